Source: an optimization exercise on an open RTL-to-GDS flow (aim: small area, a short achievable clock period and few clock cycles per item). Production flows keep margins and buffers that such runs may drop. The RTL was checked by simulation tests, not by an equivalence proof against the original design. The runs stand in the order in which they began. Some may have run side by side, so a run need not build on the results above it, and the first need not be the original design. Some runs may be left out. An edit can pass the tests and still lose a function that they never use.

===== flow/config.mk =====
export PLATFORM = sky130hd
export DESIGN_NAME = gamepad_input_qualifier_top
export DESIGN_NICKNAME = gamepad_input_qualifier_top
export VERILOG_FILES = /design/flow/design.v
export SDC_FILE = /design/flow/constraint.sdc
export NUM_CORES = 4
export LEC_CHECK = 0
export CAP_MARGIN = 20
export CORE_MARGIN = 2
export CORE_UTILIZATION = 40
export SLEW_MARGIN = 20

===== flow/constraint.sdc =====
create_clock -name core_clock -period 8.0 [get_ports {clk_i}]
set_input_delay 1.6000 -clock core_clock [delete_from_list [all_inputs] [get_ports {clk_i}]]
set_output_delay 1.6000 -clock core_clock [all_outputs]
set_load 0.01 [all_outputs]

===== flow/design.v =====
`timescale 1ns / 1ps
package gpq_pkg;
  localparam int unsigned NUM_BUTTONS = 16;
  localparam int unsigned NUM_STICK   = 8;
  localparam int unsigned NUM_TRIG    = 2;
  localparam int unsigned NUM_HOLD    = NUM_BUTTONS + NUM_STICK;
  localparam int unsigned NUM_ALL     = NUM_HOLD + NUM_TRIG;
  localparam int unsigned AXIS_W  = 16;
  localparam int unsigned SCALE_W = 16;
  localparam int unsigned PULL_W  = 8;
  localparam int unsigned QIDX_W  = 5;
  localparam int unsigned QTIME_W = 16;
  localparam int unsigned FIRST_W = 6;
  localparam int unsigned IDX_L_UP    = NUM_BUTTONS + 0;
  localparam int unsigned IDX_L_DOWN  = NUM_BUTTONS + 1;
  localparam int unsigned IDX_L_RIGHT = NUM_BUTTONS + 2;
  localparam int unsigned IDX_L_LEFT  = NUM_BUTTONS + 3;
  localparam int unsigned IDX_R_UP    = NUM_BUTTONS + 4;
  localparam int unsigned IDX_R_DOWN  = NUM_BUTTONS + 5;
  localparam int unsigned IDX_R_RIGHT = NUM_BUTTONS + 6;
  localparam int unsigned IDX_R_LEFT  = NUM_BUTTONS + 7;
  localparam int unsigned IDX_L_TRIG  = NUM_HOLD + 0;
  localparam int unsigned IDX_R_TRIG  = NUM_HOLD + 1;
  localparam logic [FIRST_W-1:0] FIRST_NONE = '1;
  localparam logic [SCALE_W-1:0] FULL_SCALE_RST = 16'd32767;
  localparam logic [PULL_W-1:0]  TRIG_THR_RST   = 8'd127;
  localparam int unsigned CFG_IDX_W  = 2;
  localparam int unsigned CFG_DATA_W = 16;
  typedef enum logic [CFG_IDX_W-1:0] {
    CFG_FULL_SCALE_X   = 2'd0,
    CFG_FULL_SCALE_Y   = 2'd1,
    CFG_TRIG_THRESHOLD = 2'd2
  } cfg_reg_e;
  typedef enum logic [2:0] {
    ST_IDLE,
    ST_QUAL,
    ST_QUERY,
    ST_DIV,
    ST_DONE
  } state_e;
  typedef struct packed {
    logic [QTIME_W-1:0]       query_period;
    logic [QTIME_W-1:0]       query_delay;
    logic [QIDX_W-1:0]        query_index;
    logic [PULL_W-1:0]        right_pull;
    logic [PULL_W-1:0]        left_pull;
    logic signed [AXIS_W-1:0] right_y;
    logic signed [AXIS_W-1:0] right_x;
    logic signed [AXIS_W-1:0] left_y;
    logic signed [AXIS_W-1:0] left_x;
    logic [NUM_BUTTONS-1:0]   button_bits;
  } frame_t;
  typedef struct packed {
    logic                      repeat_fire;
    logic signed [FIRST_W-1:0] first_active;
    logic [NUM_ALL-1:0]        release_edges;
    logic [NUM_ALL-1:0]        press_edges;
    logic [NUM_ALL-1:0]        held_bits;
  } result_t;
  localparam int unsigned FRAME_W     = 2 * QTIME_W + QIDX_W + 2 * PULL_W + 4 * AXIS_W + NUM_BUTTONS;
  localparam int unsigned RESULT_W    = 1 + FIRST_W + 3 * NUM_ALL;
  localparam int unsigned IN_TDATA_W  = ((FRAME_W + 7) / 8) * 8;
  localparam int unsigned OUT_TDATA_W = ((RESULT_W + 7) / 8) * 8;
endpackage
`timescale 1ns / 1ps
module gpq_axis (
  input  logic signed [gpq_pkg::AXIS_W-1:0]  axis_i,
  input  logic        [gpq_pkg::SCALE_W-1:0] full_scale_i,
  output logic                               pos_o,
  output logic                               neg_o
);
  localparam int unsigned CW = gpq_pkg::AXIS_W + 2;
  logic signed [CW-1:0] twice;
  logic signed [CW-1:0] scale;
  assign twice = {axis_i[gpq_pkg::AXIS_W-1], axis_i, 1'b0};
  assign scale = $signed({2'b00, full_scale_i});
  assign pos_o = twice > scale;
  assign neg_o = twice < -scale;
endmodule
`timescale 1ns / 1ps
module gpq_lane #(
  parameter int unsigned HOLD_WIDTH = 16
) (
  input  logic                  clk_i,
  input  logic                  rst_ni,
  input  logic                  step_i,
  input  logic                  active_i,
  output logic [HOLD_WIDTH-1:0] hold_o
);
  logic [HOLD_WIDTH-1:0] hold_q;
  logic [HOLD_WIDTH-1:0] hold_d;
  always_comb begin
    hold_d = hold_q;
    if (step_i) begin
      if (!active_i) begin
        hold_d = '0;
      end else if (hold_q != '1) begin
        hold_d = hold_q + HOLD_WIDTH'(1);
      end
    end
  end
  always_ff @(posedge clk_i or negedge rst_ni) begin
    if (!rst_ni) begin
      hold_q <= '0;
    end else begin
      hold_q <= hold_d;
    end
  end
  assign hold_o = hold_q;
endmodule
`timescale 1ns / 1ps
module gpq_rem #(
  parameter int unsigned DW = 16,
  parameter int unsigned VW = 16
) (
  input  logic          clk_i,
  input  logic          rst_ni,
  input  logic          start_i,
  input  logic [DW-1:0] dividend_i,
  input  logic [VW-1:0] divisor_i,
  output logic          done_o,
  output logic [VW-1:0] rem_o
);
  localparam int unsigned CNT_W = $clog2(DW + 1);
  logic [DW-1:0]    dvd_q, dvd_d;
  logic [VW-1:0]    div_q, div_d;
  logic [VW-1:0]    rem_q, rem_d;
  logic [CNT_W-1:0] cnt_q, cnt_d;
  logic             busy_q, busy_d;
  logic             done_q, done_d;
  logic [VW:0]      trial;
  assign trial = {rem_q, dvd_q[DW-1]};
  always_comb begin
    dvd_d  = dvd_q;
    div_d  = div_q;
    rem_d  = rem_q;
    cnt_d  = cnt_q;
    busy_d = busy_q;
    done_d = 1'b0;
    if (start_i) begin
      dvd_d  = dividend_i;
      div_d  = divisor_i;
      rem_d  = '0;
      cnt_d  = CNT_W'(DW);
      busy_d = 1'b1;
    end else if (busy_q) begin
      dvd_d = dvd_q << 1;
      if (trial >= {1'b0, div_q}) begin
        rem_d = VW'(trial - {1'b0, div_q});
      end else begin
        rem_d = trial[VW-1:0];
      end
      cnt_d = cnt_q - CNT_W'(1);
      if (cnt_q == CNT_W'(1)) begin
        busy_d = 1'b0;
        done_d = 1'b1;
      end
    end
  end
  always_ff @(posedge clk_i or negedge rst_ni) begin
    if (!rst_ni) begin
      busy_q <= 1'b0;
      done_q <= 1'b0;
      cnt_q  <= '0;
    end else begin
      busy_q <= busy_d;
      done_q <= done_d;
      cnt_q  <= cnt_d;
    end
  end
  always_ff @(posedge clk_i) begin
    dvd_q <= dvd_d;
    div_q <= div_d;
    rem_q <= rem_d;
  end
  assign done_o = done_q;
  assign rem_o  = rem_q;
endmodule
`timescale 1ns / 1ps
module gamepad_input_qualifier_top #(
  parameter int unsigned HOLD_WIDTH = 16
) (
  input  logic                                  clk_i,
  input  logic                                  rst_ni,
  input  logic [gpq_pkg::IN_TDATA_W-1:0]        s_axis_tdata,
  input  logic                                  s_axis_tvalid,
  output logic                                  s_axis_tready,
  output logic [gpq_pkg::OUT_TDATA_W-1:0]       m_axis_tdata,
  output logic                                  m_axis_tvalid,
  input  logic                                  m_axis_tready,
  input  logic                                  cfg_valid_i,
  output logic                                  cfg_ready_o,
  input  logic [gpq_pkg::CFG_IDX_W-1:0]         cfg_index_i,
  input  logic [gpq_pkg::CFG_DATA_W-1:0]        cfg_data_i
);
  localparam int unsigned CMP_W = (HOLD_WIDTH > gpq_pkg::QTIME_W) ?
                                  HOLD_WIDTH : gpq_pkg::QTIME_W;
  gpq_pkg::state_e state_q, state_d;
  logic [gpq_pkg::SCALE_W-1:0] full_scale_x_q;
  logic [gpq_pkg::SCALE_W-1:0] full_scale_y_q;
  logic [gpq_pkg::PULL_W-1:0]  trig_thr_q;
  gpq_pkg::frame_t  frame_q;
  gpq_pkg::result_t result_q;
  logic             m_valid_q, m_valid_d;
  logic [gpq_pkg::NUM_ALL-1:0] prev_q;
  logic [gpq_pkg::NUM_ALL-1:0] held_q, press_q, rel_q;
  logic [gpq_pkg::FIRST_W-1:0] first_q, first_d;
  logic                        fire_q, fire_d;
  logic [gpq_pkg::NUM_ALL-1:0] act;
  logic [gpq_pkg::NUM_STICK-1:0] stick;
  logic [HOLD_WIDTH-1:0]       hold_w [gpq_pkg::NUM_HOLD];
  logic [HOLD_WIDTH-1:0]       hold_sel;
  logic [CMP_W-1:0]            diff;
  logic                        q_valid;
  logic                        in_xfer;
  logic                        lane_step;
  logic                        load_out;
  logic                        rem_start;
  logic                        rem_done;
  logic [gpq_pkg::QTIME_W-1:0] rem_val;
  assign cfg_ready_o = 1'b1;
  always_ff @(posedge clk_i or negedge rst_ni) begin
    if (!rst_ni) begin
      full_scale_x_q <= gpq_pkg::FULL_SCALE_RST;
      full_scale_y_q <= gpq_pkg::FULL_SCALE_RST;
      trig_thr_q     <= gpq_pkg::TRIG_THR_RST;
    end else if (cfg_valid_i && cfg_ready_o) begin
      unique case (cfg_index_i)
        gpq_pkg::CFG_FULL_SCALE_X:   full_scale_x_q <= cfg_data_i;
        gpq_pkg::CFG_FULL_SCALE_Y:   full_scale_y_q <= cfg_data_i;
        gpq_pkg::CFG_TRIG_THRESHOLD: trig_thr_q <= cfg_data_i[gpq_pkg::PULL_W-1:0];
        default: ;
      endcase
    end
  end
  gpq_axis u_axis_ly (
    .axis_i(frame_q.left_y), .full_scale_i(full_scale_y_q),
    .pos_o(stick[0]), .neg_o(stick[1])
  );
  gpq_axis u_axis_lx (
    .axis_i(frame_q.left_x), .full_scale_i(full_scale_x_q),
    .pos_o(stick[2]), .neg_o(stick[3])
  );
  gpq_axis u_axis_ry (
    .axis_i(frame_q.right_y), .full_scale_i(full_scale_y_q),
    .pos_o(stick[4]), .neg_o(stick[5])
  );
  gpq_axis u_axis_rx (
    .axis_i(frame_q.right_x), .full_scale_i(full_scale_x_q),
    .pos_o(stick[6]), .neg_o(stick[7])
  );
  always_comb begin
    act = '0;
    act[gpq_pkg::NUM_BUTTONS-1:0] = frame_q.button_bits;
    act[gpq_pkg::IDX_R_LEFT:gpq_pkg::IDX_L_UP] = stick;
    act[gpq_pkg::IDX_L_TRIG] = frame_q.left_pull > trig_thr_q;
    act[gpq_pkg::IDX_R_TRIG] = frame_q.right_pull > trig_thr_q;
  end
  for (genvar g = 0; g < gpq_pkg::NUM_HOLD; g++) begin : g_lane
    gpq_lane #(
      .HOLD_WIDTH(HOLD_WIDTH)
    ) u_lane (
      .clk_i   (clk_i),
      .rst_ni  (rst_ni),
      .step_i  (lane_step),
      .active_i(act[g]),
      .hold_o  (hold_w[g])
    );
  end
  always_comb begin
    first_d = gpq_pkg::FIRST_NONE;
    for (int i = gpq_pkg::NUM_ALL - 1; i >= 0; i--) begin
      if (act[i]) begin
        first_d = gpq_pkg::FIRST_W'(i);
      end
    end
  end
  assign q_valid  = frame_q.query_index < gpq_pkg::QIDX_W'(gpq_pkg::NUM_HOLD);
  assign hold_sel = q_valid ? hold_w[frame_q.query_index] : '0;
  assign diff     = CMP_W'(hold_sel) - CMP_W'(frame_q.query_delay);
  gpq_rem #(
    .DW(HOLD_WIDTH),
    .VW(gpq_pkg::QTIME_W)
  ) u_rem (
    .clk_i     (clk_i),
    .rst_ni    (rst_ni),
    .start_i   (rem_start),
    .dividend_i(diff[HOLD_WIDTH-1:0]),
    .divisor_i (frame_q.query_period),
    .done_o    (rem_done),
    .rem_o     (rem_val)
  );
  assign in_xfer = s_axis_tvalid && s_axis_tready;
  always_comb begin
    state_d       = state_q;
    s_axis_tready = 1'b0;
    lane_step     = 1'b0;
    rem_start     = 1'b0;
    load_out      = 1'b0;
    fire_d        = fire_q;
    unique case (state_q)
      gpq_pkg::ST_IDLE: begin
        s_axis_tready = 1'b1;
        if (s_axis_tvalid) begin
          state_d = gpq_pkg::ST_QUAL;
        end
      end
      gpq_pkg::ST_QUAL: begin
        lane_step = 1'b1;
        state_d   = gpq_pkg::ST_QUERY;
      end
      gpq_pkg::ST_QUERY: begin
        fire_d  = 1'b0;
        state_d = gpq_pkg::ST_DONE;
        if (q_valid) begin
          if (CMP_W'(hold_sel) > CMP_W'(frame_q.query_delay)) begin
            if (frame_q.query_period != '0) begin
              rem_start = 1'b1;
              state_d   = gpq_pkg::ST_DIV;
            end
          end else begin
            fire_d = hold_sel == HOLD_WIDTH'(1);
          end
        end
      end
      gpq_pkg::ST_DIV: begin
        if (rem_done) begin
          fire_d  = rem_val == '0;
          state_d = gpq_pkg::ST_DONE;
        end
      end
      gpq_pkg::ST_DONE: begin
        if (!m_valid_q || m_axis_tready) begin
          load_out = 1'b1;
          state_d  = gpq_pkg::ST_IDLE;
        end
      end
      default: state_d = gpq_pkg::ST_IDLE;
    endcase
  end
  always_comb begin
    m_valid_d = m_valid_q;
    if (load_out) begin
      m_valid_d = 1'b1;
    end else if (m_axis_tready) begin
      m_valid_d = 1'b0;
    end
  end
  always_ff @(posedge clk_i or negedge rst_ni) begin
    if (!rst_ni) begin
      state_q   <= gpq_pkg::ST_IDLE;
      m_valid_q <= 1'b0;
      prev_q    <= '0;
    end else begin
      state_q   <= state_d;
      m_valid_q <= m_valid_d;
      if (lane_step) begin
        prev_q <= act;
      end
    end
  end
  always_ff @(posedge clk_i) begin
    if (in_xfer) begin
      frame_q <= gpq_pkg::frame_t'(s_axis_tdata[gpq_pkg::FRAME_W-1:0]);
    end
    if (lane_step) begin
      held_q  <= act;
      press_q <= act & ~prev_q;
      rel_q   <= prev_q & ~act;
      first_q <= first_d;
    end
    fire_q <= fire_d;
    if (load_out) begin
      result_q.held_bits     <= held_q;
      result_q.press_edges   <= press_q;
      result_q.release_edges <= rel_q;
      result_q.first_active  <= first_q;
      result_q.repeat_fire   <= fire_d;
    end
  end
  assign m_axis_tvalid = m_valid_q;
  assign m_axis_tdata  = gpq_pkg::OUT_TDATA_W'(result_q);
endmodule

===== flow/run.sh =====
#!/bin/bash
# synth_recipe.tcl (not shown) runs the flow's synth.tcl, then flattens the netlist and writes it again
# the make line also repeats each setting of config.mk as NAME=value (left out here)
make -C /OpenROAD-flow-scripts/flow DESIGN_CONFIG=/design/flow/config.mk WORK_HOME=/design/flow/orfs CLKGATE_MAP_FILE= SYNTH_SCRIPT=/design/flow/synth_recipe.tcl finish

==> summary.md, run 1 <==
| Metric | Value |
|---|---|
| Core area | `103,300 µm²` |
| Proportion of synthesized flip-flops having asynchronous set or reset | `approximately 57%` |
| Setup repair bufs after CTS | `0` |
| Distinct cells, synth | `a little under 100` |
| Number of detailed-routing iterations run before antenna repair | `6` |
| Fraction of post-synthesis cell area in the top cell type by area | `between 20% and 30%` |
| Global-route wire length before repair | `195,100 µm` |
| Class of the worst hold path | `reg -> reg` |
| Post-synth EDFFs | `roughly 330` |
| Post-synth design cell area | `41,570 µm²` |
| Count of fill cells added during filler insertion | `9,670` |
| Final net count | `between 4,000 and 5,000` |
| Capturing element type of the critical path | `register` |
| Clock Root Buffer | `clkbuf_16` |
| Floorplan row count | `between 100 and 150` |
| Most instantiated flip-flop cell in the synthesis netlist | `dfrtp_1` |
| Final clock skew | `roughly 43 ps` |
| Cells after DPL | `roughly 5,500` |
| Kind of start point of the critical path | `register` |
| HPWL reported at the end of detailed placement | `100,300 µm` |
| Vias per Instance | `5.615` |
| Number of resized instances in the post-cts repair step | `0` |
| # setup viols final | `0` |
| Headroom to the max-slew limit | `between 20% and 30%` |
| Dominant cell by count in the synthesized netlist | `nor2_1` |
| Most area-consuming cells after synthesis | `dfrtp_1 (26%), edfxtp_1 (24%), ha_1 (5.9%), nor2_1 (4.4%), xor2_1 (3.6%)` |
| Post-synth top area cell | `dfrtp_1` |
| Final weighted congestion in routability-driven placement | `between 1 and 1.5` |
| Remaining Overflow, GRT | `0` |
| Max-cap viol count | `0` |
| DR WL/cell | `23.17 µm` |
| Number of global-route vias before repair | `between 30,000 and 40,000` |
| Boundary pin count | `250` |
| Cts hold-fix bufs | `0` |
| Worst path required time | `~8400 ps` |
| Final core area utilization | `47.19%` |
| H-tree depth | `3` |
| Total number of clock tree sinks | `around 800` |
| Synthesis-stage register bit count | `roughly 800` |
| Peak clock frequency supported by timing | `143.2 MHz` |
| Post-detailed-route DRC marker count | `0` |
| Clk slew on worst S/H paths | `60 ps` |
| Die height | `between 300 and 400 µm` |
| Die Area | `approximately 110,000 µm²` |
| Cell count after synthesis | `between 3,000 and 4,000` |
| Tmin final | `6985 ps` |
| ANT nets after route | `0` |
| RSZ-0062 raised after global routing | `false` |
| Pre-CTS setup slack | `between 1000 and 1500 ps` |
| Mean Syn Cell Area | `between 10 and 15 µm²` |
| Count of endpoints failing hold in the final timing report | `0` |
| Part of the cycle the worst path needs | `~87%` |
| Max Slew Vio Count | `0` |
| Result of the run | `no timing/DRC/antenna violations` |
| Die width | `between 300 and 400 µm` |
| Clock network latency to the later pin of the worst-skew pair | `roughly 700 ps` |
| Sequential cell area fraction in the yosys report | `52.81%` |
| Non-filler cells in the finished layout | `5,706` |
| Setup tns final | `0 ps` |
| Worst-path maximum fanout | `36` |
| Largest net degree at the start of global routing | `160` |
| Layout area overhead | `17.34%` |
| Arrival time worst endpoint | `between 7000 and 8000 ps` |
| CTS max path bufs | `3` |
| Worst slew pin tran | `around 1100 ps` |
| Final wirelength | `roughly 130,000 µm` |
| Commonest cells in the synthesized netlist | `nor2_1 (484), dfrtp_1 (424), nand2_1 (343), edfxtp_1 (334), ha_1 (195)` |
| Proportion of layout cells with a drive suffix above 1 | `7.799%` |
| Syn. warnings | `4` |
| Antenna violations before repair | `8` |
| Min setup slack post-route | `roughly 1000 ps` |
| CTS tree | `done` |
| Drt initial violations | `3,094` |
| Vias after detailed routing | `32,040` |
| Worst Path Class, Setup | `reg -> reg` |
| Total GRT Usage | `24.49%` |
| Number of buffers inserted during clock tree synthesis | `93` |
| Port Buffers | `between 200 and 250` |
| Initial standard-cell utilization of the core | `40.22%` |
[path summary, 6_finish.rpt]
kind	from	to	slack, ps	cells after the start
max	frame_q[96]$_DFFE_PP_	u_rem.dvd_q[14]$_DFFE_PP_	1010	16
min	press_q[10]$_DFFE_PP_	result_q[36]$_DFFE_PP_	410	0
max reg2reg	frame_q[96]$_DFFE_PP_	u_rem.dvd_q[14]$_DFFE_PP_	1010	16
min reg2reg	press_q[10]$_DFFE_PP_	result_q[36]$_DFFE_PP_	410	0
max in group asynchronous	rst_ni	g_lane[12].u_lane.hold_q[14]$_DFFE_PN0P_	5560	2
min in group asynchronous	rst_ni	trig_thr_q[7]$_DFFE_PN0P_	950	1
[state kept, by name, indices dropped and copies added, names as in the netlist, 3 cells and up]
register,flops
u_rem.dvd_q,16
press_q,26
prev_q,26
frame_q,133
u_rem.div_q,16
u_rem.rem_q,16
first_q,6
state_q,3
result_q,85
g_lane.u_lane.hold_q,384
held_q,26
full_scale_y_q,16
rel_q,26
trig_thr_q,8
u_rem.cnt_q,5
full_scale_x_q,16
[metal layers]
| layer | global-route usage (%) | up-vias | share of wire [%] |
|---|---|---|---|
| met2 | 39.40 | 1015 | 47 |
| li1 | - | 14990 | - |
| met5 | 0 | - | 0 |
| met3 | 4.154 | 233 | 6.6 |
| met1 | 32.89 | 15810 | 43 |
| met4 | 9.992 | 0 | 4.1 |
[critical path: stages (launching register included)]
cell       delay [ps]
edfxtp_1          890
nand2b_1          400
nor2_1            290
buf_4             250
a22oi_1           150
nand4_1           170
nor4b_1           700
nor3_1            190
ha_1              400
a211o_1           340
a2111oi_0         550
o31ai_1           190
o41ai_1           730
o22ai_1           240
and3b_2           550
buf_4             350
mux2_2            290
[cell usage in the layout (no fill, tap or decap), types with 27 or more instances in the layout]
| cell | Yosys | layout |
|---|---|---|
| nor2_1 | 484 | 482 |
| dfrtp_1 | 424 | 424 |
| nand2_1 | 343 | 343 |
| edfxtp_1 | 334 | 334 |
| clkdlybuf4s50_1 | 0 | 241 |
| ha_1 | 195 | 195 |
| o21ai_0 | 189 | 189 |
| xor2_1 | 172 | 172 |
| nand3_1 | 171 | 170 |
| inv_1 | 155 | 155 |
| a21oi_1 | 143 | 142 |
| xnor2_1 | 127 | 127 |
| a22oi_1 | 114 | 114 |
| nand4_1 | 108 | 108 |
| and3_1 | 95 | 94 |
| clkbuf_16 | 0 | 93 |
| nor3_1 | 74 | 74 |
| or3_1 | 66 | 66 |
| nor2b_1 | 65 | 65 |
| buf_4 | 5 | 49 |
| mux2_2 | 39 | 39 |
| and4_1 | 38 | 38 |
| dfstp_2 | 37 | 37 |
| and2_1 | 34 | 33 |
| a21o_1 | 29 | 29 |
| nor4_1 | 28 | 28 |
| a211oi_1 | 29 | 27 |
[final cells by class]
cell class	instances	area (µm²)	share of cell area, %
sequential	812	21950	45.01
multi-input combinational	2882	18500	37.93
timing repair buffer	295	2875	5.895
clock buffer	123	2540	5.207
tap	1380	1727	3.540
inverter	157	594.3	1.218
clock inverter	52	575.6	1.180
antenna	5	12.51	0.02565
[kinds of logic after synthesis]
group,count (synthesis),share of synthesized area [%]
simple gates,1598,18.95
flops,812,52.81
compound gates,727,11.61
xor+xnor,299,6.300
buf+inv,292,2.860
fa+ha+maj,197,5.966
mux,57,1.490
other cells,2,0.01807
[metrics by stage]
stage	instance area [µm²]	hold slack, ps
5_1_grt	48770	417.7
6_report	48780	412.8
4_1_cts	48760	414.4
3_3_place_gp	45640	400.4
2_1_floorplan	41570	400.3
3_5_place_dp	45650	404.5
Testbench counts, summed over its fixed seeds: cycles 51,406, items 4,800.
Power of run 1 is not shown: the default activity estimate is doubtful for this run.
==> inputs of run 2 (changes only) <==
==> flow/design.v (replaced) <==
`timescale 1ns / 1ps
package gpq_pkg;
  localparam int unsigned NUM_BUTTONS = 16;
  localparam int unsigned NUM_STICK   = 8;
  localparam int unsigned NUM_TRIG    = 2;
  localparam int unsigned NUM_HOLD    = NUM_BUTTONS + NUM_STICK;
  localparam int unsigned NUM_ALL     = NUM_HOLD + NUM_TRIG;
  localparam int unsigned AXIS_W  = 16;
  localparam int unsigned SCALE_W = 16;
  localparam int unsigned PULL_W  = 8;
  localparam int unsigned QIDX_W  = 5;
  localparam int unsigned QTIME_W = 16;
  localparam int unsigned FIRST_W = 6;
  localparam int unsigned IDX_L_UP    = NUM_BUTTONS + 0;
  localparam int unsigned IDX_L_DOWN  = NUM_BUTTONS + 1;
  localparam int unsigned IDX_L_RIGHT = NUM_BUTTONS + 2;
  localparam int unsigned IDX_L_LEFT  = NUM_BUTTONS + 3;
  localparam int unsigned IDX_R_UP    = NUM_BUTTONS + 4;
  localparam int unsigned IDX_R_DOWN  = NUM_BUTTONS + 5;
  localparam int unsigned IDX_R_RIGHT = NUM_BUTTONS + 6;
  localparam int unsigned IDX_R_LEFT  = NUM_BUTTONS + 7;
  localparam int unsigned IDX_L_TRIG  = NUM_HOLD + 0;
  localparam int unsigned IDX_R_TRIG  = NUM_HOLD + 1;
  localparam logic [FIRST_W-1:0] FIRST_NONE = '1;
  localparam logic [SCALE_W-1:0] FULL_SCALE_RST = 16'd32767;
  localparam logic [PULL_W-1:0]  TRIG_THR_RST   = 8'd127;
  localparam int unsigned CFG_IDX_W  = 2;
  localparam int unsigned CFG_DATA_W = 16;
  typedef enum logic [CFG_IDX_W-1:0] {
    CFG_FULL_SCALE_X   = 2'd0,
    CFG_FULL_SCALE_Y   = 2'd1,
    CFG_TRIG_THRESHOLD = 2'd2
  } cfg_reg_e;
  typedef enum logic [2:0] {
    ST_IDLE,
    ST_QUAL,
    ST_QUERY,
    ST_DIV,
    ST_DONE
  } state_e;
  typedef struct packed {
    logic [QTIME_W-1:0]       query_period;
    logic [QTIME_W-1:0]       query_delay;
    logic [QIDX_W-1:0]        query_index;
    logic [PULL_W-1:0]        right_pull;
    logic [PULL_W-1:0]        left_pull;
    logic signed [AXIS_W-1:0] right_y;
    logic signed [AXIS_W-1:0] right_x;
    logic signed [AXIS_W-1:0] left_y;
    logic signed [AXIS_W-1:0] left_x;
    logic [NUM_BUTTONS-1:0]   button_bits;
  } frame_t;
  typedef struct packed {
    logic                      repeat_fire;
    logic signed [FIRST_W-1:0] first_active;
    logic [NUM_ALL-1:0]        release_edges;
    logic [NUM_ALL-1:0]        press_edges;
    logic [NUM_ALL-1:0]        held_bits;
  } result_t;
  localparam int unsigned FRAME_W     = 2 * QTIME_W + QIDX_W + 2 * PULL_W + 4 * AXIS_W + NUM_BUTTONS;
  localparam int unsigned RESULT_W    = 1 + FIRST_W + 3 * NUM_ALL;
  localparam int unsigned IN_TDATA_W  = ((FRAME_W + 7) / 8) * 8;
  localparam int unsigned OUT_TDATA_W = ((RESULT_W + 7) / 8) * 8;
endpackage
`timescale 1ns / 1ps
module gpq_axis (
  input  logic signed [gpq_pkg::AXIS_W-1:0]  axis_i,
  input  logic        [gpq_pkg::SCALE_W-1:0] full_scale_i,
  output logic                               pos_o,
  output logic                               neg_o
);
  localparam int unsigned CW = gpq_pkg::AXIS_W + 2;
  logic signed [CW-1:0] twice;
  logic signed [CW-1:0] scale;
  assign twice = {axis_i[gpq_pkg::AXIS_W-1], axis_i, 1'b0};
  assign scale = $signed({2'b00, full_scale_i});
  assign pos_o = twice > scale;
  assign neg_o = twice < -scale;
endmodule
`timescale 1ns / 1ps
module gpq_lane #(
  parameter int unsigned HOLD_WIDTH = 16
) (
  input  logic                  clk_i,
  input  logic                  rst_ni,
  input  logic                  step_i,
  input  logic                  active_i,
  output logic [HOLD_WIDTH-1:0] hold_o
);
  logic [HOLD_WIDTH-1:0] hold_q;
  logic [HOLD_WIDTH-1:0] hold_d;
  always_comb begin
    hold_d = hold_q;
    if (step_i) begin
      if (!active_i) begin
        hold_d = '0;
      end else if (hold_q != '1) begin
        hold_d = hold_q + HOLD_WIDTH'(1);
      end
    end
  end
  always_ff @(posedge clk_i or negedge rst_ni) begin
    if (!rst_ni) begin
      hold_q <= '0;
    end else begin
      hold_q <= hold_d;
    end
  end
  assign hold_o = hold_q;
endmodule
`timescale 1ns / 1ps
module gpq_rem #(
  parameter int unsigned VW    = 16,
  parameter int unsigned NSTEP = 2
) (
  input  logic signed [VW+1:0] rem_i,    
  input  logic [NSTEP-1:0]     bits_i,   
  input  logic [VW-1:0]        div_i,
  output logic signed [VW+1:0] rem_o
);
  logic signed [VW+1:0] r;
  logic signed [VW+1:0] d;
  always_comb begin
    d = $signed({2'b00, div_i});
    r = rem_i;
    for (int i = NSTEP - 1; i >= 0; i--) begin
      if (!r[VW+1]) r = {r[VW:0], bits_i[i]} - d;
      else          r = {r[VW:0], bits_i[i]} + d;
    end
    rem_o = r;
  end
endmodule
`timescale 1ns / 1ps
module gamepad_input_qualifier_top #(
  parameter int unsigned HOLD_WIDTH = 16
) (
  input  logic                                  clk_i,
  input  logic                                  rst_ni,
  input  logic [gpq_pkg::IN_TDATA_W-1:0]        s_axis_tdata,
  input  logic                                  s_axis_tvalid,
  output logic                                  s_axis_tready,
  output logic [gpq_pkg::OUT_TDATA_W-1:0]       m_axis_tdata,
  output logic                                  m_axis_tvalid,
  input  logic                                  m_axis_tready,
  input  logic                                  cfg_valid_i,
  output logic                                  cfg_ready_o,
  input  logic [gpq_pkg::CFG_IDX_W-1:0]         cfg_index_i,
  input  logic [gpq_pkg::CFG_DATA_W-1:0]        cfg_data_i
);
  localparam int unsigned NA = gpq_pkg::NUM_ALL;
  localparam int unsigned NH = gpq_pkg::NUM_HOLD;
  localparam int unsigned TW = gpq_pkg::QTIME_W;
  localparam int unsigned RW = TW + 2;
  logic [gpq_pkg::SCALE_W-1:0] full_scale_x_q;
  logic [gpq_pkg::SCALE_W-1:0] full_scale_y_q;
  logic [gpq_pkg::PULL_W-1:0]  trig_thr_q;
  gpq_pkg::frame_t             frame;
  logic [NA-1:0]               act;
  logic [gpq_pkg::NUM_STICK-1:0] stick;
  logic [HOLD_WIDTH-1:0]       hold_w [NH];
  logic                        in_xfer;
  assign cfg_ready_o = 1'b1;
  always_ff @(posedge clk_i or negedge rst_ni) begin
    if (!rst_ni) begin
      full_scale_x_q <= gpq_pkg::FULL_SCALE_RST;
      full_scale_y_q <= gpq_pkg::FULL_SCALE_RST;
      trig_thr_q     <= gpq_pkg::TRIG_THR_RST;
    end else if (cfg_valid_i) begin
      unique case (cfg_index_i)
        gpq_pkg::CFG_FULL_SCALE_X:   full_scale_x_q <= cfg_data_i;
        gpq_pkg::CFG_FULL_SCALE_Y:   full_scale_y_q <= cfg_data_i;
        gpq_pkg::CFG_TRIG_THRESHOLD: trig_thr_q <= cfg_data_i[gpq_pkg::PULL_W-1:0];
        default: ;
      endcase
    end
  end
  assign frame = gpq_pkg::frame_t'(s_axis_tdata[gpq_pkg::FRAME_W-1:0]);
  gpq_axis u_axis_ly (
    .axis_i(frame.left_y), .full_scale_i(full_scale_y_q),
    .pos_o(stick[0]), .neg_o(stick[1])
  );
  gpq_axis u_axis_lx (
    .axis_i(frame.left_x), .full_scale_i(full_scale_x_q),
    .pos_o(stick[2]), .neg_o(stick[3])
  );
  gpq_axis u_axis_ry (
    .axis_i(frame.right_y), .full_scale_i(full_scale_y_q),
    .pos_o(stick[4]), .neg_o(stick[5])
  );
  gpq_axis u_axis_rx (
    .axis_i(frame.right_x), .full_scale_i(full_scale_x_q),
    .pos_o(stick[6]), .neg_o(stick[7])
  );
  always_comb begin
    act = '0;
    act[gpq_pkg::NUM_BUTTONS-1:0] = frame.button_bits;
    act[gpq_pkg::IDX_R_LEFT:gpq_pkg::IDX_L_UP] = stick;
    act[gpq_pkg::IDX_L_TRIG] = frame.left_pull > trig_thr_q;
    act[gpq_pkg::IDX_R_TRIG] = frame.right_pull > trig_thr_q;
  end
  for (genvar g = 0; g < NH; g++) begin : g_lane
    gpq_lane #(
      .HOLD_WIDTH(HOLD_WIDTH)
    ) u_lane (
      .clk_i   (clk_i),
      .rst_ni  (rst_ni),
      .step_i  (in_xfer),
      .active_i(act[g]),
      .hold_o  (hold_w[g])
    );
  end
  logic                        a_v, b0_v, b_v, o_v;
  logic                        a_adv, b0_adv, b_adv, o_load;
  logic                        a_free, b0_free, b_free, o_free;
  logic [NA-1:0]               a_act, b0_act, b_act;
  logic [gpq_pkg::QIDX_W-1:0]  a_qi;
  logic [TW-1:0]               a_qd, a_qp;
  logic [TW-1:0]               b0_x, b0_p;
  logic                        b0_need, b0_fire;
  logic [TW-1:0]               b_x, b_p;
  logic signed [RW-1:0]        b_r;
  logic [4:0]                  b_pos;
  logic                        b_div, b_fire;
  logic [NA-1:0]               o_held, o_press, o_rel;
  logic [gpq_pkg::FIRST_W-1:0] o_first;
  logic                        o_fire;
  logic [HOLD_WIDTH-1:0] h;
  logic                  qvalid, gt, pz;
  logic [TW-1:0]         x;
  assign qvalid = a_qi < gpq_pkg::QIDX_W'(NH);
  assign h      = qvalid ? hold_w[a_qi] : '0;
  assign gt     = TW'(h) > a_qd;
  assign x      = TW'(h) - a_qd;
  assign pz     = a_qp == '0;
  logic [4:0]            k_sel;
  logic signed [RW-1:0]  r_init;
  always_comb begin
    k_sel = 5'd16;
    if      ((b0_x >> 8) < b0_p) k_sel = 5'd8;
    if      ((b0_x >> 6) < b0_p) k_sel = 5'd6;
    if      ((b0_x >> 4) < b0_p) k_sel = 5'd4;
    if      ((b0_x >> 2) < b0_p) k_sel = 5'd2;
    if      (b0_x < b0_p)        k_sel = 5'd0;
    r_init = $signed({2'b00, b0_x >> k_sel});
  end
  logic [1:0]            b_bits;
  logic signed [RW-1:0]  b_r_nx;
  logic                  b_done, b_fire_nx;
  always_comb begin
    b_bits[1] = b_x[b_pos - 5'd1];
    b_bits[0] = b_x[b_pos - 5'd2];
  end
  gpq_rem #(
    .VW(TW),
    .NSTEP(2)
  ) u_rem (
    .rem_i (b_r),
    .bits_i(b_bits),
    .div_i (b_p),
    .rem_o (b_r_nx)
  );
  assign b_done    = !b_div || (b_pos == 5'd2);
  assign b_fire_nx = b_div ? ((b_r_nx == '0) || (b_r_nx == -$signed({2'b00, b_p}))) : b_fire;
  assign o_free  = !o_v || m_axis_tready;
  assign o_load  = b_v && b_done && o_free;
  assign b_free  = !b_v || o_load;
  assign b_adv   = b0_v && b_free;
  assign b0_free = !b0_v || b_adv;
  assign b0_adv  = a_v && b0_free;
  assign a_free  = !a_v || b0_adv;
  assign s_axis_tready = a_free;
  assign in_xfer       = s_axis_tvalid && a_free;
  always_ff @(posedge clk_i or negedge rst_ni) begin
    if (!rst_ni) begin
      a_v  <= 1'b0;
      b0_v <= 1'b0;
      b_v  <= 1'b0;
      o_v  <= 1'b0;
    end else begin
      if (a_free)  a_v  <= s_axis_tvalid;
      if (b0_free) b0_v <= a_v;
      if (b_free)  b_v  <= b0_v;
      if (o_free)  o_v  <= b_v && b_done;
    end
  end
  always_ff @(posedge clk_i) begin
    if (in_xfer) begin
      a_act <= act;
      a_qi  <= frame.query_index;
      a_qd  <= frame.query_delay;
      a_qp  <= frame.query_period;
    end
    if (b0_adv) begin
      b0_act  <= a_act;
      b0_x    <= x;
      b0_p    <= a_qp;
      b0_need <= qvalid && gt && !pz;
      b0_fire <= qvalid && !gt && (h == HOLD_WIDTH'(1));
    end
    if (b_adv) begin
      b_act  <= b0_act;
      b_x    <= b0_x;
      b_p    <= b0_p;
      b_r    <= r_init;
      b_pos  <= k_sel;
      b_div  <= b0_need && (k_sel != 5'd0);
      b_fire <= b0_fire;
    end else if (b_v && !b_done) begin
      b_r   <= b_r_nx;
      b_pos <= b_pos - 5'd2;
    end
    if (o_load) begin
      o_press <= b_act & ~o_held;
      o_rel   <= o_held & ~b_act;
      o_fire  <= b_fire_nx;
      o_first <= gpq_pkg::FIRST_NONE;
      for (int i = NA - 1; i >= 0; i--) begin
        if (b_act[i]) o_first <= gpq_pkg::FIRST_W'(i);
      end
    end
  end
  always_ff @(posedge clk_i or negedge rst_ni) begin
    if (!rst_ni) begin
      o_held <= '0;
    end else if (o_load) begin
      o_held <= b_act;
    end
  end
  assign m_axis_tvalid = o_v;
  assign m_axis_tdata  = gpq_pkg::OUT_TDATA_W'({o_fire, o_first, o_rel, o_press, o_held});
endmodule
==> summary.md, run 2 <==
| Metric | Value |
|---|---|
| Result of the run | `no timing/DRC/antenna violations` |
| Drt initial violations | `3,126 (+1.0%)` |
| Worst path required time | `8490 ps (+50 ps)` |
| Syn. warnings | `4 (unchanged)` |
| Vias after detailed routing | `33,410 (+4.3%)` |
| Initial standard-cell utilization of the core | `40.18% (-0.041 points)` |
| Post-synth top area cell | `dfrtp_1` |
| Clk slew on worst S/H paths | `60 ps (about the same)` |
| Post-synth design cell area | `41,410 µm² (-0.39%)` |
| Port Buffers | `242 (unchanged)` |
| Mean Syn Cell Area | `9.849 µm² (-5.6%)` |
| Core area | `103,100 µm² (-0.29%)` |
| Class of the worst hold path | `reg -> reg` |
| Most instantiated flip-flop cell in the synthesis netlist | `dfrtp_1` |
| # setup viols final | `0 (unchanged)` |
| DR WL/cell | `21.92 µm (-5.4%)` |
| Register containing the most flip-flops in the final layout | `g_lane.u_lane.hold_q` |
| Commonest non-fill, non-tap cell in the layout | `nor2_1` |
| HPWL reported at the end of detailed placement | `98,990 µm (-1.3%)` |
| Final core area utilization | `47.18% (about the same)` |
| Start of the worst register-to-register path | `b_p[0]$_DFFE_PP_` |
| Final clock skew | `28.58 ps (-14.64 ps)` |
| Die width | `325.7 µm (-0.19%)` |
| Synthesis-stage register bit count | `718 (-12%)` |
| Max-cap viol count | `0 (unchanged)` |
| Critical R2R Capture | `o_fire$_DFFE_PP_` |
| Commonest cells after routing, fill and taps aside | `nor2_1 (487), nand2_1 (430), dfrtp_1 (417)` |
| Number of detailed-routing iterations run before antenna repair | `6 (unchanged)` |
| Global-route wire length before repair | `197,200 µm (+1.1%)` |
| Remaining Overflow, GRT | `0 (unchanged)` |
| Min setup slack post-route | `421.8 ps (-592.7 ps)` |
| Fraction of post-synthesis cell area in the top cell type by area | `25.20% (-0.32 points)` |
| Die Area | `106,100 µm² (-0.39%)` |
| CTS max path bufs | `3 (unchanged)` |
| Count of endpoints failing hold in the final timing report | `0 (unchanged)` |
| Worst Hold Depth | `0 (unchanged)` |
| Largest net degree at the start of global routing | `177 (+11%)` |
| ANT nets after route | `0 (unchanged)` |
| Arrival time worst endpoint | `8070 ps (+640 ps)` |
| Pre-CTS setup slack | `179.7 ps (-917.3 ps)` |
| Cell count after synthesis | `4,204 (+5.5%)` |
| Final wirelength | `130,400 µm (-1.3%)` |
| Floorplan row count | `118 (unchanged)` |
| Distinct cells, synth | `85 (-14%)` |
| H-tree depth | `3 (unchanged)` |
| Dominant cell by count in the synthesized netlist | `nor2_1` |
| Total number of clock tree sinks | `718 (-12%)` |
| Launch instance of the worst min-delay path | `b0_act[20]$_DFFE_PP_` |
| Total GRT Usage | `24.21% (-0.28 points)` |
| Worst slew pin tran | `1082 ps (-14.17 ps)` |
| Headroom to the max-slew limit | `27.45% (+0.74 points)` |
| Slowest Stage Delay on Critical Path | `490 ps (-400 ps)` |
| Clock Root Buffer | `clkbuf_16` |
| Sequential cell area fraction in the yosys report | `46.65% (-6.2 points)` |
| Post-synth EDFFs | `262 (-22%)` |
| Cts hold-fix bufs | `0 (unchanged)` |
| Most area-consuming cells after synthesis | `dfrtp_1 (25%), edfxtp_1 (19%), ha_1 (8.2%), xor2_1 (4.4%), nor2_1 (4.4%)` |
| Proportion of synthesized flip-flops having asynchronous set or reset | `63.23% (+6.5 points)` |
| Combined area of the multi-input logic cells | `21,250 µm² (+15%)` |
| Peak clock frequency supported by timing | `132.0 MHz (-7.8%)` |
| Worst-path maximum fanout | `6 (-83%)` |
| Layout area overhead | `17.42% (about the same)` |
| Area of all placed cells without fillers | `48,620 µm² (-0.32%)` |
| Boundary pin count | `250 (unchanged)` |
| Endpoint with the worst hold slack | `b_act[20]$_DFFE_PP_` |
| Proportion of layout cells with a drive suffix above 1 | `7.266% (-0.53 points)` |
| Kind of start point of the critical path | `register` |
| Capturing element type of the critical path | `register` |
| Part of the cycle the worst path needs | `94.73% (+7.4 points)` |
| Clock network latency to the later pin of the worst-skew pair | `660 ps (-40 ps)` |
| Die height | `325.7 µm (-0.19%)` |
| Vias per Instance | `5.615 (about the same)` |
| Register area | `19,310 µm² (-12%)` |
| CTS tree | `done` |
| Max Slew Vio Count | `0 (unchanged)` |
| Max FFs per register | `384 (unchanged)` |
| Worst Path Class, Setup | `reg -> reg` |
| Placed Area | `45,700 µm² (+0.12%)` |
| Post-detailed-route DRC marker count | `0 (unchanged)` |
| Final net count | `4,930 (+7.2%)` |
| Cell type of the slowest stage on the worst timing path | `edfxtp_1` |
| Internal reg-to-reg setup slack | `420 ps (-590 ps)` |
| Tmin final | `7578 ps (+592.7 ps)` |
| Number of global-route vias before repair | `31,690 (+4.9%)` |
| Final weighted congestion in routability-driven placement | `1.012 (-1.7%)` |
| Number of buffers inserted during clock tree synthesis | `85 (-8.6%)` |
| Commonest cells in the synthesized netlist | `nor2_1 (487), nand2_1 (432), dfrtp_1 (417), ha_1 (272), edfxtp_1 (262)` |
| Antenna violations before repair | `6 (-2)` |
| Worst r2r path cells | `27 (+11)` |
| Count of fill cells added during filler insertion | `9,681 (+0.11%)` |
-- run 2: area by class of cell --
class                   instances  area share [%]
inverters                     148           1.150
repair buffers                306           6.001
well taps                    1380           3.551
flip-flops and latches        718           39.73
multi-input cells            3237           43.70
clock buffers                 138           5.335
diodes                          2         0.01029
clock inverters                22          0.5276
-- run 2: how the worst max path moves through the flow --
stage | from | to | slack, ps | cells after the start
2_1_floorplan | b_p[0]$_DFFE_PP_ | o_fire$_DFFE_PP_ | 490 | 28
3_3_place_gp | b_p[0]$_DFFE_PP_ | o_fire$_DFFE_PP_ | 240 | 27
3_5_place_dp | b_p[0]$_DFFE_PP_ | o_fire$_DFFE_PP_ | 180 | 27
4_1_cts | b_p[0]$_DFFE_PP_ | o_fire$_DFFE_PP_ | 140 | 27
5_1_grt | b_p[0]$_DFFE_PP_ | o_fire$_DFFE_PP_ | -80 | 27
6_report | b_p[0]$_DFFE_PP_ | o_fire$_DFFE_PP_ | 420 | 27
-- run 2: timing repair --
item / 4_1_cts / 5_1_grt
gates resized for setup: 0 / 8
setup buffers: 0 / 0
endpoints found under the setup margin: 0 / 2
hold endpoints to repair: 0 / 0
-- run 2: logic make-up (layout without fill, tap and decap cells) --
logic type	after synthesis	in the layout	share of synthesized area [%]
simple gates	1678	1678	19.35
compound gates	842	842	13.47
flops	718	718	46.65
xor+xnor	375	375	8.026
fa+ha+maj	275	275	8.364
buf+inv	251	614	2.363
mux	63	63	1.762
other cells	2	6	0.01814
-- run 2: metal layers --
metal | vias up | wire [µm] | share of wire, % | GRT usage (%)
met2 | 1146 | 57660 | 44 | 37.09
met4 | 2 | 6403 | 4.9 | 10.92
met1 | 16200 | 57670 | 44 | 33.80
met3 | 267 | 8696 | 6.7 | 3.794
met5 | - | 11 | 0.0084 | 0
li1 | 15800 | - | - | -
-- run 2: worst max-delay path, delay by kind of cell, from the launching register on --
family | cells | cell delay (ps)
buffers and inverters | 1 | 200
multiplexers | 1 | 380
XOR/XNOR | 3 | 810
adder cells (fa/ha/maj) | 2 | 840
flip-flops | 1 | 490
AND/OR/NAND/NOR | 9 | 2330
AO/OA/AOI/OAI | 11 | 2370
-- run 2: metrics by stage --
step           hold WS [ps]  TNS, ps  std cells
5_1_grt               424.3   -81.32       5951
3_5_place_dp          404.5        0       5787
3_3_place_gp          401.3        0       5787
4_1_cts               417.5        0       5947
2_1_floorplan         400.3        0       4206
6_report              417.3        0       5951
Testbench counts for the RTL of run 2, summed over its fixed seeds: cycles 6,196, items 4,800.
Power of run 2 is not shown: the default activity estimate is doubtful for this run.
==> inputs of run 3 (changes only) <==
--- a/flow/config.mk
+++ b/flow/config.mk
@@ -10,2 +10,3 @@
 export CORE_UTILIZATION = 40
+export SETUP_SLACK_MARGIN = 3
 export SLEW_MARGIN = 20
==> summary.md, run 3 <==
| Metric | Value |
|---|---|
| Clock Root Buffer | `clkbuf_16` |
| Clk slew on worst S/H paths | `70 ps (about the same)` |
| Commonest non-fill, non-tap cell in the layout | `nor2_1` |
| Sequential cell area fraction in the yosys report | `46.65% (unchanged)` |
| Global-route wire length before repair | `198,900 µm (+0.86%)` |
| Internal reg-to-reg setup slack | `1010 ps (+590 ps)` |
| Proportion of synthesized flip-flops having asynchronous set or reset | `63.23% (unchanged)` |
| Worst-path maximum fanout | `4 (-2)` |
| Total number of clock tree sinks | `718 (unchanged)` |
| Post-synth top area cell | `dfrtp_1` |
| Most area-consuming cells after synthesis | `dfrtp_1 (25%), edfxtp_1 (19%), ha_1 (8.2%), xor2_1 (4.4%), nor2_1 (4.4%)` |
| Core area | `103,100 µm² (unchanged)` |
| Final weighted congestion in routability-driven placement | `0.9956 (-1.6%)` |
| Peak clock frequency supported by timing | `143.1 MHz (+8.4%)` |
| Number of global-route vias before repair | `31,950 (+0.82%)` |
| Final net count | `4,990 (+1.2%)` |
| CTS tree | `done` |
| Initial standard-cell utilization of the core | `40.18% (unchanged)` |
| Commonest cells in the synthesized netlist | `nor2_1 (487), nand2_1 (432), dfrtp_1 (417), ha_1 (272), edfxtp_1 (262)` |
| Total GRT Usage | `24.41% (+0.21 points)` |
| ANT nets after route | `0 (unchanged)` |
| Slowest Stage Delay on Critical Path | `520 ps (+30 ps)` |
| Max Slew Vio Count | `0 (unchanged)` |
| Capturing element type of the critical path | `register` |
| CTS max path bufs | `3 (unchanged)` |
| DR WL/cell | `22.00 µm (+0.35%)` |
| RSZ-0062 raised after global routing | `true` |
| Kind of start point of the critical path | `register` |
| Synthesis-stage register bit count | `718 (unchanged)` |
| Result of the run | `no timing/DRC/antenna violations` |
| Proportion of layout cells with a drive suffix above 1 | `10.77% (+3.5 points)` |
| Setup tns final | `0 ps (unchanged)` |
| Die Area | `106,100 µm² (unchanged)` |
| Syn. warnings | `4 (unchanged)` |
| Post-synth EDFFs | `262 (unchanged)` |
| Remaining Overflow, GRT | `0 (unchanged)` |
| Worst slew pin tran | `1147 ps (+64.34 ps)` |
| Final clock skew | `32.25 ps (+3.673 ps)` |
| Register containing the most flip-flops in the final layout | `g_lane.u_lane.hold_q` |
| Die width | `325.7 µm (unchanged)` |
| Dominant cell by count in the synthesized netlist | `nor2_1` |
| Cells after DPL | `5,776 (-0.19%)` |
| Number of detailed-routing iterations run before antenna repair | `8 (+2)` |
| Die height | `325.7 µm (unchanged)` |
| Cts hold-fix bufs | `0 (unchanged)` |
| Max FFs per register | `384 (unchanged)` |
| Worst path required time | `8500 ps (about the same)` |
| Post-detailed-route DRC marker count | `0 (unchanged)` |
| Commonest cells after routing, fill and taps aside | `nor2_1 (472), nand2_1 (427), dfrtp_1 (417)` |
| Cell type of the slowest stage on the worst timing path | `or4bb_1` |
| Vias per Instance | `5.628 (+0.24%)` |
| Clock network latency to the later pin of the worst-skew pair | `670 ps (about the same)` |
| Largest net degree at the start of global routing | `163 (-7.9%)` |
| Final wirelength | `132,100 µm (+1.2%)` |
| Boundary pin count | `250 (unchanged)` |
| Fraction of post-synthesis cell area in the top cell type by area | `25.20% (unchanged)` |
| HPWL reported at the end of detailed placement | `99,190 µm (+0.20%)` |
| Antenna violations before repair | `6 (unchanged)` |
| Mean Syn Cell Area | `9.849 µm² (unchanged)` |
| Floorplan row count | `118 (unchanged)` |
| H-tree depth | `3 (unchanged)` |
| Max-cap viol count | `0 (unchanged)` |
| Layout area overhead | `20.36%` |
| Class of the worst hold path | `reg -> reg` |
| Part of the cycle the worst path needs | `87.35% (-7.4 points)` |
| Count of fill cells added during filler insertion | `9,573 (-1.1%)` |
| Most instantiated flip-flop cell in the synthesis netlist | `dfrtp_1` |
| Arrival time worst endpoint | `7490 ps (-580 ps)` |
| Vias after detailed routing | `33,790 (+1.1%)` |
| Post-synth design cell area | `41,410 µm² (unchanged)` |
| Worst Path Class, Setup | `reg -> reg` |
| Cell count after synthesis | `4,204 (unchanged)` |
| Drt initial violations | `3,070 (-1.8%)` |
| Distinct cells, synth | `85 (unchanged)` |
| Tmin final | `6988 ps (-589.9 ps)` |
| Count of endpoints failing hold in the final timing report | `0 (unchanged)` |
| # setup viols final | `0 (unchanged)` |
| Port Buffers | `242 (unchanged)` |
| Number of buffers inserted during clock tree synthesis | `82 (-3.5%)` |
| Min Hold Slack | `415.3 ps (-2.057 ps)` |
| Headroom to the max-slew limit | `23.09% (-4.4 points)` |
| Non-filler cells in the finished layout | `6,004 (+0.89%)` |
==> run 3: layer usage <==
metal	global-route usage (%)	vias up	routed length, µm
li1	-	15920	-
met1	34.05	16470	57840
met2	37.68	1111	59350
met3	3.684	285	8043
met4	10.80	2	6830
met5	0	-	12
==> run 3: path summary, 6_finish.rpt <==
| kind | from | end | cells past startpoint |
|---|---|---|---|
| min in group asynchronous | rst_ni | g_lane[1].u_lane.hold_q[12]$_DFFE_PN0P_ | 1 |
| setup / recovery | b_p[0]$_DFFE_PP_ | o_fire$_DFFE_PP_ | 29 |
| max in group asynchronous | rst_ni | trig_thr_q[7]$_DFFE_PN0P_ | 2 |
| hold reg to reg | b0_act[15]$_DFFE_PP_ | b_act[15]$_DFFE_PP_ | 0 |
| hold / removal | b0_act[15]$_DFFE_PP_ | b_act[15]$_DFFE_PP_ | 0 |
| setup reg to reg | b_p[0]$_DFFE_PP_ | o_fire$_DFFE_PP_ | 29 |
==> run 3: worst max-delay path, delay by kind of cell, from the launching register on <==
family          cells  cell delay (ps)
flops               1              460
buf+inv             4              530
xor+xnor            3              680
compound gates      9             1880
fa+ha+maj           3              680
simple gates        9             2310
mux                 1              310
==> run 3: what timing repair did <==
item / 4_1_cts / 5_1_grt
hold endpoints to repair: 0 / 0
setup buffers: 43 / 32
cloned: 0 / 0
resized for setup: 70 / 76
setup endpoints to repair: 31 / 97
pin swaps: 55 / 51
==> run 3: kinds of logic after synthesis <==
logic type | after synthesis | share of synthesized area (%)
muxes | 63 | 1.762
buffers and inverters | 251 | 2.363
adders and majority gates | 275 | 8.364
xor gates and xnor gates | 375 | 8.026
other | 2 | 0.01814
DFF | 718 | 46.65
AOI/OAI and AO/OA | 842 | 13.47
and+or+nand+nor | 1678 | 19.35
==> run 3: layout make-up <==
class                           instances  area, µm²  share of cell area (%)
Tap cell                             1380       1727                   3.465
Multi-Input combinational cell       3237      21980                   44.10
Timing Repair Buffer                  369       3487                   6.997
Clock buffer                          111       2313                   4.642
Sequential cell                       718      19310                   38.76
Antenna cell                            2      5.005                 0.01004
Clock inverter                         39      447.9                  0.8988
Inverter                              148      561.8                   1.127
==> run 3: stage by stage <==
stage	setup WS, ps	instance area (µm²)	utilization [%]
2_1_floorplan	1512	41580	-
3_5_place_dp	525.7	45780	44.42
5_1_grt	724.5	49840	48.36
3_3_place_gp	598.2	45780	44.42
6_report	1012	49840	48.36
4_1_cts	1119	49180	47.72
Power of run 3 is not shown: the default activity estimate is doubtful for this run.
==> inputs of run 4 (changes only) <==
--- a/flow/design.v
+++ b/flow/design.v
@@ -71,9 +71,11 @@
 );
-  localparam int unsigned CW = gpq_pkg::AXIS_W + 2;
-  logic signed [CW-1:0] twice;
-  logic signed [CW-1:0] scale;
-  assign twice = {axis_i[gpq_pkg::AXIS_W-1], axis_i, 1'b0};
-  assign scale = $signed({2'b00, full_scale_i});
-  assign pos_o = twice > scale;
-  assign neg_o = twice < -scale;
+  localparam int unsigned AW = gpq_pkg::AXIS_W;
+  logic           sgn;
+  logic [AW-1:0]  mag;
+  logic           gt;
+  assign sgn   = axis_i[AW-1];
+  assign mag   = {axis_i[AW-2:0] ^ {(AW-1){sgn}}, sgn};
+  assign gt    = {mag, sgn} > {full_scale_i, 1'b0};
+  assign pos_o = gt && !sgn;
+  assign neg_o = gt && sgn;
 endmodule
@@ -112,7 +114,6 @@
 module gpq_rem #(
-  parameter int unsigned VW    = 16,
-  parameter int unsigned NSTEP = 2
+  parameter int unsigned VW = 16
 ) (
   input  logic signed [VW+1:0] rem_i,    
-  input  logic [NSTEP-1:0]     bits_i,   
+  input  logic                 bit_i,    
   input  logic [VW-1:0]        div_i,
@@ -120,13 +121,7 @@
 );
-  logic signed [VW+1:0] r;
+  logic signed [VW+1:0] t;
   logic signed [VW+1:0] d;
-  always_comb begin
-    d = $signed({2'b00, div_i});
-    r = rem_i;
-    for (int i = NSTEP - 1; i >= 0; i--) begin
-      if (!r[VW+1]) r = {r[VW:0], bits_i[i]} - d;
-      else          r = {r[VW:0], bits_i[i]} + d;
-    end
-    rem_o = r;
-  end
+  assign d     = $signed({2'b00, div_i});
+  assign t     = {rem_i[VW:0], bit_i};
+  assign rem_o = rem_i[VW+1] ? t + d : t - d;
 endmodule
@@ -211,6 +206,6 @@
   end
-  logic                        a_v, b0_v, b_v, o_v;
-  logic                        a_adv, b0_adv, b_adv, o_load;
-  logic                        a_free, b0_free, b_free, o_free;
-  logic [NA-1:0]               a_act, b0_act, b_act;
+  logic                        a_v, b0_v, b1_v, b2_v, o_v;
+  logic                        b0_adv, b1_adv, b2_adv, o_load;
+  logic                        a_free, b0_free, b1_free, b2_free, o_free;
+  logic [NA-1:0]               a_act, b0_act, b1_act, b2_act;
   logic [gpq_pkg::QIDX_W-1:0]  a_qi;
@@ -219,6 +214,11 @@
   logic                        b0_need, b0_fire;
-  logic [TW-1:0]               b_x, b_p;
-  logic signed [RW-1:0]        b_r;
-  logic [4:0]                  b_pos;
-  logic                        b_div, b_fire;
+  logic [TW-1:0]               b1_x, b1_p;
+  logic signed [RW-1:0]        b1_r;
+  logic [3:0]                  b1_cnt;
+  logic                        b1_div, b1_fire;
+  logic [TW-3:0]               b2_x;
+  logic [TW-1:0]               b2_p;
+  logic signed [RW-1:0]        b2_r;
+  logic [3:0]                  b2_cnt;
+  logic                        b2_div, b2_fire;
   logic [NA-1:0]               o_held, o_press, o_rel;
@@ -234,36 +234,62 @@
   assign pz     = a_qp == '0;
-  logic [4:0]            k_sel;
+  logic [3:0]            cnt_sel;
   logic signed [RW-1:0]  r_init;
+  logic [TW-1:0]         x_init;
   always_comb begin
-    k_sel = 5'd16;
-    if      ((b0_x >> 8) < b0_p) k_sel = 5'd8;
-    if      ((b0_x >> 6) < b0_p) k_sel = 5'd6;
-    if      ((b0_x >> 4) < b0_p) k_sel = 5'd4;
-    if      ((b0_x >> 2) < b0_p) k_sel = 5'd2;
-    if      (b0_x < b0_p)        k_sel = 5'd0;
-    r_init = $signed({2'b00, b0_x >> k_sel});
+    cnt_sel = 4'd8;
+    r_init  = '0;
+    x_init  = b0_x;
+    if ((b0_x >> 8) < b0_p) begin
+      cnt_sel = 4'd4; r_init = RW'(b0_x >> 8); x_init = b0_x << 8;
+    end
+    if ((b0_x >> 6) < b0_p) begin
+      cnt_sel = 4'd3; r_init = RW'(b0_x >> 6); x_init = b0_x << 10;
+    end
+    if ((b0_x >> 4) < b0_p) begin
+      cnt_sel = 4'd2; r_init = RW'(b0_x >> 4); x_init = b0_x << 12;
+    end
+    if ((b0_x >> 2) < b0_p) begin
+      cnt_sel = 4'd1; r_init = RW'(b0_x >> 2); x_init = b0_x << 14;
+    end
+    if (b0_x < b0_p) begin
+      cnt_sel = 4'd0;
+    end
   end
-  logic [1:0]            b_bits;
-  logic signed [RW-1:0]  b_r_nx;
-  logic                  b_done, b_fire_nx;
+  logic signed [RW-1:0]  b1_r1, b1_r2;
+  gpq_rem #(.VW(TW)) u_rem1a (.rem_i(b1_r),  .bit_i(b1_x[TW-1]), .div_i(b1_p), .rem_o(b1_r1));
+  gpq_rem #(.VW(TW)) u_rem1b (.rem_i(b1_r1), .bit_i(b1_x[TW-2]), .div_i(b1_p), .rem_o(b1_r2));
+  logic signed [RW-1:0]  b2_r1, b2_r2, b2_t2;
+  logic signed [RW-1:0]  b2_pe, b2_ne;
+  logic                  b2_done, b2_fire_nx, b2_z0, b2_z1;
+  gpq_rem #(.VW(TW)) u_rem2a (.rem_i(b2_r),  .bit_i(b2_x[TW-3]), .div_i(b2_p), .rem_o(b2_r1));
+  gpq_rem #(.VW(TW)) u_rem2b (.rem_i(b2_r1), .bit_i(b2_x[TW-4]), .div_i(b2_p), .rem_o(b2_r2));
+  function automatic logic sum_zero(logic [RW-1:0] a, logic [RW-1:0] b);
+    logic ok;
+    ok = !(a[0] ^ b[0]);
+    for (int i = 1; i < RW; i++) ok = ok && ((a[i] ^ b[i]) == (a[i-1] | b[i-1]));
+    sum_zero = ok;
+  endfunction
+  assign b2_pe = $signed({2'b00, b2_p});
+  assign b2_t2 = {b2_r1[RW-2:0], b2_x[TW-4]};
   always_comb begin
-    b_bits[1] = b_x[b_pos - 5'd1];
-    b_bits[0] = b_x[b_pos - 5'd2];
+    if (b2_cnt == 4'd0) begin
+      b2_z0 = b2_r == '0;
+      b2_z1 = sum_zero(b2_r, b2_pe);
+    end else if (!b2_r1[RW-1]) begin
+      b2_z0 = b2_t2 == b2_pe;
+      b2_z1 = b2_t2 == '0;
+    end else begin
+      b2_z0 = sum_zero(b2_t2, b2_pe);
+      b2_z1 = sum_zero(b2_t2, b2_pe << 1);
+    end
   end
-  gpq_rem #(
-    .VW(TW),
-    .NSTEP(2)
-  ) u_rem (
-    .rem_i (b_r),
-    .bits_i(b_bits),
-    .div_i (b_p),
-    .rem_o (b_r_nx)
-  );
-  assign b_done    = !b_div || (b_pos == 5'd2);
-  assign b_fire_nx = b_div ? ((b_r_nx == '0) || (b_r_nx == -$signed({2'b00, b_p}))) : b_fire;
+  assign b2_done    = !b2_div || (b2_cnt <= 4'd1);
+  assign b2_fire_nx = b2_div ? (b2_z0 || b2_z1) : b2_fire;
   assign o_free  = !o_v || m_axis_tready;
-  assign o_load  = b_v && b_done && o_free;
-  assign b_free  = !b_v || o_load;
-  assign b_adv   = b0_v && b_free;
-  assign b0_free = !b0_v || b_adv;
+  assign o_load  = b2_v && b2_done && o_free;
+  assign b2_free = !b2_v || o_load;
+  assign b2_adv  = b1_v && b2_free;
+  assign b1_free = !b1_v || b2_adv;
+  assign b1_adv  = b0_v && b1_free;
+  assign b0_free = !b0_v || b1_adv;
   assign b0_adv  = a_v && b0_free;
@@ -276,3 +302,4 @@
       b0_v <= 1'b0;
-      b_v  <= 1'b0;
+      b1_v <= 1'b0;
+      b2_v <= 1'b0;
       o_v  <= 1'b0;
@@ -281,4 +308,5 @@
       if (b0_free) b0_v <= a_v;
-      if (b_free)  b_v  <= b0_v;
-      if (o_free)  o_v  <= b_v && b_done;
+      if (b1_free) b1_v <= b0_v;
+      if (b2_free) b2_v <= b1_v;
+      if (o_free)  o_v  <= b2_v && b2_done;
     end
@@ -299,21 +327,31 @@
     end
-    if (b_adv) begin
-      b_act  <= b0_act;
-      b_x    <= b0_x;
-      b_p    <= b0_p;
-      b_r    <= r_init;
-      b_pos  <= k_sel;
-      b_div  <= b0_need && (k_sel != 5'd0);
-      b_fire <= b0_fire;
-    end else if (b_v && !b_done) begin
-      b_r   <= b_r_nx;
-      b_pos <= b_pos - 5'd2;
+    if (b1_adv) begin
+      b1_act  <= b0_act;
+      b1_x    <= x_init;
+      b1_p    <= b0_p;
+      b1_r    <= r_init;
+      b1_cnt  <= cnt_sel;
+      b1_div  <= b0_need && (cnt_sel != 4'd0);
+      b1_fire <= b0_fire;
+    end
+    if (b2_adv) begin
+      b2_act  <= b1_act;
+      b2_x    <= b1_x[TW-3:0];
+      b2_p    <= b1_p;
+      b2_r    <= b1_r2;
+      b2_cnt  <= b1_cnt - 4'd1;
+      b2_div  <= b1_div;
+      b2_fire <= b1_fire;
+    end else if (b2_v && !b2_done) begin
+      b2_r   <= b2_r2;
+      b2_x   <= b2_x << 2;
+      b2_cnt <= b2_cnt - 4'd1;
     end
     if (o_load) begin
-      o_press <= b_act & ~o_held;
-      o_rel   <= o_held & ~b_act;
-      o_fire  <= b_fire_nx;
+      o_press <= b2_act & ~o_held;
+      o_rel   <= o_held & ~b2_act;
+      o_fire  <= b2_fire_nx;
       o_first <= gpq_pkg::FIRST_NONE;
       for (int i = NA - 1; i >= 0; i--) begin
-        if (b_act[i]) o_first <= gpq_pkg::FIRST_W'(i);
+        if (b2_act[i]) o_first <= gpq_pkg::FIRST_W'(i);
       end
@@ -325,3 +363,3 @@
     end else if (o_load) begin
-      o_held <= b_act;
+      o_held <= b2_act;
     end
--- a/flow/config.mk
+++ b/flow/config.mk
@@ -10,3 +10,2 @@
 export CORE_UTILIZATION = 40
-export SETUP_SLACK_MARGIN = 3
 export SLEW_MARGIN = 20
==> summary.md, run 4 <==
| Metric | Value |
|---|---|
| Post-synth design cell area | `46,540 µm² (+12%)` |
| Number of global-route vias before repair | `35,570 (+11%)` |
| Headroom to the max-slew limit | `25.77% (+2.7 points)` |
| Final clock skew | `44.75 ps (+12.50 ps)` |
| Critical R2R Capture | `b2_r[16]$_DFFE_PP_` |
| Worst slew pin tran | `1106 ps (-40.71 ps)` |
| Synthesis-stage register bit count | `795 (+11%)` |
| Cts hold-fix bufs | `0 (unchanged)` |
| Fraction of post-synthesis cell area in the top cell type by area | `22.48% (-2.7 points)` |
| Count of endpoints failing hold in the final timing report | `0 (unchanged)` |
| Part of the cycle the worst path needs | `74.46% (-13 points)` |
| Final net count | `5,473 (+9.7%)` |
| Tmin final | `5957 ps (-1032 ps)` |
| Cell count after synthesis | `4,746 (+13%)` |
| Endpoint with the worst hold slack | `b2_div$_DFFE_PP_` |
| Register area | `21,640 µm² (+12%)` |
| Proportion of synthesized flip-flops having asynchronous set or reset | `57.23% (-6.0 points)` |
| Clock network latency to the later pin of the worst-skew pair | `700 ps (+30 ps)` |
| Routed length on met3 | `10,060 µm (+25%)` |
| Floorplan row count | `125 (+5.9%)` |
| Post-synth EDFFs | `340 (+30%)` |
| Global-route wire length before repair | `217,300 µm (+9.2%)` |
| Commonest non-fill, non-tap cell in the layout | `nand2_1` |
| CP cell instances | `inv_1, ha_1, nor2_1, xnor2_1, ha_1, nor2b_1, o2111ai_1, nand3_1, a21o_1, a21oi_1, xnor2_1, ha_1, or4_1, nand3b_1, nor2_1, o211ai_1, a21oi_1, or2_2, a21oi_1, mux2i_1, xnor2_1, o21ai_1` |
| Peak clock frequency supported by timing | `167.9 MHz (+17%)` |
| Vias after detailed routing | `37,200 (+10%)` |
| ANT nets after route | `0 (unchanged)` |
| Arrival time worst endpoint | `6350 ps (-1140 ps)` |
| Kind of start point of the critical path | `register` |
| Boundary pin count | `250 (unchanged)` |
| Start of the worst register-to-register path | `b2_p[1]$_DFFE_PP_` |
| Capturing element type of the critical path | `register` |
| Internal reg-to-reg setup slack | `2040 ps (+1030 ps)` |
| Most area-consuming cells after synthesis | `dfrtp_1 (22%), edfxtp_1 (22%), ha_1 (8.3%), xor2_1 (4.3%), nor2_1 (3.9%)` |
| Routed metal-1 wirelength | `64,340 µm (+11%)` |
| Largest net degree at the start of global routing | `168 (+3.1%)` |
| Compound-gate portion of the synthesized area | `13.01% (-0.46 points)` |
| HPWL reported at the end of detailed placement | `107,700 µm (+8.6%)` |
| Max Slew Vio Count | `0 (unchanged)` |
| Antenna violations before repair | `7 (+1)` |
| Max FFs per register | `384 (unchanged)` |
| Worst Path Class, Setup | `reg -> reg` |
| Bufs and invs on worst path | `1 (-3)` |
| Result of the run | `no timing/DRC/antenna violations` |
| Area share of fa/ha/maj cells after synthesis | `8.512% (+0.15 points)` |
| Drt initial violations | `3,299 (+7.5%)` |
| Commonest cells in the synthesized netlist | `nor2_1 (488), nand2_1 (485), dfrtp_1 (418), edfxtp_1 (340), ha_1 (307)` |
| Number of resized instances in the post-cts repair step | `0 (-100%)` |
| Initial standard-cell utilization of the core | `40.21% (about the same)` |
| Worst-path maximum fanout | `9 (+5)` |
| Total number of clock tree sinks | `795 (+11%)` |
| CTS max path bufs | `3 (unchanged)` |
| Total GRT Usage | `23.57% (-0.85 points)` |
| Worst Hold Depth | `0 (unchanged)` |
| Setup tns final | `0 ps (unchanged)` |
| Cell type of the slowest stage on the worst timing path | `or4_1` |
| Most instantiated flip-flop cell in the synthesis netlist | `dfrtp_1` |
| Class of the worst hold path | `reg -> reg` |
| Register containing the most flip-flops in the final layout | `g_lane.u_lane.hold_q` |
| Met2 WL post-DR | `62,120 µm (+4.7%)` |
| # setup viols final | `0 (unchanged)` |
| Vias per Instance | `5.631 (about the same)` |
| Number of buffers inserted during clock tree synthesis | `93 (+13%)` |
| Share of synthesized area spent on multiplexers | `1.436% (-0.33 points)` |
| Die height | `345.1 µm (+5.9%)` |
| Port Buffers | `242 (unchanged)` |
| Core area | `115,700 µm² (+12%)` |
| CTS tree | `done` |
| Launch instance of the worst min-delay path | `b1_div$_DFFE_PP_` |
| Proportion of layout cells with a drive suffix above 1 | `6.829% (-3.9 points)` |
| Xor/xnor cell area share of the yosys netlist | `8.268% (+0.24 points)` |
| Die width | `345.1 µm (+5.9%)` |
| RSZ-0062 raised after global routing | `false` |
| Die Area | `119,100 µm² (+12%)` |
| Combined area of the multi-input logic cells | `23,540 µm² (+7.1%)` |
| Distinct cells, synth | `104 (+22%)` |
| Count of fill cells added during filler insertion | `10,900 (+14%)` |
| Clk slew on worst S/H paths | `60 ps (about the same)` |
| Dominant cell by count in the synthesized netlist | `nor2_1` |
| Uppermost layer routed | `met5` |
| Dominant combinational cell family by area after synthesis | `simple AND/OR/NAND/NOR gates` |
| Area fraction in and, or, nand and nor cells after synthesis | `19.13% (-0.22 points)` |
| Clock Root Buffer | `clkbuf_16` |
| Commonest cells after routing, fill and taps aside | `nand2_1 (485), nor2_1 (484), dfrtp_1 (418)` |
| Mean Syn Cell Area | `9.805 µm² (-0.45%)` |
| Syn. warnings | `3 (-1)` |
| Critical path's top delay family | `simple AND/OR/NAND/NOR gates` |
| Post-detailed-route DRC marker count | `0 (unchanged)` |
| H-tree depth | `3 (unchanged)` |
| Remaining Overflow, GRT | `0 (unchanged)` |
| Final weighted congestion in routability-driven placement | `1.014 (+1.9%)` |
| Max-cap viol count | `0 (unchanged)` |
| Post-synth top area cell | `dfrtp_1` |
| Layout area overhead | `15.93%` |
| Worst r2r path cells | `22 (-24%)` |
| Slowest Stage Delay on Critical Path | `600 ps (+80 ps)` |
| Number of detailed-routing iterations run before antenna repair | `7 (-1)` |
| Setup repair bufs after CTS | `0 (-100%)` |
| Final wirelength | `142,600 µm (+8.0%)` |
| DR WL/cell | `21.59 µm (-1.9%)` |
| Sequential cell area fraction in the yosys report | `46.51% (-0.14 points)` |
| Worst path required time | `8390 ps (-110 ps)` |
## run 4: final cells by class
cell class / count / share of cell area, %
Multi-Input combinational cell: 3581 / 43.63
Sequential cell: 795 / 40.12
Timing Repair Buffer: 289 / 5.191
Clock buffer: 120 / 4.650
Tap cell: 1524 / 3.535
Inverter: 241 / 1.684
Clock inverter: 55 / 1.190
Antenna cell: 1 / 0.004639
## run 4: cells by family (layout without fill, tap and decap cells)
logic type      Yosys count  count (layout)
simple gates           1849            1849
compound gates          918             918
flops                   795             795
xor+xnor                435             435
buf+inv                 372             705
fa+ha+maj               313             313
mux                      62              62
other cells               2               5
## run 4: routing by layer
| metal | up-vias | GRT usage, % |
|---|---|---|
| li1 | 17560 | - |
| met1 | 18050 | 33.49 |
| met2 | 1305 | 35.80 |
| met3 | 278 | 3.969 |
| met4 | 8 | 9.282 |
| met5 | - | 0 |
## run 4: stage by stage
step	setup slack [ps]	instance area [µm²]	utilization (%)	instances	hold slack [ps]
after CTS	2061	53940	46.61	6605	409.4
final	2043	53950	46.61	6606	412.0
after floorplan	1701	46540	-	4748	400.3
after detailed placement	2063	50790	43.88	6430	404.5
after global routing	1623	53950	46.61	6606	410.6
after global placement	2141	50790	43.88	6430	401.2
## run 4: how the worst max path moves through the flow
stage,slack [ps],endpoint,cells after the start,from
2_1_floorplan,1700,b1_act[0]$_DFFE_PP_,4,m_axis_tready
3_3_place_gp,2140,b2_r[16]$_DFFE_PP_,22,b1_p[1]$_DFFE_PP_
3_5_place_dp,2060,b2_r[16]$_DFFE_PP_,22,b1_p[1]$_DFFE_PP_
4_1_cts,2060,b2_r[16]$_DFFE_PP_,22,b1_p[1]$_DFFE_PP_
5_1_grt,1620,b2_r[16]$_DFFE_PP_,22,b1_p[1]$_DFFE_PP_
6_report,2040,b2_r[16]$_DFFE_PP_,22,b2_p[1]$_DFFE_PP_
Testbench counts for the RTL of run 4, summed over its fixed seeds: cycles 5,165, items 4,800.
Power of run 4 is not shown: the default activity estimate is doubtful for this run.
==> inputs of run 5 (changes only) <==
--- a/flow/config.mk
+++ b/flow/config.mk
@@ -10,2 +10,3 @@
 export CORE_UTILIZATION = 40
+export SETUP_SLACK_MARGIN = 3
 export SLEW_MARGIN = 20
==> summary.md, run 5 <==
| Metric | Value |
|---|---|
| Fraction of post-synthesis cell area in the top cell type by area | `22.48% (unchanged)` |
| RSZ-0062 raised after global routing | `true` |
| Part of the cycle the worst path needs | `62.58% (-12 points)` |
| Final net count | `5,553 (+1.5%)` |
| Tmin final | `5006 ps (-950.2 ps)` |
| Remaining Overflow, GRT | `0 (unchanged)` |
| Combined area of the multi-input logic cells | `24,270 µm² (+3.1%)` |
| Synthesis-stage register bit count | `795 (unchanged)` |
| DR WL/cell | `21.29 µm (-1.4%)` |
| Capturing element type of the critical path | `register` |
| CTS max path bufs | `3 (unchanged)` |
| Critical path launch point | `b2_p[1]$_DFFE_PP_` |
| Most instantiated flip-flop cell in the synthesis netlist | `dfrtp_1` |
| Post-detailed-route DRC marker count | `0 (unchanged)` |
| Worst r2r path cells | `24 (+9.1%)` |
| Internal reg-to-reg setup slack | `2990 ps (+950 ps)` |
| Die height | `345.1 µm (unchanged)` |
| Commonest cells in the synthesized netlist | `nor2_1 (488), nand2_1 (485), dfrtp_1 (418), edfxtp_1 (340), ha_1 (307)` |
| Antenna violations before repair | `4 (-3)` |
| Worst slew pin tran | `1069 ps (-37.14 ps)` |
| HPWL reported at the end of detailed placement | `106,900 µm (-0.72%)` |
| Register area | `21,640 µm² (unchanged)` |
| Post-synth top area cell | `dfrtp_1` |
| Max FFs per register | `384 (unchanged)` |
| Number of buffers inserted during clock tree synthesis | `92 (-1.1%)` |
| Initial standard-cell utilization of the core | `40.21% (unchanged)` |
| Distinct cells, synth | `104 (unchanged)` |
| Cell count after synthesis | `4,746 (unchanged)` |
| Die Area | `119,100 µm² (unchanged)` |
| Worst-path maximum fanout | `6 (-3)` |
| Count of fill cells added during filler insertion | `10,750 (-1.4%)` |
| Post-synth EDFFs | `340 (unchanged)` |
| Dominant cell by count in the synthesized netlist | `nor2_1` |
| Commonest non-fill, non-tap cell in the layout | `nand2_1` |
| Max-cap viol count | `0 (unchanged)` |
| Post-synth design cell area | `46,540 µm² (unchanged)` |
| Arrival time worst endpoint | `5410 ps (-940 ps)` |
| Floorplan row count | `125 (unchanged)` |
| Headroom to the max-slew limit | `28.74% (+3.0 points)` |
| Boundary pin count | `250 (unchanged)` |
| Clk slew on worst S/H paths | `60 ps (about the same)` |
| Number of global-route vias before repair | `35,710 (+0.42%)` |
| Final weighted congestion in routability-driven placement | `0.9879 (-2.6%)` |
| Commonest cells after routing, fill and taps aside | `nand2_1 (482), nor2_1 (471), dfrtp_1 (418)` |
| Vias per Instance | `5.609 (-0.39%)` |
| ANT nets after route | `0 (unchanged)` |
| Die width | `345.1 µm (unchanged)` |
| Mean Syn Cell Area | `9.805 µm² (unchanged)` |
| Final clock skew | `37.23 ps (-7.522 ps)` |
| Sequential cell area fraction in the yosys report | `46.51% (unchanged)` |
| Clock network latency to the later pin of the worst-skew pair | `690 ps (about the same)` |
| Most area-consuming cells after synthesis | `dfrtp_1 (22%), edfxtp_1 (22%), ha_1 (8.3%), xor2_1 (4.3%), nor2_1 (3.9%)` |
| Count of endpoints failing hold in the final timing report | `0 (unchanged)` |
| Max Slew Vio Count | `0 (unchanged)` |
| # setup viols final | `0 (unchanged)` |
| Worst path required time | `8400 ps (about the same)` |
| Critical R2R Capture | `b2_r[16]$_DFFE_PP_` |
| Final wirelength | `142,300 µm (-0.19%)` |
| Vias after detailed routing | `37,500 (+0.81%)` |
| H-tree depth | `3 (unchanged)` |
| Kind of start point of the critical path | `register` |
| Proportion of synthesized flip-flops having asynchronous set or reset | `57.23% (unchanged)` |
| Total GRT Usage | `23.47% (-0.096 points)` |
| Largest net degree at the start of global routing | `161 (-4.2%)` |
| Total number of clock tree sinks | `795 (unchanged)` |
| Setup tns final | `0 ps (unchanged)` |
| Start of the worst register-to-register path | `b2_p[1]$_DFFE_PP_` |
| Port Buffers | `242 (unchanged)` |
| Clock Root Buffer | `clkbuf_16` |
| Core area | `115,700 µm² (unchanged)` |
| Proportion of layout cells with a drive suffix above 1 | `10.62% (+3.8 points)` |
| Result of the run | `no timing/DRC/antenna violations` |
| Global-route wire length before repair | `216,900 µm (-0.17%)` |
| Layout area overhead | `18.68%` |
| Syn. warnings | `3 (unchanged)` |
| Peak clock frequency supported by timing | `199.7 MHz (+19%)` |
| Drt initial violations | `3,374 (+2.3%)` |
| Register containing the most flip-flops in the final layout | `g_lane.u_lane.hold_q` |
| Class of the worst hold path | `reg -> reg` |
| CTS tree | `done` |
| Number of detailed-routing iterations run before antenna repair | `6 (-1)` |
| Worst Path Class, Setup | `reg -> reg` |
| Crit path to | `b2_r[16]$_DFFE_PP_` |
==> run 5: cell counts after synthesis <==
No cell type changed its count.
==> run 5: worst min path at each step <==
stage	cells past startpoint	startpoint	to
after detailed placement	0	a_act[12]$_DFFE_PP_	b0_act[12]$_DFFE_PP_
after global placement	0	a_act[12]$_DFFE_PP_	b0_act[12]$_DFFE_PP_
after floorplan	0	a_act[0]$_DFFE_PP_	b0_act[0]$_DFFE_PP_
after global routing	0	a_act[21]$_DFFE_PP_	b0_act[21]$_DFFE_PP_
after CTS	0	a_act[2]$_DFFE_PP_	b0_act[2]$_DFFE_PP_
final	0	a_act[2]$_DFFE_PP_	b0_act[2]$_DFFE_PP_
==> run 5: repair_timing <==
| action | in CTS | in global routing |
|---|---|---|
| resized for setup | 75 | 109 |
| endpoints found under the setup margin | 32 | 74 |
| pin swaps | 24 | 44 |
| setup buffers | 45 | 38 |
| hold buffers | 0 | 0 |
==> run 5: logic make-up after synthesis <==
kind of cell	synth area share, %
simple gates	19.13
other cells	0.01614
flops	46.51
buf+inv	3.122
compound gates	13.01
mux	1.436
fa+ha+maj	8.512
xor+xnor	8.268
==> run 5: critical path: stages, from the launching register on <==
cell      delay, ps
edfxtp_1        420
buf_4           170
inv_2            70
ha_4            160
nand3_4         100
o31ai_2         240
xnor2_1         160
ha_2            340
a21oi_2         170
nand2_1          80
a21oi_1         170
o21ai_0         120
o31a_1          350
buf_4           170
ha_1            190
or3b_2          460
nand3b_1        150
nor2_1           80
o211ai_1        170
a21oi_1         110
or2_2           280
a21oi_1         150
mux2i_1         100
xnor2_1         200
o21ai_1          80
==> run 5: layer usage <==
layer / global-route usage (%) / vias to the layer above / wire length [µm]
met2: 35.61 / 1256 / 61800
li1: - / 17760 / -
met4: 9.667 / 0 / 6450
met5: 0 / - / 0
met1: 33.20 / 18200 / 64220
met3: 3.996 / 288 / 9885
==> run 5: layout make-up <==
type,count,share of cell area [%]
sequential,795,39.19
inverter,241,1.658
tap,1524,3.453
clock buffer,132,4.753
multi-input combinational,3581,43.95
clock inverter,42,0.7680
timing repair buffer,370,6.232
antenna,1,0.004531
==> run 5: through the flow <==
| stage | cells | hold slack [ps] | util (%) | cell area [µm²] | setup slack, ps |
|---|---|---|---|---|---|
| after floorplan | 4748 | 400.3 | - | 46550 | 3021 |
| after global placement | 6428 | 400.4 | 43.87 | 50770 | 1969 |
| after detailed placement | 6428 | 404.5 | 43.87 | 50780 | 2080 |
| after CTS | 6647 | 404.4 | 47.08 | 54480 | 2880 |
| after global routing | 6685 | 416.5 | 47.72 | 55230 | 2744 |
| final | 6686 | 407.1 | 47.72 | 55230 | 2994 |
Power of run 5 is not shown: the default activity estimate is doubtful for this run.
==> inputs of run 6 (changes only) <==
--- a/flow/design.v
+++ b/flow/design.v
@@ -116,12 +116,47 @@
 ) (
-  input  logic signed [VW+1:0] rem_i,    
-  input  logic                 bit_i,    
-  input  logic [VW-1:0]        div_i,
-  output logic signed [VW+1:0] rem_o
+  input  logic signed [VW+1:0] rem_i,
+  input  logic [1:0]           bits_i,    
+  input  logic [VW-1:0]        div_i,     
+  input  logic [VW+2:0]        div3_i,    
+  output logic signed [VW+1:0] rem_o,
+  output logic                 zero_o
 );
-  logic signed [VW+1:0] t;
-  logic signed [VW+1:0] d;
-  assign d     = $signed({2'b00, div_i});
-  assign t     = {rem_i[VW:0], bit_i};
-  assign rem_o = rem_i[VW+1] ? t + d : t - d;
+  localparam int unsigned RW = VW + 2;
+  localparam int unsigned TW = VW + 4;
+  logic                 s1, s2;
+  logic signed [RW-1:0] t1, r1;
+  logic [TW-1:0]        t, p, p2, p3, p4, op0, op1, c0, c1;
+  logic                 f0, f1;
+  function automatic logic sum_zero(logic [TW-1:0] a, logic [TW-1:0] b);
+    logic ok;
+    ok = !(a[0] ^ b[0]);
+    for (int i = 1; i < TW; i++) ok = ok && ((a[i] ^ b[i]) == (a[i-1] | b[i-1]));
+    sum_zero = ok;
+  endfunction
+  assign s1 = rem_i[RW-1];
+  assign t1 = {rem_i[RW-2:0], bits_i[1]};
+  logic [RW-1:0] pr;
+  assign pr = {2'b00, div_i};
+  assign r1 = t1 + (s1 ? pr : ~pr) + {{(RW-1){1'b0}}, !s1};
+  assign s2 = r1[RW-1];
+  assign t   = {rem_i, bits_i};
+  assign p   = {4'b0000, div_i};
+  assign p2  = {3'b000, div_i, 1'b0};
+  assign p3  = {1'b0, div3_i};
+  assign p4  = {2'b00, div_i, 2'b00};
+  assign op0 = s1 ? p  : ~p3;
+  assign op1 = s1 ? p3 : ~p;
+  assign c0  = t + op0 + {{(TW-1){1'b0}}, !s1};
+  assign c1  = t + op1 + {{(TW-1){1'b0}}, !s1};
+  assign rem_o = s2 ? c1[RW-1:0] : c0[RW-1:0];
+  always_comb begin
+    if (s1) begin
+      f0 = sum_zero(t, p)  || sum_zero(t, p2);
+      f1 = sum_zero(t, p3) || sum_zero(t, p4);
+    end else begin
+      f0 = (t == p3) || (t == p2);
+      f1 = (t == p)  || (t == '0);
+    end
+  end
+  assign zero_o = s2 ? f1 : f0;
 endmodule
@@ -195,19 +230,11 @@
   end
-  for (genvar g = 0; g < NH; g++) begin : g_lane
-    gpq_lane #(
-      .HOLD_WIDTH(HOLD_WIDTH)
-    ) u_lane (
-      .clk_i   (clk_i),
-      .rst_ni  (rst_ni),
-      .step_i  (in_xfer),
-      .active_i(act[g]),
-      .hold_o  (hold_w[g])
-    );
-  end
-  logic                        a_v, b0_v, b1_v, b2_v, o_v;
-  logic                        b0_adv, b1_adv, b2_adv, o_load;
-  logic                        a_free, b0_free, b1_free, b2_free, o_free;
-  logic [NA-1:0]               a_act, b0_act, b1_act, b2_act;
+  logic                        a_v, a2_v, b0_v, b1_v, b2_v, o_v;
+  logic                        a_adv, a2_adv, b0_adv, b1_adv;
+  logic                        a_free, a2_free, b0_free, b1_free, b2_free;
+  logic [NA-1:0]               a_act, a2_act, b0_act, b1_act, b2_act;
   logic [gpq_pkg::QIDX_W-1:0]  a_qi;
   logic [TW-1:0]               a_qd, a_qp;
+  logic [HOLD_WIDTH-1:0]       a2_hold;
+  logic                        a2_asel;
+  logic [TW-1:0]               a2_qd, a2_qp;
   logic [TW-1:0]               b0_x, b0_p;
@@ -215,2 +242,3 @@
   logic [TW-1:0]               b1_x, b1_p;
+  logic [TW+2:0]               b1_p3;
   logic signed [RW-1:0]        b1_r;
@@ -220,2 +248,3 @@
   logic [TW-1:0]               b2_p;
+  logic [TW+2:0]               b2_p3;
   logic signed [RW-1:0]        b2_r;
@@ -223,13 +252,24 @@
   logic                        b2_div, b2_fire;
-  logic [NA-1:0]               o_held, o_press, o_rel;
+  logic [NA-1:0]               o_held, o_prev, s_held;
+  logic                        o_fire, s_fire;
   logic [gpq_pkg::FIRST_W-1:0] o_first;
-  logic                        o_fire;
+  for (genvar g = 0; g < NH; g++) begin : g_lane
+    gpq_lane #(
+      .HOLD_WIDTH(HOLD_WIDTH)
+    ) u_lane (
+      .clk_i   (clk_i),
+      .rst_ni  (rst_ni),
+      .step_i  (a_adv),
+      .active_i(a_act[g]),
+      .hold_o  (hold_w[g])
+    );
+  end
+  logic qvalid;
+  assign qvalid = a_qi < gpq_pkg::QIDX_W'(NH);
   logic [HOLD_WIDTH-1:0] h;
-  logic                  qvalid, gt, pz;
+  logic                  gt;
   logic [TW-1:0]         x;
-  assign qvalid = a_qi < gpq_pkg::QIDX_W'(NH);
-  assign h      = qvalid ? hold_w[a_qi] : '0;
-  assign gt     = TW'(h) > a_qd;
-  assign x      = TW'(h) - a_qd;
-  assign pz     = a_qp == '0;
+  assign h  = !a2_asel ? '0 : (a2_hold == '1) ? a2_hold : a2_hold + HOLD_WIDTH'(1);
+  assign gt = TW'(h) > a2_qd;
+  assign x  = TW'(h) - a2_qd;
   logic [3:0]            cnt_sel;
@@ -257,41 +297,37 @@
   end
-  logic signed [RW-1:0]  b1_r1, b1_r2;
-  gpq_rem #(.VW(TW)) u_rem1a (.rem_i(b1_r),  .bit_i(b1_x[TW-1]), .div_i(b1_p), .rem_o(b1_r1));
-  gpq_rem #(.VW(TW)) u_rem1b (.rem_i(b1_r1), .bit_i(b1_x[TW-2]), .div_i(b1_p), .rem_o(b1_r2));
-  logic signed [RW-1:0]  b2_r1, b2_r2, b2_t2;
-  logic signed [RW-1:0]  b2_pe, b2_ne;
-  logic                  b2_done, b2_fire_nx, b2_z0, b2_z1;
-  gpq_rem #(.VW(TW)) u_rem2a (.rem_i(b2_r),  .bit_i(b2_x[TW-3]), .div_i(b2_p), .rem_o(b2_r1));
-  gpq_rem #(.VW(TW)) u_rem2b (.rem_i(b2_r1), .bit_i(b2_x[TW-4]), .div_i(b2_p), .rem_o(b2_r2));
-  function automatic logic sum_zero(logic [RW-1:0] a, logic [RW-1:0] b);
-    logic ok;
-    ok = !(a[0] ^ b[0]);
-    for (int i = 1; i < RW; i++) ok = ok && ((a[i] ^ b[i]) == (a[i-1] | b[i-1]));
-    sum_zero = ok;
-  endfunction
-  assign b2_pe = $signed({2'b00, b2_p});
-  assign b2_t2 = {b2_r1[RW-2:0], b2_x[TW-4]};
+  logic signed [RW-1:0]  b1_r2;
+  logic                  b1_zero;
+  gpq_rem #(.VW(TW)) u_rem1 (
+    .rem_i(b1_r), .bits_i(b1_x[TW-1:TW-2]), .div_i(b1_p), .div3_i(b1_p3),
+    .rem_o(b1_r2), .zero_o(b1_zero)
+  );
+  logic signed [RW-1:0]  b2_r2;
+  logic                  b2_zero, b2_done, b2_fire_nx, b2_rz;
+  logic [RW-1:0]         b2_pe;
+  gpq_rem #(.VW(TW)) u_rem2 (
+    .rem_i(b2_r), .bits_i(b2_x[TW-3:TW-4]), .div_i(b2_p), .div3_i(b2_p3),
+    .rem_o(b2_r2), .zero_o(b2_zero)
+  );
   always_comb begin
-    if (b2_cnt == 4'd0) begin
-      b2_z0 = b2_r == '0;
-      b2_z1 = sum_zero(b2_r, b2_pe);
-    end else if (!b2_r1[RW-1]) begin
-      b2_z0 = b2_t2 == b2_pe;
-      b2_z1 = b2_t2 == '0;
-    end else begin
-      b2_z0 = sum_zero(b2_t2, b2_pe);
-      b2_z1 = sum_zero(b2_t2, b2_pe << 1);
-    end
+    logic ok;
+    b2_pe = RW'(b2_p);
+    ok = !(b2_r[0] ^ b2_pe[0]);
+    for (int i = 1; i < RW; i++) ok = ok && ((b2_r[i] ^ b2_pe[i]) == (b2_r[i-1] | b2_pe[i-1]));
+    b2_rz = ok || (b2_r == '0);
   end
   assign b2_done    = !b2_div || (b2_cnt <= 4'd1);
-  assign b2_fire_nx = b2_div ? (b2_z0 || b2_z1) : b2_fire;
-  assign o_free  = !o_v || m_axis_tready;
-  assign o_load  = b2_v && b2_done && o_free;
-  assign b2_free = !b2_v || o_load;
-  assign b2_adv  = b1_v && b2_free;
-  assign b1_free = !b1_v || b2_adv;
-  assign b1_adv  = b0_v && b1_free;
-  assign b0_free = !b0_v || b1_adv;
-  assign b0_adv  = a_v && b0_free;
-  assign a_free  = !a_v || b0_adv;
+  assign b2_fire_nx = !b2_div ? b2_fire : (b2_cnt == 4'd0) ? b2_rz : b2_zero;
+  logic s_v, b2_ok, pop, push;
+  assign b2_ok   = b2_v && b2_done;
+  assign push    = b2_ok && !s_v;
+  assign pop     = o_v && m_axis_tready;
+  assign b2_free = !b2_v || push;
+  assign b1_free = !b1_v || b2_free;
+  assign b0_free = !b0_v || b1_free;
+  assign a2_free = !a2_v || b0_free;
+  assign a_free  = !a_v || a2_free;
+  assign b1_adv  = b1_v && b2_free;
+  assign b0_adv  = b0_v && b1_free;
+  assign a2_adv  = a2_v && b0_free;
+  assign a_adv   = a_v && a2_free;
   assign s_axis_tready = a_free;
@@ -301,2 +337,3 @@
       a_v  <= 1'b0;
+      a2_v <= 1'b0;
       b0_v <= 1'b0;
@@ -305,8 +342,16 @@
       o_v  <= 1'b0;
+      s_v  <= 1'b0;
     end else begin
       if (a_free)  a_v  <= s_axis_tvalid;
-      if (b0_free) b0_v <= a_v;
+      if (a2_free) a2_v <= a_v;
+      if (b0_free) b0_v <= a2_v;
       if (b1_free) b1_v <= b0_v;
       if (b2_free) b2_v <= b1_v;
-      if (o_free)  o_v  <= b2_v && b2_done;
+      if (pop) begin
+        o_v <= s_v || push;
+        s_v <= 1'b0;
+      end else begin
+        o_v <= o_v || push;
+        s_v <= s_v || (push && o_v);
+      end
     end
@@ -314,3 +359,3 @@
   always_ff @(posedge clk_i) begin
-    if (in_xfer) begin
+    if (a_free) begin
       a_act <= act;
@@ -320,10 +365,17 @@
     end
-    if (b0_adv) begin
-      b0_act  <= a_act;
+    if (a_adv) begin
+      a2_act  <= a_act;
+      a2_hold <= qvalid ? hold_w[a_qi] : '0;
+      a2_asel <= qvalid && a_act[a_qi];
+      a2_qd   <= a_qd;
+      a2_qp   <= a_qp;
+    end
+    if (a2_adv) begin
+      b0_act  <= a2_act;
       b0_x    <= x;
-      b0_p    <= a_qp;
-      b0_need <= qvalid && gt && !pz;
-      b0_fire <= qvalid && !gt && (h == HOLD_WIDTH'(1));
+      b0_p    <= a2_qp;
+      b0_need <= gt && (a2_qp != '0);
+      b0_fire <= a2_asel && (a2_hold == '0) && (a2_qd != '0);
     end
-    if (b1_adv) begin
+    if (b0_adv) begin
       b1_act  <= b0_act;
@@ -331,2 +383,3 @@
       b1_p    <= b0_p;
+      b1_p3   <= (TW+3)'(b0_p) + ((TW+3)'(b0_p) << 1);
       b1_r    <= r_init;
@@ -336,3 +389,3 @@
     end
-    if (b2_adv) begin
+    if (b1_adv) begin
       b2_act  <= b1_act;
@@ -340,2 +393,3 @@
       b2_p    <= b1_p;
+      b2_p3   <= b1_p3;
       b2_r    <= b1_r2;
@@ -349,10 +403,10 @@
     end
-    if (o_load) begin
-      o_press <= b2_act & ~o_held;
-      o_rel   <= o_held & ~b2_act;
-      o_fire  <= b2_fire_nx;
-      o_first <= gpq_pkg::FIRST_NONE;
-      for (int i = NA - 1; i >= 0; i--) begin
-        if (b2_act[i]) o_first <= gpq_pkg::FIRST_W'(i);
-      end
+    if (push && (!o_v || pop)) begin
+      o_fire <= b2_fire_nx;
+    end else if (pop) begin
+      o_fire <= s_fire;
+    end
+    if (push && o_v && !pop) begin
+      s_held <= b2_act;
+      s_fire <= b2_fire_nx;
     end
@@ -362,4 +416,18 @@
       o_held <= '0;
-    end else if (o_load) begin
-      o_held <= b2_act;
+      o_prev <= '0;
+    end else begin
+      if (push && (!o_v || pop)) begin
+        o_held <= b2_act;
+      end else if (pop) begin
+        o_held <= s_held;
+      end
+      if (pop) begin
+        o_prev <= o_held;
+      end
+    end
+  end
+  always_comb begin
+    o_first = gpq_pkg::FIRST_NONE;
+    for (int i = NA - 1; i >= 0; i--) begin
+      if (o_held[i]) o_first = gpq_pkg::FIRST_W'(i);
     end
@@ -367,3 +435,4 @@
   assign m_axis_tvalid = o_v;
-  assign m_axis_tdata  = gpq_pkg::OUT_TDATA_W'({o_fire, o_first, o_rel, o_press, o_held});
+  assign m_axis_tdata  = gpq_pkg::OUT_TDATA_W'({o_fire, o_first, o_prev & ~o_held,
+                                                o_held & ~o_prev, o_held});
 endmodule
==> summary.md, run 6 <==
| Metric | Value |
|---|---|
| Register containing the most flip-flops in the final layout | `g_lane.u_lane.hold_q` |
| Antenna violations before repair | `6 (+2)` |
| Die Area | `132,500 µm² (+11%)` |
| Number of detailed-routing iterations run before antenna repair | `6 (unchanged)` |
| Clock network latency to the later pin of the worst-skew pair | `730 ps (+40 ps)` |
| Max Slew Vio Count | `0 (unchanged)` |
| Port Buffers | `242 (unchanged)` |
| Post-synth design cell area | `51,840 µm² (+11%)` |
| Vias after detailed routing | `40,760 (+8.7%)` |
| Worst path required time | `6400 ps (-2000 ps)` |
| Final net count | `5,952 (+7.2%)` |
| Synthesis-stage register bit count | `901 (+13%)` |
| Vias per Instance | `5.619 (+0.18%)` |
| Internal reg-to-reg setup slack | `3370 ps (+380 ps)` |
| Syn. warnings | `4 (+1)` |
| Total GRT Usage | `23.14% (-0.33 points)` |
| Commonest non-fill, non-tap cell in the layout | `nand2_1` |
| Layout area overhead | `15.47%` |
| RSZ-0062 raised after global routing | `true` |
| Boundary pin count | `250 (unchanged)` |
| HPWL reported at the end of detailed placement | `116,700 µm (+9.2%)` |
| Sequential cell area fraction in the yosys report | `47.62% (+1.1 points)` |
| Die width | `364.0 µm (+5.5%)` |
| Remaining Overflow, GRT | `0 (unchanged)` |
| Tmin final | `4771 ps (-235.2 ps)` |
| Worst Path Class, Setup | `reg -> out` |
| Final weighted congestion in routability-driven placement | `1.015 (+2.7%)` |
| Peak clock frequency supported by timing | `209.6 MHz (+4.9%)` |
| Total number of clock tree sinks | `901 (+13%)` |
| CTS tree | `done` |
| Critical path's top delay family | `buffers and inverters` |
| CP cell instances | `inv_1, ha_1, nor2_1, o31a_1, o2111a_2, nand2_8, clkdlybuf4s50_1` |
| Distinct cells, synth | `85 (-18%)` |
| Count of endpoints failing hold in the final timing report | `0 (unchanged)` |
| Die height | `364.0 µm (+5.5%)` |
| Commonest cells in the synthesized netlist | `nand2_1 (467), nor2_1 (450), dfrtp_1 (446), edfxtp_1 (418), ha_1 (359)` |
| Worst slew pin tran | `1132 ps (+63.45 ps)` |
| Cell count after synthesis | `5,174 (+9.0%)` |
| Post-synth top area cell | `edfxtp_1` |
| Worst-path maximum fanout | `29 (+23)` |
| ANT nets after route | `0 (unchanged)` |
| Proportion of synthesized flip-flops having asynchronous set or reset | `53.61% (-3.6 points)` |
| Post-detailed-route DRC marker count | `0 (unchanged)` |
| Max-cap viol count | `0 (unchanged)` |
| Most instantiated flip-flop cell in the synthesis netlist | `dfrtp_1` |
| Final wirelength | `154,500 µm (+8.5%)` |
| Headroom to the max-slew limit | `24.51% (-4.2 points)` |
| Dominant cell by count in the synthesized netlist | `nand2_1` |
| Drt initial violations | `3,960 (+17%)` |
| Capturing element type of the critical path | `output port` |
| Global-route wire length before repair | `234,700 µm (+8.2%)` |
| Number of buffers inserted during clock tree synthesis | `101 (+9.8%)` |
| Largest net degree at the start of global routing | `124 (-23%)` |
| H-tree depth | `3 (unchanged)` |
| Initial standard-cell utilization of the core | `40.19% (about the same)` |
| Final clock skew | `32.31 ps (-4.917 ps)` |
| Proportion of layout cells with a drive suffix above 1 | `6.841% (-3.8 points)` |
| DR WL/cell | `21.30 µm (about the same)` |
| Bufs and invs on worst path | `2 (-1)` |
| Commonest cells after routing, fill and taps aside | `nand2_1 (465), dfrtp_1 (446), nor2_1 (439)` |
| Clk slew on worst S/H paths | `60 ps (about the same)` |
| Slowest Stage Delay on Critical Path | `610 ps (+150 ps)` |
| Post-synth EDFFs | `418 (+23%)` |
| # setup viols final | `0 (unchanged)` |
| Core area | `129,000 µm² (+11%)` |
| Part of the cycle the worst path needs | `59.64% (-2.9 points)` |
| Clock Root Buffer | `clkbuf_16` |
| Result of the run | `no timing/DRC/antenna violations` |
| Setup tns final | `0 ps (unchanged)` |
| Most area-consuming cells after synthesis | `edfxtp_1 (24%), dfrtp_1 (22%), ha_1 (8.7%), xnor2_1 (4.0%), nand2_1 (3.4%)` |
| CTS max path bufs | `3 (unchanged)` |
| Mean Syn Cell Area | `10.02 µm² (+2.2%)` |
| Floorplan row count | `132 (+5.6%)` |
| Fraction of post-synthesis cell area in the top cell type by area | `24.21% (+1.7 points)` |
| Number of global-route vias before repair | `38,820 (+8.7%)` |
| Arrival time worst endpoint | `3170 ps (-2240 ps)` |
| Cell type of the slowest stage on the worst timing path | `clkdlybuf4s50_1` |
| Class of the worst hold path | `reg -> reg` |
| Kind of start point of the critical path | `register` |
| Max FFs per register | `384 (unchanged)` |
run 6: timing repair:
item,in CTS,in global routing
hold buffers,0,0
setup buffers,0,1
endpoints found under the setup margin,2,8
gates resized for setup,2,3
run 6: area by class of cell:
cell class                      count  area, µm²
Tap cell                         1742       2180
Multi-Input combinational cell   3856      25650
Sequential cell                   901      24680
Antenna cell                        1      2.502
Timing Repair Buffer              294       2850
Fill cell                       12010      69140
Inverter                          274       1033
Clock inverter                     59      750.7
Clock buffer                      127       2705
run 6: layer usage:
layer / part of all wire, % / global-route usage, % / vias to the layer above
met3: 6.9 / 3.628 / 296
met1: 44 / 31.81 / 19790
met4: 4.2 / 9.885 / 4
met5: 0.013 / 0 / -
met2: 45 / 36.26 / 1333
li1: - / - / 19330
run 6: final timing paths:
kind | start | end | cells past startpoint
setup reg to reg | b2_r[17]$_DFFE_PP_ | b2_r[16]$_DFFE_PP_ | 12
hold reg to reg | b1_act[15]$_DFFE_PP_ | b2_act[15]$_DFFE_PP_ | 0
min in group asynchronous | rst_ni | full_scale_x_q[15]$_DFFE_PN0P_ | 1
max in group asynchronous | rst_ni | o_held[10]$_DFFE_PN0P_ | 2
setup / recovery | b2_cnt[0]$_DFFE_PP_ | s_axis_tready | 7
hold / removal | b1_act[15]$_DFFE_PP_ | b2_act[15]$_DFFE_PP_ | 0
run 6: per-stage QoR:
stage	hold slack, ps	cells	area (µm²)	worst slack (ps)	util [%]
after floorplan	400.3	5176	51840	3333	-
after global placement	400.3	7066	56350	3140	43.69
after detailed placement	404.5	7066	56350	3109	43.69
after CTS	399.8	7252	59820	2997	46.38
after global routing	419.1	7253	59850	2970	46.40
final	405.2	7254	59850	3229	46.40
run 6: kinds of logic (layout without fill, tap and decap cells):
group	count (synthesis)	after routing	share of synthesized area, %
AO/OA/AOI/OAI	1081	1081	13.29
buffers and inverters	419	754	3.102
flip-flops	901	901	47.62
XOR/XNOR	400	400	6.759
other	2	5	0.01449
adder cells (fa/ha/maj)	365	365	8.897
AND/OR/NAND/NOR	1889	1889	17.78
multiplexers	117	117	2.544
Testbench counts for the RTL of run 6, summed over its fixed seeds: cycles 5,173, items 4,800.
Power of run 6 is not shown: the default activity estimate is doubtful for this run.
==> inputs of run 7 (changes only) <==
--- a/flow/config.mk
+++ b/flow/config.mk
@@ -10,3 +10,3 @@
 export CORE_UTILIZATION = 40
-export SETUP_SLACK_MARGIN = 3
+export SETUP_SLACK_MARGIN = 4
 export SLEW_MARGIN = 20
==> summary.md, run 7 <==
| Metric | Value |
|---|---|
| Result of the run | `no timing/DRC/antenna violations` |
| Number of global-route vias before repair | `38,630 (-0.48%)` |
| Total number of clock tree sinks | `901 (unchanged)` |
| Clk slew on worst S/H paths | `60 ps (about the same)` |
| Capturing element type of the critical path | `output port` |
| Final wirelength | `157,200 µm (+1.7%)` |
| Most instantiated flip-flop cell in the synthesis netlist | `dfrtp_1` |
| Largest net degree at the start of global routing | `153 (+23%)` |
| Port Buffers | `242 (unchanged)` |
| Worst-path maximum fanout | `2 (-93%)` |
| Final weighted congestion in routability-driven placement | `1.007 (-0.79%)` |
| Die Area | `132,500 µm² (unchanged)` |
| Final net count | `5,974 (+0.37%)` |
| Mean Syn Cell Area | `10.02 µm² (unchanged)` |
| Core area | `129,000 µm² (unchanged)` |
| Syn. warnings | `4 (unchanged)` |
| Worst path required time | `6400 ps (about the same)` |
| Kind of start point of the critical path | `register` |
| Cts hold-fix bufs | `0 (unchanged)` |
| Die width | `364.0 µm (unchanged)` |
| Peak clock frequency supported by timing | `235.7 MHz (+12%)` |
| Floorplan row count | `132 (unchanged)` |
| Clock Root Buffer | `clkbuf_16` |
| # setup viols final | `0 (unchanged)` |
| Synthesis-stage register bit count | `901 (unchanged)` |
| Remaining Overflow, GRT | `0 (unchanged)` |
| H-tree depth | `3 (unchanged)` |
| Fraction of post-synthesis cell area in the top cell type by area | `24.21% (unchanged)` |
| Post-synth design cell area | `51,840 µm² (unchanged)` |
| Antenna violations before repair | `1 (-5)` |
| Most area-consuming cells after synthesis | `edfxtp_1 (24%), dfrtp_1 (22%), ha_1 (8.7%), xnor2_1 (4.0%), nand2_1 (3.4%)` |
| HPWL reported at the end of detailed placement | `117,200 µm (+0.40%)` |
| Max FFs per register | `384 (unchanged)` |
| Register area | `24,700 µm² (about the same)` |
| Tmin final | `4243 ps (-528.5 ps)` |
| Cell count after synthesis | `5,174 (unchanged)` |
| Part of the cycle the worst path needs | `53.03% (-6.6 points)` |
| Drt initial violations | `3,725 (-5.9%)` |
| Register containing the most flip-flops in the final layout | `g_lane.u_lane.hold_q` |
| DR WL/cell | `21.61 µm (+1.4%)` |
| Worst Path Class, Setup | `reg -> out` |
| RSZ-0062 raised after global routing | `true` |
| Clock network latency to the later pin of the worst-skew pair | `750 ps (+20 ps)` |
| Initial standard-cell utilization of the core | `40.19% (unchanged)` |
| CTS max path bufs | `3 (unchanged)` |
| Post-detailed-route DRC marker count | `0 (unchanged)` |
| Vias after detailed routing | `41,090 (+0.82%)` |
| Proportion of layout cells with a drive suffix above 1 | `8.025% (+1.2 points)` |
| Sequential cell area fraction in the yosys report | `47.62% (unchanged)` |
| Combined area of the multi-input logic cells | `25,820 µm² (+0.67%)` |
| Max-cap viol count | `0 (unchanged)` |
| CTS tree | `done` |
| Number of buffers inserted during clock tree synthesis | `102 (+0.99%)` |
| Commonest non-fill, non-tap cell in the layout | `nand2_1` |
| Proportion of synthesized flip-flops having asynchronous set or reset | `53.61% (unchanged)` |
| Commonest cells in the synthesized netlist | `nand2_1 (467), nor2_1 (450), dfrtp_1 (446), edfxtp_1 (418), ha_1 (359)` |
| Count of fill cells added during filler insertion | `12,020 (+0.075%)` |
| Worst slew pin tran | `1112 ps (-20.67 ps)` |
| Count of endpoints failing hold in the final timing report | `0 (unchanged)` |
| Setup tns final | `0 ps (unchanged)` |
| Layout area overhead | `16.10%` |
| Vias per Instance | `5.647 (+0.51%)` |
| Post-synth top area cell | `edfxtp_1` |
| Dominant cell by count in the synthesized netlist | `nand2_1` |
| ANT nets after route | `0 (unchanged)` |
| Final clock skew | `63.68 ps (+31.37 ps)` |
| Boundary pin count | `250 (unchanged)` |
| Headroom to the max-slew limit | `24.95% (+0.44 points)` |
| Die height | `364.0 µm (unchanged)` |
| Number of detailed-routing iterations run before antenna repair | `5 (-1)` |
| Class of the worst hold path | `reg -> reg` |
| Post-synth EDFFs | `418 (unchanged)` |
| Total GRT Usage | `23.38% (+0.24 points)` |
| Arrival time worst endpoint | `2640 ps (-530 ps)` |
| Commonest cells after routing, fill and taps aside | `nand2_1 (465), nor2_1 (433), dfrtp_1 (432)` |
| Global-route wire length before repair | `236,200 µm (+0.64%)` |
| Max Slew Vio Count | `0 (unchanged)` |
| Distinct cells, synth | `85 (unchanged)` |
[run 7: cell types whose count changed in the layout (fill, tap and decap cells not counted), sizes merged, moves of 4 or more]
cell / delta
buf: +22
clkbuf: +12
clkdlybuf4s50: -8
bufinv: -4
clkinvlp: -4
[run 7: cell type report]
type	instances	share of cell area (%)
timing repair buffer	314	4.969
clock buffer	137	4.765
antenna	1	0.004158
sequential	901	41.05
clock inverter	50	0.9418
tap	1742	3.622
multi-input combinational	3857	42.90
inverter	274	1.749
[run 7: routing by layer]
metal / track usage [%] / up-vias / part of all wire, %
li1: - / 19390 / -
met3: 3.746 / 297 / 6.8
met4: 9.836 / 0 / 4.3
met5: 0 / - / 0
met1: 32.00 / 20040 / 44
met2: 36.78 / 1369 / 45
[run 7: path summary, 6_finish.rpt]
check / from / to / slack (ps) / cells past startpoint
min reg2reg: a_qp[0]$_DFFE_PP_ / a2_qp[0]$_DFFE_PP_ / 400 / 0
min: a_qp[0]$_DFFE_PP_ / a2_qp[0]$_DFFE_PP_ / 400 / 0
max reg2reg: a_qi[0]$_DFFE_PP_ / a2_hold[2]$_SDFFCE_PP0P_ / 4110 / 8
max: o_held[25]$_DFFE_PN0P_ / m_axis_tdata[79] / 3760 / 10
min in group asynchronous: rst_ni / full_scale_x_q[15]$_DFFE_PN0P_ / 920 / 1
max in group asynchronous: rst_ni / o_held[16]$_DFFE_PN0P_ / 5460 / 2
[run 7: kinds of logic (layout without fill, tap and decap cells)]
family	count (synthesis)	count (layout)	share of synthesized area, %
AOI/OAI and AO/OA	1081	1081	13.29
xor gates and xnor gates	400	400	6.759
adders and majority gates	365	365	8.897
buffers and inverters	419	775	3.102
DFF	901	901	47.62
muxes	117	117	2.544
other	2	5	0.01449
and+or+nand+nor	1889	1890	17.78
[run 7: worst max-delay path, stage by stage, from the launching register on]
cell and delay (ps):
dfrtp_2 410, nor2_1 120, nor3_1 50, nor3_1 150, nor3_1 70, o31ai_1 230
nand2_1 130, a21boi_2 190, o31ai_2 80, a211oi_2 280, buf_2 200
[run 7: stage by stage]
stage / util (%) / worst slack [ps] / hold WS (ps) / instances / cell area, µm²
finish: 46.66 / 3757 / 399.9 / 7276 / 60180
global route: 46.65 / 3605 / 392.1 / 7275 / 60180
CTS: 46.51 / 3746 / 392.2 / 7265 / 59990
detailed placement: 43.70 / 3143 / 404.5 / 7066 / 56360
global placement: 43.70 / 3179 / 401.1 / 7066 / 56360
floorplan: - / 4008 / 400.3 / 5176 / 51850
[run 7: what timing repair did]
action,in CTS,in global routing
pin swaps,12,9
endpoints found under the setup margin,152,101
resized for setup,55,33
gates cloned,1,0
setup buffers,11,10
Power of run 7 is not shown: the default activity estimate is doubtful for this run.
==> inputs of run 8 (changes only) <==
--- a/flow/config.mk
+++ b/flow/config.mk
@@ -10,3 +10,3 @@
 export CORE_UTILIZATION = 40
-export SETUP_SLACK_MARGIN = 4
+export SETUP_SLACK_MARGIN = 5
 export SLEW_MARGIN = 20
==> summary.md, run 8 <==
| Metric | Value |
|---|---|
| CTS max path bufs | `3 (unchanged)` |
| Synthesis-stage register bit count | `901 (unchanged)` |
| Final wirelength | `171,300 µm (+9.0%)` |
| Final clock skew | `74.52 ps (+10.84 ps)` |
| Count of endpoints failing hold in the final timing report | `0 (unchanged)` |
| DR WL/cell | `22.45 µm (+3.9%)` |
| Remaining Overflow, GRT | `0 (unchanged)` |
| Commonest cells in the synthesized netlist | `nand2_1 (467), nor2_1 (450), dfrtp_1 (446), edfxtp_1 (418), ha_1 (359)` |
| Proportion of layout cells with a drive suffix above 1 | `23.14% (+15 points)` |
| # setup viols final | `0 (unchanged)` |
| Final core area utilization | `51.66% (+5.0 points)` |
| Number of global-route vias before repair | `40,080 (+3.7%)` |
| Most area-consuming cells after synthesis | `edfxtp_1 (24%), dfrtp_1 (22%), ha_1 (8.7%), xnor2_1 (4.0%), nand2_1 (3.4%)` |
| Commonest cells after routing, fill and taps aside | `nand2_1 (440), dfrtp_1 (420), edfxtp_1 (418)` |
| Final net count | `6,329 (+5.9%)` |
| Clock Root Buffer | `clkbuf_16` |
| Max Slew Vio Count | `0 (unchanged)` |
| Worst path required time | `6400 ps (about the same)` |
| Min setup slack post-route | `3768 ps (+10.74 ps)` |
| Drt initial violations | `4,217 (+13%)` |
| Worst Path Class, Setup | `reg -> out` |
| Setup tns final | `0 ps (unchanged)` |
| Boundary pin count | `250 (unchanged)` |
| Peak clock frequency supported by timing | `236.3 MHz (+0.25%)` |
| Proportion of synthesized flip-flops having asynchronous set or reset | `53.61% (unchanged)` |
| Floorplan row count | `132 (unchanged)` |
| Critical path launch point | `o_held[24]$_DFFE_PN0P_` |
| Arrival time worst endpoint | `2630 ps (about the same)` |
| Critical path's top delay family | `compound AO/OA/AOI/OAI gates` |
| Distinct cells, synth | `85 (unchanged)` |
| Bufs and invs on worst path | `2 (+1)` |
| Most numerous cell on the critical path | `nor3_1` |
| ANT nets after route | `0 (unchanged)` |
| Part of the cycle the worst path needs | `52.90% (-0.13 points)` |
| Count of fill cells added during filler insertion | `11,460 (-4.7%)` |
| Post-synth design cell area | `51,840 µm² (unchanged)` |
| Worst slew pin tran | `1067 ps (-44.43 ps)` |
| Start of the worst register-to-register path | `a2_hold[4]$_SDFFCE_PP0P_` |
| Number of cells on the critical path | `11 (+1)` |
| Global-route wire length before repair | `248,400 µm (+5.2%)` |
| Cell count after synthesis | `5,174 (unchanged)` |
| HPWL reported at the end of detailed placement | `117,300 µm (about the same)` |
| Result of the run | `no timing/DRC/antenna violations` |
| Core area | `129,000 µm² (unchanged)` |
| Crit path to | `m_axis_tdata[79]` |
| Kind of start point of the critical path | `register` |
| Worst r2r path cells | `17 (+9)` |
| Cts hold-fix bufs | `0 (unchanged)` |
| Clk slew on worst S/H paths | `60 ps (about the same)` |
| Max FFs per register | `384 (unchanged)` |
| Headroom to the max-slew limit | `27.95% (+3.0 points)` |
| Initial standard-cell utilization of the core | `40.19% (unchanged)` |
| Fraction of post-synthesis cell area in the top cell type by area | `24.21% (unchanged)` |
| Worst-path maximum fanout | `2 (unchanged)` |
| Combined area of the multi-input logic cells | `29,020 µm² (+12%)` |
| CP cell instances | `buf_6, nor2_1, nor3_1, nor3_1, nor3_1, o31ai_1, nand2_1, a21boi_4, o31ai_2, a211oi_2, buf_2` |
| Cell type of the slowest stage on the worst timing path | `dfrtp_2` |
| Register containing the most flip-flops in the final layout | `g_lane.u_lane.hold_q` |
| Die Area | `132,500 µm² (unchanged)` |
| Vias per Instance | `5.683 (+0.62%)` |
| Number of detailed-routing iterations run before antenna repair | `8 (+3)` |
| Commonest non-fill, non-tap cell in the layout | `nand2_1` |
| Die height | `364.0 µm (unchanged)` |
| Slowest Stage Delay on Critical Path | `400 ps (about the same)` |
| Vias after detailed routing | `43,370 (+5.5%)` |
| Post-synth top area cell | `edfxtp_1` |
| Most instantiated flip-flop cell in the synthesis netlist | `dfrtp_1` |
| Post-synth EDFFs | `418 (unchanged)` |
| Dominant cell by count in the synthesized netlist | `nand2_1` |
| Clock network latency to the later pin of the worst-skew pair | `760 ps (about the same)` |
| Antenna violations before repair | `7 (+6)` |
| Capturing element type of the critical path | `output port` |
| Tmin final | `4232 ps (-10.74 ps)` |
| Port Buffers | `242 (unchanged)` |
| Sequential cell area fraction in the yosys report | `47.62% (unchanged)` |
| CTS tree | `done` |
| Register area | `24,720 µm² (about the same)` |
| Syn. warnings | `4 (unchanged)` |
| Class of the worst hold path | `reg -> reg` |
| Internal reg-to-reg setup slack | `4420 ps (+310 ps)` |
| Final weighted congestion in routability-driven placement | `1.022 (+1.5%)` |
| Mean Syn Cell Area | `10.02 µm² (unchanged)` |
| Number of buffers inserted during clock tree synthesis | `101 (-0.98%)` |
| Layout area overhead | `28.55%` |
| RSZ-0062 raised after global routing | `true` |
| Pre-CTS setup slack | `3225 ps (+82.09 ps)` |
| H-tree depth | `3 (unchanged)` |
| Total GRT Usage | `24.70% (+1.3 points)` |
| Critical R2R Capture | `b0_x[14]$_DFFE_PP_` |
| Total number of clock tree sinks | `901 (unchanged)` |
| Post-detailed-route DRC marker count | `0 (unchanged)` |
| Max-cap viol count | `0 (unchanged)` |
| Largest net degree at the start of global routing | `145 (-5.2%)` |
| Die width | `364.0 µm (unchanged)` |
[run 8: cell counts after synthesis]
Identical to the previous run, type by type.
[run 8: how the worst min path moves through the flow]
stage	start	end	slack, ps	cells past startpoint
after detailed placement	a_qp[0]$_DFFE_PP_	a2_qp[0]$_DFFE_PP_	400	0
after global routing	b0_act[9]$_DFFE_PP_	b1_act[9]$_DFFE_PP_	420	0
final	a_qp[1]$_DFFE_PP_	a2_qp[1]$_DFFE_PP_	410	0
after floorplan	a_qd[0]$_DFFE_PP_	a2_qd[0]$_DFFE_PP_	400	0
after global placement	b0_act[16]$_DFFE_PP_	b1_act[16]$_DFFE_PP_	400	0
after CTS	a_qp[1]$_DFFE_PP_	a2_qp[1]$_DFFE_PP_	410	0
[run 8: per-stage QoR]
stage	cells	cell area [µm²]	hold WS, ps
after floorplan	5176	52330	400.3
after global placement	7061	56570	400.8
after detailed placement	7061	56570	404.5
after CTS	7433	62510	412.8
after global routing	7627	66620	416.2
final	7631	66630	410.6
[run 8: worst register-to-register path: stages, from the launching register on]
cell and delay, ps:
edfxtp_1 420, nand4_1 210, nor4_4 330, nand4_1 160, buf_6 170, xnor2_2 130, nand2_2 90, ha_4 210
fa_2 370, nor2b_4 120, o21ai_2 60, a21boi_2 170, o21ai_2 80, a21boi_2 210, o211ai_1 130, nand2_2 130
nor4_1 70, a311o_1 270
[run 8: kinds of logic (layout without fill, tap and decap cells)]
logic type | Yosys count | count (layout) | share of synthesized area [%]
other | 2 | 8 | 0.01449
multiplexers | 117 | 117 | 2.544
buffers and inverters | 419 | 1106 | 3.102
adder cells (fa/ha/maj) | 365 | 365 | 8.897
flip-flops | 901 | 901 | 47.62
XOR/XNOR | 400 | 400 | 6.759
AND/OR/NAND/NOR | 1889 | 1910 | 17.78
AO/OA/AOI/OAI | 1081 | 1082 | 13.29
[run 8: per-layer routing]
layer,global-route usage [%],wire (µm),vias up
li1,-,-,20130
met1,33.91,72410,21250
met2,38.43,78500,1618
met3,4.020,13080,367
met4,10.96,7348,0
met5,0,0,-
[run 8: cell type report]
cell class	instances	area share (%)
inverters	274	1.662
multi-input cells	3878	43.55
repair inverters	4	0.1446
diodes	4	0.01502
repair buffers	645	9.201
clock inverters	52	0.8262
flip-flops and latches	901	37.10
clock buffers	131	4.234
well taps	1742	3.271
[run 8: timing repair]
action | in CTS | in global routing
gates resized for setup | 704 | 613
setup buffers | 177 | 176
pin swaps | 125 | 255
hold endpoints to repair | 0 | 0
endpoints found under the setup margin | 780 | 633
cloned | 12 | 18
Power of run 8 is not shown: the default activity estimate is doubtful for this run.
==> inputs of run 9 (changes only) <==
--- a/flow/config.mk
+++ b/flow/config.mk
@@ -10,3 +10,3 @@
 export CORE_UTILIZATION = 40
-export SETUP_SLACK_MARGIN = 5
+export SETUP_SLACK_MARGIN = 4.5
 export SLEW_MARGIN = 20
==> summary.md, run 9 <==
| Metric | Value |
|---|---|
| Capturing element type of the critical path | `output port` |
| Max FFs per register | `384 (unchanged)` |
| Number of detailed-routing iterations run before antenna repair | `8 (unchanged)` |
| Total number of clock tree sinks | `901 (unchanged)` |
| Proportion of synthesized flip-flops having asynchronous set or reset | `53.61% (unchanged)` |
| Critical path launch point | `o_held[22]$_DFFE_PN0P_` |
| Most numerous cell on the critical path | `a21oi_1` |
| Arrival time worst endpoint | `2550 ps (-80 ps)` |
| Die height | `364.0 µm (unchanged)` |
| Max Slew Vio Count | `0 (unchanged)` |
| HPWL reported at the end of detailed placement | `116,400 µm (-0.75%)` |
| Distinct cells, synth | `85 (unchanged)` |
| Final weighted congestion in routability-driven placement | `1.032 (+0.96%)` |
| Result of the run | `no timing/DRC/antenna violations` |
| Die Area | `132,500 µm² (unchanged)` |
| Most instantiated flip-flop cell in the synthesis netlist | `dfrtp_1` |
| Kind of start point of the critical path | `register` |
| Headroom to the max-slew limit | `25.76% (-2.2 points)` |
| Antenna violations before repair | `5 (-2)` |
| Final clock skew | `61.35 ps (-13.17 ps)` |
| Worst r2r path cells | `18 (+1)` |
| Tmin final | `4148 ps (-83.47 ps)` |
| Clock Root Buffer | `clkbuf_16` |
| Register containing the most flip-flops in the final layout | `g_lane.u_lane.hold_q` |
| # setup viols final | `0 (unchanged)` |
| Total GRT Usage | `23.36% (-1.3 points)` |
| CTS tree | `done` |
| Final net count | `6,057 (-4.3%)` |
| Core area | `129,000 µm² (unchanged)` |
| Slowest Stage Delay on Critical Path | `450 ps (+50 ps)` |
| Count of endpoints failing hold in the final timing report | `0 (unchanged)` |
| Number of buffers inserted during clock tree synthesis | `102 (+0.99%)` |
| DR WL/cell | `21.29 µm (-5.2%)` |
| Fraction of post-synthesis cell area in the top cell type by area | `24.21% (unchanged)` |
| Sequential cell area fraction in the yosys report | `47.62% (unchanged)` |
| Post-synth EDFFs | `418 (unchanged)` |
| Commonest non-fill, non-tap cell in the layout | `nand2_1` |
| Cell count after synthesis | `5,174 (unchanged)` |
| H-tree depth | `3 (unchanged)` |
| Post-synth top area cell | `edfxtp_1` |
| Proportion of layout cells with a drive suffix above 1 | `10.55% (-13 points)` |
| Internal reg-to-reg setup slack | `4300 ps (-120 ps)` |
| Cts hold-fix bufs | `0 (unchanged)` |
| Syn. warnings | `4 (unchanged)` |
| Vias per Instance | `5.618 (-1.1%)` |
| Mean Syn Cell Area | `10.02 µm² (unchanged)` |
| Final wirelength | `156,800 µm (-8.5%)` |
| Clock network latency to the later pin of the worst-skew pair | `740 ps (-20 ps)` |
| Die width | `364.0 µm (unchanged)` |
| CP cell instances | `inv_1, a21oi_1, o21bai_1, a21oi_1, o21bai_1, a21oi_1, o21ai_2, a21oi_1, a211oi_2, buf_2` |
| Cell type of the slowest stage on the worst timing path | `dfrtp_2` |
| Clk slew on worst S/H paths | `60 ps (about the same)` |
| Largest net degree at the start of global routing | `141 (-2.8%)` |
| Post-synth design cell area | `51,840 µm² (unchanged)` |
| Setup tns final | `0 ps (unchanged)` |
| Boundary pin count | `250 (unchanged)` |
| Start of the worst register-to-register path | `a2_hold[2]$_SDFFCE_PP0P_` |
| Crit path to | `m_axis_tdata[78]` |
| Part of the cycle the worst path needs | `51.86% (-1.0 points)` |
| RSZ-0062 raised after global routing | `true` |
| Drt initial violations | `3,895 (-7.6%)` |
| Port Buffers | `242 (unchanged)` |
| Remaining Overflow, GRT | `0 (unchanged)` |
| Number of global-route vias before repair | `38,990 (-2.7%)` |
| CTS max path bufs | `3 (unchanged)` |
| Critical R2R Capture | `b0_x[10]$_DFFE_PP_` |
| Synthesis-stage register bit count | `901 (unchanged)` |
| Worst path required time | `6400 ps (about the same)` |
| Layout area overhead | `17.98%` |
| Post-detailed-route DRC marker count | `0 (unchanged)` |
| Global-route wire length before repair | `236,800 µm (-4.7%)` |
| Dominant cell by count in the synthesized netlist | `nand2_1` |
| Worst-path maximum fanout | `5 (+3)` |
| Initial standard-cell utilization of the core | `40.19% (unchanged)` |
| Peak clock frequency supported by timing | `241.1 MHz (+2.0%)` |
| Max-cap viol count | `0 (unchanged)` |
| Worst slew pin tran | `1100 ps (+32.46 ps)` |
| Vias after detailed routing | `41,390 (-4.6%)` |
| Commonest cells in the synthesized netlist | `nand2_1 (467), nor2_1 (450), dfrtp_1 (446), edfxtp_1 (418), ha_1 (359)` |
| Most area-consuming cells after synthesis | `edfxtp_1 (24%), dfrtp_1 (22%), ha_1 (8.7%), xnor2_1 (4.0%), nand2_1 (3.4%)` |
| Floorplan row count | `132 (unchanged)` |
| Class of the worst hold path | `reg -> reg` |
| Worst Path Class, Setup | `reg -> out` |
| Commonest cells after routing, fill and taps aside | `nand2_1 (463), nor2_1 (441), dfrtp_1 (420)` |
| ANT nets after route | `0 (unchanged)` |
run 9: kinds of logic after synthesis:
logic type / share of synthesized area [%]
fa+ha+maj: 8.897
mux: 2.544
buf+inv: 3.102
flops: 47.62
compound gates: 13.29
simple gates: 17.78
xor+xnor: 6.759
other cells: 0.01449
run 9: final cells by class:
| class | count | area [µm²] |
|---|---|---|
| Fill cell | 11960 | 67830 |
| Multi-Input combinational cell | 3856 | 26050 |
| Sequential cell | 901 | 24720 |
| Timing Repair Buffer | 398 | 3586 |
| Clock buffer | 133 | 2830 |
| Tap cell | 1742 | 2180 |
| Inverter | 274 | 1062 |
| Clock inverter | 61 | 723.2 |
| Antenna cell | 2 | 5.005 |
run 9: stage by stage:
step	utilization, %	setup WS, ps	hold slack, ps	area, µm²	cells
6_report	47.41	3852	395.5	61150	7367
5_1_grt	47.41	3663	400.1	61150	7365
4_1_cts	47.01	3793	392.3	60640	7329
3_5_place_dp	43.72	3113	404.5	56390	7067
3_3_place_gp	43.72	3203	401.3	56390	7067
2_1_floorplan	-	4299	400.3	51970	5176
run 9: how the worst min path moves through the flow:
| stage | startpoint | endpoint | slack (ps) | cells after the start |
|---|---|---|---|---|
| floorplan | a_qd[0]$_DFFE_PP_ | a2_qd[0]$_DFFE_PP_ | 400 | 0 |
| global placement | b0_act[0]$_DFFE_PP_ | b1_act[0]$_DFFE_PP_ | 400 | 0 |
| detailed placement | a_qd[14]$_DFFE_PP_ | a2_qd[14]$_DFFE_PP_ | 400 | 0 |
| CTS | a_qp[6]$_DFFE_PP_ | a2_qp[6]$_DFFE_PP_ | 390 | 0 |
| global route | a2_act[9]$_DFFE_PP_ | b0_act[9]$_DFFE_PP_ | 400 | 0 |
| finish | b1_act[8]$_DFFE_PP_ | b2_act[8]$_DFFE_PP_ | 400 | 0 |
run 9: repair_timing:
item                       CTS  global route
resized for setup          179            71
cloned                       0             0
pin swaps                   28            30
setup buffers               68            36
setup endpoints to repair  391           101
run 9: metal layers:
metal	vias to the layer above	global-route usage [%]	share of wire, %
li1	19540	-	-
met1	20100	32.02	43
met2	1432	35.88	45
met3	311	4.412	7.9
met4	4	10.46	4.5
met5	-	0	0.016
run 9: critical path, delay by kind of cell, from the launching register on:
kind / cells / cell delay [ps]
buffers and inverters: 2 / 290
flip-flops: 1 / 450
AO/OA/AOI/OAI: 8 / 1100
Power of run 9 is not shown: the default activity estimate is doubtful for this run.
==> inputs of run 10 (changes only) <==
--- a/flow/design.v
+++ b/flow/design.v
@@ -234,3 +234,3 @@
   logic [NA-1:0]               a_act, a2_act, b0_act, b1_act, b2_act;
-  logic [gpq_pkg::QIDX_W-1:0]  a_qi;
+  logic [NH-1:0]               a_qsel;    
   logic [TW-1:0]               a_qd, a_qp;
@@ -238,3 +238,3 @@
   logic                        a2_asel;
-  logic [TW-1:0]               a2_qd, a2_qp;
+  logic [TW-1:0]               a2_qdm, a2_qp;    
   logic [TW-1:0]               b0_x, b0_p;
@@ -251,6 +251,6 @@
   logic [3:0]                  b2_cnt;
-  logic                        b2_div, b2_fire;
+  logic                        b2_div, b2_fire, b2_fin;
   logic [NA-1:0]               o_held, o_prev, s_held;
   logic                        o_fire, s_fire;
-  logic [gpq_pkg::FIRST_W-1:0] o_first;
+  logic [gpq_pkg::FIRST_W-1:0] o_first, s_first, b2_first;
   for (genvar g = 0; g < NH; g++) begin : g_lane
@@ -266,10 +266,13 @@
   end
-  logic qvalid;
-  assign qvalid = a_qi < gpq_pkg::QIDX_W'(NH);
-  logic [HOLD_WIDTH-1:0] h;
-  logic                  gt;
+  logic [HOLD_WIDTH-1:0] hsel;
+  always_comb begin
+    hsel = '0;
+    for (int i = 0; i < NH; i++) hsel |= a_qsel[i] ? hold_w[i] : '0;
+  end
+  logic                  sat, qz, gt;
   logic [TW-1:0]         x;
-  assign h  = !a2_asel ? '0 : (a2_hold == '1) ? a2_hold : a2_hold + HOLD_WIDTH'(1);
-  assign gt = TW'(h) > a2_qd;
-  assign x  = TW'(h) - a2_qd;
+  assign sat = a2_hold == '1;
+  assign qz  = a2_qdm == '1;
+  assign gt  = a2_asel && (sat ? (a2_qdm != {{(TW-1){1'b1}}, 1'b0}) : (qz || (TW'(a2_hold) > a2_qdm)));
+  assign x   = TW'(a2_hold) + ~a2_qdm + TW'(!sat);
   logic [3:0]            cnt_sel;
@@ -317,3 +320,3 @@
   end
-  assign b2_done    = !b2_div || (b2_cnt <= 4'd1);
+  assign b2_done    = b2_fin;   
   assign b2_fire_nx = !b2_div ? b2_fire : (b2_cnt == 4'd0) ? b2_rz : b2_zero;
@@ -327,3 +330,3 @@
   assign a2_free = !a2_v || b0_free;
-  assign a_free  = !a_v || a2_free;
+  assign a_free  = rdy_q;   
   assign b1_adv  = b1_v && b2_free;
@@ -332,3 +335,19 @@
   assign a_adv   = a_v && a2_free;
-  assign s_axis_tready = a_free;
+  logic a_v_d, a2_v_d, b0_v_d, b1_v_d, b2_v_d, s_v_d, b2_fin_d, rdy_q;
+  assign a_v_d    = a_free  ? s_axis_tvalid : a_v;
+  assign a2_v_d   = a2_free ? a_v  : a2_v;
+  assign b0_v_d   = b0_free ? a2_v : b0_v;
+  assign b1_v_d   = b1_free ? b0_v : b1_v;
+  assign b2_v_d   = b2_free ? b1_v : b2_v;
+  assign s_v_d    = pop ? 1'b0 : (s_v || (push && o_v));
+  assign b2_fin_d = b1_adv ? (!b1_div || (b1_cnt <= 4'd2)) :
+                    (b2_v && !b2_done) ? (b2_cnt <= 4'd2) : b2_fin;
+  always_ff @(posedge clk_i or negedge rst_ni) begin
+    if (!rst_ni) begin
+      rdy_q <= 1'b1;
+    end else begin
+      rdy_q <= !a_v_d || !a2_v_d || !b0_v_d || !b1_v_d || !b2_v_d || (b2_fin_d && !s_v_d);
+    end
+  end
+  assign s_axis_tready = rdy_q;
   assign in_xfer       = s_axis_tvalid && a_free;
@@ -361,3 +380,3 @@
       a_act <= act;
-      a_qi  <= frame.query_index;
+      for (int i = 0; i < NH; i++) a_qsel[i] <= frame.query_index == gpq_pkg::QIDX_W'(i);
       a_qd  <= frame.query_delay;
@@ -367,5 +386,5 @@
       a2_act  <= a_act;
-      a2_hold <= qvalid ? hold_w[a_qi] : '0;
-      a2_asel <= qvalid && a_act[a_qi];
-      a2_qd   <= a_qd;
+      a2_hold <= hsel;
+      a2_asel <= |(a_qsel & a_act[NH-1:0]);
+      a2_qdm  <= a_qd - TW'(1);
       a2_qp   <= a_qp;
@@ -377,3 +396,3 @@
       b0_need <= gt && (a2_qp != '0);
-      b0_fire <= a2_asel && (a2_hold == '0) && (a2_qd != '0);
+      b0_fire <= a2_asel && (a2_hold == '0) && !qz;
     end
@@ -396,2 +415,3 @@
       b2_cnt  <= b1_cnt - 4'd1;
+      b2_fin  <= !b1_div || (b1_cnt <= 4'd2);
       b2_div  <= b1_div;
@@ -402,11 +422,15 @@
       b2_cnt <= b2_cnt - 4'd1;
+      b2_fin <= b2_cnt <= 4'd2;
     end
     if (push && (!o_v || pop)) begin
-      o_fire <= b2_fire_nx;
+      o_fire  <= b2_fire_nx;
+      o_first <= b2_first;
     end else if (pop) begin
-      o_fire <= s_fire;
+      o_fire  <= s_fire;
+      o_first <= s_first;
     end
     if (push && o_v && !pop) begin
-      s_held <= b2_act;
-      s_fire <= b2_fire_nx;
+      s_held  <= b2_act;
+      s_fire  <= b2_fire_nx;
+      s_first <= b2_first;
     end
@@ -429,5 +453,5 @@
   always_comb begin
-    o_first = gpq_pkg::FIRST_NONE;
+    b2_first = gpq_pkg::FIRST_NONE;
     for (int i = NA - 1; i >= 0; i--) begin
-      if (o_held[i]) o_first = gpq_pkg::FIRST_W'(i);
+      if (b2_act[i]) b2_first = gpq_pkg::FIRST_W'(i);
     end
==> summary.md, run 10 <==
| Metric | Value |
|---|---|
| Slowest Stage Delay on Critical Path | `420 ps (-30 ps)` |
| Proportion of layout cells with a drive suffix above 1 | `7.743% (-2.8 points)` |
| Cell type of the slowest stage on the worst timing path | `edfxtp_1` |
| Number of detailed-routing iterations run before antenna repair | `6 (-2)` |
| Met2 WL post-DR | `69,430 µm (-0.81%)` |
| Post-synth top area cell | `edfxtp_1` |
| Part of the cycle the worst path needs | `44.18% (-7.7 points)` |
| Antenna violations before repair | `7 (+2)` |
| Commonest cells in the synthesized netlist | `nor2_1 (523), edfxtp_1 (449), dfrtp_1 (446), nand2_1 (383), ha_1 (354)` |
| Post-synth EDFFs | `449 (+7.4%)` |
| # setup viols final | `0 (unchanged)` |
| CTS max path bufs | `3 (unchanged)` |
| Max FFs per register | `384 (unchanged)` |
| Vias per Instance | `5.662 (+0.79%)` |
| Fraction of post-synthesis cell area in the top cell type by area | `25.61% (+1.4 points)` |
| Proportion of synthesized flip-flops having asynchronous set or reset | `51.82% (-1.8 points)` |
| Post-detailed-route DRC marker count | `0 (unchanged)` |
| ANT nets after route | `0 (unchanged)` |
| Kind of start point of the critical path | `register` |
| Core area | `131,100 µm² (+1.7%)` |
| Worst-path maximum fanout | `18 (+13)` |
| Mean Syn Cell Area | `10.36 µm² (+3.4%)` |
| Max Slew Vio Count | `0 (unchanged)` |
| Routed metal-1 wirelength | `71,050 µm (+5.3%)` |
| Sequential cell area fraction in the yosys report | `48.75% (+1.1 points)` |
| Die Area | `134,500 µm² (+1.5%)` |
| Remaining Overflow, GRT | `0 (unchanged)` |
| Capturing element type of the critical path | `register` |
| Worst r2r path cells | `13 (-5)` |
| Port Buffers | `242 (unchanged)` |
| Dominant cell by count in the synthesized netlist | `nor2_1` |
| Cell count after synthesis | `5,081 (-1.8%)` |
| Headroom to the max-slew limit | `27.36% (+1.6 points)` |
| Final clock skew | `43.67 ps (-17.68 ps)` |
| Number of global-route vias before repair | `38,990 (-0.010%)` |
| Class of the worst hold path | `reg -> reg` |
| DR WL/cell | `22.05 µm (+3.6%)` |
| Clock Root Buffer | `clkbuf_16` |
| Setup tns final | `0 ps (unchanged)` |
| Cts hold-fix bufs | `0 (unchanged)` |
| Register containing the most flip-flops in the final layout | `g_lane.u_lane.hold_q` |
| Most area-consuming cells after synthesis | `edfxtp_1 (26%), dfrtp_1 (21%), ha_1 (8.4%), xor2_1 (5.0%), nor2_1 (3.7%)` |
| Routed length on met3 | `11,760 µm (-4.8%)` |
| CP cell instances | `buf_12, inv_4, mux2i_1, inv_1, fa_1, nor2b_1, o31ai_2, a21oi_1, a21oi_1, o21ai_1, a31oi_1, xor2_1, a2111oi_1` |
| Layout area overhead | `15.79%` |
| Peak clock frequency supported by timing | `282.9 MHz (+17%)` |
| Vias after detailed routing | `40,670 (-1.7%)` |
| Largest net degree at the start of global routing | `150 (+6.4%)` |
| Total number of clock tree sinks | `934 (+3.7%)` |
| CTS tree | `done` |
| Most instantiated flip-flop cell in the synthesis netlist | `edfxtp_1` |
| Clk slew on worst S/H paths | `60 ps (about the same)` |
| Drt initial violations | `4,089 (+5.0%)` |
| Result of the run | `no timing/DRC/antenna violations` |
| Final net count | `5,858 (-3.3%)` |
| Clock network latency to the later pin of the worst-skew pair | `740 ps (about the same)` |
| Initial standard-cell utilization of the core | `40.15% (about the same)` |
| Commonest non-fill, non-tap cell in the layout | `nor2_1` |
| Uppermost layer routed | `met4` |
| Floorplan row count | `133 (+0.76%)` |
| Count of fill cells added during filler insertion | `12,340 (+3.2%)` |
| Final wirelength | `158,400 µm (+0.98%)` |
| Syn. warnings | `4 (unchanged)` |
| Worst path required time | `8470 ps (+2070 ps)` |
| Distinct cells, synth | `90 (+5.9%)` |
| Worst Hold Depth | `0 (unchanged)` |
| Die width | `366.8 µm (+0.77%)` |
| Count of endpoints failing hold in the final timing report | `0 (unchanged)` |
| HPWL reported at the end of detailed placement | `118,500 µm (+1.8%)` |
| Final weighted congestion in routability-driven placement | `0.9834 (-4.7%)` |
| Die height | `366.8 µm (+0.77%)` |
| Arrival time worst endpoint | `4010 ps (+1460 ps)` |
| Tmin final | `3535 ps (-613.8 ps)` |
| Worst Path Class, Setup | `reg -> reg` |
| Total GRT Usage | `23.08% (-0.28 points)` |
| Global-route wire length before repair | `238,700 µm (+0.78%)` |
| Worst slew pin tran | `1090 ps (-10.02 ps)` |
| H-tree depth | `3 (unchanged)` |
| Most numerous cell on the critical path | `a21oi_1` |
| Boundary pin count | `250 (unchanged)` |
| Max-cap viol count | `0 (unchanged)` |
| Number of buffers inserted during clock tree synthesis | `101 (-0.98%)` |
| Commonest cells after routing, fill and taps aside | `nor2_1 (523), edfxtp_1 (449), dfrtp_1 (433)` |
| RSZ-0062 raised after global routing | `true` |
| Synthesis-stage register bit count | `934 (+3.7%)` |
| Post-synth design cell area | `52,640 µm² (+1.6%)` |
run 10: metal layers:
| metal | track usage (%) | up-vias |
|---|---|---|
| li1 | - | 19010 |
| met1 | 32.64 | 19960 |
| met2 | 35.18 | 1400 |
| met3 | 3.923 | 304 |
| met4 | 9.142 | 0 |
| met5 | 0 | - |
run 10: cell families after synthesis:
group / share of synthesized area [%]
and+or+nand+nor: 16.83
muxes: 2.149
DFF: 48.75
xor gates and xnor gates: 8.302
adders and majority gates: 8.680
AOI/OAI and AO/OA: 12.24
other: 0.01427
buffers and inverters: 3.042
run 10: area by class of cell:
| type | count | area [µm²] | share of cell area (%) |
|---|---|---|---|
| Tap cell | 1755 | 2196 | 3.602 |
| Multi-Input combinational cell | 3732 | 25640 | 42.07 |
| Clock buffer | 134 | 2751 | 4.514 |
| Sequential cell | 934 | 25680 | 42.13 |
| Inverter | 256 | 985.9 | 1.618 |
| Clock inverter | 55 | 639.4 | 1.049 |
| Timing Repair Buffer | 313 | 3045 | 4.996 |
| Antenna cell | 4 | 10.01 | 0.01642 |
run 10: metrics by stage:
stage	area [µm²]	setup WS (ps)	utilization, %	cells	hold WS, ps
3_5_place_dp	57030	3123	43.49	6955	404.5
5_1_grt	60940	4335	46.48	7179	419.1
2_1_floorplan	52840	4329	-	5083	400.3
6_report	60950	4465	46.48	7183	412.7
4_1_cts	60680	4324	46.27	7158	409.8
3_3_place_gp	57020	3162	43.49	6955	400.4
run 10: final timing paths:
kind,from,end,slack (ps)
worst max-delay path,b2_r[17]$_DFFE_PP_,b2_r[16]$_DFFE_PP_,4470
worst min-delay path,a_qp[9]$_DFFE_PP_,a2_qp[9]$_DFFE_PP_,410
worst max register to register,b2_r[17]$_DFFE_PP_,b2_r[16]$_DFFE_PP_,4470
worst min register to register,a_qp[9]$_DFFE_PP_,a2_qp[9]$_DFFE_PP_,410
max in group asynchronous,rst_ni,g_lane[23].u_lane.hold_q[11]$_DFFE_PN0P_,5770
min in group asynchronous,rst_ni,full_scale_x_q[15]$_DFFE_PN0P_,840
run 10: critical path, delay by kind of cell (launching register included):
kind            cells  cell delay [ps]
simple gates        1              200
fa+ha+maj           1              400
buf+inv             3              480
compound gates      6             1370
flops               1              420
mux                 1              270
xor+xnor            1              150
run 10: what timing repair did:
action	CTS	global route
gates cloned	1	0
resized for setup	51	41
setup buffers	13	21
setup endpoints to repair	129	68
pin swaps	5	5
Testbench counts for the RTL of run 10, summed over its fixed seeds: cycles 5,173, items 4,800.
Power of run 10 is not shown: the default activity estimate is doubtful for this run.
==> inputs of run 11 (changes only) <==
--- a/flow/design.v
+++ b/flow/design.v
@@ -230,11 +230,8 @@
   end
-  logic                        a_v, a2_v, b0_v, b1_v, b2_v, o_v;
-  logic                        a_adv, a2_adv, b0_adv, b1_adv;
-  logic                        a_free, a2_free, b0_free, b1_free, b2_free;
-  logic [NA-1:0]               a_act, a2_act, b0_act, b1_act, b2_act;
+  logic                        a_v, b0_v, b1_v, b2_v, o_v;
+  logic                        a_adv, b0_adv, b1_adv;
+  logic                        a_free, b0_free, b1_free, b2_free;
+  logic [NA-1:0]               a_act, b0_act, b1_act, b2_act;
   logic [NH-1:0]               a_qsel;    
-  logic [TW-1:0]               a_qd, a_qp;
-  logic [HOLD_WIDTH-1:0]       a2_hold;
-  logic                        a2_asel;
-  logic [TW-1:0]               a2_qdm, a2_qp;    
+  logic [TW-1:0]               a_qdm, a_qp;    
   logic [TW-1:0]               b0_x, b0_p;
@@ -271,8 +268,9 @@
   end
-  logic                  sat, qz, gt;
+  logic                  asel, sat, qz, gt;
   logic [TW-1:0]         x;
-  assign sat = a2_hold == '1;
-  assign qz  = a2_qdm == '1;
-  assign gt  = a2_asel && (sat ? (a2_qdm != {{(TW-1){1'b1}}, 1'b0}) : (qz || (TW'(a2_hold) > a2_qdm)));
-  assign x   = TW'(a2_hold) + ~a2_qdm + TW'(!sat);
+  assign asel = |(a_qsel & a_act[NH-1:0]);
+  assign sat  = hsel == '1;
+  assign qz   = a_qdm == '1;
+  assign gt   = asel && (sat ? (a_qdm != {{(TW-1){1'b1}}, 1'b0}) : (qz || (TW'(hsel) > a_qdm)));
+  assign x    = {hsel[HOLD_WIDTH-1:1], hsel[0] && !sat} + ~a_qdm + TW'(1);
   logic [3:0]            cnt_sel;
@@ -329,3 +327,2 @@
   assign b0_free = !b0_v || b1_free;
-  assign a2_free = !a2_v || b0_free;
   assign a_free  = rdy_q;   
@@ -333,8 +330,6 @@
   assign b0_adv  = b0_v && b1_free;
-  assign a2_adv  = a2_v && b0_free;
-  assign a_adv   = a_v && a2_free;
-  logic a_v_d, a2_v_d, b0_v_d, b1_v_d, b2_v_d, s_v_d, b2_fin_d, rdy_q;
+  assign a_adv   = a_v && b0_free;
+  logic a_v_d, b0_v_d, b1_v_d, b2_v_d, s_v_d, b2_fin_d, rdy_q;
   assign a_v_d    = a_free  ? s_axis_tvalid : a_v;
-  assign a2_v_d   = a2_free ? a_v  : a2_v;
-  assign b0_v_d   = b0_free ? a2_v : b0_v;
+  assign b0_v_d   = b0_free ? a_v  : b0_v;
   assign b1_v_d   = b1_free ? b0_v : b1_v;
@@ -348,3 +343,3 @@
     end else begin
-      rdy_q <= !a_v_d || !a2_v_d || !b0_v_d || !b1_v_d || !b2_v_d || (b2_fin_d && !s_v_d);
+      rdy_q <= !a_v_d || !b0_v_d || !b1_v_d || !b2_v_d || (b2_fin_d && !s_v_d);
     end
@@ -356,3 +351,2 @@
       a_v  <= 1'b0;
-      a2_v <= 1'b0;
       b0_v <= 1'b0;
@@ -364,4 +358,3 @@
       if (a_free)  a_v  <= s_axis_tvalid;
-      if (a2_free) a2_v <= a_v;
-      if (b0_free) b0_v <= a2_v;
+      if (b0_free) b0_v <= a_v;
       if (b1_free) b1_v <= b0_v;
@@ -381,3 +374,3 @@
       for (int i = 0; i < NH; i++) a_qsel[i] <= frame.query_index == gpq_pkg::QIDX_W'(i);
-      a_qd  <= frame.query_delay;
+      a_qdm <= frame.query_delay - TW'(1);
       a_qp  <= frame.query_period;
@@ -385,14 +378,7 @@
     if (a_adv) begin
-      a2_act  <= a_act;
-      a2_hold <= hsel;
-      a2_asel <= |(a_qsel & a_act[NH-1:0]);
-      a2_qdm  <= a_qd - TW'(1);
-      a2_qp   <= a_qp;
-    end
-    if (a2_adv) begin
-      b0_act  <= a2_act;
+      b0_act  <= a_act;
       b0_x    <= x;
-      b0_p    <= a2_qp;
-      b0_need <= gt && (a2_qp != '0);
-      b0_fire <= a2_asel && (a2_hold == '0) && !qz;
+      b0_p    <= a_qp;
+      b0_need <= gt && (a_qp != '0);
+      b0_fire <= asel && (hsel == '0) && !qz;
     end
==> summary.md, run 11 <==
| Metric | Value |
|---|---|
| DR WL/cell | `21.96 µm (-0.37%)` |
| Dominant combinational cell family by area after synthesis | `simple AND/OR/NAND/NOR gates` |
| Headroom to the max-slew limit | `30.71% (+3.4 points)` |
| Arrival time worst endpoint | `4780 ps (+770 ps)` |
| Share of synthesized area spent on multiplexers | `2.521% (+0.37 points)` |
| Post-synth design cell area | `50,170 µm² (-4.7%)` |
| Tmin final | `4248 ps (+713.3 ps)` |
| Worst Path Class, Setup | `reg -> reg` |
| Min Hold Slack | `415.8 ps (+3.113 ps)` |
| Result of the run | `no timing/DRC/antenna violations` |
| Placed Area | `54,270 µm² (-4.8%)` |
| Internal reg-to-reg setup slack | `3750 ps (-710 ps)` |
| Commonest cells after routing, fill and taps aside | `nor2_1 (489), dfrtp_1 (429), nand2_1 (385)` |
| Max Slew Vio Count | `0 (unchanged)` |
| Critical path launch point | `a_qsel[10]$_DFFE_PP_` |
| Final weighted congestion in routability-driven placement | `1.013 (+3.0%)` |
| CTS tree | `done` |
| Number of detailed-routing iterations run before antenna repair | `6 (unchanged)` |
| Number of buffers inserted during clock tree synthesis | `96 (-5.0%)` |
| Endpoint with the worst hold slack | `b2_act[10]$_DFFE_PP_` |
| Proportion of synthesized flip-flops having asynchronous set or reset | `56.29% (+4.5 points)` |
| Final wirelength | `156,000 µm (-1.5%)` |
| Remaining Overflow, GRT | `0 (unchanged)` |
| Worst path required time | `8530 ps (+60 ps)` |
| Fraction of post-synthesis cell area in the top cell type by area | `22.39% (-3.2 points)` |
| RSZ-0062 raised after global routing | `true` |
| Dominant cell by count in the synthesized netlist | `nor2_1` |
| Clk slew on worst S/H paths | `60 ps (about the same)` |
| Compound-gate portion of the synthesized area | `12.80% (+0.56 points)` |
| Count of endpoints failing hold in the final timing report | `0 (unchanged)` |
| Area of all placed cells without fillers | `60,130 µm² (-1.3%)` |
| Most numerous cell on the critical path | `buf_6` |
| Syn. warnings | `4 (unchanged)` |
| Area fraction in and, or, nand and nor cells after synthesis | `17.49% (+0.66 points)` |
| Initial standard-cell utilization of the core | `40.42% (+0.27 points)` |
| # setup viols final | `0 (unchanged)` |
| Peak clock frequency supported by timing | `235.4 MHz (-17%)` |
| Start of the worst register-to-register path | `a_qsel[10]$_DFFE_PP_` |
| Clock network latency to the later pin of the worst-skew pair | `720 ps (-20 ps)` |
| Commonest non-fill, non-tap cell in the layout | `nor2_1` |
| Post-synth EDFFs | `374 (-17%)` |
| Register containing the most flip-flops in the final layout | `g_lane.u_lane.hold_q` |
| Capturing element type of the critical path | `register` |
| Total GRT Usage | `23.88% (+0.80 points)` |
| Most instantiated flip-flop cell in the synthesis netlist | `dfrtp_1` |
| Drt initial violations | `3,672 (-10%)` |
| Commonest cells in the synthesized netlist | `nor2_1 (495), dfrtp_1 (445), nand2_1 (389), edfxtp_1 (374), ha_1 (355)` |
| Part of the cycle the worst path needs | `53.10% (+8.9 points)` |
| Floorplan row count | `129 (-3.0%)` |
| Distinct cells, synth | `89 (-1.1%)` |
| Proportion of layout cells with a drive suffix above 1 | `11.55% (+3.8 points)` |
| Kind of start point of the critical path | `register` |
| Final net count | `5,902 (+0.75%)` |
| Area share of fa/ha/maj cells after synthesis | `9.093% (+0.41 points)` |
| Setup tns final | `0 ps (unchanged)` |
| Die Area | `128,300 µm² (-4.7%)` |
| Die width | `358.2 µm (-2.4%)` |
| Mean Syn Cell Area | `9.952 µm² (-3.9%)` |
| Die height | `358.2 µm (-2.4%)` |
| Post-synth top area cell | `edfxtp_1` |
| Xor/xnor cell area share of the yosys netlist | `7.978% (-0.32 points)` |
| H-tree depth | `3 (unchanged)` |
| Antenna violations before repair | `7 (unchanged)` |
| Worst r2r path cells | `25 (+12)` |
| ANT nets after route | `0 (unchanged)` |
| HPWL reported at the end of detailed placement | `114,100 µm (-3.7%)` |
| Largest net degree at the start of global routing | `165 (+10%)` |
| Vias per Instance | `5.675 (+0.23%)` |
| Layout area overhead | `19.86%` |
| Worst slew pin tran | `1035 ps (-54.15 ps)` |
| Cell type of the slowest stage on the worst timing path | `edfxtp_1` |
| Synthesis-stage register bit count | `858 (-8.1%)` |
| Most area-consuming cells after synthesis | `edfxtp_1 (22%), dfrtp_1 (22%), ha_1 (8.9%), xor2_1 (4.5%), nor2_1 (3.7%)` |
| Cells after DPL | `6,764 (-2.7%)` |
| Post-detailed-route DRC marker count | `0 (unchanged)` |
| Non-filler cells in the finished layout | `7,104 (-1.1%)` |
| Launch instance of the worst min-delay path | `b1_act[10]$_DFFE_PP_` |
| Port Buffers | `242 (unchanged)` |
| Clock Root Buffer | `clkbuf_16` |
| Vias after detailed routing | `40,320 (-0.87%)` |
| Final clock skew | `68.54 ps (+24.87 ps)` |
| Cell count after synthesis | `5,041 (-0.79%)` |
| Critical R2R Capture | `b0_x[7]$_DFFE_PP_` |
| Boundary pin count | `250 (unchanged)` |
| Max-cap viol count | `0 (unchanged)` |
| Number of global-route vias before repair | `38,260 (-1.9%)` |
| Slowest Stage Delay on Critical Path | `440 ps (+20 ps)` |
| Core area | `124,100 µm² (-5.3%)` |
| Max FFs per register | `384 (unchanged)` |
| CTS max path bufs | `3 (unchanged)` |
| Worst Hold Depth | `0 (unchanged)` |
| Worst-path maximum fanout | `5 (-13)` |
| Total number of clock tree sinks | `858 (-8.1%)` |
| Class of the worst hold path | `reg -> reg` |
| Global-route wire length before repair | `234,100 µm (-1.9%)` |
| Sequential cell area fraction in the yosys report | `46.61% (-2.1 points)` |
run 11: changes by cell type after synthesis, sizes merged, moves of 38 or more:
cell,change
o21ai,+50
xor2,-39
edfxtp,-75
clkbuf,+38
a22oi,+53
and3,+48
run 11: cell type report:
type | count | area, µm²
well taps | 1637 | 2048
clock buffers | 115 | 2525
multi-input cells | 3729 | 25980
fillers | 11370 | 63990
diodes | 4 | 10.01
repair buffers | 428 | 4302
clock inverters | 64 | 812.0
flip-flops and latches | 858 | 23410
repair inverters | 1 | 11.26
inverters | 268 | 1041
run 11: through the flow:
stage / setup slack [ps] / util (%)
2_1_floorplan: 4242 / -
3_3_place_gp: 2944 / 43.73
3_5_place_dp: 2970 / 43.73
4_1_cts: 3893 / 47.54
5_1_grt: 3678 / 48.44
6_report: 3752 / 48.45
run 11: how the worst max path moves through the flow:
stage	end	slack [ps]	depth (start not counted)
floorplan	a_act[21]$_DFFE_PP_	4240	12
global placement	a_act[18]$_DFFE_PP_	2940	12
detailed placement	a_act[18]$_DFFE_PP_	2970	12
CTS	b0_x[15]$_DFFE_PP_	3890	20
global route	b0_x[7]$_DFFE_PP_	3680	25
finish	b0_x[7]$_DFFE_PP_	3750	25
run 11: worst max-delay path, delay by kind of cell, from the launching register on:
kind,cells,cell delay (ps)
buffers and inverters,11,1140
DFF,1,440
and+or+nand+nor,8,1440
AOI/OAI and AO/OA,5,840
adders and majority gates,1,170
run 11: timing repair:
action,in CTS,in global routing
gates resized for setup,128,155
setup endpoints to repair,127,86
cloned,2,7
pin swaps,34,83
hold buffers,0,0
setup buffers,104,43
run 11: logic make-up (layout without fill, tap and decap cells):
group | Yosys count | after routing
fa+ha+maj | 361 | 361
compound gates | 997 | 997
simple gates | 1790 | 1791
mux | 119 | 119
other cells | 2 | 8
xor+xnor | 457 | 457
buf+inv | 457 | 876
flops | 858 | 858
run 11: layer usage:
metal | global-route usage [%] | wire [µm] | up-vias
met1 | 33.62 | 67930 | 19580
met4 | 9.715 | 6691 | 2
met5 | 0 | 9 | -
met3 | 4.132 | 12290 | 330
li1 | - | - | 18920
met2 | 36.42 | 69110 | 1489
Testbench counts for the RTL of run 11, summed over its fixed seeds: cycles 5,165, items 4,800.
Power of run 11 is not shown: the default activity estimate is doubtful for this run.
==> inputs of run 12 (changes only) <==
==> flow/design.v: back to that of run 10 <==
--- a/flow/config.mk
+++ b/flow/config.mk
@@ -10,3 +10,3 @@
 export CORE_UTILIZATION = 40
-export SETUP_SLACK_MARGIN = 4.5
+export SETUP_SLACK_MARGIN = 5
 export SLEW_MARGIN = 20
==> summary.md, run 12 <==
| Metric | Value |
|---|---|
| Final wirelength | `162,300 µm (+4.0%)` |
| Fraction of post-synthesis cell area in the top cell type by area | `25.61% (+3.2 points)` |
| Post-synth design cell area | `52,640 µm² (+4.9%)` |
| Worst r2r path cells | `15 (-40%)` |
| Distinct cells, synth | `90 (+1.1%)` |
| Syn. warnings | `4 (unchanged)` |
| Cell count after synthesis | `5,081 (+0.79%)` |
| Final clock skew | `85.72 ps (+17.18 ps)` |
| Final net count | `6,018 (+2.0%)` |
| Kind of start point of the critical path | `register` |
| Boundary pin count | `250 (unchanged)` |
| Clk slew on worst S/H paths | `60 ps (about the same)` |
| Worst slew pin tran | `1078 ps (+42.77 ps)` |
| Total number of clock tree sinks | `934 (+8.9%)` |
| Synthesis-stage register bit count | `934 (+8.9%)` |
| Worst Path Class, Setup | `reg -> reg` |
| Arrival time worst endpoint | `3800 ps (-980 ps)` |
| Critical path launch point | `b2_r[17]$_DFFE_PP_` |
| Number of global-route vias before repair | `39,380 (+2.9%)` |
| Proportion of synthesized flip-flops having asynchronous set or reset | `51.82% (-4.5 points)` |
| Count of endpoints failing hold in the final timing report | `0 (unchanged)` |
| Layout area overhead | `19.70%` |
| CTS tree | `done` |
| Number of detailed-routing iterations run before antenna repair | `8 (+2)` |
| CTS max path bufs | `3 (unchanged)` |
| Post-synth EDFFs | `449 (+20%)` |
| Final weighted congestion in routability-driven placement | `0.9991 (-1.3%)` |
| Tmin final | `3335 ps (-912.7 ps)` |
| Vias after detailed routing | `41,600 (+3.2%)` |
| Internal reg-to-reg setup slack | `4660 ps (+910 ps)` |
| Worst-path maximum fanout | `7 (+2)` |
| Vias per Instance | `5.660 (-0.27%)` |
| Cts hold-fix bufs | `0 (unchanged)` |
| Die width | `366.8 µm (+2.4%)` |
| Post-synth top area cell | `edfxtp_1` |
| Crit path to | `b2_r[17]$_DFFE_PP_` |
| Mean Syn Cell Area | `10.36 µm² (+4.1%)` |
| Worst path required time | `8460 ps (-70 ps)` |
| Global-route wire length before repair | `243,400 µm (+4.0%)` |
| RSZ-0062 raised after global routing | `true` |
| Core area | `131,100 µm² (+5.6%)` |
| Port Buffers | `242 (unchanged)` |
| Count of fill cells added during filler insertion | `12,070 (+6.2%)` |
| Max Slew Vio Count | `0 (unchanged)` |
| Floorplan row count | `133 (+3.1%)` |
| Commonest cells in the synthesized netlist | `nor2_1 (523), edfxtp_1 (449), dfrtp_1 (446), nand2_1 (383), ha_1 (354)` |
| Max FFs per register | `384 (unchanged)` |
| Number of buffers inserted during clock tree synthesis | `104 (+8.3%)` |
| Capturing element type of the critical path | `register` |
| Largest net degree at the start of global routing | `161 (-2.4%)` |
| Headroom to the max-slew limit | `28.12% (-2.6 points)` |
| Commonest cells after routing, fill and taps aside | `nor2_1 (519), edfxtp_1 (449), dfrtp_1 (435)` |
| Max-cap viol count | `0 (unchanged)` |
| Dominant cell by count in the synthesized netlist | `nor2_1` |
| Drt initial violations | `4,006 (+9.1%)` |
| Critical R2R Capture | `b2_r[17]$_DFFE_PP_` |
| Commonest non-fill, non-tap cell in the layout | `nor2_1` |
| Clock Root Buffer | `clkbuf_16` |
| Proportion of layout cells with a drive suffix above 1 | `14.22% (+2.7 points)` |
| Total GRT Usage | `23.50% (-0.38 points)` |
| DR WL/cell | `22.07 µm (+0.50%)` |
| Launch instance of the worst min-delay path | `b0_act[8]$_DFFE_PP_` |
| Register containing the most flip-flops in the final layout | `g_lane.u_lane.hold_q` |
| HPWL reported at the end of detailed placement | `117,400 µm (+2.9%)` |
| Remaining Overflow, GRT | `0 (unchanged)` |
| Die Area | `134,500 µm² (+4.9%)` |
| Peak clock frequency supported by timing | `299.8 MHz (+27%)` |
| Clock network latency to the later pin of the worst-skew pair | `780 ps (+60 ps)` |
| Start of the worst register-to-register path | `b2_r[17]$_DFFE_PP_` |
| Part of the cycle the worst path needs | `41.69% (-11 points)` |
| Class of the worst hold path | `reg -> reg` |
| ANT nets after route | `0 (unchanged)` |
| Most instantiated flip-flop cell in the synthesis netlist | `edfxtp_1` |
| Sequential cell area fraction in the yosys report | `48.75% (+2.1 points)` |
| Post-detailed-route DRC marker count | `0 (unchanged)` |
| Most area-consuming cells after synthesis | `edfxtp_1 (26%), dfrtp_1 (21%), ha_1 (8.4%), xor2_1 (5.0%), nor2_1 (3.7%)` |
| Setup tns final | `0 ps (unchanged)` |
| H-tree depth | `3 (unchanged)` |
| Initial standard-cell utilization of the core | `40.15% (-0.27 points)` |
| Antenna violations before repair | `4 (-3)` |
| Result of the run | `no timing/DRC/antenna violations` |
| Die height | `366.8 µm (+2.4%)` |
| # setup viols final | `0 (unchanged)` |
==> run 12: cell types whose count changed in the layout (fill, tap and decap cells not counted), sizes merged, moves of 26 or more <==
cell	change
buf	+135
clkdlybuf4s50	-104
edfxtp	+75
a22oi	-53
o21ai	-50
and3	-48
xor2	+39
nor2	+26
==> run 12: final cells by class <==
class                           count  area (µm²)  area share [%]
Clock buffer                      137        2902           4.604
Antenna cell                        5       12.51         0.01986
Timing Repair Buffer              468        4190           6.650
Inverter                          256        1011           1.604
Timing Repair inverter              1       8.758         0.01390
Sequential cell                   934       25680           40.76
Tap cell                         1755        2196           3.485
Clock inverter                     61       685.7           1.088
Multi-Input combinational cell   3733       26330           41.78
==> run 12: how the worst min path moves through the flow <==
stage | endpoint | depth (start not counted)
after floorplan | a2_act[24]$_DFFE_PP_ | 0
after global placement | b0_act[1]$_DFFE_PP_ | 0
after detailed placement | a2_qp[5]$_DFFE_PP_ | 0
after CTS | b1_act[8]$_DFFE_PP_ | 0
after global routing | b1_act[8]$_DFFE_PP_ | 0
final | b1_act[8]$_DFFE_PP_ | 0
==> run 12: logic make-up after synthesis <==
logic type | after synthesis | synth area share [%]
fa+ha+maj | 361 | 8.680
xor+xnor | 499 | 8.302
mux | 105 | 2.149
buf+inv | 418 | 3.042
simple gates | 1820 | 16.83
other cells | 2 | 0.01427
compound gates | 942 | 12.24
flops | 934 | 48.75
==> run 12: timing repair <==
item                       in CTS  in global routing
setup buffers                 117                 69
gates resized for setup       557                154
setup endpoints to repair     379                179
pin swaps                      80                105
gates cloned                    5                  1
==> run 12: stage by stage <==
stage	setup WS [ps]	utilization (%)	hold slack, ps	std cells	cell area, µm²
after CTS	4689	47.15	400.8	7275	61820
final	4665	48.06	403.2	7350	63020
after detailed placement	3089	43.52	404.5	6955	57070
after floorplan	4329	-	400.3	5083	52930
after global routing	4593	48.05	402.5	7345	63000
after global placement	3131	43.52	400.3	6955	57070
==> run 12: per-layer routing <==
layer,wire (µm),vias up,global-route usage [%],share of wire [%]
met5,12,-,0,0.0074
met4,6216,2,9.127,3.8
met2,71590,1525,35.98,44
li1,-,19340,-,-
met1,72690,20400,33.25,45
met3,11740,334,3.875,7.2
==> run 12: worst max-delay path, stage by stage, from the launching register on <==
cell and delay, ps:
edfxtp_1 500, buf_12 210, buf_12 160, xnor2_4 130, ha_4 280, and4_4 240, and2_4 150, o221ai_4 120
a32oi_4 280, buf_6 150, xor2_4 180, buf_6 170, buf_6 100, buf_6 100, nand3_1 60, o31a_1 240
Testbench counts for the RTL of run 12, summed over its fixed seeds: cycles 5,173, items 4,800.
Power of run 12 is not shown: the default activity estimate is doubtful for this run.
==> inputs of run 13 (changes only) <==
--- a/flow/config.mk
+++ b/flow/config.mk
@@ -9,3 +9,3 @@
 export CORE_MARGIN = 2
-export CORE_UTILIZATION = 40
+export CORE_UTILIZATION = 55
 export SETUP_SLACK_MARGIN = 5
==> summary.md, run 13 <==
| Metric | Value |
|---|---|
| Die height | `313.4 µm (-15%)` |
| Vias after detailed routing | `41,300 (-0.73%)` |
| Setup tns final | `0 ps (unchanged)` |
| Antenna violations before repair | `6 (+2)` |
| Arrival time worst endpoint | `3750 ps (-50 ps)` |
| Pre-CTS setup slack | `3099 ps (+10.81 ps)` |
| Most area-consuming cells after synthesis | `edfxtp_1 (26%), dfrtp_1 (21%), ha_1 (8.4%), xor2_1 (5.0%), nor2_1 (3.7%)` |
| Number of detailed-routing iterations run before antenna repair | `8 (unchanged)` |
| Cell count after synthesis | `5,081 (unchanged)` |
| Total GRT Usage | `31.98% (+8.5 points)` |
| Min Hold Slack | `372.6 ps (-30.61 ps)` |
| Total number of clock tree sinks | `934 (unchanged)` |
| Clock Root Buffer | `clkbuf_16` |
| Final weighted congestion in routability-driven placement | `1.009 (+0.98%)` |
| Clock network latency to the later pin of the worst-skew pair | `710 ps (-70 ps)` |
| CTS max path bufs | `3 (unchanged)` |
| Final clock skew | `48.41 ps (-37.32 ps)` |
| Floorplan row count | `113 (-15%)` |
| Commonest cells in the synthesized netlist | `nor2_1 (523), edfxtp_1 (449), dfrtp_1 (446), nand2_1 (383), ha_1 (354)` |
| Most instantiated flip-flop cell in the synthesis netlist | `edfxtp_1` |
| Syn. warnings | `4 (unchanged)` |
| Cts hold-fix bufs | `0 (unchanged)` |
| Clk slew on worst S/H paths | `60 ps (about the same)` |
| Class of the worst hold path | `reg -> reg` |
| Worst-path maximum fanout | `8 (+1)` |
| Final wirelength | `158,700 µm (-2.2%)` |
| Proportion of layout cells with a drive suffix above 1 | `13.94% (-0.28 points)` |
| Remaining Overflow, GRT | `0 (unchanged)` |
| Sequential cell area fraction in the yosys report | `48.75% (unchanged)` |
| Placed Area | `56,510 µm² (-0.98%)` |
| Die width | `313.4 µm (-15%)` |
| Proportion of synthesized flip-flops having asynchronous set or reset | `51.82% (unchanged)` |
| Area of all placed cells without fillers | `62,460 µm² (-0.88%)` |
| ANT nets after route | `0 (unchanged)` |
| Register containing the most flip-flops in the final layout | `g_lane.u_lane.hold_q` |
| Area fraction in and, or, nand and nor cells after synthesis | `16.83% (unchanged)` |
| Boundary pin count | `250 (unchanged)` |
| HPWL reported at the end of detailed placement | `114,900 µm (-2.2%)` |
| Global-route wire length before repair | `239,400 µm (-1.6%)` |
| Post-detailed-route DRC marker count | `0 (unchanged)` |
| Layout area overhead | `18.65%` |
| Number of global-route vias before repair | `39,280 (-0.25%)` |
| Xor/xnor cell area share of the yosys netlist | `8.302% (unchanged)` |
| Worst Path Class, Setup | `reg -> reg` |
| Headroom to the max-slew limit | `26.49% (-1.6 points)` |
| Compound-gate portion of the synthesized area | `12.24% (unchanged)` |
| Worst path required time | `8430 ps (-30 ps)` |
| Synthesis-stage register bit count | `934 (unchanged)` |
| Peak clock frequency supported by timing | `301.6 MHz (+0.58%)` |
| Distinct cells, synth | `90 (unchanged)` |
| Largest net degree at the start of global routing | `164 (+1.9%)` |
| Initial standard-cell utilization of the core | `55.49% (+15 points)` |
| Max-cap viol count | `0 (unchanged)` |
| # setup viols final | `0 (unchanged)` |
| Capturing element type of the critical path | `register` |
| Commonest cells after routing, fill and taps aside | `nor2_1 (519), edfxtp_1 (449), dfrtp_1 (440)` |
| Dominant combinational cell family by area after synthesis | `simple AND/OR/NAND/NOR gates` |
| Max FFs per register | `384 (unchanged)` |
| Post-synth design cell area | `52,640 µm² (unchanged)` |
| Die Area | `98,210 µm² (-27%)` |
| Post-synth EDFFs | `449 (unchanged)` |
| Commonest non-fill, non-tap cell in the layout | `nor2_1` |
| Max Slew Vio Count | `0 (unchanged)` |
| Post-synth top area cell | `edfxtp_1` |
| Port Buffers | `242 (unchanged)` |
| Final net count | `6,023 (+0.083%)` |
| Count of endpoints failing hold in the final timing report | `0 (unchanged)` |
| Kind of start point of the critical path | `register` |
| Number of buffers inserted during clock tree synthesis | `100 (-3.8%)` |
| Share of synthesized area spent on multiplexers | `2.149% (unchanged)` |
| Count of fill cells added during filler insertion | `7,567 (-37%)` |
| Fraction of post-synthesis cell area in the top cell type by area | `25.61% (unchanged)` |
| CTS tree | `done` |
| DR WL/cell | `23.15 µm (+4.9%)` |
| Tmin final | `3316 ps (-19.10 ps)` |
| RSZ-0062 raised after global routing | `true` |
| Area share of fa/ha/maj cells after synthesis | `8.680% (unchanged)` |
| Worst slew pin tran | `1093 ps (+14.39 ps)` |
| Min setup slack post-route | `4684 ps (+19.10 ps)` |
| Result of the run | `no timing/DRC/antenna violations` |
| Core area | `94,870 µm² (-28%)` |
| Vias per Instance | `6.024 (+6.4%)` |
| Drt initial violations | `4,053 (+1.2%)` |
| H-tree depth | `3 (unchanged)` |
| Mean Syn Cell Area | `10.36 µm² (unchanged)` |
| Part of the cycle the worst path needs | `41.45% (-0.24 points)` |
| Dominant cell by count in the synthesized netlist | `nor2_1` |
[run 13: path summary, 6_finish.rpt]
check                      slack [ps]  depth (start not counted)                                     end                 from
max reg2reg                      4680                         13                      b2_r[17]$_DFFE_PP_   b2_r[17]$_DFFE_PP_
max                              4680                         13                      b2_r[17]$_DFFE_PP_   b2_r[17]$_DFFE_PP_
min                               370                          0                     b0_act[0]$_DFFE_PP_  a2_act[0]$_DFFE_PP_
max in group asynchronous        5650                          2  g_lane[2].u_lane.hold_q[5]$_DFFE_PN0P_               rst_ni
min reg2reg                       370                          0                     b0_act[0]$_DFFE_PP_  a2_act[0]$_DFFE_PP_
min in group asynchronous         820                          1                  o_prev[13]$_DFFE_PN0P_               rst_ni
[run 13: final cells by class]
cell class | count | area [µm²] | area share, %
inverter | 256 | 1003 | 1.606
timing repair buffer | 477 | 4337 | 6.943
timing repair inverter | 1 | 8.758 | 0.01402
clock buffer | 118 | 2681 | 4.293
tap | 1265 | 1583 | 2.534
sequential | 934 | 25670 | 41.10
multi-input combinational | 3733 | 26330 | 42.16
antenna | 3 | 7.507 | 0.01202
clock inverter | 69 | 835.8 | 1.338
[run 13: metal layers]
metal	track usage, %	vias to the layer above	part of all wire [%]
met1	45.97	20160	44
met5	0	-	0.018
met2	48.64	1487	44
met3	5.225	327	7.7
li1	-	19330	-
met4	12.67	4	4.3
[run 13: timing repair]
item,in CTS,in global routing
setup endpoints to repair,302,244
setup buffers,121,62
gates cloned,7,2
pin swaps,88,75
gates resized for setup,529,138
[run 13: worst max-delay path: stages (launching register included)]
cell and delay [ps]:
edfxtp_1 510, buf_12 210, xnor2_2 130, ha_1 310, and3_1 160, a311o_1 350
o221ai_4 200, a32oi_4 180, xor2_4 200, buf_6 160, buf_6 110, or3_1 300
o2111a_1 130, o31a_1 100
[run 13: kinds of logic after synthesis]
logic type,after synthesis
buffers and inverters,418
AND/OR/NAND/NOR,1820
flip-flops,934
other,2
multiplexers,105
XOR/XNOR,499
AO/OA/AOI/OAI,942
adder cells (fa/ha/maj),361
[run 13: metrics by stage]
stage               instances  utilization (%)
floorplan                5083                -
global placement         6474            59.57
detailed placement       6474            59.57
CTS                      6789            64.69
global route             6853            65.83
finish                   6856            65.84
Power of run 13 is not shown: the default activity estimate is doubtful for this run.
==> inputs of run 14 (changes only) <==
--- a/flow/config.mk
+++ b/flow/config.mk
@@ -9,3 +9,4 @@
 export CORE_MARGIN = 2
-export CORE_UTILIZATION = 55
+export CORE_UTILIZATION = 40
+export CTS_BUF_LIST = sky130_fd_sc_hd__clkbuf_8 sky130_fd_sc_hd__clkbuf_4
 export SETUP_SLACK_MARGIN = 5
==> summary.md, run 14 <==
| Metric | Value |
|---|---|
| Class of the worst hold path | `reg -> reg` |
| DR WL/cell | `21.83 µm (-5.7%)` |
| Commonest non-fill, non-tap cell in the layout | `nor2_1` |
| Number of buffers inserted during clock tree synthesis | `163 (+63%)` |
| Start of the worst register-to-register path | `b2_r[17]$_DFFE_PP_` |
| Max Slew Vio Count | `0 (unchanged)` |
| Distinct cells, synth | `90 (unchanged)` |
| HPWL reported at the end of detailed placement | `117,400 µm (+2.2%)` |
| ANT nets after route | `0 (unchanged)` |
| Internal reg-to-reg setup slack | `4570 ps (-110 ps)` |
| Final weighted congestion in routability-driven placement | `0.9991 (-0.97%)` |
| Sequential cell area fraction in the yosys report | `48.75% (unchanged)` |
| H-tree depth | `4 (+1)` |
| Number of global-route vias before repair | `39,750 (+1.2%)` |
| Kind of start point of the critical path | `register` |
| Boundary pin count | `250 (unchanged)` |
| # setup viols final | `0 (unchanged)` |
| Clock network latency to the later pin of the worst-skew pair | `890 ps (+180 ps)` |
| Slowest Stage Delay on Critical Path | `520 ps (about the same)` |
| Proportion of layout cells with a drive suffix above 1 | `15.12% (+1.2 points)` |
| Worst slew pin tran | `1023 ps (-69.94 ps)` |
| Final clock skew | `61.30 ps (+12.90 ps)` |
| Post-synth design cell area | `52,640 µm² (unchanged)` |
| Max FFs per register | `384 (unchanged)` |
| Synthesis-stage register bit count | `934 (unchanged)` |
| Endpoint with the worst hold slack | `b2_act[11]$_DFFE_PP_` |
| Peak clock frequency supported by timing | `291.5 MHz (-3.3%)` |
| Die width | `366.8 µm (+17%)` |
| Commonest cells in the synthesized netlist | `nor2_1 (523), edfxtp_1 (449), dfrtp_1 (446), nand2_1 (383), ha_1 (354)` |
| Drt initial violations | `4,066 (+0.32%)` |
| Critical path launch point | `b2_r[17]$_DFFE_PP_` |
| Post-synth EDFFs | `449 (unchanged)` |
| Worst Path Class, Setup | `reg -> reg` |
| Most area-consuming cells after synthesis | `edfxtp_1 (26%), dfrtp_1 (21%), ha_1 (8.4%), xor2_1 (5.0%), nor2_1 (3.7%)` |
| Tmin final | `3430 ps (+114.0 ps)` |
| Part of the cycle the worst path needs | `42.88% (+1.4 points)` |
| Count of fill cells added during filler insertion | `12,190 (+61%)` |
| Vias after detailed routing | `41,580 (+0.68%)` |
| Register containing the most flip-flops in the final layout | `g_lane.u_lane.hold_q` |
| Critical R2R Capture | `b2_r[4]$_DFFE_PP_` |
| Largest net degree at the start of global routing | `161 (-1.8%)` |
| Launch instance of the worst min-delay path | `b1_act[11]$_DFFE_PP_` |
| Die height | `366.8 µm (+17%)` |
| Floorplan row count | `133 (+18%)` |
| Cts hold-fix bufs | `0 (unchanged)` |
| Final wirelength | `162,200 µm (+2.2%)` |
| Most instantiated flip-flop cell in the synthesis netlist | `edfxtp_1` |
| Clk slew on worst S/H paths | `70 ps (about the same)` |
| Die Area | `134,500 µm² (+37%)` |
| Worst-path maximum fanout | `8 (unchanged)` |
| Arrival time worst endpoint | `4010 ps (+260 ps)` |
| Most numerous cell on the critical path | `buf_6` |
| Initial standard-cell utilization of the core | `40.15% (-15 points)` |
| Remaining Overflow, GRT | `0 (unchanged)` |
| Max-cap viol count | `0 (unchanged)` |
| CTS max path bufs | `3 (unchanged)` |
| Number of detailed-routing iterations run before antenna repair | `6 (-2)` |
| Worst Hold Depth | `0 (unchanged)` |
| Mean Syn Cell Area | `10.36 µm² (unchanged)` |
| Cell type of the slowest stage on the worst timing path | `edfxtp_1` |
| Total number of clock tree sinks | `934 (unchanged)` |
| Post-synth top area cell | `edfxtp_1` |
| Fraction of post-synthesis cell area in the top cell type by area | `25.61% (unchanged)` |
| Vias per Instance | `5.596 (-7.1%)` |
| Layout area overhead | `18.97%` |
| Global-route wire length before repair | `244,000 µm (+1.9%)` |
| Result of the run | `no timing/DRC/antenna violations` |
| Post-detailed-route DRC marker count | `0 (unchanged)` |
| Antenna violations before repair | `6 (unchanged)` |
| Worst r2r path cells | `13 (unchanged)` |
| Syn. warnings | `4 (unchanged)` |
| Final core area utilization | `47.76% (-18 points)` |
| Total GRT Usage | `23.60% (-8.4 points)` |
| Capturing element type of the critical path | `register` |
| Clock Root Buffer | `clkbuf_8` |
| Final net count | `6,051 (+0.46%)` |
| CTS tree | `done` |
| Commonest cells after routing, fill and taps aside | `nor2_1 (522), edfxtp_1 (449), dfrtp_1 (435)` |
| Core area | `131,100 µm² (+38%)` |
| Worst path required time | `8580 ps (+150 ps)` |
| Critical path's top delay family | `compound AO/OA/AOI/OAI gates` |
| CP cell instances | `buf_12, xnor2_2, ha_1, and3_1, a311o_1, o221ai_4, a32oi_4, buf_6, xnor2_4, buf_6, a211oi_2, a311oi_2, nor2_1` |
| Count of endpoints failing hold in the final timing report | `0 (unchanged)` |
| Headroom to the max-slew limit | `31.57% (+5.1 points)` |
| Bufs and invs on worst path | `3 (unchanged)` |
| Port Buffers | `242 (unchanged)` |
| Setup tns final | `0 ps (unchanged)` |
| Dominant cell by count in the synthesized netlist | `nor2_1` |
| Proportion of synthesized flip-flops having asynchronous set or reset | `51.82% (unchanged)` |
| Cell count after synthesis | `5,081 (unchanged)` |
| RSZ-0062 raised after global routing | `true` |
==> run 14: layout make-up <==
cell class                 instances  area [µm²]  area share (%)
antenna                            6       15.01         0.02397
clock inverter                    63       576.8          0.9210
timing repair inverter             2       17.52         0.02797
clock buffer                     240        2972           4.745
tap                             1755        2196           3.506
inverter                         256        1013           1.618
timing repair buffer             441        3959           6.321
multi-input combinational       3733       26200           41.83
sequential                       934       25680           41.01
==> run 14: how the worst max path moves through the flow <==
stage / slack, ps / depth (start not counted) / endpoint
5_1_grt: 4540 / 12 / b2_r[17]$_DFFE_PP_
4_1_cts: 4620 / 3 / m_axis_tdata[62]
6_report: 4570 / 13 / b2_r[4]$_DFFE_PP_
3_5_place_dp: 3090 / 11 / o_fire$_DFFE_PP_
3_3_place_gp: 3130 / 11 / o_fire$_DFFE_PP_
2_1_floorplan: 4330 / 11 / a_act[22]$_DFFE_PP_
==> run 14: logic make-up after synthesis <==
group                    Yosys count  synth area share [%]
AO/OA/AOI/OAI                    942                 12.24
XOR/XNOR                         499                 8.302
adder cells (fa/ha/maj)          361                 8.680
buffers and inverters            418                 3.042
flip-flops                       934                 48.75
multiplexers                     105                 2.149
other                              2               0.01427
AND/OR/NAND/NOR                 1820                 16.83
==> run 14: stage by stage <==
stage               instances  setup WS [ps]  cell area [µm²]  hold slack [ps]
finish                   7430           4570            62630            402.5
global route             7426           4541            62620            415.4
detailed placement       6955           3089            57070            404.5
global placement         6955           3131            57070            400.3
floorplan                5083           4329            52930            400.3
CTS                      7370           4620            61770            399.8
==> run 14: what timing repair did <==
action                                  CTS  global route
gates cloned                              6             2
endpoints found under the setup margin  355           210
setup buffers                           106            52
pin swaps                                71            61
gates resized for setup                 544           108
==> run 14: per-layer routing <==
metal  wire, µm  share of wire (%)  GRT usage, %  vias to the layer above
met3      12580                7.8         4.463                      350
met1      72130                 44         33.18                    20210
met4       6316                3.9         9.261                        0
met5          0                  0             0                        -
met2      71190                 44         35.93                     1592
li1           -                  -             -                    19430
Power of run 14 is not shown: the default activity estimate is doubtful for this run.
==> inputs of run 15 (changes only) <==
--- a/flow/config.mk
+++ b/flow/config.mk
@@ -10,3 +10,3 @@
 export CORE_UTILIZATION = 40
-export CTS_BUF_LIST = sky130_fd_sc_hd__clkbuf_8 sky130_fd_sc_hd__clkbuf_4
+export PLACE_DENSITY = 0.8
 export SETUP_SLACK_MARGIN = 5
==> summary.md, run 15 <==
| Metric | Value |
|---|---|
| Sequential cell area fraction in the yosys report | `48.75% (unchanged)` |
| Mean Syn Cell Area | `10.36 µm² (unchanged)` |
| Clk slew on worst S/H paths | `70 ps (about the same)` |
| Placed Area | `57,000 µm² (-0.13%)` |
| Drt initial violations | `4,798 (+18%)` |
| Dominant cell by count in the synthesized netlist | `nor2_1` |
| Cell count after synthesis | `5,081 (unchanged)` |
| Remaining Overflow, GRT | `0 (unchanged)` |
| Internal reg-to-reg setup slack | `4570 ps (about the same)` |
| Post-synth EDFFs | `449 (unchanged)` |
| Vias per Instance | `5.810 (+3.8%)` |
| Die Area | `134,500 µm² (unchanged)` |
| Setup tns final | `0 ps (unchanged)` |
| Start of the worst register-to-register path | `b2_r[17]$_DFFE_PP_` |
| Proportion of synthesized flip-flops having asynchronous set or reset | `51.82% (unchanged)` |
| Post-synth design cell area | `52,640 µm² (unchanged)` |
| Final clock skew | `48.85 ps (-12.45 ps)` |
| Met3 GRT Util | `5.564% (+1.1 points)` |
| Class of the worst hold path | `reg -> reg` |
| Syn. warnings | `4 (unchanged)` |
| Commonest cells after routing, fill and taps aside | `nor2_1 (519), edfxtp_1 (449), dfrtp_1 (424)` |
| Die height | `366.8 µm (unchanged)` |
| Headroom to the max-slew limit | `23.30% (-8.3 points)` |
| Count of fill cells added during filler insertion | `11,650 (-4.4%)` |
| Final net count | `5,982 (-1.1%)` |
| Commonest cells in the synthesized netlist | `nor2_1 (523), edfxtp_1 (449), dfrtp_1 (446), nand2_1 (383), ha_1 (354)` |
| Core area | `131,100 µm² (unchanged)` |
| Max-cap viol count | `0 (unchanged)` |
| ANT nets after route | `0 (unchanged)` |
| Number of detailed-routing iterations run before antenna repair | `8 (+2)` |
| Min Hold Slack | `400.6 ps (-1.812 ps)` |
| Clock Root Buffer | `clkbuf_16` |
| Worst Hold Depth | `0 (unchanged)` |
| Peak clock frequency supported by timing | `291.7 MHz (about the same)` |
| Slowest Stage Delay on Critical Path | `530 ps (about the same)` |
| Result of the run | `no timing/DRC/antenna violations` |
| Largest net degree at the start of global routing | `139 (-14%)` |
| Met1 track demand over resource in global routing | `30.50% (-2.7 points)` |
| Synthesis-stage register bit count | `934 (unchanged)` |
| Initial standard-cell utilization of the core | `40.15% (unchanged)` |
| Boundary pin count | `250 (unchanged)` |
| Final wirelength | `161,200 µm (-0.61%)` |
| Cell type of the slowest stage on the worst timing path | `edfxtp_1` |
| Worst path required time | `8470 ps (-110 ps)` |
| Global-route met2 utilization | `35.77% (-0.16 points)` |
| Arrival time worst endpoint | `3900 ps (-110 ps)` |
| Vias after detailed routing | `42,460 (+2.1%)` |
| Post-detailed-route DRC marker count | `0 (unchanged)` |
| Total number of clock tree sinks | `934 (unchanged)` |
| Busiest metal layer after global routing | `met2` |
| Launch instance of the worst min-delay path | `b0_act[15]$_DFFE_PP_` |
| Global-route wire length before repair | `243,500 µm (-0.20%)` |
| Worst slew pin tran | `1140 ps (+117.3 ps)` |
| Cts hold-fix bufs | `0 (unchanged)` |
| Max Slew Vio Count | `0 (unchanged)` |
| Worst r2r path cells | `12 (-1)` |
| Layout area overhead | `19.34%` |
| Count of endpoints failing hold in the final timing report | `0 (unchanged)` |
| CTS max path bufs | `3 (unchanged)` |
| Clock network latency to the later pin of the worst-skew pair | `710 ps (-180 ps)` |
| Endpoint with the worst hold slack | `b1_act[15]$_DFFE_PP_` |
| Area of all placed cells without fillers | `62,820 µm² (+0.31%)` |
| Critical R2R Capture | `b2_r[16]$_DFFE_PP_` |
| Die width | `366.8 µm (unchanged)` |
| Capturing element type of the critical path | `register` |
| Part of the cycle the worst path needs | `42.85% (about the same)` |
| Most area-consuming cells after synthesis | `edfxtp_1 (26%), dfrtp_1 (21%), ha_1 (8.4%), xor2_1 (5.0%), nor2_1 (3.7%)` |
| Register containing the most flip-flops in the final layout | `g_lane.u_lane.hold_q` |
| DR WL/cell | `22.06 µm (+1.1%)` |
| CP cell instances | `buf_12, nand2_1, o21ai_0, ha_1, nor2b_2, o31a_1, o211ai_1, nand3_2, a41oi_2, xnor2_1, nor3_1, a2111oi_2` |
| Max FFs per register | `384 (unchanged)` |
| H-tree depth | `3 (-1)` |
| HPWL reported at the end of detailed placement | `114,700 µm (-2.3%)` |
| Proportion of layout cells with a drive suffix above 1 | `13.62% (-1.5 points)` |
| Commonest non-fill, non-tap cell in the layout | `nor2_1` |
| Worst-path maximum fanout | `8 (unchanged)` |
| Total GRT Usage | `23.22% (-0.38 points)` |
| Number of global-route vias before repair | `41,180 (+3.6%)` |
| Cells after DPL | `6,948 (-0.10%)` |
| Final weighted congestion in routability-driven placement | `1.049 (+4.9%)` |
| Fraction of post-synthesis cell area in the top cell type by area | `25.61% (unchanged)` |
| CTS tree | `done` |
| RSZ-0062 raised after global routing | `true` |
| Kind of start point of the critical path | `register` |
| Worst Path Class, Setup | `reg -> reg` |
| Port Buffers | `242 (unchanged)` |
| Post-synth top area cell | `edfxtp_1` |
| Antenna violations before repair | `4 (-2)` |
| Non-filler cells in the finished layout | `7,308 (-1.6%)` |
| Floorplan row count | `133 (unchanged)` |
| Most instantiated flip-flop cell in the synthesis netlist | `edfxtp_1` |
| Distinct cells, synth | `90 (unchanged)` |
| Tmin final | `3428 ps (-2.350 ps)` |
| Number of buffers inserted during clock tree synthesis | `102 (-37%)` |
| # setup viols final | `0 (unchanged)` |
run 15: worst max-delay path by stage:
| stage | from | end | slack (ps) |
|---|---|---|---|
| after global placement | s_axis_tdata[47] | a_act[16]$_DFFE_PP_ | 3030 |
| after floorplan | s_axis_tdata[63] | a_act[22]$_DFFE_PP_ | 4330 |
| after detailed placement | s_axis_tdata[47] | a_act[16]$_DFFE_PP_ | 3060 |
| after CTS | b2_r[17]$_DFFE_PP_ | o_fire$_DFFE_PP_ | 4720 |
| final | b2_r[17]$_DFFE_PP_ | b2_r[16]$_DFFE_PP_ | 4570 |
| after global routing | b2_r[17]$_DFFE_PP_ | b2_r[16]$_DFFE_PP_ | 4440 |
run 15: cell type report:
class	count	area [µm²]	share of cell area [%]
Inverter	256	1005	1.599
Timing Repair Buffer	433	3941	6.274
Antenna cell	1	2.502	0.003983
Tap cell	1755	2196	3.495
Timing Repair inverter	3	26.28	0.04182
Clock buffer	126	2800	4.457
Clock inverter	68	922.1	1.468
Multi-Input combinational cell	3732	26240	41.76
Sequential cell	934	25690	40.90
run 15: through the flow:
step / utilization (%) / setup WS, ps
2_1_floorplan: - / 4329
3_3_place_gp: 43.47 / 3027
3_5_place_dp: 43.47 / 3059
4_1_cts: 47.30 / 4715
5_1_grt: 47.91 / 4436
6_report: 47.91 / 4572
run 15: repair_timing:
item | CTS | global route
endpoints found under the hold margin | 0 | 0
setup endpoints to repair | 445 | 193
pin swaps | 76 | 62
gates resized for setup | 550 | 106
setup buffers | 106 | 51
cloned | 7 | 1
run 15: metal layers:
metal  up-vias  wire, µm
li1      19240         -
met1     20630     64990
met2      2060     71730
met3       527     15280
met4         2      9215
met5         -        17
run 15: logic make-up after synthesis:
| family | count (synthesis) | synth area share, % |
|---|---|---|
| flip-flops | 934 | 48.75 |
| XOR/XNOR | 499 | 8.302 |
| multiplexers | 105 | 2.149 |
| other | 2 | 0.01427 |
| AO/OA/AOI/OAI | 942 | 12.24 |
| adder cells (fa/ha/maj) | 361 | 8.680 |
| AND/OR/NAND/NOR | 1820 | 16.83 |
| buffers and inverters | 418 | 3.042 |
run 15: critical path: cells and delay by family (launching register included):
kind,cells,cell delay (ps)
adders and majority gates,1,340
buffers and inverters,1,220
AOI/OAI and AO/OA,5,1470
and+or+nand+nor,4,490
xor gates and xnor gates,1,140
DFF,1,530
Power of run 15 is not shown: the default activity estimate is doubtful for this run.
==> inputs of run 16 (changes only) <==
--- a/flow/design.v
+++ b/flow/design.v
@@ -93,12 +93,11 @@
   logic [HOLD_WIDTH-1:0] hold_d;
+  logic [HOLD_WIDTH-1:0] carry;    
+  logic                  inc, clr;
   always_comb begin
-    hold_d = hold_q;
-    if (step_i) begin
-      if (!active_i) begin
-        hold_d = '0;
-      end else if (hold_q != '1) begin
-        hold_d = hold_q + HOLD_WIDTH'(1);
-      end
-    end
+    carry[0] = 1'b1;
+    for (int i = 1; i < HOLD_WIDTH; i++) carry[i] = carry[i-1] && hold_q[i-1];
   end
+  assign inc    = step_i && active_i && !(carry[HOLD_WIDTH-1] && hold_q[HOLD_WIDTH-1]);
+  assign clr    = step_i && !active_i;
+  assign hold_d = clr ? '0 : hold_q ^ (carry & {HOLD_WIDTH{inc}});
   always_ff @(posedge clk_i or negedge rst_ni) begin
@@ -294,3 +293,3 @@
     if ((b0_x >> 2) < b0_p) begin
-      cnt_sel = 4'd1; r_init = RW'(b0_x >> 2); x_init = b0_x << 14;
+      cnt_sel = 4'd1; r_init = RW'(b0_x >> 2); x_init = b0_x << 12;   
     end
@@ -301,2 +300,4 @@
   logic signed [RW-1:0]  b1_r2;
+  logic                  b1_long;
+  assign b1_long = b1_cnt >= 4'd2;
   logic                  b1_zero;
@@ -307,4 +308,3 @@
   logic signed [RW-1:0]  b2_r2;
-  logic                  b2_zero, b2_done, b2_fire_nx, b2_rz;
-  logic [RW-1:0]         b2_pe;
+  logic                  b2_zero, b2_done, b2_fire_nx;
   gpq_rem #(.VW(TW)) u_rem2 (
@@ -313,11 +313,4 @@
   );
-  always_comb begin
-    logic ok;
-    b2_pe = RW'(b2_p);
-    ok = !(b2_r[0] ^ b2_pe[0]);
-    for (int i = 1; i < RW; i++) ok = ok && ((b2_r[i] ^ b2_pe[i]) == (b2_r[i-1] | b2_pe[i-1]));
-    b2_rz = ok || (b2_r == '0);
-  end
   assign b2_done    = b2_fin;   
-  assign b2_fire_nx = !b2_div ? b2_fire : (b2_cnt == 4'd0) ? b2_rz : b2_zero;
+  assign b2_fire_nx = b2_div ? b2_zero : b2_fire;
   logic s_v, b2_ok, pop, push;
@@ -413,4 +406,4 @@
       b2_p3   <= b1_p3;
-      b2_r    <= b1_r2;
-      b2_cnt  <= b1_cnt - 4'd1;
+      b2_r    <= b1_long ? b1_r2 : b1_r;
+      b2_cnt  <= b1_long ? b1_cnt - 4'd1 : b1_cnt;
       b2_fin  <= !b1_div || (b1_cnt <= 4'd2);
--- a/flow/config.mk
+++ b/flow/config.mk
@@ -10,3 +10,2 @@
 export CORE_UTILIZATION = 40
-export PLACE_DENSITY = 0.8
 export SETUP_SLACK_MARGIN = 5
==> summary.md, run 16 <==
| Metric | Value |
|---|---|
| Clk slew on worst S/H paths | `60 ps (about the same)` |
| Die height | `363.0 µm (-1.0%)` |
| Max Slew Vio Count | `0 (unchanged)` |
| RSZ-0062 raised after global routing | `true` |
| Cells after DPL | `6,638 (-4.5%)` |
| Number of buffers inserted during clock tree synthesis | `104 (+2.0%)` |
| Syn. warnings | `4 (unchanged)` |
| Worst-path maximum fanout | `9 (+1)` |
| Proportion of layout cells with a drive suffix above 1 | `15.24% (+1.6 points)` |
| Non-filler cells in the finished layout | `7,057 (-3.4%)` |
| # setup viols final | `0 (unchanged)` |
| Xor/xnor cell area share of the yosys netlist | `9.290% (+0.99 points)` |
| Global-route wire length before repair | `232,400 µm (-4.6%)` |
| Share of synthesized area spent on multiplexers | `2.512% (+0.36 points)` |
| Fraction of post-synthesis cell area in the top cell type by area | `26.15% (+0.54 points)` |
| Max FFs per register | `384 (unchanged)` |
| Die width | `363.0 µm (-1.0%)` |
| Area share of fa/ha/maj cells after synthesis | `8.935% (+0.26 points)` |
| Largest net degree at the start of global routing | `166 (+19%)` |
| ANT nets after route | `0 (unchanged)` |
| Peak clock frequency supported by timing | `276.1 MHz (-5.4%)` |
| Count of endpoints failing hold in the final timing report | `0 (unchanged)` |
| Worst Path Class, Setup | `reg -> reg` |
| Worst path required time | `8410 ps (-60 ps)` |
| Layout area overhead | `20.95%` |
| Most area-consuming cells after synthesis | `edfxtp_1 (26%), dfrtp_1 (22%), ha_1 (8.7%), xor2_1 (4.8%), xnor2_1 (4.5%)` |
| Initial standard-cell utilization of the core | `40.38% (+0.23 points)` |
| Final wirelength | `155,000 µm (-3.8%)` |
| Compound-gate portion of the synthesized area | `10.84% (-1.4 points)` |
| Core area | `127,700 µm² (-2.6%)` |
| H-tree depth | `3 (unchanged)` |
| Remaining Overflow, GRT | `0 (unchanged)` |
| Setup tns final | `0 ps (unchanged)` |
| Vias after detailed routing | `39,420 (-7.2%)` |
| HPWL reported at the end of detailed placement | `110,000 µm (-4.1%)` |
| Cts hold-fix bufs | `0 (unchanged)` |
| Worst slew pin tran | `1141 ps (+1.065 ps)` |
| Number of global-route vias before repair | `37,580 (-8.7%)` |
| Proportion of synthesized flip-flops having asynchronous set or reset | `51.82% (unchanged)` |
| Tmin final | `3622 ps (+194.4 ps)` |
| Number of detailed-routing iterations run before antenna repair | `6 (-2)` |
| Min Hold Slack | `364.9 ps (-35.70 ps)` |
| Dominant combinational cell family by area after synthesis | `simple AND/OR/NAND/NOR gates` |
| Antenna violations before repair | `6 (+2)` |
| Sequential cell area fraction in the yosys report | `49.77% (+1.0 points)` |
| Post-synth design cell area | `51,560 µm² (-2.1%)` |
| Cell count after synthesis | `4,854 (-4.5%)` |
| DR WL/cell | `21.97 µm (-0.42%)` |
| Most instantiated flip-flop cell in the synthesis netlist | `edfxtp_1` |
| Die Area | `131,800 µm² (-2.0%)` |
| CTS max path bufs | `3 (unchanged)` |
| Port Buffers | `242 (unchanged)` |
| Final net count | `5,826 (-2.6%)` |
| Register containing the most flip-flops in the final layout | `g_lane.u_lane.hold_q` |
| Total number of clock tree sinks | `934 (unchanged)` |
| Area fraction in and, or, nand and nor cells after synthesis | `15.54% (-1.3 points)` |
| Final clock skew | `89.79 ps (+40.94 ps)` |
| CTS tree | `done` |
| Commonest cells in the synthesized netlist | `nor2_1 (527), edfxtp_1 (449), dfrtp_1 (446), ha_1 (357), nand2_1 (306)` |
| Commonest cells after routing, fill and taps aside | `nor2_1 (500), edfxtp_1 (449), dfrtp_1 (441)` |
| Floorplan row count | `131 (-1.5%)` |
| Commonest non-fill, non-tap cell in the layout | `nor2_1` |
| Mean Syn Cell Area | `10.62 µm² (+2.5%)` |
| Capturing element type of the critical path | `register` |
| Dominant cell by count in the synthesized netlist | `nor2_1` |
| Post-synth EDFFs | `449 (unchanged)` |
| Synthesis-stage register bit count | `934 (unchanged)` |
| Final weighted congestion in routability-driven placement | `0.9555 (-8.9%)` |
| Arrival time worst endpoint | `4040 ps (+140 ps)` |
| Diode insertion count for antenna repair | `0 (-1)` |
| Part of the cycle the worst path needs | `45.28% (+2.4 points)` |
| Max-cap viol count | `0 (unchanged)` |
| Distinct cells, synth | `82 (-8.9%)` |
| Result of the run | `no timing/DRC/antenna violations` |
| Headroom to the max-slew limit | `23.93% (+0.63 points)` |
| Post-synth top area cell | `edfxtp_1` |
| Clock network latency to the later pin of the worst-skew pair | `740 ps (+30 ps)` |
| Drt initial violations | `3,812 (-21%)` |
| Class of the worst hold path | `reg -> reg` |
| Clock Root Buffer | `clkbuf_16` |
| Post-detailed-route DRC marker count | `0 (unchanged)` |
| Boundary pin count | `250 (unchanged)` |
| Kind of start point of the critical path | `register` |
| Vias per Instance | `5.586 (-3.9%)` |
| Total GRT Usage | `23.04% (-0.18 points)` |
## run 16: cell count changes in the layout (fill, tap and decap cells not counted), moves of 18 or more
cell     change
buf_4       +23
o21ai_0     -98
nand4_1     +28
mux2i_1     +18
buf_6       +52
nor2_1      -19
nand2_1     -75
xnor2_1     +66
nor3_1      -29
a31oi_1     -19
or3_1       -41
nand3_1     -92
## run 16: final timing paths
kind	from	slack (ps)	end	depth (start not counted)
worst min register to register	a_qp[1]$_DFFE_PP_	360	a2_qp[1]$_DFFE_PP_	0
min in group asynchronous	rst_ni	940	full_scale_y_q[15]$_DFFE_PN0P_	1
worst max-delay path	b2_r[17]$_DFFE_PP_	4380	b2_r[16]$_DFFE_PP_	15
max in group asynchronous	rst_ni	5540	o_v$_DFF_PN0_	2
worst min-delay path	a_qp[1]$_DFFE_PP_	360	a2_qp[1]$_DFFE_PP_	0
worst max register to register	b2_r[17]$_DFFE_PP_	4380	b2_r[16]$_DFFE_PP_	15
## run 16: critical path, stage by stage, from the launching register on
cell	delay, ps
edfxtp_1	440
buf_12	190
buf_6	120
buf_6	110
xnor2_2	120
ha_1	300
a21oi_2	160
nor2_1	60
a2111o_1	390
o2111ai_2	260
a21oi_4	120
xor2_4	240
buf_4	160
buf_12	130
buf_16	150
a311o_1	360
## run 16: what timing repair did
item,4_1_cts,5_1_grt
pin swaps,60,92
gates cloned,7,2
endpoints found under the setup margin,302,277
setup buffers,127,83
resized for setup,518,222
endpoints found under the hold margin,0,0
## run 16: metal layers
layer  global-route usage [%]  up-vias  share of wire [%]
met5                        0        -              0.027
li1                         -    18420                  -
met2                    34.52     1320                 44
met4                    7.941        6                3.4
met3                    4.335      266                7.1
met1                    33.31    19410                 46
## run 16: metrics by stage
step	area, µm²	utilization (%)	setup WS [ps]
CTS	60890	47.69	4338
global route	62360	48.84	4255
global placement	55880	43.77	3235
floorplan	51850	-	4369
finish	62360	48.84	4378
detailed placement	55890	43.77	3199
## run 16: logic make-up (layout without fill, tap and decap cells)
group / count (synthesis) / in the layout
AOI/OAI and AO/OA: 836 / 836
xor gates and xnor gates: 546 / 546
and+or+nand+nor: 1634 / 1635
DFF: 934 / 934
other: 2 / 4
buffers and inverters: 416 / 954
adders and majority gates: 364 / 364
muxes: 122 / 122
## run 16: final cells by class
cell class                      instances  area (µm²)
Fill cell                           11470       65330
Sequential cell                       934       25670
Multi-Input combinational cell       3507       25350
Timing Repair Buffer                  504        4735
Clock buffer                          140        2885
Tap cell                             1662        2079
Inverter                              251       975.9
Clock inverter                         58       651.9
Timing Repair inverter                  1       6.256
Testbench counts for the RTL of run 16, summed over its fixed seeds: cycles 5,173, items 4,800.
Power of run 16 is not shown: the default activity estimate is doubtful for this run.
==> inputs of run 17 (changes only) <==
--- a/flow/design.v
+++ b/flow/design.v
@@ -279,2 +279,4 @@
   logic [TW-1:0]         x_init;
+  logic [RW-1:0]         d4;    
+  assign d4 = RW'(b0_x >> 4) - RW'(b0_p);
   always_comb begin
@@ -289,3 +291,6 @@
     end
-    if ((b0_x >> 4) < b0_p) begin
+    if ((b0_x >> 5) < b0_p) begin
+      cnt_sel = 4'd2; r_init = d4;             x_init = b0_x << 12;
+    end
+    if (d4[RW-1]) begin
       cnt_sel = 4'd2; r_init = RW'(b0_x >> 4); x_init = b0_x << 12;
==> summary.md, run 17 <==
| Metric | Value |
|---|---|
| Result of the run | `no timing/DRC/antenna violations` |
| H-tree depth | `3 (unchanged)` |
| Slowest Stage Delay on Critical Path | `470 ps (+30 ps)` |
| Setup tns final | `0 ps (unchanged)` |
| Dominant cell by count in the synthesized netlist | `nor2_1` |
| Headroom to the max-slew limit | `20.19% (-3.7 points)` |
| Kind of start point of the critical path | `register` |
| Antenna violations before repair | `6 (unchanged)` |
| Most instantiated flip-flop cell in the synthesis netlist | `edfxtp_1` |
| Clock Root Buffer | `clkbuf_16` |
| Commonest cells in the synthesized netlist | `nor2_1 (578), edfxtp_1 (452), dfrtp_1 (446), ha_1 (371), xor2_1 (341)` |
| Worst path required time | `8560 ps (+150 ps)` |
| Worst Path Class, Setup | `reg -> reg` |
| Final wirelength | `160,100 µm (+3.3%)` |
| Proportion of synthesized flip-flops having asynchronous set or reset | `51.65% (-0.17 points)` |
| Drt initial violations | `3,660 (-4.0%)` |
| Class of the worst hold path | `reg -> reg` |
| CTS tree | `done` |
| Proportion of layout cells with a drive suffix above 1 | `17.61% (+2.4 points)` |
| Number of detailed-routing iterations run before antenna repair | `8 (+2)` |
| Min Hold Slack | `416.1 ps (+51.19 ps)` |
| Cts hold-fix bufs | `0 (unchanged)` |
| Die Area | `134,700 µm² (+2.2%)` |
| Total GRT Usage | `23.11% (+0.065 points)` |
| Floorplan row count | `133 (+1.5%)` |
| Die width | `367.1 µm (+1.1%)` |
| Max-cap viol count | `0 (unchanged)` |
| Cell type of the slowest stage on the worst timing path | `or4_1` |
| Post-synth design cell area | `52,720 µm² (+2.3%)` |
| Vias per Instance | `5.544 (-0.74%)` |
| # setup viols final | `0 (unchanged)` |
| Distinct cells, synth | `91 (+11%)` |
| Core area | `131,100 µm² (+2.7%)` |
| Mean Syn Cell Area | `10.51 µm² (-1.0%)` |
| Part of the cycle the worst path needs | `42.85% (-2.4 points)` |
| Sequential cell area fraction in the yosys report | `48.84% (-0.93 points)` |
| Cell count after synthesis | `5,016 (+3.3%)` |
| Commonest non-fill, non-tap cell in the layout | `nor2_1` |
| Clock network latency to the later pin of the worst-skew pair | `750 ps (about the same)` |
| Capturing element type of the critical path | `register` |
| Final net count | `6,008 (+3.1%)` |
| CTS max path bufs | `3 (unchanged)` |
| Post-synth EDFFs | `452 (+0.67%)` |
| Count of endpoints failing hold in the final timing report | `0 (unchanged)` |
| Fraction of post-synthesis cell area in the top cell type by area | `25.74% (-0.41 points)` |
| RSZ-0062 raised after global routing | `true` |
| Critical path's top delay family | `simple AND/OR/NAND/NOR gates` |
| Layout area overhead | `21.89%` |
| Register containing the most flip-flops in the final layout | `g_lane.u_lane.hold_q` |
| Largest net degree at the start of global routing | `165 (-0.60%)` |
| Port Buffers | `242 (unchanged)` |
| Post-synth top area cell | `edfxtp_1` |
| Clk slew on worst S/H paths | `60 ps (about the same)` |
| Syn. warnings | `4 (unchanged)` |
| Worst-path maximum fanout | `6 (-3)` |
| Final weighted congestion in routability-driven placement | `0.9823 (+2.8%)` |
| ANT nets after route | `0 (unchanged)` |
| Internal reg-to-reg setup slack | `4570 ps (+190 ps)` |
| Count of fill cells added during filler insertion | `11,970 (+4.4%)` |
| Vias after detailed routing | `40,530 (+2.8%)` |
| Final clock skew | `74.34 ps (-15.46 ps)` |
| Peak clock frequency supported by timing | `291.7 MHz (+5.7%)` |
| Post-detailed-route DRC marker count | `0 (unchanged)` |
| CP cell instances | `buf_6, buf_12, buf_16, xnor2_2, ha_1, nand4_1, a211oi_2, o21ai_4, a21bo_4, nand3_4, buf_4, nor3_1, mux2i_1, o21ai_1, or4_1, nand3_1` |
| Max Slew Vio Count | `0 (unchanged)` |
| HPWL reported at the end of detailed placement | `113,000 µm (+2.7%)` |
| Tmin final | `3428 ps (-193.9 ps)` |
| Total number of clock tree sinks | `937 (+0.32%)` |
| Bufs and invs on worst path | `4 (-2)` |
| Boundary pin count | `250 (unchanged)` |
| Initial standard-cell utilization of the core | `40.21% (-0.17 points)` |
| Global-route wire length before repair | `239,800 µm (+3.2%)` |
| Remaining Overflow, GRT | `0 (unchanged)` |
| Final core area utilization | `49.01% (+0.17 points)` |
| Die height | `367.1 µm (+1.1%)` |
| Number of buffers inserted during clock tree synthesis | `100 (-3.8%)` |
| Worst slew pin tran | `1197 ps (+56.14 ps)` |
| DR WL/cell | `21.90 µm (-0.30%)` |
| Max FFs per register | `384 (unchanged)` |
| Synthesis-stage register bit count | `937 (+0.32%)` |
| Commonest cells after routing, fill and taps aside | `nor2_1 (544), edfxtp_1 (452), dfrtp_1 (430)` |
| Most area-consuming cells after synthesis | `edfxtp_1 (26%), dfrtp_1 (21%), ha_1 (8.8%), xor2_1 (5.7%), nor2_1 (4.1%)` |
| Arrival time worst endpoint | `3990 ps (-50 ps)` |
| Number of global-route vias before repair | `39,330 (+4.7%)` |
[run 17: cell type report]
class	count	area [µm²]	share of cell area, %
flip-flops and latches	937	25780	40.11
well taps	1755	2196	3.417
clock inverters	66	900.9	1.402
multi-input cells	3680	26920	41.88
clock buffers	119	2635	4.100
diodes	2	5.005	0.007788
inverters	218	882.1	1.373
repair buffers	531	4935	7.679
repair inverters	2	20.02	0.03115
[run 17: worst paths after layout]
kind | start | end | cells after the start
max in group asynchronous | rst_ni | o_held[5]$_DFFE_PN0P_ | 2
hold / removal | a_qp[1]$_DFFE_PP_ | a2_qp[1]$_DFFE_PP_ | 0
setup reg to reg | b2_r[17]$_DFFE_PP_ | b2_r[17]$_DFFE_PP_ | 16
min in group asynchronous | rst_ni | full_scale_x_q[15]$_DFFE_PN0P_ | 1
setup / recovery | b2_r[17]$_DFFE_PP_ | b2_r[17]$_DFFE_PP_ | 16
hold reg to reg | a_qp[1]$_DFFE_PP_ | a2_qp[1]$_DFFE_PP_ | 0
[run 17: kinds of logic after synthesis]
group	after synthesis	synth area share, %
DFF	937	48.84
other	2	0.01424
adders and majority gates	379	9.108
muxes	110	2.247
AOI/OAI and AO/OA	858	10.94
buffers and inverters	408	3.052
and+or+nand+nor	1741	16.14
xor gates and xnor gates	581	9.651
[run 17: metrics by stage]
stage | std cells | instance area (µm²) | setup WS [ps]
floorplan | 5019 | 53120 | 4092
global placement | 6862 | 57030 | 3130
detailed placement | 6862 | 57030 | 3101
CTS | 7220 | 62650 | 4578
global route | 7308 | 64260 | 4451
finish | 7310 | 64270 | 4572
[run 17: routing by layer]
metal / track usage [%] / part of all wire [%]
met1: 32.28 / 44
met2: 35.64 / 45
met3: 3.760 / 7.2
met4: 9.529 / 4.1
met5: 0 / 0.016
[run 17: what timing repair did]
action	4_1_cts	5_1_grt
pin swaps	106	115
setup buffers	160	83
gates resized for setup	655	255
cloned	13	2
endpoints found under the setup margin	561	312
Testbench counts for the RTL of run 17, summed over its fixed seeds: cycles 4,989, items 4,800.
Power of run 17 is not shown: the default activity estimate is doubtful for this run.
==> inputs of run 18 (changes only) <==
--- a/flow/design.v
+++ b/flow/design.v
@@ -113,3 +113,4 @@
 module gpq_rem #(
-  parameter int unsigned VW = 16
+  parameter int unsigned VW    = 16,
+  parameter bit          SPLIT = 1'b1    
 ) (
@@ -124,6 +125,5 @@
   localparam int unsigned TW = VW + 4;
-  logic                 s1, s2;
-  logic signed [RW-1:0] t1, r1;
-  logic [TW-1:0]        t, p, p2, p3, p4, op0, op1, c0, c1;
-  logic                 f0, f1;
+  logic                 s1;
+  logic signed [RW-1:0] t1;
+  logic [TW-1:0]        t, p, p2, p3, p4;
   function automatic logic sum_zero(logic [TW-1:0] a, logic [TW-1:0] b);
@@ -136,6 +136,2 @@
   assign t1 = {rem_i[RW-2:0], bits_i[1]};
-  logic [RW-1:0] pr;
-  assign pr = {2'b00, div_i};
-  assign r1 = t1 + (s1 ? pr : ~pr) + {{(RW-1){1'b0}}, !s1};
-  assign s2 = r1[RW-1];
   assign t   = {rem_i, bits_i};
@@ -145,17 +141,36 @@
   assign p4  = {2'b00, div_i, 2'b00};
-  assign op0 = s1 ? p  : ~p3;
-  assign op1 = s1 ? p3 : ~p;
-  assign c0  = t + op0 + {{(TW-1){1'b0}}, !s1};
-  assign c1  = t + op1 + {{(TW-1){1'b0}}, !s1};
-  assign rem_o = s2 ? c1[RW-1:0] : c0[RW-1:0];
-  always_comb begin
-    if (s1) begin
-      f0 = sum_zero(t, p)  || sum_zero(t, p2);
-      f1 = sum_zero(t, p3) || sum_zero(t, p4);
-    end else begin
-      f0 = (t == p3) || (t == p2);
-      f1 = (t == p)  || (t == '0);
-    end
-  end
-  assign zero_o = s2 ? f1 : f0;
+  logic [RW-1:0] pr, r1n, r1p;
+  logic          s2n, s2p;    
+  logic [TW-1:0] c0n, c1n, c0p, c1p;
+  logic          f0n, f1n, f0p, f1p;
+  assign pr = {2'b00, div_i};
+  if (SPLIT) begin : g_split
+    assign r1n = t1 + ~pr + 1'b1;
+    assign r1p = t1 + pr;
+    assign s2n = r1n[RW-1];
+    assign s2p = r1p[RW-1];
+    assign c0n = t + ~p3 + 1'b1;    
+    assign c1n = t + ~p + 1'b1;     
+    assign c0p = t + p;             
+    assign c1p = t + p3;            
+    assign rem_o = ({RW{ s1 &&  s2p}} & c1p[RW-1:0]) | ({RW{ s1 && !s2p}} & c0p[RW-1:0])
+                 | ({RW{!s1 &&  s2n}} & c1n[RW-1:0]) | ({RW{!s1 && !s2n}} & c0n[RW-1:0]);
+  end else begin : g_shared
+    logic [RW-1:0] r1;
+    logic [TW-1:0] c0, c1;
+    logic          s2;
+    assign r1  = t1 + (s1 ? pr : ~pr) + {{(RW-1){1'b0}}, !s1};
+    assign s2  = r1[RW-1];
+    assign s2n = s2;
+    assign s2p = s2;
+    assign c0  = t + (s1 ? p  : ~p3) + {{(TW-1){1'b0}}, !s1};
+    assign c1  = t + (s1 ? p3 : ~p)  + {{(TW-1){1'b0}}, !s1};
+    assign {r1n, r1p, c0n, c1n, c0p, c1p} = '0;
+    assign rem_o = s2 ? c1[RW-1:0] : c0[RW-1:0];
+  end
+  assign f0n = (t == p3) || (t == p2);
+  assign f1n = (t == p)  || (t == '0);
+  assign f0p = sum_zero(t, p)  || sum_zero(t, p2);
+  assign f1p = sum_zero(t, p3) || sum_zero(t, p4);
+  assign zero_o = s1 ? (s2p ? f1p : f0p) : (s2n ? f1n : f0n);
 endmodule
@@ -308,3 +323,3 @@
   logic                  b1_zero;
-  gpq_rem #(.VW(TW)) u_rem1 (
+  gpq_rem #(.VW(TW), .SPLIT(1'b0)) u_rem1 (
     .rem_i(b1_r), .bits_i(b1_x[TW-1:TW-2]), .div_i(b1_p), .div3_i(b1_p3),
==> summary.md, run 18 <==
| Metric | Value |
|---|---|
| CTS tree | `done` |
| Initial standard-cell utilization of the core | `40.37% (+0.17 points)` |
| Most area-consuming cells after synthesis | `edfxtp_1 (25%), dfrtp_1 (21%), ha_1 (9.7%), xor2_1 (5.1%), nor2_1 (4.3%)` |
| Non-filler cells in the finished layout | `7,552 (+3.3%)` |
| Proportion of layout cells with a drive suffix above 1 | `17.60% (about the same)` |
| Floorplan row count | `134 (+0.75%)` |
| Layout area overhead | `21.92% (about the same)` |
| Count of endpoints failing hold in the final timing report | `0 (unchanged)` |
| H-tree depth | `3 (unchanged)` |
| Clock network latency to the later pin of the worst-skew pair | `740 ps (about the same)` |
| Cells after DPL | `7,043 (+2.6%)` |
| Busiest metal layer after global routing | `met2` |
| Tmin final | `3442 ps (+13.64 ps)` |
| Register containing the most flip-flops in the final layout | `g_lane.u_lane.hold_q` |
| Min setup slack post-route | `4558 ps (-13.64 ps)` |
| Global-route met2 utilization | `35.89% (+0.25 points)` |
| Port Buffers | `242 (unchanged)` |
| Final clock skew | `43.00 ps (-31.34 ps)` |
| Cell count after synthesis | `5,180 (+3.3%)` |
| Clk slew on worst S/H paths | `60 ps (about the same)` |
| Final net count | `6,278 (+4.5%)` |
| Count of fill cells added during filler insertion | `12,170 (+1.7%)` |
| Final weighted congestion in routability-driven placement | `0.9748 (-0.76%)` |
| Sequential cell area fraction in the yosys report | `47.67% (-1.2 points)` |
| CTS max path bufs | `3 (unchanged)` |
| Max Slew Vio Count | `0 (unchanged)` |
| RSZ-0062 raised after global routing | `true` |
| Arrival time worst endpoint | `3870 ps (-120 ps)` |
| DR WL/cell | `22.24 µm (+1.5%)` |
| Die width | `371.5 µm (+1.2%)` |
| Synthesis-stage register bit count | `937 (unchanged)` |
| Proportion of synthesized flip-flops having asynchronous set or reset | `51.65% (unchanged)` |
| Kind of start point of the critical path | `register` |
| HPWL reported at the end of detailed placement | `118,100 µm (+4.5%)` |
| Die height | `371.5 µm (+1.2%)` |
| ANT nets after route | `0 (unchanged)` |
| Final wirelength | `167,900 µm (+4.9%)` |
| Headroom to the max-slew limit | `26.12% (+5.9 points)` |
| Number of detailed-routing iterations run before antenna repair | `6 (-2)` |
| Most instantiated flip-flop cell in the synthesis netlist | `edfxtp_1` |
| Worst path required time | `8430 ps (-130 ps)` |
| Part of the cycle the worst path needs | `43.02% (+0.17 points)` |
| Dominant cell by count in the synthesized netlist | `nor2_1` |
| Post-detailed-route DRC marker count | `0 (unchanged)` |
| Post-synth design cell area | `54,020 µm² (+2.5%)` |
| Commonest non-fill, non-tap cell in the layout | `nor2_1` |
| Total GRT Usage | `23.83% (+0.73 points)` |
| Worst slew pin tran | `1104 ps (-93.01 ps)` |
| Max FFs per register | `384 (unchanged)` |
| Capturing element type of the critical path | `register` |
| Global-route wire length before repair | `249,700 µm (+4.2%)` |
| Cts hold-fix bufs | `0 (unchanged)` |
| Post-synth top area cell | `edfxtp_1` |
| Clock Root Buffer | `clkbuf_16` |
| Die Area | `138,000 µm² (+2.4%)` |
| Remaining Overflow, GRT | `0 (unchanged)` |
| Commonest cells after routing, fill and taps aside | `nor2_1 (574), edfxtp_1 (452), dfrtp_1 (440)` |
| Worst Hold Depth | `0 (unchanged)` |
| Result of the run | `no timing/DRC/antenna violations` |
| Mean Syn Cell Area | `10.43 µm² (-0.79%)` |
| Critical R2R Capture | `b2_r[16]$_DFFE_PP_` |
| Vias after detailed routing | `42,020 (+3.7%)` |
| Worst Path Class, Setup | `reg -> reg` |
| Crit path to | `b2_r[16]$_DFFE_PP_` |
| Syn. warnings | `5 (+1)` |
| Drt initial violations | `3,727 (+1.8%)` |
| Peak clock frequency supported by timing | `290.5 MHz (-0.40%)` |
| Post-synth EDFFs | `452 (unchanged)` |
| Met3 GRT Util | `4.342% (+0.58 points)` |
| Number of global-route vias before repair | `40,360 (+2.6%)` |
| Critical path launch point | `b2_p[4]$_DFFE_PP_` |
| Pre-CTS setup slack | `2979 ps (-122.1 ps)` |
| Total number of clock tree sinks | `937 (unchanged)` |
| Class of the worst hold path | `reg -> reg` |
| Boundary pin count | `250 (unchanged)` |
| Worst-path maximum fanout | `8 (+2)` |
| Commonest cells in the synthesized netlist | `nor2_1 (612), edfxtp_1 (452), dfrtp_1 (446), ha_1 (419), xor2_1 (314)` |
| Placed Area | `58,420 µm² (+2.4%)` |
| Number of buffers inserted during clock tree synthesis | `103 (+3.0%)` |
| Antenna violations before repair | `10 (+4)` |
| Largest net degree at the start of global routing | `165 (unchanged)` |
| Distinct cells, synth | `102 (+12%)` |
| # setup viols final | `0 (unchanged)` |
| Fraction of post-synthesis cell area in the top cell type by area | `25.13% (-0.62 points)` |
| Met1 track demand over resource in global routing | `34.21% (+1.9 points)` |
| Worst r2r path cells | `11 (-5)` |
| Vias per Instance | `5.564 (+0.36%)` |
| Internal reg-to-reg setup slack | `4560 ps (about the same)` |
| Setup tns final | `0 ps (unchanged)` |
| Start of the worst register-to-register path | `b2_p[4]$_DFFE_PP_` |
| Core area | `133,800 µm² (+2.0%)` |
| Max-cap viol count | `0 (unchanged)` |
| Area of all placed cells without fillers | `65,860 µm² (+2.5%)` |
-- run 18: cell types whose count changed after synthesis, moves of 19 or more --
cell     delta
a21oi_1    +30
nor3_1     +19
inv_1      +57
nand3_1    -36
ha_1       +48
xor2_1     -27
nor2b_1    -19
nor2_1     +34
nand2_1    -22
-- run 18: routing by layer --
| metal | up-vias | wire [µm] |
|---|---|---|
| li1 | 19670 | - |
| met3 | 310 | 12370 |
| met1 | 20600 | 75890 |
| met4 | 8 | 6535 |
| met2 | 1431 | 73080 |
| met5 | - | 49 |
-- run 18: cell families after synthesis --
family,after synthesis,share of synthesized area (%)
AOI/OAI and AO/OA,956,12.11
xor gates and xnor gates,549,8.915
adders and majority gates,429,10.08
buffers and inverters,462,3.384
DFF,937,47.67
muxes,105,2.101
other,2,0.01390
and+or+nand+nor,1740,15.72
-- run 18: through the flow --
stage	util [%]	hold slack, ps
final	49.22	414.9
after global routing	49.22	421.3
after CTS	48.08	418.2
after detailed placement	43.67	404.5
after global placement	43.65	401.3
after floorplan	-	400.3
-- run 18: critical path, stage by stage, from the launching register on --
cell and delay (ps):
edfxtp_1 480, inv_2 150, ha_4 220, or4_4 530
o21bai_1 140, o31a_1 230, o31ai_4 100, o2bb2ai_4 190
mux2_4 400, a221o_1 330, a221oi_2 330, a31oi_1 70
-- run 18: repair_timing --
action | in CTS | in global routing
setup buffers | 213 | 86
cloned | 7 | 2
setup endpoints to repair | 394 | 314
gates resized for setup | 641 | 212
pin swaps | 75 | 88
-- run 18: how the worst min path moves through the flow --
stage                                    start  slack [ps]                    to
final                     a2_act[20]$_DFFE_PP_         410  b0_act[20]$_DFFE_PP_
after CTS                 b1_act[18]$_DFFE_PP_         420  b2_act[18]$_DFFE_PP_
after detailed placement  a2_act[14]$_DFFE_PP_         400  b0_act[14]$_DFFE_PP_
after global routing       b0_act[9]$_DFFE_PP_         420   b1_act[9]$_DFFE_PP_
after floorplan            a_act[24]$_DFFE_PP_         400  a2_act[24]$_DFFE_PP_
after global placement     b0_act[8]$_DFFE_PP_         400   b1_act[8]$_DFFE_PP_
-- run 18: cell type report --
class	instances	area [µm²]	area share, %
Antenna cell	5	12.51	0.01900
Clock buffer	144	2863	4.347
Clock inverter	50	571.8	0.8682
Inverter	274	1055	1.602
Multi-Input combinational cell	3786	27900	42.36
Sequential cell	937	25760	39.12
Tap cell	1768	2212	3.359
Timing Repair Buffer	587	5474	8.312
Timing Repair inverter	1	8.758	0.01330
Testbench counts for the RTL of run 18, summed over its fixed seeds: cycles 4,989, items 4,800.
Power of run 18 is not shown: the default activity estimate is doubtful for this run.
==> inputs of run 19 (changes only) <==
--- a/flow/config.mk
+++ b/flow/config.mk
@@ -10,3 +10,3 @@
 export CORE_UTILIZATION = 40
-export SETUP_SLACK_MARGIN = 5
+export SETUP_SLACK_MARGIN = 4.7
 export SLEW_MARGIN = 20
==> summary.md, run 19 <==
| Metric | Value |
|---|---|
| Result of the run | `no timing/DRC/antenna violations` |
| Boundary pin count | `250 (unchanged)` |
| Synthesis-stage register bit count | `937 (unchanged)` |
| Die width | `371.5 µm (unchanged)` |
| Peak clock frequency supported by timing | `281.3 MHz (-3.2%)` |
| Area of all placed cells without fillers | `64,090 µm² (-2.7%)` |
| Start of the worst register-to-register path | `b2_p[4]$_DFFE_PP_` |
| Setup tns final | `0 ps (unchanged)` |
| Antenna violations before repair | `10 (unchanged)` |
| Clk slew on worst S/H paths | `60 ps (about the same)` |
| ANT nets after route | `0 (unchanged)` |
| Min Hold Slack | `405.7 ps (-9.131 ps)` |
| Proportion of synthesized flip-flops having asynchronous set or reset | `51.65% (unchanged)` |
| Max FFs per register | `384 (unchanged)` |
| Post-detailed-route DRC marker count | `0 (unchanged)` |
| Port Buffers | `242 (unchanged)` |
| Global-route wire length before repair | `245,600 µm (-1.6%)` |
| Area fraction in and, or, nand and nor cells after synthesis | `15.72% (unchanged)` |
| Worst Path Class, Setup | `reg -> reg` |
| Proportion of layout cells with a drive suffix above 1 | `12.14% (-5.5 points)` |
| Post-synth top area cell | `edfxtp_1` |
| Arrival time worst endpoint | `3960 ps (+90 ps)` |
| Placed Area | `58,250 µm² (-0.30%)` |
| Largest net degree at the start of global routing | `136 (-18%)` |
| CTS max path bufs | `3 (unchanged)` |
| Final core area utilization | `47.90% (-1.3 points)` |
| Routed length on met3 | `12,180 µm (-1.6%)` |
| Compound-gate portion of the synthesized area | `12.11% (unchanged)` |
| Remaining Overflow, GRT | `0 (unchanged)` |
| Worst r2r path cells | `13 (+2)` |
| Commonest non-fill, non-tap cell in the layout | `nor2_1` |
| Initial standard-cell utilization of the core | `40.37% (unchanged)` |
| Core area | `133,800 µm² (unchanged)` |
| Commonest cells after routing, fill and taps aside | `nor2_1 (584), edfxtp_1 (452), dfrtp_1 (441)` |
| Uppermost layer routed | `met5` |
| Crit path to | `b2_r[15]$_DFFE_PP_` |
| Tmin final | `3555 ps (+112.7 ps)` |
| Sequential cell area fraction in the yosys report | `47.67% (unchanged)` |
| Met2 WL post-DR | `72,590 µm (-0.68%)` |
| Total GRT Usage | `23.49% (-0.35 points)` |
| Layout area overhead | `18.65%` |
| Syn. warnings | `5 (unchanged)` |
| Number of buffers inserted during clock tree synthesis | `103 (unchanged)` |
| Dominant cell by count in the synthesized netlist | `nor2_1` |
| Floorplan row count | `134 (unchanged)` |
| # setup viols final | `0 (unchanged)` |
| Mean Syn Cell Area | `10.43 µm² (unchanged)` |
| Clock network latency to the later pin of the worst-skew pair | `770 ps (+30 ps)` |
| Vias per Instance | `5.579 (+0.27%)` |
| Max-cap viol count | `0 (unchanged)` |
| Cell count after synthesis | `5,180 (unchanged)` |
| Class of the worst hold path | `reg -> reg` |
| Final clock skew | `92.71 ps (+49.71 ps)` |
| Most instantiated flip-flop cell in the synthesis netlist | `edfxtp_1` |
| Worst path required time | `8400 ps (-30 ps)` |
| Final weighted congestion in routability-driven placement | `0.9601 (-1.5%)` |
| Register containing the most flip-flops in the final layout | `g_lane.u_lane.hold_q` |
| Die height | `371.5 µm (unchanged)` |
| H-tree depth | `3 (unchanged)` |
| DR WL/cell | `22.29 µm (+0.24%)` |
| Count of endpoints failing hold in the final timing report | `0 (unchanged)` |
| Headroom to the max-slew limit | `24.91% (-1.2 points)` |
| Number of global-route vias before repair | `39,540 (-2.0%)` |
| Total number of clock tree sinks | `937 (unchanged)` |
| Internal reg-to-reg setup slack | `4450 ps (-110 ps)` |
| Dominant combinational cell family by area after synthesis | `simple AND/OR/NAND/NOR gates` |
| Kind of start point of the critical path | `register` |
| Area share of fa/ha/maj cells after synthesis | `10.08% (unchanged)` |
| Part of the cycle the worst path needs | `44.43% (+1.4 points)` |
| Commonest cells in the synthesized netlist | `nor2_1 (612), edfxtp_1 (452), dfrtp_1 (446), ha_1 (419), xor2_1 (314)` |
| Most area-consuming cells after synthesis | `edfxtp_1 (25%), dfrtp_1 (21%), ha_1 (9.7%), xor2_1 (5.1%), nor2_1 (4.3%)` |
| CTS tree | `done` |
| Post-synth EDFFs | `452 (unchanged)` |
| Critical R2R Capture | `b2_r[15]$_DFFE_PP_` |
| Critical path launch point | `b2_p[4]$_DFFE_PP_` |
| Routed metal-1 wirelength | `74,260 µm (-2.1%)` |
| Count of fill cells added during filler insertion | `12,410 (+1.9%)` |
| Final wirelength | `164,900 µm (-1.8%)` |
| HPWL reported at the end of detailed placement | `118,900 µm (+0.73%)` |
| Xor/xnor cell area share of the yosys netlist | `8.915% (unchanged)` |
| Number of detailed-routing iterations run before antenna repair | `6 (unchanged)` |
| Share of synthesized area spent on multiplexers | `2.101% (unchanged)` |
| RSZ-0062 raised after global routing | `true` |
| Final net count | `6,123 (-2.5%)` |
| Cts hold-fix bufs | `0 (unchanged)` |
| Worst-path maximum fanout | `7 (-1)` |
| Clock Root Buffer | `clkbuf_16` |
| Post-synth design cell area | `54,020 µm² (unchanged)` |
| Drt initial violations | `3,852 (+3.4%)` |
| Die Area | `138,000 µm² (unchanged)` |
| Capturing element type of the critical path | `register` |
| Worst slew pin tran | `1122 ps (+18.03 ps)` |
| Distinct cells, synth | `102 (unchanged)` |
| Max Slew Vio Count | `0 (unchanged)` |
| Vias after detailed routing | `41,270 (-1.8%)` |
| Fraction of post-synthesis cell area in the top cell type by area | `25.13% (unchanged)` |
==> run 19: cell count changes in the layout (fill, tap and decap cells not counted), sizes merged, moves of 2 or more <==
cell           previous run  this run
clkinv                   36        42
dlygate4sd2               5        81
clkinvlp                  2         6
clkdlybuf4s15             4         6
clkdlybuf4s50           140       147
buf                     431       193
bufinv                    8        10
clkbuf                  148       137
diode                     5         3
==> run 19: cell type report <==
| cell class | count | area (µm²) | share of cell area [%] |
|---|---|---|---|
| Multi-Input combinational cell | 3786 | 27480 | 42.87 |
| Sequential cell | 937 | 25760 | 40.20 |
| Timing Repair Buffer | 433 | 4011 | 6.259 |
| Clock buffer | 133 | 2845 | 4.439 |
| Tap cell | 1768 | 2212 | 3.451 |
| Inverter | 274 | 1051 | 1.640 |
| Clock inverter | 63 | 726.9 | 1.134 |
| Antenna cell | 3 | 7.507 | 0.01171 |
==> run 19: per-layer routing <==
layer | up-vias | global-route usage [%]
met5 | - | 0
met4 | 6 | 8.367
met3 | 302 | 4.587
met2 | 1355 | 35.68
met1 | 20250 | 33.29
li1 | 19360 | -
==> run 19: stage by stage <==
step	setup slack [ps]	std cells
global route	4310	7397
global placement	3117	7040
CTS	4436	7340
floorplan	4112	5183
finish	4445	7397
detailed placement	3122	7040
==> run 19: what timing repair did <==
| action | CTS | global route |
|---|---|---|
| endpoints found under the setup margin | 320 | 133 |
| pin swaps | 52 | 80 |
| setup buffers | 101 | 47 |
| endpoints found under the hold margin | 0 | 0 |
| resized for setup | 257 | 130 |
| gates cloned | 3 | 3 |
==> run 19: cells by family after synthesis <==
group,Yosys count
AOI/OAI and AO/OA,956
xor gates and xnor gates,549
adders and majority gates,429
buffers and inverters,462
DFF,937
muxes,105
other,2
and+or+nand+nor,1740
==> run 19: worst min-delay path by stage <==
stage	from	to	slack (ps)	cells past startpoint
after floorplan	a_act[24]$_DFFE_PP_	a2_act[24]$_DFFE_PP_	400	0
after detailed placement	a_qp[12]$_DFFE_PP_	a2_qp[12]$_DFFE_PP_	400	0
after global routing	a2_act[12]$_DFFE_PP_	b0_act[12]$_DFFE_PP_	410	0
final	a2_act[12]$_DFFE_PP_	b0_act[12]$_DFFE_PP_	410	0
after CTS	a2_act[12]$_DFFE_PP_	b0_act[12]$_DFFE_PP_	400	0
after global placement	b0_act[4]$_DFFE_PP_	b1_act[4]$_DFFE_PP_	400	0
==> run 19: worst max-delay path, cell delays in order, from the launching register on <==
cell and delay [ps]:
edfxtp_1 480, inv_2 160, ha_4 220, or4_4 530
o21bai_1 180, o31a_1 230, o31ai_4 110, o2bb2ai_4 180
xnor2_2 260, buf_6 170, nor2_4 70, a221o_1 370
a22oi_2 170, o22ai_1 110
Power of run 19 is not shown: the default activity estimate is doubtful for this run.
==> inputs of run 20 (changes only) <==
--- a/flow/design.v
+++ b/flow/design.v
@@ -113,4 +113,3 @@
 module gpq_rem #(
-  parameter int unsigned VW    = 16,
-  parameter bit          SPLIT = 1'b1    
+  parameter int unsigned VW = 16
 ) (
@@ -125,5 +124,6 @@
   localparam int unsigned TW = VW + 4;
-  logic                 s1;
-  logic signed [RW-1:0] t1;
-  logic [TW-1:0]        t, p, p2, p3, p4;
+  logic                 s1, s2;
+  logic signed [RW-1:0] t1, r1;
+  logic [TW-1:0]        t, p, p2, p3, p4, op0, op1, c0, c1;
+  logic                 f0, f1;
   function automatic logic sum_zero(logic [TW-1:0] a, logic [TW-1:0] b);
@@ -136,2 +136,6 @@
   assign t1 = {rem_i[RW-2:0], bits_i[1]};
+  logic [RW-1:0] pr;
+  assign pr = {2'b00, div_i};
+  assign r1 = t1 + (s1 ? pr : ~pr) + {{(RW-1){1'b0}}, !s1};
+  assign s2 = r1[RW-1];
   assign t   = {rem_i, bits_i};
@@ -141,36 +145,17 @@
   assign p4  = {2'b00, div_i, 2'b00};
-  logic [RW-1:0] pr, r1n, r1p;
-  logic          s2n, s2p;    
-  logic [TW-1:0] c0n, c1n, c0p, c1p;
-  logic          f0n, f1n, f0p, f1p;
-  assign pr = {2'b00, div_i};
-  if (SPLIT) begin : g_split
-    assign r1n = t1 + ~pr + 1'b1;
-    assign r1p = t1 + pr;
-    assign s2n = r1n[RW-1];
-    assign s2p = r1p[RW-1];
-    assign c0n = t + ~p3 + 1'b1;    
-    assign c1n = t + ~p + 1'b1;     
-    assign c0p = t + p;             
-    assign c1p = t + p3;            
-    assign rem_o = ({RW{ s1 &&  s2p}} & c1p[RW-1:0]) | ({RW{ s1 && !s2p}} & c0p[RW-1:0])
-                 | ({RW{!s1 &&  s2n}} & c1n[RW-1:0]) | ({RW{!s1 && !s2n}} & c0n[RW-1:0]);
-  end else begin : g_shared
-    logic [RW-1:0] r1;
-    logic [TW-1:0] c0, c1;
-    logic          s2;
-    assign r1  = t1 + (s1 ? pr : ~pr) + {{(RW-1){1'b0}}, !s1};
-    assign s2  = r1[RW-1];
-    assign s2n = s2;
-    assign s2p = s2;
-    assign c0  = t + (s1 ? p  : ~p3) + {{(TW-1){1'b0}}, !s1};
-    assign c1  = t + (s1 ? p3 : ~p)  + {{(TW-1){1'b0}}, !s1};
-    assign {r1n, r1p, c0n, c1n, c0p, c1p} = '0;
-    assign rem_o = s2 ? c1[RW-1:0] : c0[RW-1:0];
+  assign op0 = s1 ? p  : ~p3;
+  assign op1 = s1 ? p3 : ~p;
+  assign c0  = t + op0 + {{(TW-1){1'b0}}, !s1};
+  assign c1  = t + op1 + {{(TW-1){1'b0}}, !s1};
+  assign rem_o = s2 ? c1[RW-1:0] : c0[RW-1:0];
+  always_comb begin
+    if (s1) begin
+      f0 = sum_zero(t, p)  || sum_zero(t, p2);
+      f1 = sum_zero(t, p3) || sum_zero(t, p4);
+    end else begin
+      f0 = (t == p3) || (t == p2);
+      f1 = (t == p)  || (t == '0);
+    end
   end
-  assign f0n = (t == p3) || (t == p2);
-  assign f1n = (t == p)  || (t == '0);
-  assign f0p = sum_zero(t, p)  || sum_zero(t, p2);
-  assign f1p = sum_zero(t, p3) || sum_zero(t, p4);
-  assign zero_o = s1 ? (s2p ? f1p : f0p) : (s2n ? f1n : f0n);
+  assign zero_o = s2 ? f1 : f0;
 endmodule
@@ -313,3 +298,3 @@
     if ((b0_x >> 2) < b0_p) begin
-      cnt_sel = 4'd1; r_init = RW'(b0_x >> 2); x_init = b0_x << 12;   
+      cnt_sel = 4'd1; r_init = RW'(b0_x >> 2); x_init = b0_x << 14;
     end
@@ -320,6 +305,4 @@
   logic signed [RW-1:0]  b1_r2;
-  logic                  b1_long;
-  assign b1_long = b1_cnt >= 4'd2;
   logic                  b1_zero;
-  gpq_rem #(.VW(TW), .SPLIT(1'b0)) u_rem1 (
+  gpq_rem #(.VW(TW)) u_rem1 (
     .rem_i(b1_r), .bits_i(b1_x[TW-1:TW-2]), .div_i(b1_p), .div3_i(b1_p3),
@@ -328,3 +311,4 @@
   logic signed [RW-1:0]  b2_r2;
-  logic                  b2_zero, b2_done, b2_fire_nx;
+  logic                  b2_zero, b2_done, b2_fire_nx, b2_rz;
+  logic [RW-1:0]         b2_pe;
   gpq_rem #(.VW(TW)) u_rem2 (
@@ -333,4 +317,11 @@
   );
+  always_comb begin
+    logic ok;
+    b2_pe = RW'(b2_p);
+    ok = !(b2_r[0] ^ b2_pe[0]);
+    for (int i = 1; i < RW; i++) ok = ok && ((b2_r[i] ^ b2_pe[i]) == (b2_r[i-1] | b2_pe[i-1]));
+    b2_rz = ok || (b2_r == '0);
+  end
   assign b2_done    = b2_fin;   
-  assign b2_fire_nx = b2_div ? b2_zero : b2_fire;
+  assign b2_fire_nx = !b2_div ? b2_fire : (b2_cnt == 4'd0) ? b2_rz : b2_zero;
   logic s_v, b2_ok, pop, push;
@@ -426,4 +417,4 @@
       b2_p3   <= b1_p3;
-      b2_r    <= b1_long ? b1_r2 : b1_r;
-      b2_cnt  <= b1_long ? b1_cnt - 4'd1 : b1_cnt;
+      b2_r    <= b1_r2;
+      b2_cnt  <= b1_cnt - 4'd1;
       b2_fin  <= !b1_div || (b1_cnt <= 4'd2);
--- a/flow/config.mk
+++ b/flow/config.mk
@@ -10,3 +10,3 @@
 export CORE_UTILIZATION = 40
-export SETUP_SLACK_MARGIN = 4.7
+export SETUP_SLACK_MARGIN = 5
 export SLEW_MARGIN = 20
==> summary.md, run 20 <==
| Metric | Value |
|---|---|
| Clock Root Buffer | `clkbuf_16` |
| Layout area overhead | `19.35%` |
| Count of fill cells added during filler insertion | `12,080 (-2.7%)` |
| Proportion of synthesized flip-flops having asynchronous set or reset | `51.65% (unchanged)` |
| Largest net degree at the start of global routing | `167 (+23%)` |
| Port Buffers | `242 (unchanged)` |
| Core area | `131,500 µm² (-1.7%)` |
| Cell count after synthesis | `5,043 (-2.6%)` |
| Total number of clock tree sinks | `937 (unchanged)` |
| Proportion of layout cells with a drive suffix above 1 | `14.10% (+2.0 points)` |
| Drt initial violations | `3,871 (+0.49%)` |
| Result of the run | `no timing/DRC/antenna violations` |
| Boundary pin count | `250 (unchanged)` |
| DR WL/cell | `22.19 µm (-0.43%)` |
| Global-route wire length before repair | `241,400 µm (-1.7%)` |
| Vias after detailed routing | `40,750 (-1.3%)` |
| Total GRT Usage | `23.26% (-0.22 points)` |
| Launch instance of the worst min-delay path | `b1_act[18]$_DFFE_PP_` |
| Max FFs per register | `384 (unchanged)` |
| Clock network latency to the later pin of the worst-skew pair | `750 ps (-20 ps)` |
| Worst slew pin tran | `1110 ps (-12.07 ps)` |
| Worst-path maximum fanout | `7 (unchanged)` |
| # setup viols final | `0 (unchanged)` |
| Peak clock frequency supported by timing | `300.7 MHz (+6.9%)` |
| Count of endpoints failing hold in the final timing report | `0 (unchanged)` |
| Tmin final | `3326 ps (-228.7 ps)` |
| Area of all placed cells without fillers | `63,250 µm² (-1.3%)` |
| Final core area utilization | `48.12% (+0.21 points)` |
| Final net count | `5,985 (-2.3%)` |
| Number of global-route vias before repair | `39,210 (-0.83%)` |
| Clk slew on worst S/H paths | `60 ps (about the same)` |
| Synthesis-stage register bit count | `937 (unchanged)` |
| Die height | `368.0 µm (-0.94%)` |
| RSZ-0062 raised after global routing | `true` |
| Setup tns final | `0 ps (unchanged)` |
| Placed Area | `57,450 µm² (-1.4%)` |
| Mean Syn Cell Area | `10.51 µm² (+0.78%)` |
| Final clock skew | `65.18 ps (-27.53 ps)` |
| Die Area | `135,400 µm² (-1.9%)` |
| Final weighted congestion in routability-driven placement | `0.9741 (+1.5%)` |
| Sequential cell area fraction in the yosys report | `48.59% (+0.92 points)` |
| Floorplan row count | `133 (-0.75%)` |
| Headroom to the max-slew limit | `25.72% (+0.81 points)` |
| H-tree depth | `3 (unchanged)` |
| Most instantiated flip-flop cell in the synthesis netlist | `edfxtp_1` |
| Post-synth design cell area | `53,000 µm² (-1.9%)` |
| Initial standard-cell utilization of the core | `40.31% (-0.061 points)` |
| Register containing the most flip-flops in the final layout | `g_lane.u_lane.hold_q` |
| Kind of start point of the critical path | `register` |
| CTS tree | `done` |
| Max Slew Vio Count | `0 (unchanged)` |
| Post-synth EDFFs | `452 (unchanged)` |
| HPWL reported at the end of detailed placement | `117,000 µm (-1.7%)` |
| Die width | `368.0 µm (-0.94%)` |
| Worst path required time | `8430 ps (+30 ps)` |
| Remaining Overflow, GRT | `0 (unchanged)` |
| Worst Path Class, Setup | `reg -> reg` |
| Fraction of post-synthesis cell area in the top cell type by area | `25.61% (+0.48 points)` |
| Max-cap viol count | `0 (unchanged)` |
| Antenna violations before repair | `10 (unchanged)` |
| Dominant cell by count in the synthesized netlist | `nor2_1` |
| Most area-consuming cells after synthesis | `edfxtp_1 (26%), dfrtp_1 (21%), ha_1 (8.7%), xnor2_1 (5.0%), nor2_1 (4.4%)` |
| Distinct cells, synth | `98 (-3.9%)` |
| Part of the cycle the worst path needs | `41.58% (-2.9 points)` |
| Class of the worst hold path | `reg -> reg` |
| Critical path launch point | `b2_r[17]$_DFFE_PP_` |
| Commonest cells in the synthesized netlist | `nor2_1 (618), edfxtp_1 (452), dfrtp_1 (446), ha_1 (368)` |
| Number of buffers inserted during clock tree synthesis | `103 (unchanged)` |
| Post-synth top area cell | `edfxtp_1` |
| Cells after DPL | `6,926 (-1.6%)` |
| Final wirelength | `161,900 µm (-1.8%)` |
| CTS max path bufs | `3 (unchanged)` |
| Non-filler cells in the finished layout | `7,296 (-1.4%)` |
| Commonest cells after routing, fill and taps aside | `nor2_1 (602), edfxtp_1 (452), dfrtp_1 (437)` |
| Start of the worst register-to-register path | `b2_r[17]$_DFFE_PP_` |
| Arrival time worst endpoint | `3750 ps (-210 ps)` |
| Commonest non-fill, non-tap cell in the layout | `nor2_1` |
| Syn. warnings | `4 (-1)` |
| Post-detailed-route DRC marker count | `0 (unchanged)` |
| Vias per Instance | `5.586 (+0.12%)` |
| Number of detailed-routing iterations run before antenna repair | `6 (unchanged)` |
| Capturing element type of the critical path | `register` |
| ANT nets after route | `0 (unchanged)` |
-- run 20: kinds of logic (layout without fill, tap and decap cells) --
family,after synthesis,in the layout,share of synthesized area [%]
other,2,8,0.01417
adders and majority gates,376,376,8.990
and+or+nand+nor,1748,1749,15.85
AOI/OAI and AO/OA,898,899,11.95
muxes,123,123,2.460
xor gates and xnor gates,555,555,9.200
buffers and inverters,404,894,2.946
DFF,937,937,48.59
-- run 20: layout make-up --
type	instances	area (µm²)	share of cell area, %
clock buffer	142	2874	4.544
multi-input combinational	3707	26670	42.16
inverter	253	985.9	1.559
timing repair buffer	447	4070	6.435
sequential	937	25770	40.74
clock inverter	51	678.2	1.072
tap	1755	2196	3.471
timing repair inverter	1	5.005	0.007912
antenna	3	7.507	0.01187
-- run 20: path summary, 6_finish.rpt --
kind / to / slack, ps / cells after the start
max: b2_r[12]$_DFFE_PP_ / 4670 / 14
min: b2_act[18]$_DFFE_PP_ / 410 / 0
max reg2reg: b2_r[12]$_DFFE_PP_ / 4670 / 14
min reg2reg: b2_act[18]$_DFFE_PP_ / 410 / 0
max in group asynchronous: o_v$_DFF_PN0_ / 5510 / 2
min in group asynchronous: full_scale_x_q[15]$_DFFE_PN0P_ / 920 / 1
-- run 20: per-layer routing --
metal	GRT usage, %	up-vias	part of all wire [%]
li1	-	18990	-
met3	4.566	259	7.8
met1	32.78	20130	44
met4	7.064	12	2.9
met2	36.12	1370	45
met5	0	-	0.047
-- run 20: critical path: stages (launching register included) --
cell and delay, ps:
edfxtp_1 460, buf_6 180, buf_16 140, xnor2_2 120
ha_1 290, a211o_1 270, buf_4 140, a2111oi_4 330
o31ai_4 100, buf_12 170, xnor2_4 250, buf_12 180
nor3_1 60, a311oi_1 230, a21oi_1 80
-- run 20: timing repair --
action / in CTS / in global routing
setup endpoints to repair: 351 / 243
gates cloned: 3 / 5
endpoints found under the hold margin: 0 / 0
pin swaps: 53 / 74
hold buffers: 0 / 0
setup buffers: 104 / 57
gates resized for setup: 522 / 137
-- run 20: per-stage QoR --
| stage | setup slack (ps) | hold WS (ps) |
|---|---|---|
| after detailed placement | 3107 | 404.5 |
| after CTS | 4702 | 416.1 |
| after global placement | 3103 | 400.5 |
| after floorplan | 4383 | 400.3 |
| after global routing | 4524 | 420.7 |
| final | 4674 | 415.0 |
Testbench counts for the RTL of run 20, summed over its fixed seeds: cycles 4,989, items 4,800.
Power of run 20 is not shown: the default activity estimate is doubtful for this run.
==> inputs of run 21 (changes only) <==
--- a/flow/design.v
+++ b/flow/design.v
@@ -93,11 +93,12 @@
   logic [HOLD_WIDTH-1:0] hold_d;
-  logic [HOLD_WIDTH-1:0] carry;    
-  logic                  inc, clr;
   always_comb begin
-    carry[0] = 1'b1;
-    for (int i = 1; i < HOLD_WIDTH; i++) carry[i] = carry[i-1] && hold_q[i-1];
+    hold_d = hold_q;
+    if (step_i) begin
+      if (!active_i) begin
+        hold_d = '0;
+      end else if (hold_q != '1) begin
+        hold_d = hold_q + HOLD_WIDTH'(1);
+      end
+    end
   end
-  assign inc    = step_i && active_i && !(carry[HOLD_WIDTH-1] && hold_q[HOLD_WIDTH-1]);
-  assign clr    = step_i && !active_i;
-  assign hold_d = clr ? '0 : hold_q ^ (carry & {HOLD_WIDTH{inc}});
   always_ff @(posedge clk_i or negedge rst_ni) begin
==> summary.md, run 21 <==
| Metric | Value |
|---|---|
| Result of the run | `no timing/DRC/antenna violations` |
| Initial standard-cell utilization of the core | `40.35% (+0.041 points)` |
| Port Buffers | `242 (unchanged)` |
| Syn. warnings | `4 (unchanged)` |
| Remaining Overflow, GRT | `0 (unchanged)` |
| Final net count | `6,189 (+3.4%)` |
| Clock network latency to the later pin of the worst-skew pair | `740 ps (about the same)` |
| H-tree depth | `3 (unchanged)` |
| Sequential cell area fraction in the yosys report | `48.42% (-0.17 points)` |
| Clk slew on worst S/H paths | `70 ps (about the same)` |
| Worst path required time | `8450 ps (+20 ps)` |
| Post-synth EDFFs | `452 (unchanged)` |
| Kind of start point of the critical path | `register` |
| Register containing the most flip-flops in the final layout | `g_lane.u_lane.hold_q` |
| RSZ-0062 raised after global routing | `true` |
| Count of fill cells added during filler insertion | `12,040 (-0.26%)` |
| Number of detailed-routing iterations run before antenna repair | `8 (+2)` |
| Core area | `131,800 µm² (+0.25%)` |
| Count of endpoints failing hold in the final timing report | `0 (unchanged)` |
| Tmin final | `3529 ps (+203.0 ps)` |
| Floorplan row count | `133 (unchanged)` |
| Max-cap viol count | `0 (unchanged)` |
| DR WL/cell | `21.95 µm (-1.1%)` |
| Final clock skew | `58.74 ps (-6.447 ps)` |
| ANT nets after route | `0 (unchanged)` |
| Mean Syn Cell Area | `10.31 µm² (-1.9%)` |
| Layout area overhead | `22.09%` |
| Final weighted congestion in routability-driven placement | `0.9829 (+0.90%)` |
| Die width | `368.6 µm (+0.18%)` |
| Worst r2r path cells | `13 (-1)` |
| Cts hold-fix bufs | `0 (unchanged)` |
| Antenna violations before repair | `4 (-6)` |
| Proportion of layout cells with a drive suffix above 1 | `16.13% (+2.0 points)` |
| Dominant cell by count in the synthesized netlist | `nor2_1` |
| Headroom to the max-slew limit | `31.41% (+5.7 points)` |
| Distinct cells, synth | `95 (-3.1%)` |
| Capturing element type of the critical path | `register` |
| Cell count after synthesis | `5,157 (+2.3%)` |
| Part of the cycle the worst path needs | `44.11% (+2.5 points)` |
| Commonest cells in the synthesized netlist | `nor2_1 (579), edfxtp_1 (452), dfrtp_1 (446), nand2_1 (388), ha_1 (368)` |
| Proportion of synthesized flip-flops having asynchronous set or reset | `51.65% (unchanged)` |
| Boundary pin count | `250 (unchanged)` |
| Commonest non-fill, non-tap cell in the layout | `nor2_1` |
| Most area-consuming cells after synthesis | `edfxtp_1 (26%), dfrtp_1 (21%), ha_1 (8.7%), xor2_1 (4.8%), nor2_1 (4.1%)` |
| Class of the worst hold path | `reg -> reg` |
| CTS max path bufs | `3 (unchanged)` |
| Total number of clock tree sinks | `937 (unchanged)` |
| Setup tns final | `0 ps (unchanged)` |
| Drt initial violations | `3,846 (-0.65%)` |
| Max FFs per register | `384 (unchanged)` |
| Die height | `368.6 µm (+0.18%)` |
| HPWL reported at the end of detailed placement | `117,200 µm (+0.24%)` |
| Die Area | `135,900 µm² (+0.35%)` |
| Vias after detailed routing | `42,020 (+3.1%)` |
| Fraction of post-synthesis cell area in the top cell type by area | `25.52% (-0.090 points)` |
| Number of global-route vias before repair | `40,190 (+2.5%)` |
| Commonest cells after routing, fill and taps aside | `nor2_1 (572), edfxtp_1 (452), dfrtp_1 (430)` |
| Post-detailed-route DRC marker count | `0 (unchanged)` |
| Post-synth top area cell | `edfxtp_1` |
| Arrival time worst endpoint | `3980 ps (+230 ps)` |
| Peak clock frequency supported by timing | `283.4 MHz (-5.8%)` |
| Synthesis-stage register bit count | `937 (unchanged)` |
| Largest net degree at the start of global routing | `115 (-31%)` |
| Clock Root Buffer | `clkbuf_16` |
| Max Slew Vio Count | `0 (unchanged)` |
| CTS tree | `done` |
| Most instantiated flip-flop cell in the synthesis netlist | `edfxtp_1` |
| Global-route wire length before repair | `246,200 µm (+2.0%)` |
| Post-synth design cell area | `53,180 µm² (+0.35%)` |
| Worst-path maximum fanout | `8 (+1)` |
| # setup viols final | `0 (unchanged)` |
| Number of buffers inserted during clock tree synthesis | `105 (+1.9%)` |
| Worst Hold Depth | `0 (unchanged)` |
| Total GRT Usage | `23.62% (+0.36 points)` |
| Vias per Instance | `5.602 (+0.28%)` |
| Worst Path Class, Setup | `reg -> reg` |
| Worst slew pin tran | `1026 ps (-83.66 ps)` |
| Internal reg-to-reg setup slack | `4470 ps (-200 ps)` |
| Final wirelength | `164,700 µm (+1.7%)` |
run 21: changes by cell type in the layout (fill, tap and decap cells not counted), moves of 17 or more:
cell      before  now
buf_4        161  189
buf_6         48  108
mux2i_1       64   43
nand2_1      294  382
nand2b_1      40   57
nand4_1      105  143
nor2_1       602  572
nor4_1        72   48
o21a_1        41   24
o21ai_0      122  221
o41ai_2        0   18
or3_1         47   71
xnor2_1      295  221
xor2_1       252  291
run 21: worst max-delay path, cell delays in order (launching register included):
cell	delay [ps]
edfxtp_1	430
buf_12	180
and2b_2	250
or2_4	180
fa_2	240
nor2b_4	50
o31a_1	270
o41a_1	400
a221oi_2	350
nor3_2	90
a31oi_1	190
xor2_1	230
mux2i_2	130
o221a_1	260
run 21: area by class of cell:
class	instances	area, µm²	share of cell area, %
multi-input cells	3812	27220	41.91
flip-flops and latches	937	25780	39.70
repair buffers	533	5099	7.852
clock buffers	137	2859	4.403
well taps	1755	2196	3.382
inverters	265	1069	1.646
clock inverters	62	715.7	1.102
diodes	1	2.502	0.003854
run 21: layer usage:
metal  vias up  part of all wire [%]  GRT usage, %
met5         -                 0.016             0
met4         6                   4.1         9.144
met3       353                   7.3         4.555
met2      1394                    45         36.67
met1     20600                    44         32.57
li1      19670                     -             -
run 21: cells by family (layout without fill, tap and decap cells):
| kind of cell | count (synthesis) | in the layout | share of synthesized area (%) |
|---|---|---|---|
| simple gates | 1827 | 1829 | 16.45 |
| xor+xnor | 520 | 520 | 8.577 |
| compound gates | 974 | 974 | 12.42 |
| mux | 108 | 108 | 2.181 |
| fa+ha+maj | 376 | 376 | 8.959 |
| other cells | 2 | 6 | 0.01412 |
| flops | 937 | 937 | 48.42 |
| buf+inv | 413 | 997 | 2.976 |
run 21: final timing paths:
| check | start | endpoint |
|---|---|---|
| worst min-delay path | b1_act[14]$_DFFE_PP_ | b2_act[14]$_DFFE_PP_ |
| min in group asynchronous | rst_ni | full_scale_x_q[15]$_DFFE_PN0P_ |
| worst max register to register | b2_r[17]$_DFFE_PP_ | b2_r[16]$_DFFE_PP_ |
| worst max-delay path | b2_r[17]$_DFFE_PP_ | b2_r[16]$_DFFE_PP_ |
| max in group asynchronous | rst_ni | g_lane[6].u_lane.hold_q[0]$_DFFE_PN0P_ |
| worst min register to register | b1_act[14]$_DFFE_PP_ | b2_act[14]$_DFFE_PP_ |
run 21: metrics by stage:
stage	area, µm²	cells	util [%]	hold slack (ps)	setup slack [ps]
4_1_cts	63490	7429	48.17	416.8	4506
6_report	64930	7502	49.27	408.6	4471
2_1_floorplan	53530	5160	-	400.3	4406
3_5_place_dp	57750	7055	43.82	404.5	3122
3_3_place_gp	57750	7055	43.82	400.3	3202
5_1_grt	64930	7501	49.27	417.6	4368
run 21: repair_timing:
| item | in CTS | in global routing |
|---|---|---|
| setup endpoints to repair | 371 | 259 |
| setup buffers | 168 | 68 |
| pin swaps | 93 | 150 |
| resized for setup | 614 | 229 |
| cloned | 7 | 4 |
Testbench counts for the RTL of run 21, summed over its fixed seeds: cycles 4,989, items 4,800.
Power of run 21 is not shown: the default activity estimate is doubtful for this run.

-- separate check: timing with driven ports --
The flow's constraints put no driver on any port. The routed layouts listed below were extracted and timed again, unchanged, in two steps. Step 1 assumes that a clkbuf_16 drives the clock port and a buf_2 every other input. Step 2, shift: input delay + t, output delay - t, t = (earliest + latest rising clock arrival at the registers) / 2. This alone moves slack from input paths to output paths. a / b / c = ideal ports / drivers / drivers and shift; a / b = the first two.
| run | t (ns) | setup WS [ns] | worst hold slack (ns) |
|---|---|---|---|
| run 1 | 0.748 | 1.015 / 1.015 / 1.015 | 0.413 / 0.413 / 0.413 |
| run 2 | 0.716 | 0.422 / 0.422 / 0.422 | 0.417 / 0.417 / 0.417 |
| run 3 | 0.720 | 1.012 / 1.012 / 1.012 | 0.415 / 0.415 / 0.415 |
| run 4 | 0.750 | 2.043 / 2.043 / 2.043 | 0.412 / 0.412 / 0.412 |
| run 5 | 0.738 | 2.994 / 2.994 / 2.588 | 0.407 / 0.407 / 0.407 |
| run 6 | 0.784 | 3.229 / 3.158 / 3.051 | 0.405 / 0.405 / 0.405 |
| run 7 | 0.789 | 3.757 / 3.683 / 3.565 | 0.400 / 0.400 / 0.400 |
| run 8 | 0.802 | 3.768 / 3.692 / 4.309 | 0.411 / 0.411 / 0.411 |
| run 9 | 0.786 | 3.852 / 3.776 / 3.863 | 0.395 / 0.395 / 0.395 |
| run 10 | 0.778 | 4.465 / 4.465 / 3.882 | 0.413 / 0.413 / 0.413 |
| run 11 | 0.756 | 3.752 / 3.752 / 3.752 | 0.416 / 0.416 / 0.416 |
| run 12 | 0.805 | 4.665 / 4.665 / 4.223 | 0.403 / 0.403 / 0.403 |
| run 13 | 0.761 | 4.684 / 4.684 / 4.102 | 0.373 / 0.373 / 0.373 |
| run 14 | 0.936 | 4.570 / 4.570 / 4.146 | 0.402 / 0.402 / 0.402 |
| run 15 | 0.761 | 4.572 / 4.572 / 4.074 | 0.401 / 0.401 / 0.401 |
| run 16 | 0.772 | 4.378 / 4.378 / 4.220 | 0.365 / 0.365 / 0.365 |
| run 17 | 0.790 | 4.572 / 4.572 / 4.003 | 0.416 / 0.416 / 0.416 |
| run 18 | 0.791 | 4.558 / 4.558 / 4.074 | 0.415 / 0.415 / 0.415 |
| run 19 | 0.801 | 4.445 / 4.445 / 3.989 | 0.406 / 0.406 / 0.406 |
| run 20 | 0.783 | 4.674 / 4.674 / 4.189 | 0.415 / 0.415 / 0.415 |
| run 21 | 0.777 | 4.471 / 4.471 / 4.309 | 0.409 / 0.409 / 0.409 |
After both steps every run listed still meets setup and hold. For run 10, which loses most, drivers alone change the setup slack by 0.000 ns; drivers and shift together by -0.583 ns.
